This is an optimization exercise on Yosys and OpenROAD, whose aim is small area, a short achievable clock period and few clock cycles, not a production implementation.
In this exercise RTL edits were held to simulation tests only and were not proved equivalent to the original.
Runs are listed by start time; runs that overlapped did not see each other's results, and the first one shown may already differ from the original design.
Not every run is shown, and edits may drop behaviour that the tests do not exercise.

**design.v**
```verilog
package cordic_pkg;
    localparam int unsigned XW    = 22;
    localparam int unsigned YW    = 21;
    localparam int unsigned ZW    = 23;
    localparam int unsigned FRAC  = 20;
    localparam int unsigned ITERS = 16;
    localparam logic [31:0] NAN_Q = 32'h7FC0_0000;
    function automatic int unsigned yw(input int i);
        yw = (i < 4) ? YW : 24 - i;
    endfunction
    function automatic logic [ZW-1:0] atan_lut(input int i);
        case (i)
            0:       atan_lut = 23'h0C90FE;
            1:       atan_lut = 23'h076B1A;
            2:       atan_lut = 23'h03EB6F;
            3:       atan_lut = 23'h01FD5C;
            4:       atan_lut = 23'h00FFAB;
            5:       atan_lut = 23'h007FF5;
            6:       atan_lut = 23'h003FFF;
            7:       atan_lut = 23'h002000;
            8:       atan_lut = 23'h001000;
            9:       atan_lut = 23'h000800;
            10:      atan_lut = 23'h000400;
            11:      atan_lut = 23'h000200;
            12:      atan_lut = 23'h000100;
            13:      atan_lut = 23'h000080;
            14:      atan_lut = 23'h000040;
            15:      atan_lut = 23'h000020;
            default: atan_lut = '0;
        endcase
    endfunction
endpackage
import cordic_pkg::*;
module cordic_vec_stage #(
    parameter int unsigned I  = 0,
    parameter int unsigned WI = YW,
    parameter int unsigned WO = YW
) (
    input  logic [XW-1:0] x,
    input  logic [WI-1:0] y,
    output logic [XW-1:0] x_nxt,
    output logic [WO-1:0] y_nxt,
    output logic          pos
);
    logic          neg;
    logic [XW+I+WI-1:0] yext;
    logic [XW-1:0] ysh;
    logic [XW-1:0] xsh;
    logic [XW:0]   xsum;
    logic [WO:0]   ysum;
    assign neg = y[WI-1];
    assign yext = {{(XW+I){y[WI-1]}}, y};
    assign ysh  = yext[I +: XW];    
    assign xsh = x >> I;
    assign xsum  = {x, 1'b1} + {ysh ^ {XW{neg}}, neg};
    assign ysum  = {y[WO-1:0], 1'b1} + {xsh[WO-1:0] ^ {WO{~neg}}, ~neg};
    assign x_nxt = xsum[XW:1];
    assign y_nxt = ysum[WO:1];
    assign pos   = ~neg;
endmodule
import cordic_pkg::*;
module cordic_atan_vec
#(
    parameter int unsigned SIn  = 4,
    parameter int unsigned SMid = 9
) (
    input  logic        clock,
    input  logic        aclr,
    input  logic        clk_en,
    input  logic        start,
    input  logic [31:0] dataa,
    input  logic [31:0] datab,
    output logic [31:0] result,
    output logic        done
);
    localparam int unsigned S1 = SIn;
    localparam int unsigned S2 = SIn + SMid;
    localparam int unsigned MW = 21;     
    function automatic logic [FRAC-1:0] fix_mag(input logic [30:0] f);
        logic [7:0]  e;
        logic [23:0] mant;
        logic [7:0]  sh;
        e    = f[30:23];
        mant = {1'b1, f[22:0]};
        sh   = 8'(127 + 23 - FRAC) - e;
        if (e == 8'd0)          fix_mag = '0;
        else if (e >= 8'd127)   fix_mag = '1;
        else if (sh > 8'd23)    fix_mag = '0;
        else                    fix_mag = FRAC'(mant >> sh);
    endfunction
    logic              operand_err;
    logic [FRAC-1:0]   xmag, ymag;
    logic [XW-1:0]     x_in;
    logic [YW-1:0]     y_in;
    assign operand_err = dataa[31] || (dataa[30:23] == 8'h00) ||
                         (dataa[30:23] == 8'hFF) || (datab[30:23] == 8'hFF);
    assign xmag = fix_mag(dataa[30:0]);
    assign ymag = fix_mag(datab[30:0]);
    assign x_in = XW'(xmag);
    assign y_in = datab[31] ? YW'(-{1'b0, ymag}) : YW'({1'b0, ymag});
    logic [XW-1:0]    xi [ITERS];
    logic [YW-1:0]    yi [ITERS];
    logic [XW-1:0]    xo [ITERS];
    logic [YW-1:0]    yo [ITERS];
    logic [ITERS-1:0] po;
    logic [XW-1:0]    r0_x, r1_x;
    logic [YW-1:0]    r0_y, r1_y;
    logic [ITERS-1:0] r0_p, r1_p;
    logic             r0_err, r1_err;
    logic             s1_q, r1v_q, done_q;
    for (genvar k = 0; k < ITERS; k++) begin : g_stage
        if (k == 0 && S1 != 0) begin : g_in
            assign xi[k] = x_in;
            assign yi[k] = y_in;
        end else if (k == S1) begin : g_r0
            assign xi[k] = r0_x;
            assign yi[k] = r0_y;
        end else if (k == S2) begin : g_r1
            assign xi[k] = r1_x;
            assign yi[k] = r1_y;
        end else begin : g_chain
            assign xi[k] = xo[k-1];
            assign yi[k] = yo[k-1];
        end
        localparam int unsigned WI = cordic_pkg::yw(k);
        localparam int unsigned WO = cordic_pkg::yw(k + 1);
        logic [WO-1:0] y_nxt;
        logic [YW+WO-1:0] y_ext;
        cordic_vec_stage #(.I(k), .WI(WI), .WO(WO)) u_stage (
            .x     (xi[k]),
            .y     (yi[k][WI-1:0]),
            .x_nxt (xo[k]),
            .y_nxt (y_nxt),
            .pos   (po[k])
        );
        assign y_ext = {{YW{y_nxt[WO-1]}}, y_nxt};
        assign yo[k] = y_ext[YW-1:0];
    end
    logic [XW-1:0]    c0_x, c1_x;
    logic [YW-1:0]    c0_y, c1_y;
    logic [ITERS-1:0] c0_p, c1_p, fin_p;
    if (S1 == 0) begin : g_c0_direct
        assign c0_x = x_in;
        assign c0_y = y_in;
    end else begin : g_c0_chain
        assign c0_x = xo[S1-1];
        assign c0_y = yo[S1-1];
    end
    assign c1_x = xo[S2-1];
    assign c1_y = yo[S2-1];
    for (genvar k = 0; k < ITERS; k++) begin : g_pos
        assign c0_p[k]  = (k < S1) ? po[k] : 1'b0;
        assign c1_p[k]  = (k < S1) ? r0_p[k] : (k < S2) ? po[k] : 1'b0;
        assign fin_p[k] = (k < S2) ? r1_p[k] : po[k];
    end
    always_ff @(posedge clock) begin
        r0_x   <= c0_x;
        r0_y   <= c0_y;
        r0_p   <= c0_p;
        r0_err <= operand_err;
        if (s1_q) begin
            r1_x   <= c1_x;
            r1_y   <= c1_y;
            r1_p   <= c1_p;
            r1_err <= r0_err;
        end
    end
    always_ff @(posedge clock) begin
        if (aclr) begin
            s1_q   <= 1'b0;
            r1v_q  <= 1'b0;
            done_q <= 1'b0;
        end else begin
            s1_q <= clk_en && start;
            if (clk_en) begin
                r1v_q  <= 1'b0;
                done_q <= !start && (done_q || s1_q || r1v_q);
            end else begin
                r1v_q  <= r1v_q || s1_q;
            end
        end
    end
    localparam logic [ZW-1:0] ASum = 23'h1BE462;   
    logic [ZW-1:0] zc, z;
    always_comb begin
        zc = ZW'(-ASum);
        for (int i = 0; i < 7; i++) begin
            zc = zc + (fin_p[i] ? ZW'(cordic_pkg::atan_lut(i) << 1) : ZW'(0));
        end
    end
    assign z = zc + ZW'({fin_p[7], fin_p[8], fin_p[9], fin_p[10], fin_p[11],
                         fin_p[12], fin_p[13], fin_p[14], fin_p[15], 6'b0});
    logic [MW-1:0] m, n1, n2, n3, n4, n5;
    logic [4:0]    lz;
    assign m  = z[ZW-1] ? MW'(-z) : z[MW-1:0];
    assign lz[4] = (m[MW-1 -: 16] == '0);
    assign n1    = lz[4] ? (m << 16) : m;
    assign lz[3] = (n1[MW-1 -: 8] == '0);
    assign n2    = lz[3] ? (n1 << 8) : n1;
    assign lz[2] = (n2[MW-1 -: 4] == '0);
    assign n3    = lz[2] ? (n2 << 4) : n2;
    assign lz[1] = (n3[MW-1 -: 2] == '0);
    assign n4    = lz[1] ? (n3 << 2) : n3;
    assign lz[0] = !n4[MW-1];
    assign n5    = lz[0] ? (n4 << 1) : n4;
    always_comb begin
        if (r1_err)          result = NAN_Q;
        else if (!n5[MW-1])  result = 32'h0;
        else                 result = {z[ZW-1], 8'(127 + MW - 1 - FRAC) - 8'(lz), n5[MW-2:0], 3'b0};
    end
    assign done = done_q;
endmodule
```
**run.sh**
```bash
#!/bin/bash
# synth_recipe.tcl (not shown) runs the flow's synth.tcl, then flattens the netlist and writes it again
# the make line also repeats each setting of config.mk as NAME=value (left out here)
make -C /OpenROAD-flow-scripts/flow DESIGN_CONFIG=/design/flow/config.mk WORK_HOME=/design/flow/orfs CLKGATE_MAP_FILE= SYNTH_SCRIPT=/design/flow/synth_recipe.tcl finish
```
**config.mk**
```make
export PLATFORM = sky130hd
export DESIGN_NAME = cordic_atan_vec
export DESIGN_NICKNAME = cordic_atan_vec
export VERILOG_FILES = /design/flow/design.v
export SDC_FILE = /design/flow/constraint.sdc
export NUM_CORES = 4
export LEC_CHECK = 0
export ABC_AREA = 1
export CAP_MARGIN = 20
export CORE_MARGIN = 2
export CORE_UTILIZATION = 50
export PLACE_DENSITY = 0.6
export SLEW_MARGIN = 20
```
**constraint.sdc**
```tcl
create_clock -name core_clock -period 22.0 [get_ports {clock}]
set_input_delay 4.4000 -clock core_clock [delete_from_list [all_inputs] [get_ports {clock}]]
set_output_delay 4.4000 -clock core_clock [all_outputs]
set_load 0.01 [all_outputs]
```
==> key figures, run 1 <==
Floorplan
  • Die height: 267 microns
  • Cell row count: 96
  • Initial Utilization: 0.504
  • IO Count: 101
  • Die width: 267 microns
  • Core Footprint: 68500 sq um
  • Die area: 71200 sq um

Layout
  • Post-Route Utilization: 0.535
  • Area Growth Syn to Fin: 6.08%
  • Nets: 6020
  • Fraction of layout instances using a drive strength above 1: 0.0451
  • Layout fillers: 7294

CTS
  • Clk root buf: clkbuf_16
  • Clk sinks: 97
  • Clock-pin slew on the worst setup and hold paths: 90 ps
  • CTS Buffer Depth: 2
  • CTS tree: done
  • H-tree Lvls: 3
  • Num CTS Buffers: 9
  • PostCTS Resize Cnt: 0
  • Worst skew pair latency: 410 ps

Synthesis
  • Largest cells by area after synthesis: ha_1 (15%), xor2_1 (15%), nand2_1 (14%)
  • Asr flop ratio synth: 0
  • Most frequent cells after synthesis: nand2_1 (1298), inv_1 (651), xor2_1 (584), ha_1 (420), a21oi_1 (408)
  • Synthesized cell area: 34500 sq um
  • Cell accounting for the most synthesized area: ha_1
  • Yosys warns: 8
  • Yosys top cell area share: 0.152
  • Post-synth EDFFs: 47
  • Distinct cell type count after synthesis: 78
  • #FFs+latches synth: 97
  • Syn avg cell area: 6.34 sq um
  • Dominant synthesized flop cell: dfxtp_1
  • Top-count cell post-synth: nand2_1
  • Cells after Synth: 5446
  • Sequential area share after synthesis: 0.0698

Worst hold path
  • Hold Path Stages: 0
  • Hold path startpoint: r0_p[2]$_DFF_P_
  • Worst Hold End: r1_p[2]$_DFFE_PP_
  • Worst min-delay path class: reg2reg

GRT
  • First-pass GRT wire length: 170000 microns
  • Initial antenna violation count: 4
  • GRT overflow: 0
  • Number of global-route vias before repair: 32200
  • GRT Total Usage: 0.295
  • Pin count of the biggest net entering global routing: 49

Critical path
  • WS Path Type: reg2reg
  • CP max stage delay: 1030 ps
  • Arrival time worst endpoint: 20390 ps
  • Critical path startpoint category: flop
  • Data required, critical path: 22150 ps
  • FF-to-FF setup slack: 1760 ps
  • Worst path top cell family by delay: simple AND/OR/NAND/NOR gates
  • Reg-to-reg endpoint: r1_y[10]$_DFFE_PP_
  • Worst setup EP type: flop
  • Worst Path Max Fanout: 36
  • Most common cell on crit path: nand2_1
  • FF-to-FF path depth: 96
  • Reg2reg start: r0_y[19]$_DFF_P_
  • CP Buf/Inv Count: 9
  • Critical-path top delay cell: dfxtp_2

Route
  • 1st-pass router iterations: 6
  • Routed len/inst: 16.8 microns
  • Via count: 34800
  • DR iter-0 viols: 2794
  • Drc violations: 0
  • Drt total wl: 107000 microns
  • Final ANT Viol Nets: 0
  • Routed vias/inst: 5.46

Timing
  • Min Tclk post-route: 20240 ps
  • Final hold violation count: 0
  • Final cycle utilization of the critical path: 0.920
  • Setup TNS: 0 ps
  • Pins Over Slew Limit: 0
  • RSZ-0062 raised after global routing: no
  • Fmax: 49.4 MHz
  • Layout Skew: 23.0 ps
  • Worst-Margin Slew: 1080 ps
  • Final setup fails: 0
  • Max-slew headroom: 0.283

Flow run
  • Maxcap violations: 0

Place
  • Port Buffers: 96
  • GP Congestion: 0.962
  • Hpwl dp: 92300 microns

Outcome
  • Status: finished clean
-- worst reg2reg max path, delay by kind of cell, from the launching register on --
family          cells  cell delay (ps)
fa+ha+maj           9             3150
flops               1             1030
xor+xnor           12             2940
simple gates       48             6950
compound gates     18             5070
buf+inv             9              830
-- repair_timing --
action,CTS,global route
setup buffers,0,3
setup endpoints to repair,0,14
hold buffers,0,0
-- flip-flops by register name, summed over array words and instances (netlist names) --
| register | count |
|---|---|
| r0_x | 22 |
| done_q | 1 |
| r0_y | 20 |
| r0_err | 1 |
| r1v_q | 1 |
| r1_x | 22 |
| r0_p | 4 |
| s1_q | 1 |
| r1_p | 13 |
| r1_y | 11 |
| r1_err | 1 |
-- worst max-delay path by stage --
stage / startpoint / end / slack, ps / cells after the start
2_1_floorplan: r0_y[19]$_DFF_P_ / r1_y[10]$_DFFE_PP_ / 4140 / 101
4_1_cts: r1_y[10]$_DFFE_PP_ / result[14] / 1530 / 72
6_report: r0_y[19]$_DFF_P_ / r1_y[10]$_DFFE_PP_ / 1760 / 96
3_5_place_dp: r1_y[10]$_DFFE_PP_ / result[14] / 1980 / 72
3_3_place_gp: r1_y[10]$_DFFE_PP_ / result[19] / 1900 / 72
5_1_grt: r0_y[19]$_DFF_P_ / r1_y[10]$_DFFE_PP_ / 50 / 99
-- metrics by stage --
stage          hold WS, ps  worst slack [ps]  area [sq um]  std cells
2_1_floorplan          386              4140         34500       5449
6_report               410              1760         36600       6366
3_5_place_dp           390              1980         36300       6345
4_1_cts                410              1530         36600       6361
5_1_grt                426              46.4         36600       6364
3_3_place_gp           389              1900         36300       6345
-- cell families after synthesis --
kind of cell | Yosys count | synth area share
multiplexers | 7 | 0.00203
buffers and inverters | 783 | 0.0877
other | 1 | 0.000109
XOR/XNOR | 782 | 0.202
flip-flops | 97 | 0.0698
AND/OR/NAND/NOR | 2358 | 0.299
AO/OA/AOI/OAI | 943 | 0.154
adder cells (fa/ha/maj) | 475 | 0.184
-- cells in the final DEF, fill, tap and decap left out, types with 47 or more instances in the layout --
master	synthesis	layout
nand2_1	1298	1297
inv_1	651	651
xor2_1	584	583
ha_1	420	420
a21oi_1	408	408
nor2_1	380	379
nand3_1	342	342
o21ai_0	268	268
xnor2_1	185	185
clkdlybuf4s50_1	0	96
nand4_1	72	72
nand2_2	63	64
nor3_1	60	60
fa_1	55	55
dfxtp_1	50	48
edfxtp_1	47	47
-- routing by layer --
layer	share of wire	track usage	up-vias	wire length, microns
li1	-	-	18000	-
met3	0.049	0.0291	81	5200
met5	0.000075	0	-	8
met4	0.014	0.0539	2	1540
met2	0.45	0.490	780	48500
met1	0.48	0.416	15900	51700
-- area by class of cell --
| class | instances | area, sq um | share of cell area |
|---|---|---|---|
| timing repair buffer | 107 | 1060 | 0.0288 |
| multi-input combinational | 4569 | 29100 | 0.795 |
| clock buffer | 10 | 250 | 0.00683 |
| sequential | 97 | 2410 | 0.0659 |
| inverter | 693 | 2610 | 0.0713 |
| tap | 882 | 1100 | 0.0301 |
| clock inverter | 6 | 77.6 | 0.00212 |
| antenna | 2 | 5.00 | 0.000137 |
Testbench counts, summed over its fixed seeds: cycles 1,600.
Power of run 1 is left out: the tool's default activity adds up to more than one toggle a clock period on the data nets, which glitch-free logic cannot reach.
==> run 2, diff against run 1 <==
--- a/design.v
+++ b/design.v
@@ -63,5 +63,5 @@
 #(
     parameter int unsigned SIn  = 4,
-    parameter int unsigned SMid = 9
+    parameter int unsigned SMid = 8
 ) (
     input  logic        clock,
@@ -78,25 +78,24 @@
     localparam int unsigned MW = 21;     
     function automatic logic [FRAC-1:0] fix_mag(input logic [30:0] f);
-        logic [7:0]  e;
-        logic [23:0] mant;
-        logic [7:0]  sh;
-        e    = f[30:23];
-        mant = {1'b1, f[22:0]};
-        sh   = 8'(127 + 23 - FRAC) - e;
-        if (e == 8'd0)          fix_mag = '0;
-        else if (e >= 8'd127)   fix_mag = '1;
-        else if (sh > 8'd23)    fix_mag = '0;
-        else                    fix_mag = FRAC'(mant >> sh);
+        logic [20:0] sh;
+        sh = {1'b1, f[22:3]} >> (~f[27:23]);
+        if (f[30:23] >= 8'd127)      fix_mag = '1;
+        else if (f[30:28] == 3'b011) fix_mag = sh[FRAC-1:0];
+        else                         fix_mag = '0;
     endfunction
     logic              operand_err;
     logic [FRAC-1:0]   xmag, ymag;
-    logic [XW-1:0]     x_in;
-    logic [YW-1:0]     y_in;
+    logic              yneg;
+    logic [XW-1:0]     x1;
+    logic [YW:0]       y1sum;
+    logic [YW-1:0]     y1;
     assign operand_err = dataa[31] || (dataa[30:23] == 8'h00) ||
                          (dataa[30:23] == 8'hFF) || (datab[30:23] == 8'hFF);
     assign xmag = fix_mag(dataa[30:0]);
     assign ymag = fix_mag(datab[30:0]);
-    assign x_in = XW'(xmag);
-    assign y_in = datab[31] ? YW'(-{1'b0, ymag}) : YW'({1'b0, ymag});
+    assign yneg  = datab[31] && (ymag != '0);
+    assign x1    = XW'(xmag) + XW'(ymag);
+    assign y1sum = {{1'b0, ymag} ^ {YW{yneg}}, 1'b1} + {{1'b0, xmag} ^ {YW{~yneg}}, 1'b1};
+    assign y1    = y1sum[YW:1];
     logic [XW-1:0]    xi [ITERS];
     logic [YW-1:0]    yi [ITERS];
@@ -109,9 +108,9 @@
     logic             r0_err, r1_err;
     logic             s1_q, r1v_q, done_q;
-    for (genvar k = 0; k < ITERS; k++) begin : g_stage
-        if (k == 0 && S1 != 0) begin : g_in
-            assign xi[k] = x_in;
-            assign yi[k] = y_in;
-        end else if (k == S1) begin : g_r0
+    assign xo[0] = x1;
+    assign yo[0] = y1;
+    assign po[0] = !yneg;
+    for (genvar k = 1; k < ITERS; k++) begin : g_stage
+        if (k == S1) begin : g_r0
             assign xi[k] = r0_x;
             assign yi[k] = r0_y;
@@ -140,11 +139,6 @@
     logic [YW-1:0]    c0_y, c1_y;
     logic [ITERS-1:0] c0_p, c1_p, fin_p;
-    if (S1 == 0) begin : g_c0_direct
-        assign c0_x = x_in;
-        assign c0_y = y_in;
-    end else begin : g_c0_chain
-        assign c0_x = xo[S1-1];
-        assign c0_y = yo[S1-1];
-    end
+    assign c0_x = xo[S1-1];
+    assign c0_y = yo[S1-1];
     assign c1_x = xo[S2-1];
     assign c1_y = yo[S2-1];
@@ -182,13 +176,23 @@
     end
     localparam logic [ZW-1:0] ASum = 23'h1BE462;   
+    function automatic logic [ZW-1:0] zpart(input int lo, input int n,
+                                            input int v, input logic [ZW-1:0] base);
+        zpart = base;
+        for (int j = 0; j < n; j++) begin
+            if (v[j]) zpart = zpart + ZW'(cordic_pkg::atan_lut(lo + j) << 1);
+        end
+    endfunction
+    logic [ZW-1:0] g1_tab [16];
+    logic [ZW-1:0] g2_tab [8];
+    for (genvar v = 0; v < 16; v++) begin : g_g1
+        assign g1_tab[v] = zpart(0, 4, v, ZW'(-ASum));
+    end
+    for (genvar v = 0; v < 8; v++) begin : g_g2
+        assign g2_tab[v] = zpart(4, 3, v, '0);
+    end
     logic [ZW-1:0] zc, z;
-    always_comb begin
-        zc = ZW'(-ASum);
-        for (int i = 0; i < 7; i++) begin
-            zc = zc + (fin_p[i] ? ZW'(cordic_pkg::atan_lut(i) << 1) : ZW'(0));
-        end
-    end
-    assign z = zc + ZW'({fin_p[7], fin_p[8], fin_p[9], fin_p[10], fin_p[11],
-                         fin_p[12], fin_p[13], fin_p[14], fin_p[15], 6'b0});
+    assign zc = g1_tab[fin_p[3:0]] + g2_tab[fin_p[6:4]];
+    assign z  = zc + ZW'({fin_p[7], fin_p[8], fin_p[9], fin_p[10], fin_p[11],
+                          fin_p[12], fin_p[13], fin_p[14], fin_p[15], 6'b0});
     logic [MW-1:0] m, n1, n2, n3, n4, n5;
     logic [4:0]    lz;
==> key figures, run 2 <==
Outcome
  • Status: finished clean

Timing
  • RSZ-0062 raised after global routing: no
  • Final hold violation count: 0 (unchanged)
  • Final cycle utilization of the critical path: 0.912 (-0.00840)
  • Max-slew headroom: 0.261 (-0.0214)
  • Setup TNS: 0 ps (unchanged)
  • Worst-Margin Slew: 1110 ps (+32.1 ps)
  • Min Tclk post-route: 20060 ps (-185 ps)
  • Pins Over Slew Limit: 0 (unchanged)
  • Layout Skew: 24.3 ps (+1.29 ps)
  • Fmax: 49.9 MHz (+0.92%)
  • Final setup fails: 0 (unchanged)

GRT
  • Pin count of the biggest net entering global routing: 42 (-14%)
  • GRT overflow: 0 (unchanged)
  • GRT Total Usage: 0.273 (-0.0221)
  • Number of global-route vias before repair: 29100 (-9.5%)
  • Initial antenna violation count: 0 (-4)
  • First-pass GRT wire length: 150000 microns (-12%)

Synthesis
  • #FFs+latches synth: 97 (unchanged)
  • Yosys warns: 13 (+5)
  • Cells after Synth: 5086 (-6.6%)
  • Asr flop ratio synth: 0 (unchanged)
  • Syn avg cell area: 6.30 sq um (-0.61%)
  • Sequential area share after synthesis: 0.0753 (+0.00541)
  • Synthesized cell area: 32100 sq um (-7.2%)
  • Post-synth EDFFs: 47 (unchanged)
  • Dominant synthesized flop cell: dfxtp_1
  • Cell accounting for the most synthesized area: xor2_1
  • Most frequent cells after synthesis: nand2_1 (1171), xor2_1 (586), inv_1 (572), ha_1 (394), a21oi_1 (389)
  • Top-count cell post-synth: nand2_1
  • Largest cells by area after synthesis: xor2_1 (16%), ha_1 (15%), nand2_1 (14%)
  • Distinct cell type count after synthesis: 74 (-5.1%)
  • Yosys top cell area share: 0.160 (+0.00795)

Route
  • Drc violations: 0 (unchanged)
  • Via count: 31800 (-8.4%)
  • 1st-pass router iterations: 6 (unchanged)
  • Final ANT Viol Nets: 0 (unchanged)
  • Drt total wl: 92900 microns (-13%)
  • Routed vias/inst: 5.34 (-2.2%)
  • DR iter-0 viols: 2434 (-13%)
  • Routed len/inst: 15.6 microns (-7.3%)

Worst hold path
  • Hold Path Stages: 0 (unchanged)
  • Worst min-delay path class: reg2reg

Layout
  • Diode count: 0 (-2)
  • Register area: 2410 sq um (unchanged)
  • Layout fillers: 6657 (-8.7%)
  • Commonest non-fill, non-tap cell in the layout: nand2_1
  • Nets: 5591 (-7.1%)
  • Top Registers: r0_x (22), r1_x (22), r0_y (20)
  • Most frequent cells in the layout: nand2_1 (1169), xor2_1 (586), inv_1 (572), ha_1 (394), a21oi_1 (389)
  • Post-Route Utilization: 0.538 (+0.00315)
  • Area Growth Syn to Fin: 6.11% (about the same)
  • Area of the multi-input gates: 26900 sq um (-7.7%)
  • Fraction of layout instances using a drive strength above 1: 0.0582 (+0.0131)

CTS
  • Clock-pin slew on the worst setup and hold paths: 90 ps (about the same)
  • CTS tree: done
  • H-tree Lvls: 3 (unchanged)
  • Post-CTS Hold Fix Bufs: 0 (unchanged)
  • Clk sinks: 97 (unchanged)
  • Worst skew pair latency: 400 ps (about the same)
  • CTS Buffer Depth: 2 (unchanged)
  • Num CTS Buffers: 9 (unchanged)
  • Clk root buf: clkbuf_16

Critical path
  • Most common cell on crit path: nand2_1
  • FF-to-FF path depth: 87 (-9.4%)
  • Arrival time worst endpoint: 15660 ps (-4730 ps)
  • Worst Path Max Fanout: 20 (-44%)
  • Worst Setup SP: r1_y[11]$_DFFE_PP_
  • Data required, critical path: 17600 ps (-4550 ps)
  • FF-to-FF setup slack: 3450 ps (+1690 ps)
  • Worst setup EP type: primary output
  • Reg-to-reg endpoint: r1_y[11]$_DFFE_PP_
  • Critical path startpoint category: flop
  • CP max stage delay: 550 ps (-480 ps)
  • WS Path Type: reg2out
  • Reg2reg start: r0_y[19]$_DFF_P_
  • Critical-path top delay cell: clkdlybuf4s50_1
  • Critical Path End: result[9]

Floorplan
  • IO Count: 101 (unchanged)
  • Die area: 66200 sq um (-7.1%)
  • Die width: 257 microns (-3.6%)
  • Die height: 257 microns (-3.6%)
  • Initial Utilization: 0.507 (+0.00281)
  • Cell row count: 92 (-4.2%)
  • Core Footprint: 63200 sq um (-7.7%)

Flow run
  • Maxcap violations: 0 (unchanged)

Place
  • Port Buffers: 90 (-6.3%)
  • Hpwl dp: 80500 microns (-13%)
  • GP Congestion: 0.969 (+0.69%)
run 2: per-stage QoR:
step	worst slack (ps)	instance area, sq um	hold slack (ps)	cells
5_1_grt	161	34000	404	5966
2_1_floorplan	5690	32100	386	5089
3_5_place_dp	1770	33700	390	5942
6_report	1940	34000	400	5966
3_3_place_gp	1790	33700	389	5942
4_1_cts	1280	34000	403	5958
run 2: how the worst min path moves through the flow:
stage                              to             from
floorplan            r1_err$_DFFE_PP_   r0_err$_DFF_P_
finish              r1_p[1]$_DFFE_PP_  r0_p[1]$_DFF_P_
global placement     r1_err$_DFFE_PP_   r0_err$_DFF_P_
CTS                 r1_p[1]$_DFFE_PP_  r0_p[1]$_DFF_P_
detailed placement  r1_p[1]$_DFFE_PP_  r0_p[1]$_DFF_P_
global route        r1_p[1]$_DFFE_PP_  r0_p[1]$_DFF_P_
run 2: kinds of logic (layout without fill, tap and decap cells):
family          Yosys count  after routing  synth area share
mux                       6              6           0.00187
flops                    97             97            0.0753
xor+xnor                755            755             0.209
other cells               1              4          0.000117
fa+ha+maj               408            408             0.163
compound gates          844            844             0.150
buf+inv                 710            741            0.0868
simple gates           2265           2265             0.315
run 2: cell type report:
cell class | instances | share of cell area
clock inverters | 7 | 0.00191
well taps | 846 | 0.0311
flip-flops and latches | 97 | 0.0710
repair buffers | 110 | 0.0309
inverters | 615 | 0.0680
clock buffers | 9 | 0.00662
multi-input cells | 4282 | 0.790
run 2: metal layers:
metal | global-route usage | up-vias | share of wire
li1 | - | 16900 | -
met1 | 0.386 | 14400 | 0.49
met2 | 0.461 | 551 | 0.46
met3 | 0.0208 | 54 | 0.038
met4 | 0.0394 | 0 | 0.011
met5 | 0 | - | 0
run 2: repair_timing:
action,in CTS,in global routing
setup endpoints to repair,0,18
gates resized for setup,0,1
setup buffers,0,8
run 2: worst max-delay path: cells and delay by family (launching register included):
| family | cells | cell delay (ps) |
|---|---|---|
| AO/OA/AOI/OAI | 20 | 3560 |
| flip-flops | 1 | 360 |
| XOR/XNOR | 6 | 1280 |
| adder cells (fa/ha/maj) | 5 | 1830 |
| AND/OR/NAND/NOR | 40 | 5910 |
| buffers and inverters | 11 | 2230 |
Testbench counts for the RTL of run 2, summed over its fixed seeds: cycles 1,600.
Power of run 2 is left out for the same reason.
==> run 3, diff against run 2 <==
--- a/config.mk
+++ b/config.mk
@@ -11,3 +11,4 @@
 export CORE_UTILIZATION = 50
 export PLACE_DENSITY = 0.6
+export SETUP_SLACK_MARGIN = 4
 export SLEW_MARGIN = 20
==> key figures, run 3 <==
CTS
  • CTS tree: done
  • CTS Buffer Depth: 2 (unchanged)
  • Worst skew pair latency: 390 ps (about the same)
  • Clock-pin slew on the worst setup and hold paths: 90 ps (about the same)
  • H-tree Lvls: 3 (unchanged)
  • Num CTS Buffers: 9 (unchanged)
  • Clk sinks: 97 (unchanged)
  • Clk root buf: clkbuf_16

Critical path
  • CP max stage delay: 540 ps (about the same)
  • Reg2reg start: r0_y[19]$_DFF_P_
  • Worst setup EP type: primary output
  • Worst Setup SP: r1_y[11]$_DFFE_PP_
  • Critical path startpoint category: flop
  • WS Path Type: reg2out
  • Worst Path Max Fanout: 20 (unchanged)
  • Arrival time worst endpoint: 12540 ps (-3120 ps)
  • Data required, critical path: 17600 ps (about the same)
  • Critical-path top delay cell: clkdlybuf4s50_1
  • Most common cell on crit path: nand2_1

Layout
  • Most frequent cells in the layout: nand2_1 (1160), xor2_1 (573), inv_1 (567), ha_1 (392), a21oi_1 (381)
  • Nets: 5652 (+1.1%)
  • Post-Route Utilization: 0.554 (+0.0162)
  • Commonest non-fill, non-tap cell in the layout: nand2_1
  • Layout fillers: 6580 (-1.2%)
  • Fraction of layout instances using a drive strength above 1: 0.0813 (+0.0231)
  • Register area: 2420 sq um (+0.10%)
  • Area of the multi-input gates: 27400 sq um (+1.7%)
  • Diode count: 0 (unchanged)
  • Top Registers: r0_x (22), r1_x (22), r0_y (20)
  • Area Growth Syn to Fin: 9.31%

Floorplan
  • IO Count: 101 (unchanged)
  • Cell row count: 92 (unchanged)
  • Initial Utilization: 0.507 (unchanged)
  • Die area: 66200 sq um (unchanged)
  • Core Footprint: 63200 sq um (unchanged)
  • Die width: 257 microns (unchanged)
  • Die height: 257 microns (unchanged)

Synthesis
  • Largest cells by area after synthesis: xor2_1 (16%), ha_1 (15%), nand2_1 (14%)
  • Cells after Synth: 5086 (unchanged)
  • Sequential area share after synthesis: 0.0753 (unchanged)
  • #FFs+latches synth: 97 (unchanged)
  • Yosys warns: 13 (unchanged)
  • Most frequent cells after synthesis: nand2_1 (1171), xor2_1 (586), inv_1 (572), ha_1 (394), a21oi_1 (389)
  • Cell accounting for the most synthesized area: xor2_1
  • Synthesized cell area: 32100 sq um (unchanged)
  • Top-count cell post-synth: nand2_1
  • Asr flop ratio synth: 0 (unchanged)
  • Distinct cell type count after synthesis: 74 (unchanged)
  • Yosys top cell area share: 0.160 (unchanged)
  • Syn avg cell area: 6.30 sq um (unchanged)
  • Post-synth EDFFs: 47 (unchanged)
  • Dominant synthesized flop cell: dfxtp_1

Flow run
  • Maxcap violations: 0 (unchanged)

GRT
  • Number of global-route vias before repair: 29200 (+0.31%)
  • GRT Total Usage: 0.275 (+0.00141)
  • GRT overflow: 0 (unchanged)
  • Pin count of the biggest net entering global routing: 42 (unchanged)
  • First-pass GRT wire length: 151000 microns (+0.44%)
  • Initial antenna violation count: 0 (unchanged)

Timing
  • Final setup fails: 0 (unchanged)
  • Max-slew headroom: 0.262 (+0.000413)
  • Final hold violation count: 0 (unchanged)
  • Pins Over Slew Limit: 0 (unchanged)
  • Worst-Margin Slew: 1110 ps (-0.619 ps)
  • Setup TNS: 0 ps (unchanged)
  • Layout Skew: 22.0 ps (-2.30 ps)
  • Fmax: 59.0 MHz (+18%)
  • RSZ-0062 raised after global routing: no
  • Final cycle utilization of the critical path: 0.770 (-0.142)
  • Min Tclk post-route: 16940 ps (-3120 ps)

Route
  • Routed vias/inst: 5.37 (+0.51%)
  • 1st-pass router iterations: 6 (unchanged)
  • Routed len/inst: 15.8 microns (+1.3%)
  • Via count: 32300 (+1.5%)
  • M1 WL: 46300 microns (+1.9%)
  • Drt total wl: 95100 microns (+2.4%)
  • Final ANT Viol Nets: 0 (unchanged)
  • DR iter-0 viols: 2333 (-4.1%)
  • Met2 routed WL: 44200 microns (+2.9%)
  • Met3 routed WL: 3680 microns (+4.6%)
  • Top layer in use: met4
  • Drc violations: 0 (unchanged)

Worst hold path
  • Hold path startpoint: r0_err$_DFF_P_
  • Worst min-delay path class: reg2reg

Place
  • Port Buffers: 90 (unchanged)
  • GP Congestion: 0.969 (unchanged)
  • Hpwl dp: 80500 microns (unchanged)

Outcome
  • Status: finished clean
run 3: kinds of logic after synthesis:
group,after synthesis,share of synthesized area
flops,97,0.0753
other cells,1,0.000117
fa+ha+maj,408,0.163
mux,6,0.00187
simple gates,2265,0.315
compound gates,844,0.150
xor+xnor,755,0.209
buf+inv,710,0.0868
run 3: per-layer routing:
metal  vias to the layer above  track usage
li1                      17000            -
met1                     14700        0.388
met2                       593        0.463
met3                        53       0.0220
met4                         0       0.0396
met5                         -            0
run 3: final cells by class:
class	count	share of cell area
Multi-Input combinational cell	4286	0.781
Clock inverter	7	0.00186
Timing Repair inverter	2	0.000286
Timing Repair Buffer	165	0.0447
Inverter	615	0.0668
Sequential cell	97	0.0690
Tap cell	846	0.0302
Clock buffer	9	0.00643
run 3: final timing paths:
check | to | slack (ps) | depth (start not counted)
worst max-delay path | result[27] | 5060 | 81
worst max register to register | r1_x[14]$_DFFE_PP_ | 5510 | 85
worst min register to register | r1_err$_DFFE_PP_ | 410 | 0
worst min-delay path | r1_err$_DFFE_PP_ | 410 | 0
run 3: stage by stage:
step / std cells / setup WS, ps / cell area [sq um] / hold WS [ps]
2_1_floorplan: 5089 / 5690 / 32100 / 386
3_3_place_gp: 5942 / 1790 / 33700 / 389
3_5_place_dp: 5942 / 1770 / 33700 / 390
4_1_cts: 5965 / 4010 / 34200 / 403
5_1_grt: 6027 / 3890 / 35000 / 405
6_report: 6027 / 5060 / 35000 / 405
run 3: timing repair:
action	in CTS	in global routing
pin swaps	2	20
resized for setup	41	89
setup buffers	6	57
hold buffers	0	0
setup endpoints to repair	55	99
gates cloned	1	5
run 3: critical path, delay by kind of cell, from the launching register on:
kind	cells	cell delay, ps
AO/OA/AOI/OAI	20	2960
XOR/XNOR	6	1070
adder cells (fa/ha/maj)	5	1750
buffers and inverters	10	1510
flip-flops	1	520
AND/OR/NAND/NOR	40	4320
Power of run 3 is left out for the same reason.
==> run 4, diff against run 3 <==
--- a/config.mk
+++ b/config.mk
@@ -11,4 +11,4 @@
 export CORE_UTILIZATION = 50
 export PLACE_DENSITY = 0.6
-export SETUP_SLACK_MARGIN = 4
+export SETUP_SLACK_MARGIN = 5
 export SLEW_MARGIN = 20
==> key figures, run 4 <==
Floorplan
  • Core Footprint: 63200 sq um (unchanged)
  • Die height: 257 microns (unchanged)
  • Cell row count: 92 (unchanged)
  • Die width: 257 microns (unchanged)
  • Initial Utilization: 0.507 (unchanged)
  • Die area: 66200 sq um (unchanged)
  • IO Count: 101 (unchanged)

GRT
  • GRT overflow: 0 (unchanged)
  • M3 GR Usage: 0.0209 (-0.00108)
  • GRT met2 Usage: 0.468 (+0.00517)
  • Initial antenna violation count: 0 (unchanged)
  • GRT Total Usage: 0.279 (+0.00391)
  • Most used routing layer: met2
  • Number of global-route vias before repair: 29500 (+1.2%)
  • Pin count of the biggest net entering global routing: 42 (unchanged)
  • First-pass GRT wire length: 153000 microns (+1.3%)
  • Grt met1 use: 0.395 (+0.00681)

Synthesis
  • Cell accounting for the most synthesized area: xor2_1
  • Sequential area share after synthesis: 0.0753 (unchanged)
  • Top-count cell post-synth: nand2_1
  • Dominant synthesized flop cell: dfxtp_1
  • Synthesized cell area: 32100 sq um (unchanged)
  • Most frequent cells after synthesis: nand2_1 (1171), xor2_1 (586), inv_1 (572), ha_1 (394), a21oi_1 (389)
  • #FFs+latches synth: 97 (unchanged)
  • Distinct cell type count after synthesis: 74 (unchanged)
  • Yosys top cell area share: 0.160 (unchanged)
  • Cells after Synth: 5086 (unchanged)
  • Post-synth EDFFs: 47 (unchanged)
  • Syn avg cell area: 6.30 sq um (unchanged)
  • Yosys warns: 13 (unchanged)
  • Largest cells by area after synthesis: xor2_1 (16%), ha_1 (15%), nand2_1 (14%)
  • Asr flop ratio synth: 0 (unchanged)

Route
  • 1st-pass router iterations: 5 (-1)
  • Routed vias/inst: 5.39 (+0.49%)
  • Drt total wl: 97300 microns (+2.3%)
  • Drc violations: 0 (unchanged)
  • Final ANT Viol Nets: 0 (unchanged)
  • DR iter-0 viols: 2672 (+15%)
  • Via count: 32800 (+1.4%)
  • Routed len/inst: 16.0 microns (+1.4%)

Layout
  • Commonest non-fill, non-tap cell in the layout: nand2_1
  • Top Registers: r0_x (22), r1_x (22), r0_y (20)
  • Non-Filler Instances: 6079 (+0.86%)
  • Diode count: 0 (unchanged)
  • Nets: 5704 (+0.92%)
  • Most frequent cells in the layout: nand2_1 (1141), inv_1 (564), xor2_1 (562), ha_1 (386), a21oi_1 (370)
  • Area Growth Syn to Fin: 12.6%
  • Fraction of layout instances using a drive strength above 1: 0.112 (+0.0303)
  • Post-Route Utilization: 0.571 (+0.0166)

Critical path
  • Worst setup EP type: primary output
  • FF-to-FF path depth: 85 (unchanged)
  • Worst Path Max Fanout: 6 (-70%)
  • Data required, critical path: 17600 ps (about the same)
  • Most common cell on crit path: nand2_2
  • WS Path Type: reg2out
  • CP max stage delay: 570 ps (+30 ps)
  • Arrival time worst endpoint: 12060 ps (-480 ps)
  • Critical-path top delay cell: fa_1
  • Critical path startpoint category: flop

Flow run
  • Maxcap violations: 0 (unchanged)

Timing
  • RSZ-0062 raised after global routing: no
  • Final hold slack: 405 ps (+0.0980 ps)
  • Pins Over Slew Limit: 0 (unchanged)
  • Min Tclk post-route: 16460 ps (-479 ps)
  • Final hold violation count: 0 (unchanged)
  • Max-slew headroom: 0.221 (-0.0405)
  • Setup TNS: 0 ps (unchanged)
  • Final cycle utilization of the critical path: 0.748 (-0.0218)
  • Worst-Margin Slew: 1170 ps (+60.7 ps)
  • Final setup fails: 0 (unchanged)
  • Fmax: 60.8 MHz (+2.9%)
  • Layout Skew: 23.0 ps (+0.986 ps)

Place
  • GP Congestion: 0.969 (unchanged)
  • Hpwl dp: 80500 microns (unchanged)
  • Cell total after placement: 5942 (unchanged)
  • Port Buffers: 90 (unchanged)

CTS
  • CTS Buffer Depth: 2 (unchanged)
  • Num CTS Buffers: 9 (unchanged)
  • Clock-pin slew on the worst setup and hold paths: 90 ps (about the same)
  • CTS tree: done
  • Clk root buf: clkbuf_16
  • H-tree Lvls: 3 (unchanged)
  • Clk sinks: 97 (unchanged)
  • Worst skew pair latency: 400 ps (about the same)

Outcome
  • Status: finished clean

Worst hold path
  • Worst min-delay path class: reg2reg
  • Hold Path Stages: 0 (unchanged)
## run 4: changes by cell type in the layout (fill, tap and decap cells not counted), moves of 11 or more
cell,change
a21oi_1,-11
buf_4,+37
clkbuf_2,+12
clkdlybuf4s50_1,-18
nand2_1,-19
nand2_2,+17
o21ai_0,-14
xor2_1,-11
## run 4: worst paths after layout
path	slack, ps	end	from
setup reg to reg	6150	r1_y[11]$_DFFE_PP_	r0_y[19]$_DFF_P_
hold / removal	410	r1_err$_DFFE_PP_	r0_err$_DFF_P_
hold reg to reg	410	r1_err$_DFFE_PP_	r0_err$_DFF_P_
setup / recovery	5540	result[14]	r1_y[11]$_DFFE_PP_
## run 4: what timing repair did
action / CTS / global route
hold endpoints to repair: 0 / 0
setup endpoints to repair: 103 / 100
pin swaps: 17 / 75
gates resized for setup: 103 / 233
setup buffers: 40 / 69
hold buffers: 0 / 0
cloned: 7 / 5
## run 4: area by class of cell
type	count	area (sq um)
fill	6454	27100
timing repair inverter	1	7.51
clock buffer	9	225
tap	846	1060
timing repair buffer	214	1950
inverter	615	2350
multi-input combinational	4290	28000
clock inverter	7	65.1
sequential	97	2420
## run 4: cells by family after synthesis
family | after synthesis | share of synthesized area
and+or+nand+nor | 2265 | 0.315
buffers and inverters | 710 | 0.0868
AOI/OAI and AO/OA | 844 | 0.150
muxes | 6 | 0.00187
xor gates and xnor gates | 755 | 0.209
DFF | 97 | 0.0753
other | 1 | 0.000117
adders and majority gates | 408 | 0.163
## run 4: worst max-delay path: cells and delay by family, from the launching register on
| kind | cells | cell delay (ps) |
|---|---|---|
| xor+xnor | 6 | 1040 |
| fa+ha+maj | 5 | 1840 |
| buf+inv | 14 | 1640 |
| simple gates | 37 | 3750 |
| compound gates | 21 | 2830 |
| flops | 1 | 520 |
## run 4: per-stage QoR
stage | area [sq um] | setup slack (ps)
final | 36100 | 5540
after global routing | 36100 | 4740
after CTS | 34700 | 4970
after detailed placement | 33700 | 1770
after global placement | 33700 | 1790
after floorplan | 32100 | 5690
## run 4: per-layer routing
metal  part of all wire  up-vias  wire length, microns
li1                   -    17100                     -
met1               0.48    15000                 46900
met2               0.46      682                 45000
met3              0.043       68                  4140
met4              0.012        0                  1210
met5                  0        -                     0
Power of run 4 is left out for the same reason.
==> run 5, diff against run 4 <==
--- a/config.mk
+++ b/config.mk
@@ -9,6 +9,6 @@
 export CAP_MARGIN = 20
 export CORE_MARGIN = 2
-export CORE_UTILIZATION = 50
-export PLACE_DENSITY = 0.6
+export CORE_UTILIZATION = 65
+export PLACE_DENSITY = 0.75
 export SETUP_SLACK_MARGIN = 5
 export SLEW_MARGIN = 20
==> key figures, run 5 <==
Outcome
  • Status: finished clean

Critical path
  • Critical Path End: result[14]
  • Worst setup EP type: primary output
  • Data required, critical path: 17600 ps (about the same)
  • Critical path startpoint category: flop
  • Worst Setup SP: r1_y[11]$_DFFE_PP_
  • CP max stage delay: 510 ps (-60 ps)
  • WS Path Type: reg2out
  • FF-to-FF path depth: 85 (unchanged)
  • Reg2reg start: r0_y[19]$_DFF_P_
  • Most common cell on crit path: nand2_1
  • FF-to-FF setup slack: 5870 ps (-280 ps)
  • Arrival time worst endpoint: 11980 ps (-80 ps)
  • Reg-to-reg endpoint: r1_y[11]$_DFFE_PP_
  • Worst Path Max Fanout: 7 (+1)
  • Critical-path top delay cell: fa_1

GRT
  • Most used routing layer: met2
  • First-pass GRT wire length: 147000 microns (-3.8%)
  • GRT overflow: 0 (unchanged)
  • GRT Total Usage: 0.351 (+0.0725)
  • Pin count of the biggest net entering global routing: 49 (+17%)
  • Initial antenna violation count: 1 (+1)
  • M3 GR Usage: 0.0392 (+0.0183)
  • GRT met2 Usage: 0.607 (+0.139)
  • Number of global-route vias before repair: 29800 (+0.94%)
  • Grt met1 use: 0.455 (+0.0604)

Timing
  • Worst-Margin Slew: 844 ps (-324 ps)
  • Setup TNS: 0 ps (unchanged)
  • Pins Over Slew Limit: 0 (unchanged)
  • RSZ-0062 raised after global routing: yes
  • Layout Skew: 18.1 ps (-4.90 ps)
  • Max-slew headroom: 0.435 (+0.214)
  • Min Tclk post-route: 16380 ps (-76.2 ps)
  • Final setup fails: 0 (unchanged)
  • Final cycle utilization of the critical path: 0.745 (-0.00346)
  • Final hold violation count: 0 (unchanged)
  • Fmax: 61.0 MHz (+0.47%)

Layout
  • Nets: 5669 (-0.61%)
  • Area Growth Syn to Fin: 9.90%
  • Top Registers: r0_x (22), r1_x (22), r0_y (20)
  • Fraction of layout instances using a drive strength above 1: 0.0925 (-0.0191)
  • Layout fillers: 4408 (-32%)
  • Most frequent cells in the layout: nand2_1 (1155), inv_1 (566), xor2_1 (566), ha_1 (391), a21oi_1 (381)
  • Area of the multi-input gates: 27600 sq um (-1.4%)
  • Diode count: 0 (unchanged)
  • Commonest non-fill, non-tap cell in the layout: nand2_1
  • Register area: 2420 sq um (unchanged)

Route
  • 1st-pass router iterations: 8 (+3)
  • Final ANT Viol Nets: 0 (unchanged)
  • Drc violations: 0 (unchanged)
  • Routed vias/inst: 5.83 (+8.1%)
  • Via count: 34200 (+4.3%)
  • Drt total wl: 95300 microns (-2.0%)
  • DR iter-0 viols: 2815 (+5.4%)
  • Routed len/inst: 16.3 microns (+1.6%)

Synthesis
  • XOR/XNOR Fraction of Synth Area: 0.209 (unchanged)
  • Cell accounting for the most synthesized area: xor2_1
  • Combinational family with the most area after synthesis: simple AND/OR/NAND/NOR gates
  • Synthesized cell area: 32100 sq um (unchanged)
  • Adder-Cell Fraction of Synth Area: 0.163 (unchanged)
  • Compound-Gate Fraction of Synth Area: 0.150 (unchanged)
  • Mux contribution to synthesized area: 0.00187 (unchanged)
  • Yosys warns: 13 (unchanged)
  • Most frequent cells after synthesis: nand2_1 (1171), xor2_1 (586), inv_1 (572), ha_1 (394), a21oi_1 (389)
  • Post-synth EDFFs: 47 (unchanged)
  • Sequential area share after synthesis: 0.0753 (unchanged)
  • Post-synthesis simple-gate area fraction: 0.315 (unchanged)
  • Top-count cell post-synth: nand2_1
  • Distinct cell type count after synthesis: 74 (unchanged)
  • Asr flop ratio synth: 0 (unchanged)
  • #FFs+latches synth: 97 (unchanged)
  • Largest cells by area after synthesis: xor2_1 (16%), ha_1 (15%), nand2_1 (14%)
  • Syn avg cell area: 6.30 sq um (unchanged)
  • Yosys top cell area share: 0.160 (unchanged)
  • Dominant synthesized flop cell: dfxtp_1
  • Cells after Synth: 5086 (unchanged)

CTS
  • Worst skew pair latency: 390 ps (about the same)
  • H-tree Lvls: 3 (unchanged)
  • Clock-pin slew on the worst setup and hold paths: 90 ps (about the same)
  • CTS Buffer Depth: 2 (unchanged)
  • Post-CTS Hold Fix Bufs: 0 (unchanged)
  • CTS tree: done
  • Clk sinks: 97 (unchanged)
  • Num CTS Buffers: 9 (unchanged)
  • Clk root buf: clkbuf_16

Floorplan
  • Initial Utilization: 0.656 (+0.149)
  • Die area: 51100 sq um (-23%)
  • Cell row count: 81 (-12%)
  • IO Count: 101 (unchanged)
  • Die height: 226 microns (-12%)
  • Die width: 226 microns (-12%)
  • Core Footprint: 48800 sq um (-23%)

Flow run
  • Maxcap violations: 0 (unchanged)

Place
  • Port Buffers: 90 (unchanged)
  • GP Congestion: 1.00 (+3.2%)
  • Hpwl dp: 77400 microns (-3.8%)

Worst hold path
  • Worst min-delay path class: reg2reg
  • Hold Path Stages: 0 (unchanged)
## run 5: changes by cell type in the layout (fill, tap and decap cells not counted), moves of 6 or more
cell | previous run | this run
o21ai_0 | 196 | 202
a21oi_1 | 370 | 381
nand2_1 | 1141 | 1155
buf_4 | 104 | 77
a21oi_2 | 14 | 6
clkbuf_2 | 12 | 4
nand2_2 | 102 | 88
dlymetal6s2s_1 | 11 | 20
nand3_1 | 351 | 358
nand3_2 | 39 | 32
## run 5: cell type report
type / instances / area share
Tap cell: 664 / 0.0236
Inverter: 615 / 0.0666
Timing Repair inverter: 2 / 0.000355
Multi-Input combinational cell: 4286 / 0.783
Clock buffer: 10 / 0.00650
Timing Repair Buffer: 182 / 0.0492
Clock inverter: 6 / 0.00163
Sequential cell: 97 / 0.0686
## run 5: logic make-up after synthesis
logic type                 count (synthesis)
muxes                                      6
adders and majority gates                408
and+or+nand+nor                         2265
xor gates and xnor gates                 755
other                                      1
AOI/OAI and AO/OA                        844
buffers and inverters                    710
DFF                                       97
## run 5: critical path, delay by kind of cell (launching register included)
| kind | cells | cell delay (ps) |
|---|---|---|
| buf+inv | 11 | 1360 |
| fa+ha+maj | 5 | 1690 |
| simple gates | 31 | 3540 |
| xor+xnor | 7 | 1160 |
| flops | 1 | 470 |
| compound gates | 24 | 3370 |
## run 5: layer usage
layer	vias to the layer above	routed length, microns
met1	15700	41100
met3	230	6190
met4	0	3280
met2	1247	44700
li1	17000	-
met5	-	0
## run 5: how the worst min path moves through the flow
stage	slack, ps	startpoint	end
5_1_grt	430	r0_p[3]$_DFF_P_	r1_p[3]$_DFFE_PP_
4_1_cts	410	r0_p[3]$_DFF_P_	r1_p[3]$_DFFE_PP_
3_3_place_gp	390	r0_p[3]$_DFF_P_	r1_p[3]$_DFFE_PP_
6_report	410	r0_p[3]$_DFF_P_	r1_p[3]$_DFFE_PP_
3_5_place_dp	390	r0_p[3]$_DFF_P_	r1_p[3]$_DFFE_PP_
2_1_floorplan	390	r0_err$_DFF_P_	r1_err$_DFFE_PP_
## run 5: what timing repair did
item / in CTS / in global routing
setup buffers: 26 / 57
resized for setup: 76 / 161
endpoints found under the hold margin: 0 / 0
cloned: 2 / 4
pin swaps: 7 / 43
setup endpoints to repair: 97 / 94
## run 5: through the flow
step | hold slack (ps) | util | cells | instance area [sq um] | worst slack [ps]
after floorplan | 386 | - | 5089 | 32100 | 5690
after global placement | 388 | 0.684 | 5756 | 33400 | 1970
after detailed placement | 394 | 0.684 | 5756 | 33400 | 1920
after CTS | 414 | 0.701 | 5800 | 34200 | 5000
after global routing | 429 | 0.721 | 5862 | 35200 | 4700
final | 412 | 0.721 | 5862 | 35200 | 5620
Power of run 5 is left out for the same reason.
==> run 6, diff against run 5 <==
--- a/config.mk
+++ b/config.mk
@@ -10,4 +10,5 @@
 export CORE_MARGIN = 2
 export CORE_UTILIZATION = 65
+export GPL_ROUTABILITY_DRIVEN = 0
 export PLACE_DENSITY = 0.75
 export SETUP_SLACK_MARGIN = 5
==> key figures, run 6 <==
Timing
  • Setup TNS: 0 ps (unchanged)
  • Pins Over Slew Limit: 0 (unchanged)
  • Layout Skew: 14.2 ps (-3.87 ps)
  • Max-slew headroom: 0.393 (-0.0419)
  • Final setup fails: 0 (unchanged)
  • Final hold violation count: 0 (unchanged)
  • Worst-Margin Slew: 908 ps (+64.0 ps)
  • Min Tclk post-route: 16650 ps (+272 ps)
  • Final cycle utilization of the critical path: 0.757 (+0.0124)
  • RSZ-0062 raised after global routing: yes
  • Fmax: 60.1 MHz (-1.6%)

Synthesis
  • Largest cells by area after synthesis: xor2_1 (16%), ha_1 (15%), nand2_1 (14%)
  • Post-synthesis simple-gate area fraction: 0.315 (unchanged)
  • XOR/XNOR Fraction of Synth Area: 0.209 (unchanged)
  • Most frequent cells after synthesis: nand2_1 (1171), xor2_1 (586), inv_1 (572), ha_1 (394), a21oi_1 (389)
  • Combinational family with the most area after synthesis: simple AND/OR/NAND/NOR gates
  • Adder-Cell Fraction of Synth Area: 0.163 (unchanged)
  • Synthesized cell area: 32100 sq um (unchanged)
  • #FFs+latches synth: 97 (unchanged)
  • Post-synth EDFFs: 47 (unchanged)
  • Distinct cell type count after synthesis: 74 (unchanged)
  • Asr flop ratio synth: 0 (unchanged)
  • Cell accounting for the most synthesized area: xor2_1
  • Yosys warns: 13 (unchanged)
  • Yosys top cell area share: 0.160 (unchanged)
  • Syn avg cell area: 6.30 sq um (unchanged)
  • Mux contribution to synthesized area: 0.00187 (unchanged)
  • Dominant synthesized flop cell: dfxtp_1
  • Sequential area share after synthesis: 0.0753 (unchanged)
  • Top-count cell post-synth: nand2_1
  • Cells after Synth: 5086 (unchanged)
  • Compound-Gate Fraction of Synth Area: 0.150 (unchanged)

Route
  • Via count: 33700 (-1.3%)
  • Drt total wl: 93800 microns (-1.5%)
  • Final ANT Viol Nets: 0 (unchanged)
  • Routed vias/inst: 5.76 (-1.1%)
  • 1st-pass router iterations: 7 (-1)
  • Routed len/inst: 16.0 microns (-1.4%)
  • DR iter-0 viols: 2875 (+2.1%)
  • Drc violations: 0 (unchanged)

Critical path
  • CP Buf/Inv Count: 11 (unchanged)
  • FF-to-FF path depth: 96 (+13%)
  • FF-to-FF setup slack: 5960 ps (+90 ps)
  • Arrival time worst endpoint: 12250 ps (+270 ps)
  • Worst setup EP type: primary output
  • WS Path Type: reg2out
  • Critical path startpoint category: flop
  • CP max stage delay: 570 ps (+60 ps)
  • Worst Path Max Fanout: 12 (+5)
  • Worst path top cell family by delay: simple AND/OR/NAND/NOR gates
  • Most common cell on crit path: nand3_1
  • Critical-path top delay cell: fa_1
  • Reg-to-reg endpoint: r1_x[14]$_DFFE_PP_
  • Reg2reg start: r0_y[19]$_DFF_P_
  • Data required, critical path: 17600 ps (about the same)

Layout
  • Commonest non-fill, non-tap cell in the layout: nand2_1
  • Top Registers: r0_x (22), r1_x (22), r0_y (20)
  • Area of the multi-input gates: 27700 sq um (+0.39%)
  • Diode count: 0 (unchanged)
  • Area Growth Syn to Fin: 10.0%
  • Register area: 2420 sq um (unchanged)
  • Nets: 5660 (-0.16%)
  • Fraction of layout instances using a drive strength above 1: 0.0985 (+0.00594)
  • Most frequent cells in the layout: nand2_1 (1144), xor2_1 (565), inv_1 (562), ha_1 (390), a21oi_1 (375)
  • Layout fillers: 4460 (+1.2%)

Floorplan
  • Core Footprint: 48800 sq um (unchanged)
  • Die area: 51100 sq um (unchanged)
  • IO Count: 101 (unchanged)
  • Initial Utilization: 0.656 (unchanged)
  • Die width: 226 microns (unchanged)
  • Die height: 226 microns (unchanged)
  • Cell row count: 81 (unchanged)

CTS
  • Num CTS Buffers: 9 (unchanged)
  • H-tree Lvls: 3 (unchanged)
  • Clk root buf: clkbuf_16
  • Worst skew pair latency: 400 ps (about the same)
  • Post-CTS Hold Fix Bufs: 0 (unchanged)
  • CTS tree: done
  • Clock-pin slew on the worst setup and hold paths: 70 ps (-20 ps)
  • Clk sinks: 97 (unchanged)
  • CTS Buffer Depth: 2 (unchanged)

GRT
  • GRT Total Usage: 0.347 (-0.00447)
  • Number of global-route vias before repair: 29400 (-1.3%)
  • Initial antenna violation count: 0 (-1)
  • GRT overflow: 0 (unchanged)
  • Pin count of the biggest net entering global routing: 43 (-12%)
  • First-pass GRT wire length: 145000 microns (-1.2%)

Outcome
  • Status: finished clean

Worst hold path
  • Hold path startpoint: r0_p[3]$_DFF_P_
  • Hold Path Stages: 0 (unchanged)
  • Worst min-delay path class: reg2reg
  • Worst Hold End: r1_p[3]$_DFFE_PP_

Place
  • Port Buffers: 90 (unchanged)
  • Hpwl dp: 76000 microns (-1.8%)

Flow run
  • Maxcap violations: 0 (unchanged)
run 6: kinds of logic (layout without fill, tap and decap cells):
family,after synthesis,in the layout
mux,6,6
fa+ha+maj,408,408
xor+xnor,755,755
other cells,1,4
buf+inv,710,806
flops,97,97
compound gates,844,844
simple gates,2265,2269
run 6: layout make-up:
cell class / count / share of cell area
Multi-Input combinational cell: 4286 / 0.786
Sequential cell: 97 / 0.0685
Inverter: 615 / 0.0670
Timing Repair Buffer: 174 / 0.0466
Tap cell: 664 / 0.0236
Clock buffer: 9 / 0.00639
Clock inverter: 7 / 0.00202
Timing Repair inverter: 1 / 0.000213
run 6: per-stage QoR:
stage,cell area [sq um],instances,util,setup slack [ps],hold WS (ps)
2_1_floorplan,32100,5089,-,5690,386
3_3_place_gp,33400,5755,0.684,2040,386
3_5_place_dp,33400,5755,0.684,1740,389
4_1_cts,34200,5802,0.700,5000,406
5_1_grt,35300,5853,0.722,4570,411
6_report,35300,5853,0.722,5350,406
run 6: what timing repair did:
action	CTS	global route
endpoints found under the setup margin	91	99
pin swaps	16	48
resized for setup	63	221
setup buffers	28	48
cloned	3	3
run 6: worst max-delay path by stage:
stage,depth (start not counted),start,slack (ps),endpoint
5_1_grt,82,r1_y[11]$_DFFE_PP_,4570,result[16]
6_report,82,r1_y[11]$_DFFE_PP_,5350,result[16]
4_1_cts,77,r1_y[11]$_DFFE_PP_,5000,result[10]
3_5_place_dp,79,r1_y[11]$_DFFE_PP_,1740,result[10]
2_1_floorplan,81,r1_y[11]$_DFFE_PP_,5690,result[29]
3_3_place_gp,78,r1_y[11]$_DFFE_PP_,2040,result[9]
run 6: layer usage:
metal | vias up | global-route usage | wire length [microns]
met4 | 0 | 0.0970 | 2960
met3 | 225 | 0.0451 | 6410
met2 | 1201 | 0.603 | 44100
li1 | 17000 | - | -
met1 | 15300 | 0.448 | 40400
met5 | - | 0 | 0
Power of run 6 is left out for the same reason.
==> run 7, diff against run 6 <==
--- a/design.v
+++ b/design.v
@@ -5,4 +5,6 @@
     localparam int unsigned FRAC  = 20;
     localparam int unsigned ITERS = 16;
+    localparam int unsigned DS    = 8;
+    localparam int unsigned DW    = 9;
     localparam logic [31:0] NAN_Q = 32'h7FC0_0000;
     function automatic int unsigned yw(input int i);
@@ -38,30 +40,45 @@
 ) (
     input  logic [XW-1:0] x,
+    input  logic [DW-1:0] d,
     input  logic [WI-1:0] y,
     output logic [XW-1:0] x_nxt,
+    output logic [DW-1:0] d_nxt,
     output logic [WO-1:0] y_nxt,
     output logic          pos
 );
-    logic          neg;
+    logic               neg;
     logic [XW+I+WI-1:0] yext;
-    logic [XW-1:0] ysh;
-    logic [XW-1:0] xsh;
-    logic [XW:0]   xsum;
-    logic [WO:0]   ysum;
-    assign neg = y[WI-1];
+    logic [XW-1:0]      ysh;
+    logic [XW-1:0]      xsh;
+    logic [WO:0]        ysum;
+    logic               k;
+    assign neg  = y[WI-1];
     assign yext = {{(XW+I){y[WI-1]}}, y};
     assign ysh  = yext[I +: XW];    
-    assign xsh = x >> I;
-    assign xsum  = {x, 1'b1} + {ysh ^ {XW{neg}}, neg};
-    assign ysum  = {y[WO-1:0], 1'b1} + {xsh[WO-1:0] ^ {WO{~neg}}, ~neg};
-    assign x_nxt = xsum[XW:1];
+    assign xsh  = x >> I;
+    assign pos  = ~neg;
+    if (I < DS) begin : g_full
+        logic [XW:0] xsum;
+        assign xsum  = {x, 1'b1} + {ysh ^ {XW{neg}}, neg};
+        assign x_nxt = xsum[XW:1];
+        assign d_nxt = '0;
+        assign k     = 1'b0;
+    end else begin : g_delta
+        localparam logic [XW-1:0] HMask = XW'(((1 << I) - 1) & ~((1 << 8) - 1));
+        logic [DW-1:0] u, e;
+        assign u     = (ysh[DW-1:0] ^ {DW{neg}}) + DW'(neg);
+        assign e     = (I == DS) ? DW'(x[7:0]) : d;
+        assign d_nxt = e + u;
+        assign x_nxt = x;
+        assign k     = e[8] && ((x | ~HMask) == '1);
+    end
+    assign ysum  = {y[WO-1:0], 1'b1} + {xsh[WO-1:0] ^ {WO{~neg}}, ~neg ^ k};
     assign y_nxt = ysum[WO:1];
-    assign pos   = ~neg;
 endmodule
 import cordic_pkg::*;
 module cordic_atan_vec
 #(
-    parameter int unsigned SIn  = 4,
-    parameter int unsigned SMid = 8
+    parameter int unsigned SIn  = 5,
+    parameter int unsigned SMid = 7
 ) (
     input  logic        clock,
@@ -99,9 +116,12 @@
     assign y1    = y1sum[YW:1];
     logic [XW-1:0]    xi [ITERS];
+    logic [DW-1:0]    di [ITERS];
     logic [YW-1:0]    yi [ITERS];
     logic [XW-1:0]    xo [ITERS];
+    logic [DW-1:0]    do_ [ITERS];
     logic [YW-1:0]    yo [ITERS];
     logic [ITERS-1:0] po;
     logic [XW-1:0]    r0_x, r1_x;
+    logic [DW-1:0]    r0_d, r1_d;
     logic [YW-1:0]    r0_y, r1_y;
     logic [ITERS-1:0] r0_p, r1_p;
@@ -109,4 +129,5 @@
     logic             s1_q, r1v_q, done_q;
     assign xo[0] = x1;
+    assign do_[0] = '0;
     assign yo[0] = y1;
     assign po[0] = !yneg;
@@ -114,10 +135,13 @@
         if (k == S1) begin : g_r0
             assign xi[k] = r0_x;
+            assign di[k] = r0_d;
             assign yi[k] = r0_y;
         end else if (k == S2) begin : g_r1
             assign xi[k] = r1_x;
+            assign di[k] = r1_d;
             assign yi[k] = r1_y;
         end else begin : g_chain
             assign xi[k] = xo[k-1];
+            assign di[k] = do_[k-1];
             assign yi[k] = yo[k-1];
         end
@@ -128,6 +152,8 @@
         cordic_vec_stage #(.I(k), .WI(WI), .WO(WO)) u_stage (
             .x     (xi[k]),
+            .d     (di[k]),
             .y     (yi[k][WI-1:0]),
             .x_nxt (xo[k]),
+            .d_nxt (do_[k]),
             .y_nxt (y_nxt),
             .pos   (po[k])
@@ -137,9 +163,12 @@
     end
     logic [XW-1:0]    c0_x, c1_x;
+    logic [DW-1:0]    c0_d, c1_d;
     logic [YW-1:0]    c0_y, c1_y;
     logic [ITERS-1:0] c0_p, c1_p, fin_p;
     assign c0_x = xo[S1-1];
+    assign c0_d = do_[S1-1];
     assign c0_y = yo[S1-1];
     assign c1_x = xo[S2-1];
+    assign c1_d = do_[S2-1];
     assign c1_y = yo[S2-1];
     for (genvar k = 0; k < ITERS; k++) begin : g_pos
@@ -150,4 +179,5 @@
     always_ff @(posedge clock) begin
         r0_x   <= c0_x;
+        r0_d   <= c0_d;
         r0_y   <= c0_y;
         r0_p   <= c0_p;
@@ -155,4 +185,5 @@
         if (s1_q) begin
             r1_x   <= c1_x;
+            r1_d   <= c1_d;
             r1_y   <= c1_y;
             r1_p   <= c1_p;
--- a/config.mk
+++ b/config.mk
@@ -10,5 +10,4 @@
 export CORE_MARGIN = 2
 export CORE_UTILIZATION = 65
-export GPL_ROUTABILITY_DRIVEN = 0
 export PLACE_DENSITY = 0.75
 export SETUP_SLACK_MARGIN = 5
==> key figures, run 7 <==
Outcome
  • Status: finished clean

Floorplan
  • Cell row count: 77 (-4.9%)
  • Die height: 214 microns (-5.1%)
  • Core Footprint: 43900 sq um (-10%)
  • IO Count: 101 (unchanged)
  • Die width: 214 microns (-5.1%)
  • Die area: 46000 sq um (-10%)
  • Initial Utilization: 0.655 (-0.00103)

Critical path
  • Worst setup EP type: primary output
  • Data required, critical path: 17600 ps (about the same)
  • Critical path startpoint category: flop
  • Most common cell on crit path: o21ai_2
  • Worst Path Max Fanout: 8 (-4)
  • CP Buf/Inv Count: 10 (-1)
  • CP max stage delay: 550 ps (-20 ps)
  • Worst path top cell family by delay: compound AO/OA/AOI/OAI gates
  • WS Path Type: reg2out
  • Critical-path top delay cell: edfxtp_1
  • Arrival time worst endpoint: 12870 ps (+620 ps)

Timing
  • Pins Over Slew Limit: 0 (unchanged)
  • Setup TNS: 0 ps (unchanged)
  • Max-slew headroom: 0.453 (+0.0592)
  • Final hold violation count: 0 (unchanged)
  • Final cycle utilization of the critical path: 0.785 (+0.0279)
  • Worst-Margin Slew: 821 ps (-87.4 ps)
  • RSZ-0062 raised after global routing: yes
  • Min Tclk post-route: 17270 ps (+615 ps)
  • Final setup fails: 0 (unchanged)
  • Fmax: 57.9 MHz (-3.6%)
  • Layout Skew: 18.2 ps (+4.01 ps)

Synthesis
  • Combinational family with the most area after synthesis: simple AND/OR/NAND/NOR gates
  • #FFs+latches synth: 98 (+1.0%)
  • Distinct cell type count after synthesis: 75 (+1.4%)
  • XOR/XNOR Fraction of Synth Area: 0.228 (+0.0194)
  • Yosys top cell area share: 0.178 (+0.0182)
  • Compound-Gate Fraction of Synth Area: 0.161 (+0.0110)
  • Adder-Cell Fraction of Synth Area: 0.186 (+0.0236)
  • Asr flop ratio synth: 0 (unchanged)
  • Mux contribution to synthesized area: 0.00283 (+0.000952)
  • Syn avg cell area: 6.60 sq um (+4.7%)
  • Cells after Synth: 4361 (-14%)
  • Largest cells by area after synthesis: xor2_1 (18%), ha_1 (17%), nand2_1 (12%)
  • Yosys warns: 17 (+4)
  • Sequential area share after synthesis: 0.0849 (+0.00960)
  • Post-synth EDFFs: 48 (+2.1%)
  • Dominant synthesized flop cell: dfxtp_1
  • Top-count cell post-synth: nand2_1
  • Most frequent cells after synthesis: nand2_1 (933), xor2_1 (586), inv_1 (482), ha_1 (393), a21oi_1 (364)
  • Cell accounting for the most synthesized area: xor2_1
  • Synthesized cell area: 28800 sq um (-10%)
  • Post-synthesis simple-gate area fraction: 0.256 (-0.0589)

GRT
  • Number of global-route vias before repair: 26500 (-10%)
  • GRT Total Usage: 0.318 (-0.0284)
  • Initial antenna violation count: 0 (unchanged)
  • Pin count of the biggest net entering global routing: 50 (+16%)
  • GRT overflow: 0 (unchanged)
  • First-pass GRT wire length: 124000 microns (-14%)

Place
  • Hpwl dp: 62200 microns (-18%)
  • GP Congestion: 0.959
  • Cell total after placement: 4977 (-14%)
  • Port Buffers: 90 (unchanged)

Layout
  • Fraction of layout instances using a drive strength above 1: 0.138 (+0.0391)
  • Top Registers: r0_x (22), r0_y (19), r1_x (14)
  • Most frequent cells in the layout: nand2_1 (889), xor2_1 (552), inv_1 (473), ha_1 (385), a21oi_1 (327)
  • Commonest non-fill, non-tap cell in the layout: nand2_1
  • Max reg flops: 22
  • Nets: 5057 (-11%)
  • Register name with the most flops: r0_x
  • Area Growth Syn to Fin: 17.1%
  • Diode count: 0 (unchanged)
  • Non-Filler Instances: 5171 (-12%)
  • Post-Route Utilization: 0.767 (+0.0452)

Flow run
  • Maxcap violations: 0 (unchanged)

CTS
  • Num CTS Buffers: 9 (unchanged)
  • CTS Buffer Depth: 2 (unchanged)
  • Post-CTS Hold Fix Bufs: 0 (unchanged)
  • Worst skew pair latency: 390 ps (about the same)
  • Clk root buf: clkbuf_16
  • Clock-pin slew on the worst setup and hold paths: 80 ps (about the same)
  • Clk sinks: 98 (+1.0%)
  • H-tree Lvls: 3 (unchanged)
  • CTS tree: done

Route
  • Via count: 30000 (-11%)
  • DR iter-0 viols: 2334 (-19%)
  • Routed len/inst: 16.3 microns (+1.4%)
  • Routed vias/inst: 5.80 (+0.56%)
  • Drt total wl: 84100 microns (-10%)
  • 1st-pass router iterations: 8 (+1)
  • Final ANT Viol Nets: 0 (unchanged)
  • Drc violations: 0 (unchanged)

Worst hold path
  • Worst min-delay path class: reg2reg
[run 7: changes by cell type after synthesis, moves of 21 or more]
cell and delta:
nand3_1 -89, a21oi_1 -25, nor2_2 -27, nand4_1 -37, nor2_1 -83, nand2_2 -45
inv_2 -21, inv_1 -90, nand3_2 -22, nand2_1 -238
[run 7: final timing paths]
kind,slack [ps],depth (start not counted),end,from
max,4730,77,result[12],r1_x[13]$_DFFE_PP_
min,410,0,r1_p[1]$_DFFE_PP_,r0_p[1]$_DFF_P_
max reg2reg,6050,96,r1_y[11]$_DFFE_PP_,r0_y[18]$_DFF_P_
min reg2reg,410,0,r1_p[1]$_DFFE_PP_,r0_p[1]$_DFF_P_
[run 7: per-layer routing]
metal / GRT usage / routed length (microns) / vias up
met1: 0.410 / 35600 / 13700
met3: 0.0260 / 4750 / 239
met5: 0 / 0 / -
li1: - / - / 14900
met2: 0.577 / 40900 / 1080
met4: 0.0701 / 2880 / 0
[run 7: final cells by class]
class                   count  area (sq um)
multi-input cells        3686         25800
fillers                  3539         10200
flip-flops and latches     98          2440
repair buffers            266          2400
inverters                 506          2000
well taps                 592           741
clock buffers               9           225
clock inverters             7          70.1
repair inverters            7          46.3
[run 7: per-stage QoR]
stage               hold WS (ps)  setup WS (ps)  area, sq um
floorplan                    386           5080        28800
global placement             388           2390        30100
detailed placement           391           2370        30100
CTS                          409           5000        31200
global route                 414           4240        33700
finish                       407           4730        33700
[run 7: kinds of logic (layout without fill, tap and decap cells)]
| group | count (synthesis) | count (layout) |
|---|---|---|
| simple gates | 1699 | 1707 |
| compound gates | 810 | 810 |
| xor+xnor | 742 | 742 |
| buf+inv | 588 | 795 |
| fa+ha+maj | 415 | 415 |
| flops | 98 | 98 |
| mux | 8 | 8 |
| other cells | 1 | 4 |
[run 7: timing repair]
| item | 4_1_cts | 5_1_grt |
|---|---|---|
| gates resized for setup | 173 | 371 |
| pin swaps | 32 | 141 |
| gates cloned | 5 | 14 |
| setup buffers | 46 | 113 |
| setup endpoints to repair | 69 | 88 |
| endpoints found under the hold margin | 0 | 0 |
[run 7: worst reg2reg max path, delay by kind of cell (launching register included)]
family	cells	cell delay [ps]
AO/OA/AOI/OAI	28	4980
AND/OR/NAND/NOR	38	4800
adder cells (fa/ha/maj)	7	2430
XOR/XNOR	10	1870
buffers and inverters	13	1270
flip-flops	1	350
Testbench counts for the RTL of run 7, summed over its fixed seeds: cycles 1,600.
Power of run 7 is left out for the same reason.
==> run 8, diff against run 7 <==
==> design.v: back to that of run 2 <==
--- a/config.mk
+++ b/config.mk
@@ -9,6 +9,6 @@
 export CAP_MARGIN = 20
 export CORE_MARGIN = 2
-export CORE_UTILIZATION = 65
-export PLACE_DENSITY = 0.75
+export CORE_UTILIZATION = 72
+export PLACE_DENSITY = 0.82
 export SETUP_SLACK_MARGIN = 5
 export SLEW_MARGIN = 20
==> key figures, run 8 <==
Timing
  • Final cycle utilization of the critical path: 0.811 (+0.0263)
  • Setup ws final: 4160 ps (-578 ps)
  • Setup TNS: 0 ps (unchanged)
  • Fmax: 56.0 MHz (-3.2%)
  • Worst-Margin Slew: 964 ps (+143 ps)
  • Min Tclk post-route: 17840 ps (+578 ps)
  • RSZ-0062 raised after global routing: yes
  • Final hold slack: 436 ps (+28.9 ps)
  • Final hold violation count: 0 (unchanged)
  • Pins Over Slew Limit: 0 (unchanged)
  • Max-slew headroom: 0.358 (-0.0951)
  • Final setup fails: 0 (unchanged)
  • Layout Skew: 10.3 ps (-7.97 ps)

Synthesis
  • #FFs+latches synth: 97 (-1.0%)
  • Largest cells by area after synthesis: xor2_1 (16%), ha_1 (15%), nand2_1 (14%)
  • Asr flop ratio synth: 0 (unchanged)
  • Synthesized cell area: 32100 sq um (+11%)
  • Most frequent cells after synthesis: nand2_1 (1171), xor2_1 (586), inv_1 (572), ha_1 (394), a21oi_1 (389)
  • Post-synth EDFFs: 47 (-2.1%)
  • Syn avg cell area: 6.30 sq um (-4.5%)
  • Yosys warns: 13 (-4)
  • Yosys top cell area share: 0.160 (-0.0182)
  • Top-count cell post-synth: nand2_1
  • Cell accounting for the most synthesized area: xor2_1
  • Distinct cell type count after synthesis: 74 (-1.3%)
  • Dominant synthesized flop cell: dfxtp_1
  • Sequential area share after synthesis: 0.0753 (-0.00960)
  • Cells after Synth: 5086 (+17%)

Layout
  • Nets: 5700 (+13%)
  • Commonest non-fill, non-tap cell in the layout: nand2_1
  • Layout fillers: 3164 (-11%)
  • Top Registers: r0_x (22), r1_x (22), r0_y (20)
  • Non-Filler Instances: 5822 (+13%)
  • Most frequent cells in the layout: nand2_1 (1145), xor2_1 (562), inv_1 (559), ha_1 (386), a21oi_1 (372)
  • Fraction of layout instances using a drive strength above 1: 0.114 (-0.0238)
  • Area Growth Syn to Fin: 11.5%

GRT
  • First-pass GRT wire length: 152000 microns (+22%)
  • GRT overflow: 0 (unchanged)
  • Number of global-route vias before repair: 31600 (+19%)
  • GRT Total Usage: 0.395 (+0.0764)
  • Pin count of the biggest net entering global routing: 49 (-2.0%)
  • Initial antenna violation count: 2 (+2)

Route
  • Routed vias/inst: 6.25 (+7.9%)
  • Via count: 36400 (+21%)
  • Final ANT Viol Nets: 0 (unchanged)
  • Routed len/inst: 18.1 microns (+12%)
  • 1st-pass router iterations: 11 (+3)
  • DR iter-0 viols: 4454 (+91%)
  • Drc violations: 0 (unchanged)
  • Drt total wl: 106000 microns (+26%)

Floorplan
  • IO Count: 101 (unchanged)
  • Core Footprint: 44100 sq um (+0.44%)
  • Die height: 215 microns (+0.26%)
  • Die area: 46200 sq um (+0.53%)
  • Initial Utilization: 0.726 (+0.0713)
  • Die width: 215 microns (+0.26%)
  • Cell row count: 77 (unchanged)

CTS
  • Num CTS Buffers: 9 (unchanged)
  • Post-CTS Hold Fix Bufs: 0 (unchanged)
  • H-tree Lvls: 3 (unchanged)
  • Clk sinks: 97 (-1.0%)
  • Worst skew pair latency: 400 ps (about the same)
  • CTS Buffer Depth: 2 (unchanged)
  • Clock-pin slew on the worst setup and hold paths: 90 ps (about the same)
  • Clk root buf: clkbuf_16
  • CTS tree: done

Place
  • Cell total after placement: 5683 (+14%)
  • GP Congestion: 1.00 (+4.3%)
  • Port Buffers: 90 (unchanged)
  • Worst slack at placement: 1720 ps (-656 ps)
  • Hpwl dp: 77500 microns (+25%)

Critical path
  • CP max stage delay: 540 ps (about the same)
  • Most common cell on crit path: nand2_1
  • Worst Path Max Fanout: 6 (-2)
  • Critical path startpoint category: flop
  • WS Path Type: reg2out
  • FF-to-FF setup slack: 5630 ps (-420 ps)
  • Critical-path top delay cell: fa_1
  • Worst setup EP type: primary output
  • Arrival time worst endpoint: 13440 ps (+570 ps)
  • Data required, critical path: 17600 ps (about the same)

Flow run
  • Maxcap violations: 0 (unchanged)

Worst hold path
  • Worst min-delay path class: reg2reg

Outcome
  • Status: finished clean
-- run 8: logic make-up after synthesis --
kind of cell / share of synthesized area
AOI/OAI and AO/OA: 0.150
xor gates and xnor gates: 0.209
adders and majority gates: 0.163
buffers and inverters: 0.0868
DFF: 0.0753
muxes: 0.00187
other: 0.000117
and+or+nand+nor: 0.315
-- run 8: layer usage --
metal / wire, microns / part of all wire / global-route usage / up-vias
met1: 41100 / 0.39 / 0.501 / 16500
li1: - / - / - / 17100
met2: 47700 / 0.45 / 0.668 / 2185
met3: 10200 / 0.097 / 0.0527 / 622
met4: 6540 / 0.062 / 0.173 / 2
met5: 12 / 0.00011 / 0 / -
-- run 8: metrics by stage --
| stage | utilization | cell area [sq um] |
|---|---|---|
| global route | 0.810 | 35700 |
| CTS | 0.776 | 34200 |
| detailed placement | 0.755 | 33300 |
| finish | 0.810 | 35700 |
| floorplan | - | 32100 |
| global placement | 0.755 | 33300 |
-- run 8: path summary, 6_finish.rpt --
| kind | to | start | depth (start not counted) |
|---|---|---|---|
| max | result[13] | r1_y[11]$_DFFE_PP_ | 80 |
| min | r1_p[3]$_DFFE_PP_ | r0_p[3]$_DFF_P_ | 0 |
| max reg2reg | r1_y[11]$_DFFE_PP_ | r0_y[19]$_DFF_P_ | 89 |
| min reg2reg | r1_p[3]$_DFFE_PP_ | r0_p[3]$_DFF_P_ | 0 |
-- run 8: repair_timing --
action,4_1_cts,5_1_grt
endpoints found under the setup margin,98,100
gates cloned,4,3
gates resized for setup,84,280
pin swaps,13,88
setup buffers,36,79
-- run 8: final cells by class --
cell class	instances	area (sq um)	area share
Timing Repair Buffer	213	1930	0.0539
Timing Repair inverter	1	7.51	0.000210
Sequential cell	97	2420	0.0676
Inverter	615	2350	0.0659
Multi-Input combinational cell	4287	28000	0.783
Clock inverter	7	83.8	0.00235
Antenna cell	1	2.50	0.0000700
Tap cell	592	741	0.0207
Clock buffer	9	225	0.00630
-- run 8: worst max-delay path, delay by kind of cell (launching register included) --
kind | cells | cell delay (ps)
flops | 1 | 510
fa+ha+maj | 5 | 1690
buf+inv | 12 | 1460
compound gates | 22 | 3430
simple gates | 35 | 4690
xor+xnor | 6 | 1210
Testbench counts for the RTL of run 8, summed over its fixed seeds: cycles 1,600.
Power of run 8 is left out for the same reason.
==> run 9, diff against run 8 <==
--- a/design.v
+++ b/design.v
@@ -5,4 +5,7 @@
     localparam int unsigned FRAC  = 20;
     localparam int unsigned ITERS = 16;
+    localparam int unsigned DS    = 8;
+    localparam int unsigned DW    = 9;
+    localparam int unsigned FW    = ITERS - 1 - DS;   
     localparam logic [31:0] NAN_Q = 32'h7FC0_0000;
     function automatic int unsigned yw(input int i);
@@ -38,30 +41,57 @@
 ) (
     input  logic [XW-1:0] x,
+    input  logic [DW-1:0] d,
+    input  logic [FW-1:0] f,
     input  logic [WI-1:0] y,
     output logic [XW-1:0] x_nxt,
+    output logic [DW-1:0] d_nxt,
+    output logic [FW-1:0] f_nxt,
     output logic [WO-1:0] y_nxt,
     output logic          pos
 );
-    logic          neg;
+    logic               neg;
     logic [XW+I+WI-1:0] yext;
-    logic [XW-1:0] ysh;
-    logic [XW-1:0] xsh;
-    logic [XW:0]   xsum;
-    logic [WO:0]   ysum;
-    assign neg = y[WI-1];
+    logic [XW-1:0]      ysh;
+    logic [XW-1:0]      xsh;
+    logic [WO:0]        ysum;
+    logic               k;
+    assign neg  = y[WI-1];
     assign yext = {{(XW+I){y[WI-1]}}, y};
     assign ysh  = yext[I +: XW];    
-    assign xsh = x >> I;
-    assign xsum  = {x, 1'b1} + {ysh ^ {XW{neg}}, neg};
-    assign ysum  = {y[WO-1:0], 1'b1} + {xsh[WO-1:0] ^ {WO{~neg}}, ~neg};
-    assign x_nxt = xsum[XW:1];
+    assign xsh  = x >> I;
+    assign pos  = ~neg;
+    if (I < DS) begin : g_full
+        logic [XW:0] xsum;
+        assign xsum  = {x, 1'b1} + {ysh ^ {XW{neg}}, neg};
+        assign x_nxt = xsum[XW:1];
+        assign d_nxt = '0;
+        assign f_nxt = '0;
+        assign k     = 1'b0;
+    end else begin : g_delta
+        logic [DW-1:0] u, e;
+        logic [FW-1:0] fl;
+        assign u     = (ysh[DW-1:0] ^ {DW{neg}}) + DW'(neg);
+        assign e     = (I == DS) ? DW'(x[7:0]) : d;
+        assign d_nxt = e + u;
+        assign x_nxt = x;
+        if (I == DS) begin : g_flags
+            for (genvar j = 0; j < FW; j++) begin : g_f
+                localparam logic [XW-1:0] HMask = XW'(((1 << (DS + j)) - 1) & ~((1 << 8) - 1));
+                assign fl[j] = ((x | ~HMask) == '1);
+            end
+        end else begin : g_pass
+            assign fl = f;
+        end
+        assign f_nxt = fl;
+        assign k     = e[8] && fl[I-DS];
+    end
+    assign ysum  = {y[WO-1:0], 1'b1} + {xsh[WO-1:0] ^ {WO{~neg}}, ~neg ^ k};
     assign y_nxt = ysum[WO:1];
-    assign pos   = ~neg;
 endmodule
 import cordic_pkg::*;
 module cordic_atan_vec
 #(
-    parameter int unsigned SIn  = 4,
-    parameter int unsigned SMid = 8
+    parameter int unsigned SIn  = 5,
+    parameter int unsigned SMid = 7
 ) (
     input  logic        clock,
@@ -99,9 +129,15 @@
     assign y1    = y1sum[YW:1];
     logic [XW-1:0]    xi [ITERS];
+    logic [DW-1:0]    di [ITERS];
+    logic [FW-1:0]    fi [ITERS];
     logic [YW-1:0]    yi [ITERS];
     logic [XW-1:0]    xo [ITERS];
+    logic [DW-1:0]    do_ [ITERS];
+    logic [FW-1:0]    fo [ITERS];
     logic [YW-1:0]    yo [ITERS];
     logic [ITERS-1:0] po;
     logic [XW-1:0]    r0_x, r1_x;
+    logic [DW-1:0]    r0_d, r1_d;
+    logic [FW-1:0]    r0_f, r1_f;
     logic [YW-1:0]    r0_y, r1_y;
     logic [ITERS-1:0] r0_p, r1_p;
@@ -109,4 +145,6 @@
     logic             s1_q, r1v_q, done_q;
     assign xo[0] = x1;
+    assign do_[0] = '0;
+    assign fo[0] = '0;
     assign yo[0] = y1;
     assign po[0] = !yneg;
@@ -114,10 +152,16 @@
         if (k == S1) begin : g_r0
             assign xi[k] = r0_x;
+            assign di[k] = r0_d;
+            assign fi[k] = r0_f;
             assign yi[k] = r0_y;
         end else if (k == S2) begin : g_r1
             assign xi[k] = r1_x;
+            assign di[k] = r1_d;
+            assign fi[k] = r1_f;
             assign yi[k] = r1_y;
         end else begin : g_chain
             assign xi[k] = xo[k-1];
+            assign di[k] = do_[k-1];
+            assign fi[k] = fo[k-1];
             assign yi[k] = yo[k-1];
         end
@@ -128,6 +172,10 @@
         cordic_vec_stage #(.I(k), .WI(WI), .WO(WO)) u_stage (
             .x     (xi[k]),
+            .d     (di[k]),
+            .f     (fi[k]),
             .y     (yi[k][WI-1:0]),
             .x_nxt (xo[k]),
+            .d_nxt (do_[k]),
+            .f_nxt (fo[k]),
             .y_nxt (y_nxt),
             .pos   (po[k])
@@ -137,9 +185,15 @@
     end
     logic [XW-1:0]    c0_x, c1_x;
+    logic [DW-1:0]    c0_d, c1_d;
+    logic [FW-1:0]    c0_f, c1_f;
     logic [YW-1:0]    c0_y, c1_y;
     logic [ITERS-1:0] c0_p, c1_p, fin_p;
     assign c0_x = xo[S1-1];
+    assign c0_d = do_[S1-1];
+    assign c0_f = fo[S1-1];
     assign c0_y = yo[S1-1];
     assign c1_x = xo[S2-1];
+    assign c1_d = do_[S2-1];
+    assign c1_f = fo[S2-1];
     assign c1_y = yo[S2-1];
     for (genvar k = 0; k < ITERS; k++) begin : g_pos
@@ -150,4 +204,6 @@
     always_ff @(posedge clock) begin
         r0_x   <= c0_x;
+        r0_d   <= c0_d;
+        r0_f   <= c0_f;
         r0_y   <= c0_y;
         r0_p   <= c0_p;
@@ -155,4 +211,6 @@
         if (s1_q) begin
             r1_x   <= c1_x;
+            r1_d   <= c1_d;
+            r1_f   <= c1_f;
             r1_y   <= c1_y;
             r1_p   <= c1_p;
--- a/config.mk
+++ b/config.mk
@@ -9,6 +9,6 @@
 export CAP_MARGIN = 20
 export CORE_MARGIN = 2
-export CORE_UTILIZATION = 72
-export PLACE_DENSITY = 0.82
+export CORE_UTILIZATION = 65
+export PLACE_DENSITY = 0.75
 export SETUP_SLACK_MARGIN = 5
 export SLEW_MARGIN = 20
==> key figures, run 9 <==
Timing
  • RSZ-0062 raised after global routing: yes
  • Pins Over Slew Limit: 0 (unchanged)
  • Max-slew headroom: 0.465 (+0.108)
  • Worst-Margin Slew: 799 ps (-164 ps)
  • Setup TNS: 0 ps (unchanged)
  • Final setup fails: 0 (unchanged)
  • Layout Skew: 15.4 ps (+5.15 ps)
  • Min Tclk post-route: 16380 ps (-1460 ps)
  • Final cycle utilization of the critical path: 0.745 (-0.0665)
  • Fmax: 61.0 MHz (+8.9%)
  • Final hold violation count: 0 (unchanged)

Layout
  • Diode count: 0 (-1)
  • Layout fillers: 3808 (+20%)
  • Area Growth Syn to Fin: 14.0%
  • Max reg flops: 22
  • Top Registers: r0_x (22), r0_y (19)
  • Register name with the most flops: r0_x
  • Non-Filler Instances: 5115 (-12%)
  • Most frequent cells in the layout: nand2_1 (918), xor2_1 (551), inv_1 (478), ha_1 (385), a21oi_1 (330)
  • Nets: 5001 (-12%)
  • Commonest non-fill, non-tap cell in the layout: nand2_1
  • Fraction of layout instances using a drive strength above 1: 0.110 (-0.00368)

GRT
  • GRT Total Usage: 0.310 (-0.0844)
  • First-pass GRT wire length: 121000 microns (-20%)
  • GRT overflow: 0 (unchanged)
  • Pin count of the biggest net entering global routing: 49 (unchanged)
  • Initial antenna violation count: 0 (-2)
  • Number of global-route vias before repair: 25800 (-18%)

Place
  • Hpwl dp: 60600 microns (-22%)
  • Port Buffers: 90 (unchanged)
  • GP Congestion: 0.947 (-5.3%)
  • Cell total after placement: 4960 (-13%)

CTS
  • Num CTS Buffers: 9 (unchanged)
  • Clock-pin slew on the worst setup and hold paths: 80 ps (about the same)
  • H-tree Lvls: 3 (unchanged)
  • CTS Buffer Depth: 2 (unchanged)
  • Post-CTS Hold Fix Bufs: 0 (unchanged)
  • Worst skew pair latency: 380 ps (-20 ps)
  • Clk sinks: 97 (unchanged)
  • Clk root buf: clkbuf_16
  • CTS tree: done

Floorplan
  • Initial Utilization: 0.654 (-0.0726)
  • IO Count: 101 (unchanged)
  • Die height: 214 microns (-0.36%)
  • Die width: 214 microns (-0.36%)
  • Core Footprint: 43900 sq um (-0.44%)
  • Die area: 45900 sq um (-0.72%)
  • Cell row count: 77 (unchanged)

Synthesis
  • Synthesized cell area: 28700 sq um (-10%)
  • Largest cells by area after synthesis: xor2_1 (18%), ha_1 (17%), nand2_1 (12%)
  • Dominant synthesized flop cell: dfxtp_1
  • Sequential area share after synthesis: 0.0840 (+0.00873)
  • Top-count cell post-synth: nand2_1
  • Yosys top cell area share: 0.177 (+0.0167)
  • Asr flop ratio synth: 0 (unchanged)
  • Cells after Synth: 4352 (-14%)
  • Post-synth EDFFs: 47 (unchanged)
  • Syn avg cell area: 6.60 sq um (+4.7%)
  • #FFs+latches synth: 97 (unchanged)
  • Distinct cell type count after synthesis: 76 (+2.7%)
  • Most frequent cells after synthesis: nand2_1 (932), xor2_1 (580), inv_1 (490), ha_1 (393), a21oi_1 (358)
  • Cell accounting for the most synthesized area: xor2_1
  • Yosys warns: 22 (+9)

Route
  • DR iter-0 viols: 1983 (-55%)
  • Final ANT Viol Nets: 0 (unchanged)
  • Drt total wl: 77100 microns (-27%)
  • 1st-pass router iterations: 6 (-5)
  • Routed len/inst: 15.1 microns (-17%)
  • Via count: 28700 (-21%)
  • Routed vias/inst: 5.62 (-10%)
  • Drc violations: 0 (unchanged)

Critical path
  • Worst setup EP type: primary output
  • FF-to-FF setup slack: 6170 ps (+540 ps)
  • CP max stage delay: 570 ps (+30 ps)
  • Critical-path top delay cell: fa_1
  • WS Path Type: reg2out
  • Worst Path Max Fanout: 17 (+11)
  • Critical path startpoint category: flop
  • Arrival time worst endpoint: 11980 ps (-1460 ps)
  • Data required, critical path: 17600 ps (about the same)
  • Most common cell on crit path: nand2_1

Flow run
  • Maxcap violations: 0 (unchanged)

Outcome
  • Status: finished clean

Worst hold path
  • Worst min-delay path class: reg2reg
-- run 9: cell count changes in the layout (fill, tap and decap cells not counted), moves of 22 or more --
| cell | delta |
|---|---|
| nand2_1 | -227 |
| nand3_1 | -107 |
| inv_1 | -81 |
| nor2_1 | -73 |
| nand2_2 | -53 |
| a21oi_1 | -42 |
| nor2_2 | -34 |
| nand3_2 | -30 |
| nand4_1 | -29 |
| o21ai_0 | -26 |
| inv_2 | -22 |
-- run 9: cell type report --
cell class,count,area [sq um],share of cell area
multi-input cells,3673,25300,0.771
clock inverters,7,60.1,0.00183
well taps,592,741,0.0226
repair buffers,220,2030,0.0619
inverters,515,2020,0.0617
repair inverters,2,15.0,0.000458
clock buffers,9,225,0.00687
flip-flops and latches,97,2420,0.0738
-- run 9: metal layers --
metal,share of wire,vias up,track usage
met5,0,-,0
met4,0.023,0,0.0769
met3,0.047,134,0.0247
met2,0.48,748,0.546
met1,0.45,13100,0.410
li1,-,14800,-
-- run 9: path summary, 6_finish.rpt --
| kind | start | endpoint | cells past startpoint |
|---|---|---|---|
| max | r1_y[11]$_DFFE_PP_ | result[24] | 72 |
| min | r0_p[3]$_DFF_P_ | r1_p[3]$_DFFE_PP_ | 0 |
| max reg2reg | r0_y[18]$_DFF_P_ | r1_y[11]$_DFFE_PP_ | 93 |
| min reg2reg | r0_p[3]$_DFF_P_ | r1_p[3]$_DFFE_PP_ | 0 |
-- run 9: cells by family after synthesis --
| family | synth area share |
|---|---|
| AOI/OAI and AO/OA | 0.160 |
| xor gates and xnor gates | 0.229 |
| adders and majority gates | 0.187 |
| buffers and inverters | 0.0824 |
| DFF | 0.0840 |
| muxes | 0.00283 |
| other | 0.000131 |
| and+or+nand+nor | 0.255 |
-- run 9: timing repair --
item / in CTS / in global routing
setup endpoints to repair: 74 / 87
pin swaps: 11 / 92
cloned: 6 / 6
resized for setup: 69 / 289
setup buffers: 22 / 105
-- run 9: metrics by stage --
stage	instance area [sq um]	hold WS [ps]	utilization	setup slack [ps]
2_1_floorplan	28700	386	-	5490
3_3_place_gp	30000	386	0.683	2000
3_5_place_dp	30000	391	0.683	1880
4_1_cts	30700	409	0.699	4980
5_1_grt	32800	413	0.746	4650
6_report	32800	408	0.746	5620
-- run 9: critical path: cells and delay by family (launching register included) --
family / cells / cell delay [ps]
compound gates: 25 / 3690
xor+xnor: 8 / 1580
fa+ha+maj: 5 / 1900
buf+inv: 11 / 1720
flops: 1 / 370
simple gates: 23 / 2320
Testbench counts for the RTL of run 9, summed over its fixed seeds: cycles 1,600.
Power of run 9 is left out for the same reason.
==> run 10, diff against run 9 <==
==> flow/run.sh (new file) <==
#!/bin/bash
set -euo pipefail
sed -e 's|"${@:-finish}"|BUFFER_PORTS_ARGS="-buffer_cell sky130_fd_sc_hd__buf_2" "${@:-finish}"|' \
    standard.sh > standard_ports.sh
grep -q 'BUFFER_PORTS_ARGS="-buffer_cell sky130_fd_sc_hd__buf_2"' standard_ports.sh
bash standard_ports.sh > standard.log 2>&1
==> standard.sh (new file) <==
#!/bin/bash
# synth_recipe.tcl (not shown) runs the flow's synth.tcl, then flattens the netlist and writes it again
# the make line also repeats each setting of config.mk as NAME=value (left out here)
make -C /OpenROAD-flow-scripts/flow DESIGN_CONFIG=/design/flow/config.mk WORK_HOME=/design/flow/orfs CLKGATE_MAP_FILE= SYNTH_SCRIPT=/design/flow/synth_recipe.tcl "${@:-finish}"
removed: run.sh
==> key figures, run 10 <==
Outcome
  • Status: finished clean

GRT
  • Pin count of the biggest net entering global routing: 49 (unchanged)
  • Initial antenna violation count: 0 (unchanged)
  • GRT overflow: 0 (unchanged)
  • Number of global-route vias before repair: 25600 (-0.74%)
  • First-pass GRT wire length: 120000 microns (-0.68%)
  • GRT Total Usage: 0.307 (-0.00341)

Timing
  • Pins Over Slew Limit: 0 (unchanged)
  • Final setup fails: 0 (unchanged)
  • Final hold violation count: 0 (unchanged)
  • Max-slew headroom: 0.374 (-0.0910)
  • Layout Skew: 14.7 ps (-0.702 ps)
  • Final hold slack: 404 ps (-3.55 ps)
  • Final cycle utilization of the critical path: 0.746 (+0.00167)
  • Worst-Margin Slew: 935 ps (+136 ps)
  • Min Tclk post-route: 16420 ps (+36.7 ps)
  • RSZ-0062 raised after global routing: yes
  • Setup TNS: 0 ps (unchanged)
  • Fmax: 60.9 MHz (-0.22%)

Synthesis
  • Cells after Synth: 4352 (unchanged)
  • Cell accounting for the most synthesized area: xor2_1
  • #FFs+latches synth: 97 (unchanged)
  • Sequential area share after synthesis: 0.0840 (unchanged)
  • Most frequent cells after synthesis: nand2_1 (932), xor2_1 (580), inv_1 (490), ha_1 (393), a21oi_1 (358)
  • Syn avg cell area: 6.60 sq um (unchanged)
  • Dominant synthesized flop cell: dfxtp_1
  • Yosys top cell area share: 0.177 (unchanged)
  • Largest cells by area after synthesis: xor2_1 (18%), ha_1 (17%), nand2_1 (12%)
  • Yosys warns: 22 (unchanged)
  • Synthesized cell area: 28700 sq um (unchanged)
  • Post-synth EDFFs: 47 (unchanged)
  • Asr flop ratio synth: 0 (unchanged)
  • Distinct cell type count after synthesis: 76 (unchanged)
  • Top-count cell post-synth: nand2_1

Floorplan
  • Die width: 214 microns (unchanged)
  • Die area: 45900 sq um (unchanged)
  • Cell row count: 77 (unchanged)
  • Die height: 214 microns (unchanged)
  • IO Count: 101 (unchanged)
  • Initial Utilization: 0.654 (unchanged)
  • Core Footprint: 43900 sq um (unchanged)

Layout
  • Top Registers: r0_x (22), r0_y (19)
  • Area of the multi-input gates: 25200 sq um (-0.20%)
  • Layout fillers: 3898 (+2.4%)
  • Diode count: 0 (unchanged)
  • Most frequent cells in the layout: nand2_1 (919), xor2_1 (552), inv_1 (482), ha_1 (385), a21oi_1 (332)
  • Register area: 2420 sq um (unchanged)
  • Fraction of layout instances using a drive strength above 1: 0.126 (+0.0160)
  • Nets: 5006 (+0.10%)
  • Area Growth Syn to Fin: 12.6%
  • Register name with the most flops: r0_x
  • Max reg flops: 22 (unchanged)
  • Commonest non-fill, non-tap cell in the layout: nand2_1

Critical path
  • Critical Path Stages: 70 (-2.8%)
  • Worst Path Max Fanout: 17 (unchanged)
  • Critical-path top delay cell: edfxtp_1
  • Worst setup EP type: primary output
  • FF-to-FF path depth: 94 (+1.1%)
  • Most common cell on crit path: nand2_1
  • WS Path Type: reg2out
  • Arrival time worst endpoint: 12020 ps (+40 ps)
  • Critical path startpoint category: flop
  • Data required, critical path: 17600 ps (about the same)
  • CP max stage delay: 520 ps (-50 ps)
  • Worst path top cell family by delay: compound AO/OA/AOI/OAI gates
  • CP Buf/Inv Count: 8 (-3)

Route
  • Via count: 28800 (+0.038%)
  • 1st-pass router iterations: 6 (unchanged)
  • Drc violations: 0 (unchanged)
  • DR iter-0 viols: 2294 (+16%)
  • Final ANT Viol Nets: 0 (unchanged)
  • Routed vias/inst: 5.62 (about the same)
  • Routed len/inst: 15.0 microns (-0.63%)
  • Drt total wl: 76700 microns (-0.53%)

Worst hold path
  • Hold Path Stages: 0 (unchanged)
  • Worst min-delay path class: reg2reg

Flow run
  • Maxcap violations: 0 (unchanged)

Place
  • GP Congestion: 0.938 (-0.96%)
  • Port Buffers: 90 (unchanged)
  • Hpwl dp: 60000 microns (-0.91%)

CTS
  • Worst skew pair latency: 380 ps (about the same)
  • H-tree Lvls: 3 (unchanged)
  • Clk root buf: clkbuf_16
  • Clock-pin slew on the worst setup and hold paths: 70 ps (about the same)
  • CTS Buffer Depth: 2 (unchanged)
  • Post-CTS Hold Fix Bufs: 0 (unchanged)
  • CTS tree: done
  • Clk sinks: 97 (unchanged)
  • Num CTS Buffers: 9 (unchanged)
[run 10: area by class of cell]
cell class                      instances  area share
Clock buffer                           11     0.00720
Multi-Input combinational cell       3674       0.779
Sequential cell                        97      0.0748
Timing Repair inverter                  1    0.000232
Tap cell                              592      0.0229
Clock inverter                          5     0.00201
Timing Repair Buffer                  225      0.0510
Inverter                              515      0.0625
[run 10: logic make-up after synthesis]
logic type,after synthesis,synth area share
and+or+nand+nor,1689,0.255
AOI/OAI and AO/OA,801,0.160
xor gates and xnor gates,746,0.229
buffers and inverters,595,0.0824
adders and majority gates,415,0.187
DFF,97,0.0840
muxes,8,0.00283
other,1,0.000131
[run 10: worst paths after layout]
path | slack (ps) | start | endpoint
worst max register to register | 6180 | r0_y[18]$_DFF_P_ | r1_y[11]$_DFFE_PP_
worst min-delay path | 400 | r0_p[1]$_DFF_P_ | r1_p[1]$_DFFE_PP_
worst min register to register | 400 | r0_p[1]$_DFF_P_ | r1_p[1]$_DFFE_PP_
worst max-delay path | 5580 | r1_y[11]$_DFFE_PP_ | result[6]
[run 10: timing repair]
item / in CTS / in global routing
cloned: 5 / 11
pin swaps: 6 / 86
setup buffers: 16 / 112
setup endpoints to repair: 72 / 86
gates resized for setup: 45 / 243
[run 10: worst reg2reg max path, delay by kind of cell (launching register included)]
| family | cells | cell delay [ps] |
|---|---|---|
| XOR/XNOR | 9 | 1780 |
| AO/OA/AOI/OAI | 29 | 4730 |
| flip-flops | 1 | 370 |
| AND/OR/NAND/NOR | 43 | 5540 |
| adder cells (fa/ha/maj) | 7 | 2530 |
| buffers and inverters | 6 | 610 |
[run 10: routing by layer]
metal | track usage | vias to the layer above | routed length [microns]
met5 | 0 | - | 0
met4 | 0.0553 | 0 | 1320
met3 | 0.0264 | 108 | 3800
met2 | 0.525 | 779 | 35800
met1 | 0.424 | 13100 | 35800
li1 | - | 14800 | -
[run 10: metrics by stage]
| stage | worst slack [ps] | utilization | area, sq um | cells |
|---|---|---|---|---|
| after global placement | 2990 | 0.673 | 29500 | 4960 |
| after detailed placement | 2800 | 0.673 | 29500 | 4960 |
| after floorplan | 5490 | - | 28700 | 4355 |
| after global routing | 4750 | 0.736 | 32300 | 5120 |
| final | 5580 | 0.736 | 32300 | 5120 |
| after CTS | 5000 | 0.688 | 30200 | 4997 |
Power of run 10 is left out for the same reason.
==> run 11, diff against run 10 <==
==> flow/run.sh (replaced) <==
#!/bin/bash
set -euo pipefail
sed -e 's|"${@:-finish}"|BUFFER_PORTS_ARGS="-buffer_cell sky130_fd_sc_hd__buf_2" "${@:-finish}"|' \
    -e 's|SETUP_SLACK_MARGIN=5 |SETUP_SLACK_MARGIN=5.5 |' \
    standard.sh > standard_ports.sh
grep -q 'BUFFER_PORTS_ARGS="-buffer_cell sky130_fd_sc_hd__buf_2"' standard_ports.sh
grep -q 'SETUP_SLACK_MARGIN=5.5 ' standard_ports.sh
bash standard_ports.sh > standard.log 2>&1
==> key figures, run 11 <==
GRT
  • Initial antenna violation count: 0 (unchanged)
  • GRT overflow: 0 (unchanged)
  • First-pass GRT wire length: 122000 microns (+1.6%)
  • Number of global-route vias before repair: 25900 (+1.3%)
  • Pin count of the biggest net entering global routing: 49 (unchanged)
  • GRT Total Usage: 0.312 (+0.00466)

Layout
  • Nets: 5133 (+2.5%)
  • Diode count: 0 (unchanged)
  • Most frequent cells in the layout: nand2_1 (884), xor2_1 (546), inv_1 (473), ha_1 (381), a21oi_1 (319)
  • Max reg flops: 22 (unchanged)
  • Area Growth Syn to Fin: 18.3%
  • Register name with the most flops: r0_x
  • Commonest non-fill, non-tap cell in the layout: nand2_1
  • Top Registers: r0_x (22), r0_y (19)
  • Fraction of layout instances using a drive strength above 1: 0.173 (+0.0466)

CTS
  • Worst skew pair latency: 380 ps (about the same)
  • Clock-pin slew on the worst setup and hold paths: 60 ps (about the same)
  • Clk sinks: 97 (unchanged)
  • Num CTS Buffers: 9 (unchanged)
  • Clk root buf: clkbuf_16
  • H-tree Lvls: 3 (unchanged)
  • CTS Buffer Depth: 2 (unchanged)
  • Post-CTS Hold Fix Bufs: 0 (unchanged)
  • CTS tree: done

Route
  • Routed vias/inst: 5.72 (+1.9%)
  • 1st-pass router iterations: 8 (+2)
  • Routed len/inst: 15.5 microns (+3.5%)
  • Via count: 30000 (+4.4%)
  • Drt total wl: 81400 microns (+6.1%)
  • Drc violations: 0 (unchanged)
  • Final ANT Viol Nets: 0 (unchanged)
  • DR iter-0 viols: 2487 (+8.4%)

Synthesis
  • Dominant synthesized flop cell: dfxtp_1
  • Mux contribution to synthesized area: 0.00283 (unchanged)
  • Sequential area share after synthesis: 0.0840 (unchanged)
  • XOR/XNOR Fraction of Synth Area: 0.229 (unchanged)
  • Distinct cell type count after synthesis: 76 (unchanged)
  • Yosys top cell area share: 0.177 (unchanged)
  • Cell accounting for the most synthesized area: xor2_1
  • Synthesized cell area: 28700 sq um (unchanged)
  • Adder-Cell Fraction of Synth Area: 0.187 (unchanged)
  • Post-synth EDFFs: 47 (unchanged)
  • Post-synthesis simple-gate area fraction: 0.255 (unchanged)
  • Top-count cell post-synth: nand2_1
  • Cells after Synth: 4352 (unchanged)
  • Asr flop ratio synth: 0 (unchanged)
  • Yosys warns: 22 (unchanged)
  • #FFs+latches synth: 97 (unchanged)
  • Most frequent cells after synthesis: nand2_1 (932), xor2_1 (580), inv_1 (490), ha_1 (393), a21oi_1 (358)
  • Largest cells by area after synthesis: xor2_1 (18%), ha_1 (17%), nand2_1 (12%)
  • Combinational family with the most area after synthesis: simple AND/OR/NAND/NOR gates
  • Syn avg cell area: 6.60 sq um (unchanged)
  • Compound-Gate Fraction of Synth Area: 0.160 (unchanged)

Timing
  • Final cycle utilization of the critical path: 0.741 (-0.00560)
  • Final setup fails: 0 (unchanged)
  • Final hold violation count: 0 (unchanged)
  • Max-slew headroom: 0.439 (+0.0647)
  • Worst-Margin Slew: 838 ps (-96.7 ps)
  • Layout Skew: 17.0 ps (+2.25 ps)
  • Pins Over Slew Limit: 0 (unchanged)
  • Setup TNS: 0 ps (unchanged)
  • Min Tclk post-route: 16300 ps (-123 ps)
  • Fmax: 61.4 MHz (+0.76%)
  • RSZ-0062 raised after global routing: no

Critical path
  • FF-to-FF path depth: 99 (+5.3%)
  • WS Path Type: reg2out
  • Arrival time worst endpoint: 11900 ps (-120 ps)
  • FF-to-FF setup slack: 6640 ps (+460 ps)
  • Critical path startpoint category: flop
  • CP max stage delay: 500 ps (-20 ps)
  • Critical-path top delay cell: edfxtp_1
  • Reg-to-reg endpoint: r1_y[11]$_DFFE_PP_
  • Data required, critical path: 17600 ps (about the same)
  • Worst Path Max Fanout: 9 (-8)
  • Worst setup EP type: primary output
  • Most common cell on crit path: nand2_1
  • Reg2reg start: r0_y[18]$_DFF_P_

Worst hold path
  • Hold path startpoint: r0_p[4]$_DFF_P_
  • Worst Hold End: r1_p[4]$_DFFE_PP_
  • Worst min-delay path class: reg2reg
  • Hold Path Stages: 0 (unchanged)

Floorplan
  • Die height: 214 microns (unchanged)
  • Initial Utilization: 0.654 (unchanged)
  • Cell row count: 77 (unchanged)
  • Die width: 214 microns (unchanged)
  • Die area: 45900 sq um (unchanged)
  • Core Footprint: 43900 sq um (unchanged)
  • IO Count: 101 (unchanged)

Place
  • Port Buffers: 90 (unchanged)
  • Hpwl dp: 59900 microns (-0.23%)
  • GP Congestion: 0.944 (+0.65%)

Flow run
  • Maxcap violations: 0 (unchanged)

Outcome
  • Status: finished clean
run 11: cell counts after synthesis:
No cell type changed its count.
run 11: worst max-delay path by stage:
stage                  startpoint               end  slack (ps)  cells after the start
5_1_grt        r1_y[11]$_DFFE_PP_         result[7]        4940                     71
6_report       r1_y[11]$_DFFE_PP_         result[7]        5700                     70
2_1_floorplan           datab[23]  r0_y[18]$_DFF_P_        5520                     85
3_3_place_gp            datab[25]  r0_x[16]$_DFF_P_        3070                     87
4_1_cts                 datab[23]  r0_y[18]$_DFF_P_        5500                     86
3_5_place_dp            datab[25]  r0_x[16]$_DFF_P_        2940                     87
run 11: worst max-delay path, delay by kind of cell, from the launching register on:
| kind | cells | cell delay [ps] |
|---|---|---|
| AND/OR/NAND/NOR | 31 | 4060 |
| buffers and inverters | 12 | 1450 |
| AO/OA/AOI/OAI | 14 | 2170 |
| flip-flops | 1 | 500 |
| adder cells (fa/ha/maj) | 5 | 1770 |
| XOR/XNOR | 8 | 1550 |
run 11: what timing repair did:
item / CTS / global route
setup buffers: 42 / 209
setup endpoints to repair: 86 / 87
resized for setup: 77 / 373
gates cloned: 8 / 13
pin swaps: 16 / 188
run 11: per-layer routing:
metal  up-vias  track usage  part of all wire  wire length (microns)
met5         -            0                 0                      0
met4         0       0.0769             0.022                   1810
met3       167       0.0258             0.054                   4370
met2       987        0.535              0.48                  38900
met1     13800        0.422              0.45                  36300
li1      15000            -                 -                      -
run 11: cells by family (layout without fill, tap and decap cells):
kind of cell	after synthesis	in the layout
AO/OA/AOI/OAI	801	804
XOR/XNOR	746	746
adder cells (fa/ha/maj)	415	415
buffers and inverters	595	879
flip-flops	97	97
multiplexers	8	8
other	1	4
AND/OR/NAND/NOR	1689	1702
run 11: area by class of cell:
cell class | instances | area, sq um
multi-input combinational | 3679 | 25800
clock inverter | 7 | 67.6
inverter | 515 | 2060
fill | 3458 | 9950
clock buffer | 9 | 225
sequential | 97 | 2420
tap | 592 | 741
timing repair buffer | 347 | 2630
timing repair inverter | 1 | 7.51
run 11: metrics by stage:
stage / setup WS [ps] / cells / hold slack [ps] / area (sq um) / utilization
6_report: 5700 / 5247 / 405 / 34000 / 0.774
3_3_place_gp: 3070 / 4959 / 388 / 29500 / 0.672
4_1_cts: 5500 / 5025 / 404 / 30700 / 0.698
5_1_grt: 4940 / 5247 / 422 / 34000 / 0.774
3_5_place_dp: 2940 / 4959 / 389 / 29500 / 0.672
2_1_floorplan: 5520 / 4355 / 386 / 28700 / -
Power of run 11 is left out for the same reason.
==> run 12, diff against run 11 <==
==> flow/run.sh (replaced) <==
#!/bin/bash
set -euo pipefail
sed -e 's|"${@:-finish}"|BUFFER_PORTS_ARGS="-buffer_cell sky130_fd_sc_hd__buf_2" "${@:-finish}"|' \
    standard.sh > standard_ports.sh
grep -q 'BUFFER_PORTS_ARGS="-buffer_cell sky130_fd_sc_hd__buf_2"' standard_ports.sh
bash standard_ports.sh > standard.log 2>&1
--- a/config.mk
+++ b/config.mk
@@ -13,2 +13,3 @@
 export SETUP_SLACK_MARGIN = 5
 export SLEW_MARGIN = 20
+export TNS_END_PERCENT = 10
==> key figures, run 12 <==
Synthesis
  • Most frequent cells after synthesis: nand2_1 (932), xor2_1 (580), inv_1 (490), ha_1 (393), a21oi_1 (358)
  • Sequential area share after synthesis: 0.0840 (unchanged)
  • Compound-Gate Fraction of Synth Area: 0.160 (unchanged)
  • Yosys warns: 22 (unchanged)
  • Top-count cell post-synth: nand2_1
  • Post-synth EDFFs: 47 (unchanged)
  • Dominant synthesized flop cell: dfxtp_1
  • Mux contribution to synthesized area: 0.00283 (unchanged)
  • Syn avg cell area: 6.60 sq um (unchanged)
  • Asr flop ratio synth: 0 (unchanged)
  • #FFs+latches synth: 97 (unchanged)
  • Combinational family with the most area after synthesis: simple AND/OR/NAND/NOR gates
  • Adder-Cell Fraction of Synth Area: 0.187 (unchanged)
  • Yosys top cell area share: 0.177 (unchanged)
  • Largest cells by area after synthesis: xor2_1 (18%), ha_1 (17%), nand2_1 (12%)
  • Post-synthesis simple-gate area fraction: 0.255 (unchanged)
  • XOR/XNOR Fraction of Synth Area: 0.229 (unchanged)
  • Cell accounting for the most synthesized area: xor2_1
  • Synthesized cell area: 28700 sq um (unchanged)
  • Distinct cell type count after synthesis: 76 (unchanged)
  • Cells after Synth: 4352 (unchanged)

Timing
  • RSZ-0062 raised after global routing: yes
  • Fmax: 61.1 MHz (-0.51%)
  • Final hold violation count: 0 (unchanged)
  • Final setup fails: 0 (unchanged)
  • Min Tclk post-route: 16380 ps (+84.2 ps)
  • Setup TNS: 0 ps (unchanged)
  • Worst-Margin Slew: 929 ps (+90.9 ps)
  • Pins Over Slew Limit: 0 (unchanged)
  • Max-slew headroom: 0.378 (-0.0608)
  • Layout Skew: 14.8 ps (-2.18 ps)
  • Final cycle utilization of the critical path: 0.745 (+0.00383)

Critical path
  • Worst Path Max Fanout: 17 (+8)
  • Most common cell on crit path: nand2_1
  • Critical path startpoint category: flop
  • WS Path Type: reg2out
  • Worst setup EP type: primary output
  • Critical-path top delay cell: edfxtp_1
  • CP max stage delay: 520 ps (+20 ps)
  • Arrival time worst endpoint: 11980 ps (+80 ps)
  • CP Buf/Inv Count: 8 (-4)
  • Worst path top cell family by delay: compound AO/OA/AOI/OAI gates
  • Data required, critical path: 17600 ps (about the same)

CTS
  • CTS Buffer Depth: 2 (unchanged)
  • Clock-pin slew on the worst setup and hold paths: 70 ps (about the same)
  • Clk root buf: clkbuf_16
  • H-tree Lvls: 3 (unchanged)
  • Worst skew pair latency: 380 ps (about the same)
  • CTS tree: done
  • Num CTS Buffers: 9 (unchanged)
  • Clk sinks: 97 (unchanged)

Layout
  • Nets: 4989 (-2.8%)
  • Commonest non-fill, non-tap cell in the layout: nand2_1
  • Diode count: 0 (unchanged)
  • Area Growth Syn to Fin: 11.6%
  • Register name with the most flops: r0_x
  • Layout fillers: 3934 (+14%)
  • Top Registers: r0_x (22), r0_y (19)
  • Most frequent cells in the layout: nand2_1 (920), xor2_1 (553), inv_1 (483), ha_1 (386), a21oi_1 (335)
  • Max reg flops: 22 (unchanged)
  • Fraction of layout instances using a drive strength above 1: 0.120 (-0.0528)

GRT
  • First-pass GRT wire length: 120000 microns (-1.6%)
  • Initial antenna violation count: 0 (unchanged)
  • GRT overflow: 0 (unchanged)
  • Number of global-route vias before repair: 25600 (-1.3%)
  • Pin count of the biggest net entering global routing: 49 (unchanged)
  • GRT Total Usage: 0.307 (-0.00483)

Place
  • Port Buffers: 90 (unchanged)
  • Hpwl dp: 60000 microns (+0.23%)
  • GP Congestion: 0.938 (-0.65%)

Flow run
  • Maxcap violations: 0 (unchanged)

Route
  • Routed len/inst: 14.9 microns (-3.9%)
  • Routed vias/inst: 5.61 (-2.0%)
  • Drc violations: 0 (unchanged)
  • DR iter-0 viols: 2273 (-8.6%)
  • Drt total wl: 76100 microns (-6.5%)
  • Via count: 28600 (-4.7%)
  • 1st-pass router iterations: 10 (+2)
  • Final ANT Viol Nets: 0 (unchanged)

Worst hold path
  • Worst min-delay path class: reg2reg

Floorplan
  • Die height: 214 microns (unchanged)
  • Cell row count: 77 (unchanged)
  • Die width: 214 microns (unchanged)
  • Core Footprint: 43900 sq um (unchanged)
  • Initial Utilization: 0.654 (unchanged)
  • IO Count: 101 (unchanged)
  • Die area: 45900 sq um (unchanged)

Outcome
  • Status: finished clean
run 12: through the flow:
stage	setup slack (ps)	instances	cell area, sq um	util	hold slack, ps
floorplan	5490	4355	28700	-	386
global placement	2990	4960	29500	0.673	387
detailed placement	2800	4960	29500	0.673	389
CTS	4950	4997	30200	0.688	405
global route	4690	5103	32100	0.730	412
finish	5620	5103	32100	0.730	404
run 12: cells by family after synthesis:
logic type,after synthesis
mux,8
simple gates,1689
flops,97
fa+ha+maj,415
compound gates,801
buf+inv,595
xor+xnor,746
other cells,1
run 12: cell type report:
type	instances	area (sq um)	share of cell area
sequential	97	2420	0.0754
inverter	515	2010	0.0628
timing repair buffer	210	1510	0.0471
clock buffer	11	233	0.00726
multi-input combinational	3672	25100	0.782
tap	592	741	0.0231
timing repair inverter	1	7.51	0.000234
clock inverter	5	65.1	0.00203
run 12: final timing paths:
kind                                         start                 end  slack, ps  depth (start not counted)
worst min-delay path               r0_p[1]$_DFF_P_   r1_p[1]$_DFFE_PP_        400                          0
worst min register to register     r0_p[1]$_DFF_P_   r1_p[1]$_DFFE_PP_        400                          0
worst max-delay path            r1_y[11]$_DFFE_PP_           result[9]       5620                         75
worst max register to register    r0_y[18]$_DFF_P_  r1_y[11]$_DFFE_PP_       6150                         95
run 12: routing by layer:
metal,global-route usage,vias up,routed length (microns)
met5,0,-,0
met4,0.0553,0,1140
met3,0.0264,90,3650
met2,0.525,731,35700
met1,0.424,13100,35600
li1,-,14700,-
run 12: timing repair:
action	CTS	global route
setup buffers	16	98
hold buffers	0	0
endpoints found under the hold margin	0	0
cloned	5	8
setup endpoints to repair	72	87
resized for setup	43	223
pin swaps	6	69
Power of run 12 is left out for the same reason.
==> run 13, diff against run 12 <==
--- a/config.mk
+++ b/config.mk
@@ -13,3 +13,3 @@
 export SETUP_SLACK_MARGIN = 5
 export SLEW_MARGIN = 20
-export TNS_END_PERCENT = 10
+export TNS_END_PERCENT = 0
==> key figures, run 13 <==
Timing
  • Pins Over Slew Limit: 0 (unchanged)
  • Final hold violation count: 0 (unchanged)
  • Fmax: 61.2 MHz (+0.23%)
  • Setup ws final: 5660 ps (+37.3 ps)
  • RSZ-0062 raised after global routing: yes
  • Final hold slack: 404 ps (+0.130 ps)
  • Layout Skew: 14.7 ps (-0.0918 ps)
  • Max-slew headroom: 0.372 (-0.00599)
  • Setup TNS: 0 ps (unchanged)
  • Final cycle utilization of the critical path: 0.743 (-0.00170)
  • Min Tclk post-route: 16340 ps (-37.3 ps)
  • Worst-Margin Slew: 938 ps (+8.95 ps)
  • Final setup fails: 0 (unchanged)

Layout
  • Area Growth Syn to Fin: 12.5%
  • Non-Filler Instances: 5118 (+0.29%)
  • Nets: 5004 (+0.30%)
  • Register name with the most flops: r0_x
  • Commonest non-fill, non-tap cell in the layout: nand2_1
  • Max reg flops: 22 (unchanged)
  • Layout fillers: 3891 (-1.1%)
  • Fraction of layout instances using a drive strength above 1: 0.125 (+0.00535)
  • Most frequent cells in the layout: nand2_1 (917), xor2_1 (552), inv_1 (482), ha_1 (383), a21oi_1 (332)
  • Diode count: 0 (unchanged)
  • Top Registers: r0_x (22), r0_y (19)

Critical path
  • FF-to-FF setup slack: 6150 ps (about the same)
  • Worst Path Max Fanout: 17 (unchanged)
  • Critical-path top delay cell: edfxtp_1
  • Worst Setup SP: r1_y[11]$_DFFE_PP_
  • Data required, critical path: 17600 ps (about the same)
  • Worst setup EP type: primary output
  • Critical Path End: result[9]
  • Reg-to-reg endpoint: r1_y[11]$_DFFE_PP_
  • Most common cell on crit path: nand2_1
  • WS Path Type: reg2out
  • Critical path startpoint category: flop
  • Reg2reg start: r0_y[18]$_DFF_P_
  • FF-to-FF path depth: 94 (-1.1%)
  • Arrival time worst endpoint: 11940 ps (-40 ps)
  • CP max stage delay: 520 ps (about the same)

CTS
  • Post-CTS Hold Fix Bufs: 0 (unchanged)
  • CTS tree: done
  • CTS Buffer Depth: 2 (unchanged)
  • Clk sinks: 97 (unchanged)
  • Clock-pin slew on the worst setup and hold paths: 70 ps (about the same)
  • Num CTS Buffers: 9 (unchanged)
  • Worst skew pair latency: 380 ps (about the same)
  • Clk root buf: clkbuf_16
  • H-tree Lvls: 3 (unchanged)

Floorplan
  • Die area: 45900 sq um (unchanged)
  • IO Count: 101 (unchanged)
  • Die height: 214 microns (unchanged)
  • Initial Utilization: 0.654 (unchanged)
  • Die width: 214 microns (unchanged)
  • Core Footprint: 43900 sq um (unchanged)
  • Cell row count: 77 (unchanged)

Route
  • Via count: 28700 (+0.30%)
  • DR iter-0 viols: 2267 (-0.26%)
  • Drt total wl: 76200 microns (+0.25%)
  • 1st-pass router iterations: 6 (-4)
  • Final ANT Viol Nets: 0 (unchanged)
  • Routed vias/inst: 5.61 (about the same)
  • Drc violations: 0 (unchanged)
  • Routed len/inst: 14.9 microns (about the same)

GRT
  • First-pass GRT wire length: 120000 microns (about the same)
  • Grt met1 use: 0.424 (about the same)
  • GRT Total Usage: 0.307 (about the same)
  • Most used routing layer: met2
  • GRT overflow: 0 (unchanged)
  • Initial antenna violation count: 0 (unchanged)
  • Number of global-route vias before repair: 25600 (-0.043%)
  • GRT met2 Usage: 0.525 (about the same)
  • Pin count of the biggest net entering global routing: 49 (unchanged)
  • M3 GR Usage: 0.0262 (-0.000142)

Place
  • GP Congestion: 0.938 (unchanged)
  • Port Buffers: 90 (unchanged)
  • Hpwl dp: 60000 microns (unchanged)
  • Cell total after placement: 4960 (unchanged)
  • Worst slack at placement: 2800 ps (unchanged)

Synthesis
  • Syn avg cell area: 6.60 sq um (unchanged)
  • Most frequent cells after synthesis: nand2_1 (932), xor2_1 (580), inv_1 (490), ha_1 (393), a21oi_1 (358)
  • Sequential area share after synthesis: 0.0840 (unchanged)
  • #FFs+latches synth: 97 (unchanged)
  • Cell accounting for the most synthesized area: xor2_1
  • Largest cells by area after synthesis: xor2_1 (18%), ha_1 (17%), nand2_1 (12%)
  • Top-count cell post-synth: nand2_1
  • Cells after Synth: 4352 (unchanged)
  • Distinct cell type count after synthesis: 76 (unchanged)
  • Yosys warns: 22 (unchanged)
  • Dominant synthesized flop cell: dfxtp_1
  • Yosys top cell area share: 0.177 (unchanged)
  • Asr flop ratio synth: 0 (unchanged)
  • Post-synth EDFFs: 47 (unchanged)
  • Synthesized cell area: 28700 sq um (unchanged)

Outcome
  • Status: finished clean

Worst hold path
  • Worst min-delay path class: reg2reg
  • Hold path startpoint: r0_p[1]$_DFF_P_

Flow run
  • Maxcap violations: 0 (unchanged)
run 13: cell types whose count changed in the layout (fill, tap and decap cells not counted), sizes merged:
cell	before	now
buf	206	222
clkbuf	15	14
inv	504	505
clkinv	7	6
run 13: critical path: cells and delay by family, from the launching register on:
kind / cells / cell delay [ps]
AO/OA/AOI/OAI: 25 / 3700
XOR/XNOR: 7 / 1430
adder cells (fa/ha/maj): 5 / 1770
buffers and inverters: 8 / 970
flip-flops: 1 / 520
AND/OR/NAND/NOR: 29 / 3160
run 13: timing repair:
item                       4_1_cts  5_1_grt
gates cloned                     5        8
gates resized for setup         42      248
setup endpoints to repair       72       87
pin swaps                        6       90
setup buffers                   15      114
run 13: routing by layer:
layer / wire [microns] / vias up / share of wire
li1: - / 14800 / -
met1: 35600 / 13100 / 0.47
met2: 35500 / 765 / 0.47
met3: 3850 / 107 / 0.050
met4: 1250 / 0 / 0.016
met5: 0 / - / 0
run 13: area by class of cell:
type                    instances  area (sq um)  share of cell area
repair inverters                1          7.51            0.000232
multi-input cells            3672         25200               0.780
well taps                     592           741              0.0229
clock buffers                  11           233             0.00720
repair buffers                225          1640              0.0507
clock inverters                 5          65.1             0.00201
flip-flops and latches         97          2420              0.0748
inverters                     515          2020              0.0624
run 13: worst min path at each step:
stage | end | cells past startpoint
after global placement | r1_p[1]$_DFFE_PP_ | 0
after global routing | r1_p[0]$_DFFE_PP_ | 0
after floorplan | r1_err$_DFFE_PP_ | 0
after CTS | r1_p[1]$_DFFE_PP_ | 0
final | r1_p[1]$_DFFE_PP_ | 0
after detailed placement | r1_p[1]$_DFFE_PP_ | 0
run 13: stage by stage:
stage          instance area [sq um]  utilization
4_1_cts                        30200        0.687
3_5_place_dp                   29500        0.673
2_1_floorplan                  28700            -
5_1_grt                        32300        0.736
3_3_place_gp                   29500        0.673
6_report                       32300        0.736
run 13: logic make-up (layout without fill, tap and decap cells):
family          count (synthesis)  in the layout  share of synthesized area
buf+inv                       595            757                     0.0824
flops                          97             97                     0.0840
mux                             8              8                    0.00283
compound gates                801            802                      0.160
other cells                     1              4                   0.000131
simple gates                 1689           1697                      0.255
fa+ha+maj                     415            415                      0.187
xor+xnor                      746            746                      0.229
Power of run 13 is left out for the same reason.
==> run 14, diff against run 13 <==
--- a/config.mk
+++ b/config.mk
@@ -9,7 +9,7 @@
 export CAP_MARGIN = 20
 export CORE_MARGIN = 2
-export CORE_UTILIZATION = 65
-export PLACE_DENSITY = 0.75
+export CORE_UTILIZATION = 60
+export PLACE_DENSITY = 0.7
 export SETUP_SLACK_MARGIN = 5
 export SLEW_MARGIN = 20
-export TNS_END_PERCENT = 0
+export TNS_END_PERCENT = 10
==> key figures, run 14 <==
Outcome
  • Status: finished clean

CTS
  • CTS tree: done
  • Worst skew pair latency: 380 ps (about the same)
  • Clock-pin slew on the worst setup and hold paths: 70 ps (about the same)
  • Clk root buf: clkbuf_16
  • Clk sinks: 97 (unchanged)
  • Num CTS Buffers: 9 (unchanged)
  • CTS Buffer Depth: 2 (unchanged)
  • H-tree Lvls: 3 (unchanged)

Timing
  • Max-slew headroom: 0.467 (+0.0944)
  • Setup TNS: 0 ps (unchanged)
  • Worst-Margin Slew: 792 ps (-147 ps)
  • Final cycle utilization of the critical path: 0.740 (-0.00329)
  • Min Tclk post-route: 16270 ps (-72.3 ps)
  • Layout Skew: 16.6 ps (+1.87 ps)
  • RSZ-0062 raised after global routing: yes
  • Pins Over Slew Limit: 0 (unchanged)
  • Fmax: 61.5 MHz (+0.44%)
  • Final hold violation count: 0 (unchanged)
  • Final setup fails: 0 (unchanged)

Floorplan
  • IO Count: 101 (unchanged)
  • Core Footprint: 47500 sq um (+8.2%)
  • Initial Utilization: 0.604 (-0.0497)
  • Die height: 223 microns (+4.0%)
  • Die area: 49600 sq um (+8.2%)
  • Die width: 223 microns (+4.0%)
  • Cell row count: 80 (+3.9%)

Critical path
  • WS Path Type: in2reg
  • Worst setup EP type: flop
  • Data required, critical path: 22310 ps (+4710 ps)
  • Arrival time worst endpoint: 16580 ps (+4640 ps)
  • Critical-path top delay cell: ha_1
  • Most common cell on crit path: nand2_1
  • CP max stage delay: 360 ps (-160 ps)
  • Worst Path Max Fanout: 23 (+6)
  • Critical path startpoint category: input port

Route
  • Routed len/inst: 14.7 microns (-1.2%)
  • Via count: 28200 (-1.6%)
  • Final ANT Viol Nets: 0 (unchanged)
  • 1st-pass router iterations: 6 (unchanged)
  • Routed vias/inst: 5.51 (-1.8%)
  • Drc violations: 0 (unchanged)
  • Drt total wl: 75400 microns (-1.0%)
  • DR iter-0 viols: 1949 (-14%)

Layout
  • Post-Route Utilization: 0.679 (-0.0564)
  • Area Growth Syn to Fin: 12.5% (about the same)
  • Diode count: 0 (unchanged)
  • Commonest non-fill, non-tap cell in the layout: nand2_1
  • Final instance area: 32300 sq um (about the same)
  • Most frequent cells in the layout: nand2_1 (921), xor2_1 (552), inv_1 (482), ha_1 (387), a21oi_1 (334)
  • Nets: 4990 (-0.28%)
  • Max reg flops: 22 (unchanged)
  • Fraction of layout instances using a drive strength above 1: 0.121 (-0.00427)
  • Top Registers: r0_x (22), r0_y (19)
  • Register name with the most flops: r0_x

GRT
  • First-pass GRT wire length: 120000 microns (+0.10%)
  • Initial antenna violation count: 0 (unchanged)
  • GRT Total Usage: 0.288 (-0.0187)
  • GRT overflow: 0 (unchanged)
  • Number of global-route vias before repair: 25300 (-1.1%)
  • Pin count of the biggest net entering global routing: 49 (unchanged)

Synthesis
  • Top-count cell post-synth: nand2_1
  • Yosys warns: 22 (unchanged)
  • #FFs+latches synth: 97 (unchanged)
  • Syn avg cell area: 6.60 sq um (unchanged)
  • Dominant synthesized flop cell: dfxtp_1
  • Cell accounting for the most synthesized area: xor2_1
  • Most frequent cells after synthesis: nand2_1 (932), xor2_1 (580), inv_1 (490), ha_1 (393), a21oi_1 (358)
  • Synthesized cell area: 28700 sq um (unchanged)
  • Yosys top cell area share: 0.177 (unchanged)
  • Distinct cell type count after synthesis: 76 (unchanged)
  • Asr flop ratio synth: 0 (unchanged)
  • Largest cells by area after synthesis: xor2_1 (18%), ha_1 (17%), nand2_1 (12%)
  • Sequential area share after synthesis: 0.0840 (unchanged)
  • Post-synth EDFFs: 47 (unchanged)
  • Cells after Synth: 4352 (unchanged)

Flow run
  • Maxcap violations: 0 (unchanged)

Place
  • Port Buffers: 90 (unchanged)
  • DP Area: 29600 sq um (+0.12%)
  • Hpwl dp: 61000 microns (+1.5%)
  • GP Congestion: 0.927 (-1.2%)

Worst hold path
  • Worst min-delay path class: reg2reg
-- run 14: logic make-up after synthesis --
group | after synthesis | share of synthesized area
muxes | 8 | 0.00283
adders and majority gates | 415 | 0.187
other | 1 | 0.000131
DFF | 97 | 0.0840
AOI/OAI and AO/OA | 801 | 0.160
xor gates and xnor gates | 746 | 0.229
and+or+nand+nor | 1689 | 0.255
buffers and inverters | 595 | 0.0824
-- run 14: repair_timing --
item                                    CTS  global route
gates cloned                              4            10
endpoints found under the setup margin   71            87
hold buffers                              0             0
pin swaps                                 7            64
resized for setup                        44           237
setup buffers                            18            95
-- run 14: worst paths after layout --
path / start / endpoint / slack [ps] / cells past startpoint
min reg2reg: r0_p[1]$_DFF_P_ / r1_p[1]$_DFFE_PP_ / 410 / 0
max: datab[24] / r0_y[18]$_DFF_P_ / 5730 / 79
min: r0_p[1]$_DFF_P_ / r1_p[1]$_DFFE_PP_ / 410 / 0
max reg2reg: r0_y[18]$_DFF_P_ / r1_y[11]$_DFFE_PP_ / 6380 / 96
-- run 14: per-stage QoR --
stage | instances | setup WS (ps) | hold WS [ps]
detailed placement | 4984 | 2870 | 391
global placement | 4984 | 2950 | 386
finish | 5127 | 5730 | 407
CTS | 5022 | 4940 | 408
global route | 5127 | 4720 | 410
floorplan | 4355 | 5490 | 386
-- run 14: critical path, delay by kind of cell --
kind | cells | cell delay [ps]
AO/OA/AOI/OAI | 25 | 4290
AND/OR/NAND/NOR | 28 | 3040
buffers and inverters | 13 | 1840
adder cells (fa/ha/maj) | 5 | 1670
XOR/XNOR | 8 | 1340
-- run 14: layout make-up --
class | count | area [sq um]
multi-input combinational | 3670 | 25200
fill | 4431 | 15200
sequential | 97 | 2410
inverter | 515 | 2020
timing repair buffer | 211 | 1550
tap | 615 | 769
clock buffer | 11 | 264
clock inverter | 5 | 95.1
timing repair inverter | 3 | 22.5
-- run 14: routing by layer --
layer	global-route usage	part of all wire
met5	0	0
met4	0.0589	0.015
met3	0.0230	0.041
met2	0.490	0.46
met1	0.398	0.48
Power of run 14 is left out for the same reason.
==> run 15, diff against run 14 <==
--- a/config.mk
+++ b/config.mk
@@ -7,9 +7,9 @@
 export LEC_CHECK = 0
 export ABC_AREA = 1
-export CAP_MARGIN = 20
+export CAP_MARGIN = 10
 export CORE_MARGIN = 2
-export CORE_UTILIZATION = 60
-export PLACE_DENSITY = 0.7
+export CORE_UTILIZATION = 65
+export PLACE_DENSITY = 0.75
 export SETUP_SLACK_MARGIN = 5
-export SLEW_MARGIN = 20
+export SLEW_MARGIN = 10
 export TNS_END_PERCENT = 10
==> key figures, run 15 <==
GRT
  • GRT Total Usage: 0.307 (+0.0188)
  • Initial antenna violation count: 0 (unchanged)
  • Number of global-route vias before repair: 25600 (+1.2%)
  • Most used routing layer: met2
  • M3 GR Usage: 0.0264 (+0.00337)
  • Grt met1 use: 0.424 (+0.0258)
  • GRT met2 Usage: 0.525 (+0.0351)
  • GRT overflow: 0 (unchanged)
  • Pin count of the biggest net entering global routing: 49 (unchanged)
  • First-pass GRT wire length: 120000 microns (about the same)

CTS
  • H-tree Lvls: 3 (unchanged)
  • Clk sinks: 97 (unchanged)
  • CTS Buffer Depth: 2 (unchanged)
  • CTS tree: done
  • Clk root buf: clkbuf_16
  • Worst skew pair latency: 380 ps (about the same)
  • Post-CTS Hold Fix Bufs: 0 (unchanged)
  • Clock-pin slew on the worst setup and hold paths: 70 ps (about the same)
  • Num CTS Buffers: 9 (unchanged)

Synthesis
  • Most frequent cells after synthesis: nand2_1 (932), xor2_1 (580), inv_1 (490), ha_1 (393), a21oi_1 (358)
  • Sequential area share after synthesis: 0.0840 (unchanged)
  • Top-count cell post-synth: nand2_1
  • Cell accounting for the most synthesized area: xor2_1
  • Largest cells by area after synthesis: xor2_1 (18%), ha_1 (17%), nand2_1 (12%)
  • Synthesized cell area: 28700 sq um (unchanged)
  • Distinct cell type count after synthesis: 76 (unchanged)
  • Cells after Synth: 4352 (unchanged)
  • Asr flop ratio synth: 0 (unchanged)
  • #FFs+latches synth: 97 (unchanged)
  • Syn avg cell area: 6.60 sq um (unchanged)
  • Yosys top cell area share: 0.177 (unchanged)
  • Yosys warns: 22 (unchanged)
  • Post-synth EDFFs: 47 (unchanged)
  • Dominant synthesized flop cell: dfxtp_1

Route
  • Routed len/inst: 14.9 microns (+1.3%)
  • DR iter-0 viols: 2272 (+17%)
  • Drt total wl: 76100 microns (+0.84%)
  • 1st-pass router iterations: 7 (+1)
  • Final ANT Viol Nets: 0 (unchanged)
  • Drc violations: 0 (unchanged)
  • Via count: 28600 (+1.3%)
  • Routed vias/inst: 5.60 (+1.7%)

Layout
  • Area of the multi-input gates: 25100 sq um (-0.33%)
  • Diode count: 0 (unchanged)
  • Most frequent cells in the layout: nand2_1 (920), xor2_1 (553), inv_1 (483), ha_1 (386), a21oi_1 (335)
  • Area Growth Syn to Fin: 11.6%
  • Fraction of layout instances using a drive strength above 1: 0.120 (-0.00108)
  • Register area: 2410 sq um (unchanged)
  • Layout fillers: 3935 (-11%)
  • Nets: 4989 (-0.020%)
  • Top Registers: r0_x (22), r0_y (19)
  • Commonest non-fill, non-tap cell in the layout: nand2_1
  • Max reg flops: 22 (unchanged)
  • Register name with the most flops: r0_x

Timing
  • Final setup fails: 0 (unchanged)
  • Min Tclk post-route: 16380 ps (+109 ps)
  • Layout Skew: 14.7 ps (-1.90 ps)
  • RSZ-0062 raised after global routing: yes
  • Max-slew headroom: 0.248 (-0.219)
  • Setup TNS: 0 ps (unchanged)
  • Final cycle utilization of the critical path: 0.744 (+0.00495)
  • Worst-Margin Slew: 1130 ps (+337 ps)
  • Final hold violation count: 0 (unchanged)
  • Pins Over Slew Limit: 0 (unchanged)
  • Fmax: 61.1 MHz (-0.66%)
  • Final hold slack: 404 ps (-2.45 ps)

Critical path
  • FF-to-FF path depth: 95 (-1.0%)
  • Worst Path Max Fanout: 17 (-26%)
  • WS Path Type: reg2out
  • Most common cell on crit path: nand2_1
  • Arrival time worst endpoint: 11980 ps (-4600 ps)
  • Data required, critical path: 17600 ps (-4710 ps)
  • CP max stage delay: 520 ps (+160 ps)
  • Critical path startpoint category: flop
  • Worst Setup SP: r1_y[11]$_DFFE_PP_
  • Critical Path End: result[9]
  • Reg-to-reg endpoint: r1_y[11]$_DFFE_PP_
  • FF-to-FF setup slack: 6150 ps (-230 ps)
  • Worst setup EP type: primary output
  • Critical-path top delay cell: edfxtp_1
  • Reg2reg start: r0_y[18]$_DFF_P_

Floorplan
  • Initial Utilization: 0.654 (+0.0497)
  • Die width: 214 microns (-3.9%)
  • Die height: 214 microns (-3.9%)
  • Core Footprint: 43900 sq um (-7.6%)
  • Die area: 45900 sq um (-7.6%)
  • IO Count: 101 (unchanged)
  • Cell row count: 77 (-3.8%)

Place
  • GP Congestion: 0.938 (+1.2%)
  • Port Buffers: 90 (unchanged)
  • Hpwl dp: 60000 microns (-1.5%)

Worst hold path
  • Hold Path Stages: 0 (unchanged)
  • Hold path startpoint: r0_p[1]$_DFF_P_
  • Worst min-delay path class: reg2reg

Outcome
  • Status: finished clean

Flow run
  • Maxcap violations: 0 (unchanged)
==> run 15: cell counts after synthesis <==
No cell type changed its count.
==> run 15: kinds of logic (layout without fill, tap and decap cells) <==
kind of cell	Yosys count	in the layout	share of synthesized area
other cells	1	4	0.000131
xor+xnor	746	746	0.229
fa+ha+maj	415	415	0.187
mux	8	8	0.00283
compound gates	801	802	0.160
buf+inv	595	742	0.0824
simple gates	1689	1697	0.255
flops	97	97	0.0840
==> run 15: worst min-delay path by stage <==
stage                              to  slack (ps)
detailed placement  r1_p[1]$_DFFE_PP_         390
floorplan            r1_err$_DFFE_PP_         390
finish              r1_p[1]$_DFFE_PP_         400
CTS                 r1_p[1]$_DFFE_PP_         410
global route        r1_p[0]$_DFFE_PP_         410
global placement    r1_p[1]$_DFFE_PP_         390
==> run 15: critical path: cells and delay by family (launching register included) <==
family,cells,cell delay [ps]
compound gates,26,3800
xor+xnor,7,1450
fa+ha+maj,5,1710
buf+inv,8,970
flops,1,520
simple gates,29,3150
==> run 15: cell type report <==
| cell class | instances | area share |
|---|---|---|
| Multi-Input combinational cell | 3672 | 0.782 |
| Sequential cell | 97 | 0.0753 |
| Inverter | 515 | 0.0628 |
| Timing Repair Buffer | 210 | 0.0471 |
| Tap cell | 592 | 0.0231 |
| Clock buffer | 11 | 0.00726 |
| Clock inverter | 5 | 0.00203 |
| Timing Repair inverter | 1 | 0.000234 |
==> run 15: metal layers <==
metal / wire length, microns / vias up
li1: - / 14700
met1: 35500 / 13000
met2: 35700 / 729
met3: 3710 / 92
met4: 1140 / 0
met5: 0 / -
==> run 15: what timing repair did <==
item,CTS,global route
cloned,5,8
endpoints found under the setup margin,72,87
resized for setup,43,223
setup buffers,16,98
pin swaps,6,69
==> run 15: per-stage QoR <==
| stage | instance area (sq um) | setup WS [ps] | util | instances |
|---|---|---|---|---|
| floorplan | 28700 | 5490 | - | 4355 |
| global placement | 29500 | 2990 | 0.673 | 4960 |
| detailed placement | 29500 | 2800 | 0.673 | 4960 |
| CTS | 30200 | 4950 | 0.688 | 4997 |
| global route | 32100 | 4690 | 0.730 | 5103 |
| finish | 32100 | 5620 | 0.730 | 5103 |
Power of run 15 is left out for the same reason.
==> run 16, diff against run 15 <==
--- a/design.v
+++ b/design.v
@@ -38,5 +38,6 @@
     parameter int unsigned I  = 0,
     parameter int unsigned WI = YW,
-    parameter int unsigned WO = YW
+    parameter int unsigned WO = YW,
+    parameter bit          AF = 1'b1    
 ) (
     input  logic [XW-1:0] x,
@@ -50,42 +51,64 @@
     output logic          pos
 );
-    logic               neg;
-    logic [XW+I+WI-1:0] yext;
-    logic [XW-1:0]      ysh;
-    logic [XW-1:0]      xsh;
-    logic [WO:0]        ysum;
-    logic               k;
-    assign neg  = y[WI-1];
-    assign yext = {{(XW+I){y[WI-1]}}, y};
-    assign ysh  = yext[I +: XW];    
-    assign xsh  = x >> I;
-    assign pos  = ~neg;
-    if (I < DS) begin : g_full
-        logic [XW:0] xsum;
+    if (!AF) begin : g_twos
+        logic               neg;
+        logic [XW+I+WI-1:0] yext;
+        logic [XW-1:0]      ysh;
+        logic [XW-1:0]      xsh;
+        logic [XW:0]        xsum;
+        logic [WO:0]        ysum;
+        assign neg   = y[WI-1];
+        assign yext  = {{(XW+I){y[WI-1]}}, y};
+        assign ysh   = yext[I +: XW];    
+        assign xsh   = x >> I;
+        assign pos   = ~neg;
         assign xsum  = {x, 1'b1} + {ysh ^ {XW{neg}}, neg};
+        assign ysum  = {y[WO-1:0], 1'b1} + {xsh[WO-1:0] ^ {WO{~neg}}, ~neg};
         assign x_nxt = xsum[XW:1];
+        assign y_nxt = ysum[WO:1];
         assign d_nxt = '0;
         assign f_nxt = '0;
-        assign k     = 1'b0;
-    end else begin : g_delta
-        logic [DW-1:0] u, e;
-        logic [FW-1:0] fl;
-        assign u     = (ysh[DW-1:0] ^ {DW{neg}}) + DW'(neg);
-        assign e     = (I == DS) ? DW'(x[7:0]) : d;
-        assign d_nxt = e + u;
-        assign x_nxt = x;
-        if (I == DS) begin : g_flags
-            for (genvar j = 0; j < FW; j++) begin : g_f
-                localparam logic [XW-1:0] HMask = XW'(((1 << (DS + j)) - 1) & ~((1 << 8) - 1));
-                assign fl[j] = ((x | ~HMask) == '1);
+    end else begin : g_af
+        logic          n;
+        logic [WI-2:0] a;
+        logic [XW-1:0] ash;
+        logic [XW-1:0] xsh;
+        logic [WO:0]   tsum;
+        logic [WO-1:0] t;
+        logic          k;
+        assign n    = y[WI-1];
+        assign a    = y[WI-2:0];
+        assign ash  = XW'(a) >> I;
+        assign xsh  = x >> I;
+        assign pos  = ~n;
+        if (I < DS) begin : g_full
+            logic [XW:0] xsum;
+            assign xsum  = {x, 1'b1} + {ash, n};
+            assign x_nxt = xsum[XW:1];
+            assign d_nxt = '0;
+            assign f_nxt = '0;
+            assign k     = 1'b0;
+        end else begin : g_delta
+            logic [DW-1:0] u, e;
+            logic [FW-1:0] fl;
+            assign u     = ash[DW-1:0] + DW'(n);
+            assign e     = (I == DS) ? DW'(x[7:0]) : d;
+            assign d_nxt = e + u;
+            assign x_nxt = x;
+            if (I == DS) begin : g_flags
+                for (genvar j = 0; j < FW; j++) begin : g_f
+                    localparam logic [XW-1:0] HMask = XW'(((1 << (DS + j)) - 1) & ~((1 << 8) - 1));
+                    assign fl[j] = ((x | ~HMask) == '1);
+                end
+            end else begin : g_pass
+                assign fl = f;
             end
-        end else begin : g_pass
-            assign fl = f;
-        end
-        assign f_nxt = fl;
-        assign k     = e[8] && fl[I-DS];
-    end
-    assign ysum  = {y[WO-1:0], 1'b1} + {xsh[WO-1:0] ^ {WO{~neg}}, ~neg ^ k};
-    assign y_nxt = ysum[WO:1];
+            assign f_nxt = fl;
+            assign k     = e[8] && fl[I-DS];
+        end
+        assign tsum  = {WO'(a), 1'b1} + {~xsh[WO-1:0], ~k};
+        assign t     = tsum[WO:1];
+        assign y_nxt = {n ^ t[WO-1], t[WO-2:0] ^ {(WO-1){t[WO-1]}}};
+    end
 endmodule
 import cordic_pkg::*;
@@ -150,9 +173,11 @@
     assign po[0] = !yneg;
     for (genvar k = 1; k < ITERS; k++) begin : g_stage
+        localparam int unsigned WI = cordic_pkg::yw(k);
+        localparam int unsigned WO = cordic_pkg::yw(k + 1);
         if (k == S1) begin : g_r0
             assign xi[k] = r0_x;
             assign di[k] = r0_d;
             assign fi[k] = r0_f;
-            assign yi[k] = r0_y;
+            assign yi[k] = YW'({r0_y[WI-1], r0_y[WI-2:0] ^ {(WI-1){r0_y[WI-1]}}});
         end else if (k == S2) begin : g_r1
             assign xi[k] = r1_x;
@@ -166,9 +191,7 @@
             assign yi[k] = yo[k-1];
         end
-        localparam int unsigned WI = cordic_pkg::yw(k);
-        localparam int unsigned WO = cordic_pkg::yw(k + 1);
         logic [WO-1:0] y_nxt;
         logic [YW+WO-1:0] y_ext;
-        cordic_vec_stage #(.I(k), .WI(WI), .WO(WO)) u_stage (
+        cordic_vec_stage #(.I(k), .WI(WI), .WO(WO), .AF(k >= S1)) u_stage (
             .x     (xi[k]),
             .d     (di[k]),
@@ -181,5 +204,5 @@
             .pos   (po[k])
         );
-        assign y_ext = {{YW{y_nxt[WO-1]}}, y_nxt};
+        assign y_ext = {{YW{(k < S1) && y_nxt[WO-1]}}, y_nxt};
         assign yo[k] = y_ext[YW-1:0];
     end
--- a/config.mk
+++ b/config.mk
@@ -7,9 +7,9 @@
 export LEC_CHECK = 0
 export ABC_AREA = 1
-export CAP_MARGIN = 10
+export CAP_MARGIN = 20
 export CORE_MARGIN = 2
 export CORE_UTILIZATION = 65
 export PLACE_DENSITY = 0.75
 export SETUP_SLACK_MARGIN = 5
-export SLEW_MARGIN = 10
+export SLEW_MARGIN = 20
 export TNS_END_PERCENT = 10
==> key figures, run 16 <==
Outcome
  • Status: finished clean

Timing
  • Final hold violation count: 0 (unchanged)
  • Fmax: 56.8 MHz (-6.9%)
  • Final cycle utilization of the critical path: 0.800 (+0.0554)
  • Layout Skew: 10.2 ps (-4.44 ps)
  • Max-slew headroom: 0.351 (+0.103)
  • Worst-Margin Slew: 964 ps (-165 ps)
  • Setup TNS: 0 ps (unchanged)
  • Final setup fails: 0 (unchanged)
  • Setup ws final: 4400 ps (-1220 ps)
  • Min Tclk post-route: 17600 ps (+1220 ps)
  • RSZ-0062 raised after global routing: yes
  • Pins Over Slew Limit: 0 (unchanged)

Synthesis
  • Synthesized cell area: 27700 sq um (-3.5%)
  • Sequential area share after synthesis: 0.0870 (+0.00307)
  • Cells after Synth: 4153 (-4.6%)
  • Cell accounting for the most synthesized area: ha_1
  • #FFs+latches synth: 97 (unchanged)
  • Syn avg cell area: 6.67 sq um (+1.1%)
  • Yosys top cell area share: 0.180 (+0.00330)
  • Most frequent cells after synthesis: nand2_1 (811), xor2_1 (547), inv_1 (541), ha_1 (399), a21oi_1 (380)
  • Asr flop ratio synth: 0 (unchanged)
  • Yosys warns: 22 (unchanged)
  • Top-count cell post-synth: nand2_1
  • Dominant synthesized flop cell: dfxtp_1
  • Distinct cell type count after synthesis: 71 (-6.6%)
  • Post-synth EDFFs: 47 (unchanged)
  • Largest cells by area after synthesis: ha_1 (18%), xor2_1 (17%), nand2_1 (11%)

Critical path
  • WS Path Type: reg2out
  • Worst setup EP type: primary output
  • Arrival time worst endpoint: 13200 ps (+1220 ps)
  • Reg-to-reg endpoint: r1_y[1]$_DFFE_PP_
  • FF-to-FF setup slack: 5880 ps (-270 ps)
  • Worst Path Max Fanout: 8 (-9)
  • FF-to-FF path depth: 99 (+4.2%)
  • Critical-path top delay cell: fa_1
  • Reg2reg start: r0_y[18]$_DFF_P_
  • CP max stage delay: 550 ps (+30 ps)
  • Data required, critical path: 17600 ps (about the same)
  • Critical path startpoint category: flop
  • Most common cell on crit path: a21oi_2

Floorplan
  • Die width: 210 microns (-1.7%)
  • Initial Utilization: 0.659 (+0.00535)
  • Core Footprint: 42000 sq um (-4.3%)
  • IO Count: 101 (unchanged)
  • Cell row count: 75 (-2.6%)
  • Die area: 44300 sq um (-3.5%)
  • Die height: 210 microns (-1.7%)

GRT
  • Initial antenna violation count: 3 (+3)
  • Pin count of the biggest net entering global routing: 48 (-2.0%)
  • First-pass GRT wire length: 116000 microns (-3.4%)
  • Number of global-route vias before repair: 24600 (-3.7%)
  • GRT overflow: 0 (unchanged)
  • GRT Total Usage: 0.314 (+0.00726)

Layout
  • Max reg flops: 22 (unchanged)
  • Top Registers: r0_x (22), r0_y (19)
  • Nets: 4850 (-2.8%)
  • Fraction of layout instances using a drive strength above 1: 0.150 (+0.0303)
  • Area Growth Syn to Fin: 15.1%
  • Layout fillers: 3452 (-12%)
  • Diode count: 0 (unchanged)
  • Non-Filler Instances: 4900 (-4.0%)
  • Commonest non-fill, non-tap cell in the layout: nand2_1
  • Register name with the most flops: r0_x
  • Most frequent cells in the layout: nand2_1 (785), inv_1 (526), xor2_1 (523), ha_1 (391), a21oi_1 (331)

CTS
  • CTS tree: done
  • Clock-pin slew on the worst setup and hold paths: 70 ps (about the same)
  • CTS Buffer Depth: 2 (unchanged)
  • Worst skew pair latency: 390 ps (about the same)
  • Clk sinks: 97 (unchanged)
  • Num CTS Buffers: 9 (unchanged)
  • H-tree Lvls: 3 (unchanged)
  • Clk root buf: clkbuf_16

Place
  • Hpwl dp: 57500 microns (-4.2%)
  • Port Buffers: 90 (unchanged)
  • GP Congestion: 0.963 (+2.7%)
  • Worst slack at placement: 1770 ps (-1030 ps)
  • Cell total after placement: 4712 (-5.0%)

Route
  • Routed vias/inst: 5.67 (+1.1%)
  • Met3 routed WL: 4090 microns (+10%)
  • Met2 routed WL: 36000 microns (+0.85%)
  • Routed len/inst: 15.6 microns (+4.9%)
  • DR iter-0 viols: 2051 (-9.7%)
  • 1st-pass router iterations: 10 (+3)
  • M1 WL: 34300 microns (-3.4%)
  • Top layer in use: met5
  • Drt total wl: 76600 microns (+0.69%)
  • Drc violations: 0 (unchanged)
  • Via count: 27800 (-2.9%)
  • Final ANT Viol Nets: 0 (unchanged)

Worst hold path
  • Hold Path Stages: 0 (unchanged)
  • Worst Hold End: r1_p[0]$_DFFE_PP_
  • Worst min-delay path class: reg2reg
  • Hold path startpoint: r0_p[0]$_DFF_P_

Flow run
  • Maxcap violations: 0 (unchanged)
run 16: worst max path at each step:
stage          cells past startpoint          startpoint          endpoint  slack (ps)
2_1_floorplan                     79           datab[25]  r0_x[20]$_DFF_P_        4950
6_report                          77  r1_x[13]$_DFFE_PP_        result[17]        4400
5_1_grt                           77  r1_x[13]$_DFFE_PP_        result[17]        3660
3_3_place_gp                      90           datab[25]  r0_x[20]$_DFF_P_        1990
3_5_place_dp                      87           datab[25]  r0_x[20]$_DFF_P_        1770
4_1_cts                           84           datab[23]  r0_x[20]$_DFF_P_        4990
run 16: kinds of logic after synthesis:
group	after synthesis	share of synthesized area
other cells	1	0.000135
fa+ha+maj	426	0.200
buf+inv	644	0.0899
mux	8	0.00289
flops	97	0.0870
xor+xnor	714	0.229
simple gates	1452	0.227
compound gates	811	0.164
run 16: layout make-up:
cell class | instances | area [sq um] | area share
timing repair buffer | 259 | 1990 | 0.0623
sequential | 97 | 2410 | 0.0756
inverter | 563 | 2190 | 0.0686
multi-input combinational | 3422 | 24300 | 0.762
clock inverter | 7 | 66.3 | 0.00208
tap | 539 | 674 | 0.0211
timing repair inverter | 4 | 27.5 | 0.000863
clock buffer | 9 | 225 | 0.00706
run 16: routing by layer:
metal,vias to the layer above,GRT usage
met3,222,0.0349
met1,12600,0.416
met2,829,0.551
met4,4,0.0646
met5,-,0
li1,14100,-
run 16: through the flow:
stage / utilization / instance area [sq um] / hold slack (ps)
after floorplan: - / 27700 / 386
after global placement: 0.679 / 28600 / 389
after detailed placement: 0.679 / 28600 / 391
after CTS: 0.710 / 29900 / 409
after global routing: 0.759 / 31900 / 422
final: 0.759 / 31900 / 407
run 16: critical path, delay by kind of cell, from the launching register on:
family / cells / cell delay, ps
flops: 1 / 400
buf+inv: 11 / 1290
fa+ha+maj: 5 / 1660
compound gates: 27 / 4660
xor+xnor: 9 / 1730
simple gates: 25 / 3010
run 16: what timing repair did:
item	CTS	global route
cloned	11	5
setup buffers	49	107
resized for setup	129	286
endpoints found under the setup margin	80	80
pin swaps	33	122
hold buffers	0	0
Testbench counts for the RTL of run 16, summed over its fixed seeds: cycles 1,600.
Power of run 16 is left out for the same reason.
==> run 17, diff against run 16 <==
--- a/design.v
+++ b/design.v
@@ -38,6 +38,5 @@
     parameter int unsigned I  = 0,
     parameter int unsigned WI = YW,
-    parameter int unsigned WO = YW,
-    parameter bit          AF = 1'b1    
+    parameter int unsigned WO = YW
 ) (
     input  logic [XW-1:0] x,
@@ -51,70 +50,50 @@
     output logic          pos
 );
-    if (!AF) begin : g_twos
-        logic               neg;
-        logic [XW+I+WI-1:0] yext;
-        logic [XW-1:0]      ysh;
-        logic [XW-1:0]      xsh;
-        logic [XW:0]        xsum;
-        logic [WO:0]        ysum;
-        assign neg   = y[WI-1];
-        assign yext  = {{(XW+I){y[WI-1]}}, y};
-        assign ysh   = yext[I +: XW];    
-        assign xsh   = x >> I;
-        assign pos   = ~neg;
-        assign xsum  = {x, 1'b1} + {ysh ^ {XW{neg}}, neg};
-        assign ysum  = {y[WO-1:0], 1'b1} + {xsh[WO-1:0] ^ {WO{~neg}}, ~neg};
+    logic          n;
+    logic [WI-2:0] a;
+    logic [XW-1:0] ash;
+    logic [XW-1:0] xsh;
+    logic [WO:0]   tsum;
+    logic [WO-1:0] t;
+    logic          k;
+    assign n    = y[WI-1];
+    assign a    = y[WI-2:0];
+    assign ash  = XW'(a) >> I;
+    assign xsh  = x >> I;
+    assign pos  = ~n;
+    if (I < DS) begin : g_full
+        logic [XW:0] xsum;
+        assign xsum  = {x, 1'b1} + {ash, n};
         assign x_nxt = xsum[XW:1];
-        assign y_nxt = ysum[WO:1];
         assign d_nxt = '0;
         assign f_nxt = '0;
-    end else begin : g_af
-        logic          n;
-        logic [WI-2:0] a;
-        logic [XW-1:0] ash;
-        logic [XW-1:0] xsh;
-        logic [WO:0]   tsum;
-        logic [WO-1:0] t;
-        logic          k;
-        assign n    = y[WI-1];
-        assign a    = y[WI-2:0];
-        assign ash  = XW'(a) >> I;
-        assign xsh  = x >> I;
-        assign pos  = ~n;
-        if (I < DS) begin : g_full
-            logic [XW:0] xsum;
-            assign xsum  = {x, 1'b1} + {ash, n};
-            assign x_nxt = xsum[XW:1];
-            assign d_nxt = '0;
-            assign f_nxt = '0;
-            assign k     = 1'b0;
-        end else begin : g_delta
-            logic [DW-1:0] u, e;
-            logic [FW-1:0] fl;
-            assign u     = ash[DW-1:0] + DW'(n);
-            assign e     = (I == DS) ? DW'(x[7:0]) : d;
-            assign d_nxt = e + u;
-            assign x_nxt = x;
-            if (I == DS) begin : g_flags
-                for (genvar j = 0; j < FW; j++) begin : g_f
-                    localparam logic [XW-1:0] HMask = XW'(((1 << (DS + j)) - 1) & ~((1 << 8) - 1));
-                    assign fl[j] = ((x | ~HMask) == '1);
-                end
-            end else begin : g_pass
-                assign fl = f;
+        assign k     = 1'b0;
+    end else begin : g_delta
+        logic [DW-1:0] u, e;
+        logic [FW-1:0] fl;
+        assign u     = ash[DW-1:0] + DW'(n);
+        assign e     = (I == DS) ? DW'(x[7:0]) : d;
+        assign d_nxt = e + u;
+        assign x_nxt = x;
+        if (I == DS) begin : g_flags
+            for (genvar j = 0; j < FW; j++) begin : g_f
+                localparam logic [XW-1:0] HMask = XW'(((1 << (DS + j)) - 1) & ~((1 << 8) - 1));
+                assign fl[j] = ((x | ~HMask) == '1);
             end
-            assign f_nxt = fl;
-            assign k     = e[8] && fl[I-DS];
-        end
-        assign tsum  = {WO'(a), 1'b1} + {~xsh[WO-1:0], ~k};
-        assign t     = tsum[WO:1];
-        assign y_nxt = {n ^ t[WO-1], t[WO-2:0] ^ {(WO-1){t[WO-1]}}};
-    end
+        end else begin : g_pass
+            assign fl = f;
+        end
+        assign f_nxt = fl;
+        assign k     = e[8] && fl[I-DS];
+    end
+    assign tsum  = {WO'(a), 1'b1} + {~xsh[WO-1:0], ~k};
+    assign t     = tsum[WO:1];
+    assign y_nxt = {n ^ t[WO-1], t[WO-2:0] ^ {(WO-1){t[WO-1]}}};
 endmodule
 import cordic_pkg::*;
 module cordic_atan_vec
 #(
-    parameter int unsigned SIn  = 5,
-    parameter int unsigned SMid = 7
+    parameter int unsigned SIn  = 4,
+    parameter int unsigned SMid = 8
 ) (
     input  logic        clock,
@@ -170,14 +149,12 @@
     assign do_[0] = '0;
     assign fo[0] = '0;
-    assign yo[0] = y1;
+    assign yo[0] = {y1[YW-1], y1[YW-2:0] ^ {(YW-1){y1[YW-1]}}};
     assign po[0] = !yneg;
     for (genvar k = 1; k < ITERS; k++) begin : g_stage
-        localparam int unsigned WI = cordic_pkg::yw(k);
-        localparam int unsigned WO = cordic_pkg::yw(k + 1);
         if (k == S1) begin : g_r0
             assign xi[k] = r0_x;
             assign di[k] = r0_d;
             assign fi[k] = r0_f;
-            assign yi[k] = YW'({r0_y[WI-1], r0_y[WI-2:0] ^ {(WI-1){r0_y[WI-1]}}});
+            assign yi[k] = r0_y;
         end else if (k == S2) begin : g_r1
             assign xi[k] = r1_x;
@@ -191,7 +168,9 @@
             assign yi[k] = yo[k-1];
         end
+        localparam int unsigned WI = cordic_pkg::yw(k);
+        localparam int unsigned WO = cordic_pkg::yw(k + 1);
         logic [WO-1:0] y_nxt;
         logic [YW+WO-1:0] y_ext;
-        cordic_vec_stage #(.I(k), .WI(WI), .WO(WO), .AF(k >= S1)) u_stage (
+        cordic_vec_stage #(.I(k), .WI(WI), .WO(WO)) u_stage (
             .x     (xi[k]),
             .d     (di[k]),
@@ -204,5 +183,5 @@
             .pos   (po[k])
         );
-        assign y_ext = {{YW{(k < S1) && y_nxt[WO-1]}}, y_nxt};
+        assign y_ext = {{YW{1'b0}}, y_nxt};
         assign yo[k] = y_ext[YW-1:0];
     end
==> key figures, run 17 <==
Route
  • Routed len/inst: 15.9 microns (+1.7%)
  • Routed vias/inst: 5.70 (+0.63%)
  • 1st-pass router iterations: 7 (-3)
  • Via count: 27600 (-0.71%)
  • Drc violations: 0 (unchanged)
  • Final ANT Viol Nets: 0 (unchanged)
  • Drt total wl: 76800 microns (+0.32%)
  • DR iter-0 viols: 1932 (-5.8%)

Critical path
  • Reg-to-reg endpoint: r1_y[6]$_DFFE_PP_
  • Data required, critical path: 22310 ps (+4710 ps)
  • Worst Path Max Fanout: 6 (-2)
  • Critical Path End: r0_y[18]$_DFF_P_
  • Critical path startpoint category: input port
  • Arrival time worst endpoint: 18000 ps (+4800 ps)
  • Worst Setup SP: datab[23]
  • Most common cell on crit path: a21oi_2
  • Worst setup EP type: flop
  • FF-to-FF setup slack: 5240 ps (-640 ps)
  • Critical-path top delay cell: fa_2
  • Reg2reg start: r0_x[17]$_DFF_P_
  • CP max stage delay: 400 ps (-150 ps)
  • WS Path Type: in2reg
  • FF-to-FF path depth: 103 (+4.0%)

CTS
  • CTS tree: done
  • Clk sinks: 97 (unchanged)
  • CTS Buffer Depth: 2 (unchanged)
  • Num CTS Buffers: 9 (unchanged)
  • Clk root buf: clkbuf_16
  • Clock-pin slew on the worst setup and hold paths: 90 ps (+20 ps)
  • Worst skew pair latency: 390 ps (about the same)
  • H-tree Lvls: 3 (unchanged)

Synthesis
  • Cells after Synth: 4000 (-3.7%)
  • Cell accounting for the most synthesized area: ha_1
  • #FFs+latches synth: 97 (unchanged)
  • Post-synth EDFFs: 47 (unchanged)
  • XOR/XNOR Fraction of Synth Area: 0.212 (-0.0162)
  • Syn avg cell area: 6.70 sq um (+0.36%)
  • Largest cells by area after synthesis: ha_1 (18%), xor2_1 (14%), nand2_1 (11%)
  • Asr flop ratio synth: 0 (unchanged)
  • Synthesized cell area: 26800 sq um (-3.3%)
  • Combinational family with the most area after synthesis: simple AND/OR/NAND/NOR gates
  • Yosys top cell area share: 0.183 (+0.00248)
  • Dominant synthesized flop cell: dfxtp_1
  • Sequential area share after synthesis: 0.0901 (+0.00300)
  • Adder-Cell Fraction of Synth Area: 0.212 (+0.0121)
  • Distinct cell type count after synthesis: 69 (-2.8%)
  • Compound-Gate Fraction of Synth Area: 0.157 (-0.00773)
  • Top-count cell post-synth: nand2_1
  • Most frequent cells after synthesis: nand2_1 (755), inv_1 (555), xor2_1 (423), ha_1 (391), a21oi_1 (346)
  • Mux contribution to synthesized area: 0.00187 (-0.00102)
  • Post-synthesis simple-gate area fraction: 0.234 (+0.00701)
  • Yosys warns: 22 (unchanged)

Timing
  • Final hold violation count: 0 (unchanged)
  • Final setup fails: 0 (unchanged)
  • Setup TNS: 0 ps (unchanged)
  • Pins Over Slew Limit: 0 (unchanged)
  • Final cycle utilization of the critical path: 0.804 (+0.00419)
  • RSZ-0062 raised after global routing: yes
  • Fmax: 56.5 MHz (-0.52%)
  • Layout Skew: 20.1 ps (+9.87 ps)
  • Max-slew headroom: 0.518 (+0.167)
  • Min Tclk post-route: 17690 ps (+92.2 ps)
  • Worst-Margin Slew: 716 ps (-248 ps)

GRT
  • First-pass GRT wire length: 115000 microns (-1.2%)
  • GRT overflow: 0 (unchanged)
  • Pin count of the biggest net entering global routing: 48 (unchanged)
  • Number of global-route vias before repair: 24700 (+0.25%)
  • Initial antenna violation count: 2 (-1)
  • GRT Total Usage: 0.317 (+0.00324)

Layout
  • Most frequent cells in the layout: nand2_1 (719), inv_1 (534), xor2_1 (377), ha_1 (347), a21oi_1 (297)
  • Commonest non-fill, non-tap cell in the layout: nand2_1
  • Area Growth Syn to Fin: 20.4%
  • Nets: 4794 (-1.2%)
  • Fraction of layout instances using a drive strength above 1: 0.189 (+0.0384)
  • Top Registers: r0_x (22), r0_y (20)
  • Max reg flops: 22 (unchanged)
  • Layout fillers: 3051 (-12%)
  • Register name with the most flops: r0_x

Outcome
  • Status: finished clean

Floorplan
  • IO Count: 101 (unchanged)
  • Die area: 42900 sq um (-3.3%)
  • Initial Utilization: 0.658 (-0.00164)
  • Cell row count: 74 (-1.3%)
  • Core Footprint: 40700 sq um (-3.1%)
  • Die height: 207 microns (-1.6%)
  • Die width: 207 microns (-1.6%)

Place
  • Port Buffers: 90 (unchanged)
  • GP Congestion: 0.965 (+0.18%)
  • Hpwl dp: 56400 microns (-1.9%)

Flow run
  • Maxcap violations: 0 (unchanged)

Worst hold path
  • Worst min-delay path class: reg2reg
## run 17: changes by cell type after synthesis, sizes merged, moves of 7 or more
cell and change:
a21boi -17, a21oi -37, clkbuf -7, fa +12, ha -8, inv +11, nand2 -61, nand3 +19
nor2 +20, nor3 +11, o21ai -40, xnor2 +54, xor2 -126
## run 17: cell type report
class	instances	area (sq um)	area share
Timing Repair inverter	3	20.0	0.000621
Timing Repair Buffer	345	2650	0.0820
Multi-Input combinational cell	3266	24000	0.745
Inverter	574	2180	0.0677
Sequential cell	97	2420	0.0751
Clock inverter	7	60.1	0.00186
Antenna cell	2	5.00	0.000155
Tap cell	532	666	0.0206
Clock buffer	9	225	0.00698
## run 17: through the flow
| stage | cell area (sq um) | hold slack, ps | setup WS (ps) | util | cells |
|---|---|---|---|---|---|
| after global placement | 27700 | 390 | 2130 | 0.680 | 4561 |
| after detailed placement | 27700 | 394 | 1840 | 0.680 | 4561 |
| after global routing | 32200 | 413 | 3470 | 0.791 | 4833 |
| after CTS | 29700 | 413 | 4630 | 0.730 | 4709 |
| final | 32200 | 412 | 4310 | 0.792 | 4835 |
| after floorplan | 26900 | 386 | 4860 | - | 4003 |
## run 17: cell families after synthesis
| logic type | Yosys count |
|---|---|
| adders and majority gates | 430 |
| other | 1 |
| and+or+nand+nor | 1438 |
| buffers and inverters | 647 |
| DFF | 97 |
| xor gates and xnor gates | 642 |
| AOI/OAI and AO/OA | 740 |
| muxes | 5 |
## run 17: layer usage
layer  track usage  up-vias  wire length [microns]
li1              -    13800                      -
met1         0.393    12600                  31900
met2         0.568      945                  37900
met3        0.0424      233                   4250
met4        0.0983        0                   2850
met5             0        -                      0
## run 17: worst min path at each step
stage	cells past startpoint	startpoint	slack (ps)	end
3_5_place_dp	0	r0_p[2]$_DFF_P_	390	r1_p[2]$_DFFE_PP_
5_1_grt	0	r0_p[2]$_DFF_P_	410	r1_p[2]$_DFFE_PP_
6_report	0	r0_p[2]$_DFF_P_	410	r1_p[2]$_DFFE_PP_
3_3_place_gp	0	r0_p[2]$_DFF_P_	390	r1_p[2]$_DFFE_PP_
2_1_floorplan	0	r0_err$_DFF_P_	390	r1_err$_DFFE_PP_
4_1_cts	0	r0_p[2]$_DFF_P_	410	r1_p[2]$_DFFE_PP_
## run 17: timing repair
item,4_1_cts,5_1_grt
setup endpoints to repair,89,81
setup buffers,124,116
gates cloned,8,8
pin swaps,53,165
hold buffers,0,0
resized for setup,155,300
## run 17: worst max-delay path: cells and delay by family
kind                       cells  cell delay, ps
buffers and inverters         11            1030
AOI/OAI and AO/OA             46            6370
xor gates and xnor gates       6             930
and+or+nand+nor               31            2960
adders and majority gates      8            2280
Testbench counts for the RTL of run 17, summed over its fixed seeds: cycles 1,600.
Power of run 17 is left out for the same reason.

-- separate check: timing with driven ports --
In the flow no input, the clock included, has a driving cell. The finished layouts below were timed again as built, in two steps.
Step 1 (the two cells are an assumption about what drives the block):
set clk [get_ports {clock}]
set_driving_cell -lib_cell sky130_fd_sc_hd__clkbuf_16 $clk
set_driving_cell -lib_cell sky130_fd_sc_hd__buf_2 [delete_from_list [all_inputs] $clk]
Step 2 also shifts input and output timing later by t, the mid clock arrival at the registers, as if the neighbouring blocks saw the same clock.
Slacks: ideal / step 1 / step 2; pairs: ideal / step 1.
| run | t (ns) | setup slack, ns | worst setup path after step 2 |
|---|---|---|---|
| run 1 | 0.461 | 1.756 / 1.756 / 1.756 | register to register |
| run 2 | 0.446 | 1.941 / 1.880 / 2.326 | register to output |
| run 3 | 0.444 | 5.065 / 5.005 / 4.697 | input to register |
| run 4 | 0.445 | 5.543 / 5.483 / 5.594 | input to register |
| run 5 | 0.443 | 5.620 / 5.558 / 5.419 | input to register |
| run 6 | 0.454 | 5.348 / 5.284 / 5.609 | input to register |
| run 7 | 0.447 | 4.733 / 4.669 / 5.116 | register to output |
| run 8 | 0.458 | 4.155 / 4.092 / 4.550 | register to output |
| run 9 | 0.429 | 5.618 / 5.565 / 5.258 | input to register |
| run 10 | 0.422 | 5.581 / 5.529 / 5.225 | input to register |
| run 11 | 0.420 | 5.705 / 5.652 / 5.356 | input to register |
| run 12 | 0.421 | 5.620 / 5.568 / 5.217 | input to register |
| run 13 | 0.420 | 5.658 / 5.605 / 5.233 | input to register |
| run 14 | 0.426 | 5.730 / 5.725 / 5.321 | input to register |
| run 15 | 0.421 | 5.621 / 5.569 / 5.225 | input to register |
| run 16 | 0.441 | 4.402 / 4.344 / 4.785 | register to output |
| run 17 | 0.434 | 4.310 / 4.210 / 3.776 | input to register |
After both steps setup and hold are still met in every run listed. For run 17, which loses most, drivers alone change the setup slack by -0.100 ns; drivers and shift together by -0.534 ns.
